Background: an optimization exercise with open tools, aiming at small area, a short achievable clock period and few clock cycles per item. Do not read the settings as production practice.
At most, simulation tests tie the RTL to the original design; equivalence was not proved.
Order is by start time. A run may have started before the one above it ended, and the first run may already hold edits.
The series may have gaps, and a smaller design here may also do less where the tests do not look.
For runs 2 to 6, 8, 10, 11 and 16 to 18, only the layout was checked, not whether the RTL still works.
Power figures rest on the tool's default switching activity, not on a simulated workload.

--- config.mk ---
export PLATFORM = sky130hd
export DESIGN_NAME = recombination_row_generator_core
export DESIGN_NICKNAME = recombination_row_generator_core
export VERILOG_FILES = /design/flow/design.v
export SDC_FILE = /design/flow/constraint.sdc
export NUM_CORES = 4
export LEC_CHECK = 0
export CAP_MARGIN = 20
export CORE_MARGIN = 2
export CORE_UTILIZATION = 40
export SLEW_MARGIN = 20
--- constraint.sdc ---
create_clock -name core_clock -period 11.0 [get_ports {clk}]
set_input_delay 2.2000 -clock core_clock [delete_from_list [all_inputs] [get_ports {clk}]]
set_output_delay 2.2000 -clock core_clock [all_outputs]
set_load 0.01 [all_outputs]
--- design.v ---
package rrg_pkg;
    localparam int MAX_LOCI  = 6;
    localparam int FRAC_BITS = 16;
    localparam int RATE_REGS = MAX_LOCI - 1;
    localparam int NUM_LEAF  = 1 << (MAX_LOCI - 1);
    localparam int GENO_W    = MAX_LOCI;
    localparam int LOCI_W    = 3;
    localparam int RATE_W    = 16;
    localparam int PROB_W    = FRAC_BITS + 1;
    localparam int LEAF_W    = FRAC_BITS;
    localparam int CFG_IDX_W = 3;
    localparam logic [PROB_W-1:0] PROB_ONE = PROB_W'(1) << FRAC_BITS;
    localparam logic [CFG_IDX_W-1:0] REG_NUM_LOCI   = 3'd0;
    localparam logic [CFG_IDX_W-1:0] REG_RATE_FIRST = 3'd1;
    localparam logic [CFG_IDX_W-1:0] REG_RATE_LAST  = 3'd5;
endpackage
module rrg_ram #(
    parameter int WIDTH = 17,
    parameter int DEPTH = 64
) (
    input  logic                     clk,
    input  logic                     we,
    input  logic [$clog2(DEPTH)-1:0] waddr,
    input  logic [WIDTH-1:0]         wdata,
    input  logic [$clog2(DEPTH)-1:0] raddr,
    output logic [WIDTH-1:0]         rdata
);
    logic [WIDTH-1:0] mem [DEPTH];
    always_ff @(posedge clk)
    begin
        if (we)
        begin
            mem[waddr] <= wdata;
        end
        rdata <= mem[raddr];
    end
endmodule
import rrg_pkg::*;
module recombination_row_generator_core (
    input  logic                          clk,
    input  logic                          rst_n,
    input  logic                          in_valid,
    output logic                          in_stall,
    input  logic [rrg_pkg::GENO_W-1:0]    parent_a,
    input  logic [rrg_pkg::GENO_W-1:0]    parent_b,
    output logic                          out_valid,
    input  logic                          out_stall,
    output logic [rrg_pkg::GENO_W-1:0]    zygote,
    output logic [rrg_pkg::PROB_W-1:0]    probability,
    output logic                          last,
    input  logic                          cfg_valid,
    output logic                          cfg_ready,
    input  logic [rrg_pkg::CFG_IDX_W-1:0] cfg_index,
    input  logic [rrg_pkg::RATE_W-1:0]    cfg_data
);
    logic [LOCI_W-1:0] num_loci_reg;
    logic [RATE_W-1:0] rate_reg [RATE_REGS];
    assign cfg_ready = 1'b1;
    always_ff @(posedge clk or negedge rst_n)
    begin
        if (!rst_n)
        begin
            num_loci_reg <= LOCI_W'(1);
            for (int i = 0; i < RATE_REGS; i++)
            begin
                rate_reg[i] <= '0;
            end
        end
        else if (cfg_valid)
        begin
            if (cfg_index == REG_NUM_LOCI)
            begin
                num_loci_reg <= cfg_data[LOCI_W-1:0];
            end
            else if (cfg_index >= REG_RATE_FIRST && cfg_index <= REG_RATE_LAST)
            begin
                rate_reg[cfg_index - REG_RATE_FIRST] <= cfg_data;
            end
        end
    end
    logic [LOCI_W-1:0] n_used;
    always_comb
    begin
        if (num_loci_reg == '0)
            n_used = LOCI_W'(1);
        else if (num_loci_reg > LOCI_W'(MAX_LOCI))
            n_used = LOCI_W'(MAX_LOCI);
        else
            n_used = num_loci_reg;
    end
    logic [GENO_W-1:0] lmask;
    assign lmask = GENO_W'((GENO_W+1)'(1) << n_used) - GENO_W'(1);
    logic              eng_start;    
    logic              eng_busy;
    logic              leaf_ok;
    logic [2:0]        eng_k;        
    logic [PROB_W-1:0] eng_p;        
    logic [RATE_W-1:0] stk [1:4];    
    logic [4:1]        pend;
    logic [RATE_W-1:0]   eng_r;
    logic [2*RATE_W-1:0] eng_prod;
    logic [RATE_W-1:0]   eng_cross;
    logic                eng_sticky;
    logic [PROB_W-1:0]   eng_nocross;
    assign eng_r       = ((eng_k + 3'd1) < n_used) ? rate_reg[eng_k] : '0;
    assign eng_prod    = eng_p[RATE_W-1:0] * eng_r;
    assign eng_cross   = eng_p[RATE_W] ? eng_r : eng_prod[2*RATE_W-1:RATE_W];
    assign eng_sticky  = |eng_prod[RATE_W-1:0];
    assign eng_nocross = eng_p - PROB_W'(eng_cross) - PROB_W'(eng_sticky);
    logic [LEAF_W-2:0] lx [16];
    logic [LEAF_W-1:0] ln [16];
    always_ff @(posedge clk or negedge rst_n)
    begin
        if (!rst_n)
        begin
            eng_start <= 1'b1;
            eng_busy  <= 1'b0;
            leaf_ok   <= 1'b0;
        end
        else if (eng_start || cfg_valid)
        begin
            eng_start <= 1'b0;
            eng_busy  <= 1'b1;
            leaf_ok   <= 1'b0;
        end
        else if (eng_busy && eng_k == 3'd4 && pend == '0)
        begin
            eng_busy <= 1'b0;
            leaf_ok  <= 1'b1;
        end
    end
    always_ff @(posedge clk)
    begin
        if (eng_start || cfg_valid)
        begin
            eng_k <= 3'd0;
            eng_p <= PROB_ONE;
            pend  <= '0;
        end
        else if (eng_busy)
        begin
            if (eng_k != 3'd4)
            begin
                eng_k                  <= eng_k + 3'd1;
                eng_p                  <= eng_nocross;
                stk[eng_k + 3'd1]      <= eng_cross;
                pend[eng_k + 3'd1]     <= 1'b1;
            end
            else
            begin
                for (int i = 15; i > 0; i--)
                begin
                    lx[i] <= lx[i-1];
                    ln[i] <= ln[i-1];
                end
                lx[0] <= eng_cross[RATE_W-1:1];
                ln[0] <= eng_nocross[PROB_W-1:1];
                if (pend[4])
                begin
                    eng_k   <= 3'd4;
                    eng_p   <= PROB_W'(stk[4]);
                    pend[4] <= 1'b0;
                end
                else if (pend[3])
                begin
                    eng_k   <= 3'd3;
                    eng_p   <= PROB_W'(stk[3]);
                    pend[3] <= 1'b0;
                end
                else if (pend[2])
                begin
                    eng_k   <= 3'd2;
                    eng_p   <= PROB_W'(stk[2]);
                    pend[2] <= 1'b0;
                end
                else if (pend[1])
                begin
                    eng_k   <= 3'd1;
                    eng_p   <= PROB_W'(stk[1]);
                    pend[1] <= 1'b0;
                end
            end
        end
    end
    logic              pb_valid;
    logic [GENO_W-1:0] pb_a, pb_d, pb_zf;
    logic              cu_valid;
    logic [GENO_W-1:0] cu_a, cu_d, cu_zf;
    logic [GENO_W-1:0] z_reg;
    logic              out_valid_reg;
    logic [GENO_W-1:0] zygote_reg;
    logic [PROB_W-1:0] prob_reg;
    logic              last_reg;
    logic              in_take;
    logic              out_free;
    logic              fire;
    logic              z_last;
    logic              cu_load;
    logic [GENO_W-1:0] in_a, in_d, in_zf;
    assign in_stall = pb_valid | ~leaf_ok;
    assign in_take  = in_valid & ~in_stall;
    assign in_a     = parent_a & lmask;
    assign in_d     = (parent_a ^ parent_b) & lmask;
    assign in_zf    = lmask;
    assign out_free = ~out_valid_reg | ~out_stall;
    assign fire     = cu_valid & out_free;
    assign z_last   = (z_reg == cu_zf);
    assign cu_load  = ~cu_valid | (fire & z_last);
    always_ff @(posedge clk or negedge rst_n)
    begin
        if (!rst_n)
        begin
            pb_valid      <= 1'b0;
            cu_valid      <= 1'b0;
            out_valid_reg <= 1'b0;
        end
        else
        begin
            if (cu_load)
                cu_valid <= pb_valid | in_take;
            if (in_take && !cu_load)
                pb_valid <= 1'b1;
            else if (cu_load)
                pb_valid <= 1'b0;
            if (out_free)
                out_valid_reg <= cu_valid;
        end
    end
    always_ff @(posedge clk)
    begin
        if (in_take && !cu_load)
        begin
            pb_a  <= in_a;
            pb_d  <= in_d;
            pb_zf <= in_zf;
        end
        if (cu_load)
        begin
            cu_a  <= pb_valid ? pb_a  : in_a;
            cu_d  <= pb_valid ? pb_d  : in_d;
            cu_zf <= pb_valid ? pb_zf : in_zf;
            z_reg <= '0;
        end
        else if (fire)
        begin
            z_reg <= z_reg + GENO_W'(1);
        end
    end
    function automatic logic [GENO_W-1:0] mask_of_leaf(input logic [4:0] c);
        logic [GENO_W-1:0] m;
        m = '0;
        m[4] = c[0];
        m[3] = c[0] ^ c[1];
        m[2] = c[0] ^ c[1] ^ c[2];
        m[1] = c[0] ^ c[1] ^ c[2] ^ c[3];
        m[0] = c[0] ^ c[1] ^ c[2] ^ c[3] ^ c[4];
        mask_of_leaf = m;
    endfunction
    logic [GENO_W-1:0] x;
    logic              x_ok;
    logic [31:0]       sel;
    logic [LEAF_W-1:0] sum;
    logic [PROB_W-1:0] prob_calc;
    assign x    = z_reg ^ cu_a;
    assign x_ok = ((x & ~cu_d) == '0);
    for (genvar c = 0; c < 32; c++)
    begin : g_sel
        logic [GENO_W-1:0] u;
        assign u      = (x ^ mask_of_leaf(5'(c))) & cu_d;
        assign sel[c] = (u == '0) || (u == cu_d);
    end
    logic [LEAF_W-1:0] term [32];
    for (genvar i = 0; i < 16; i++)
    begin : g_term
        assign term[2*i]   = sel[31 - 2*i] ? LEAF_W'(lx[i]) : '0;
        assign term[2*i+1] = sel[30 - 2*i] ? ln[i] : '0;
    end
    assign sum = term[0]  + term[1]  + term[2]  + term[3]  + term[4]  + term[5]  + term[6]  + term[7]
               + term[8]  + term[9]  + term[10] + term[11] + term[12] + term[13] + term[14] + term[15]
               + term[16] + term[17] + term[18] + term[19] + term[20] + term[21] + term[22] + term[23]
               + term[24] + term[25] + term[26] + term[27] + term[28] + term[29] + term[30] + term[31];
    always_comb
    begin
        if (!x_ok)
            prob_calc = '0;
        else if (cu_d == '0)
            prob_calc = {sum, 1'b0};
        else
            prob_calc = {1'b0, sum};
    end
    always_ff @(posedge clk)
    begin
        if (fire)
        begin
            zygote_reg <= z_reg;
            prob_reg   <= prob_calc;
            last_reg   <= z_last;
        end
    end
    assign out_valid   = out_valid_reg;
    assign zygote      = zygote_reg;
    assign probability = prob_reg;
    assign last        = last_reg;
endmodule
--- run.sh ---
#!/bin/bash
# synth_recipe.tcl (not shown) runs the flow's synth.tcl, then flattens the netlist and writes it again
# the make line also repeats each setting of config.mk as NAME=value (left out here)
make -C /OpenROAD-flow-scripts/flow DESIGN_CONFIG=/design/flow/config.mk WORK_HOME=/design/flow/orfs CLKGATE_MAP_FILE= SYNTH_SCRIPT=/design/flow/synth_recipe.tcl finish
==> results.py, run 1 <==
metrics = {
    "yosys": {
        "synth-async-reset-ratio": 0.120,
        "synthTopCellsByArea": "edfxtp_1 38%, fa_1 25%, inv_1 5.7%",
        "synth_cell_types": 70,
        "syn_area_um2": 48900,
        "synth_compound_area_frac": 0.0456,
        "synth_comb_area_leader": "adder cells",
        "synth_mux_area_frac": 0.0247,
        "synthXorXnorAreaFrac": 0.0228,
        "yosys_warnings": 5,
        "synth-main-ff-cell": "edfxtp_1",
        "ys_ff_latch": 739,
        "synth.top_cell.area_share": 0.381,
        "syn_area_per_cell_um2": 12.0,
        "yosysTopAreaCell": "edfxtp_1",
        "synth_edf_count": 620,
        "yosys.area_share.simple": 0.101,
        "synthAdderAreaFrac": 0.300,
        "ys_seq_area_frac": 0.439,
        "synthCells": 4086,
    },
    "detailed_routing": {
        "dr_wl_met3_um": 4070,
        "drc": 0,
        "initialDrtViolationCount": 2016,
        "wl_met2_um": 54200,
        "wl_um": 110000,
        "top_layer": "met4",
        "drtAntennaViolNets": 0,
        "num_vias": 28900,
        "wl_per_cell_um": 18.7,
        "wl_met1_um": 49200,
        "vias_per_cell": 4.90,
        "dr.pass1.iters": 7,
    },
    "placed_design": {
        "place_congestion": 0.845,
        "io_buffers": 61,
        "dp_hpwl_um": 83100,
    },
    "job": {
        "cap_violations": 0,
    },
    "timing": {
        "drv_slew": 0,
        "timing.fmax_ghz": 0.0971,
        "setup-violations-final": 0,
        "fin_setup_tns_ns": 0,
        "rsz0062_at_grt": "no",
        "finalCritPeriodShare": 0.937,
        "finalCriticalPeriod_ns": 10.30,
        "worst_pin_slew_ns": 1.26,
        "hold_violations": 0,
        "slew_headroom": 0.158,
        "finClkSkew_ns": 0.0338,
        "holdWs_ns": 0.427,
    },
    "layout": {
        "nets": 5039,
        "num_antenna_cells": 0,
        "largest_reg_flops": 256,
        "drive_gt1_frac": 0.0864,
        "syn_to_final_growth_pct": 12.5,
        "fillers": 11100,
    },
    "global_routing": {
        "gr-usage-all-layers": 0.182,
        "overflow": 0,
        "grt_pass1_wl_um": 178000,
        "grt_antenna_before_repair": 0,
        "grt_pass1_vias": 30900,
        "grt_max_degree": 183,
    },
    "die": {
        "rows": 128,
        "start_util": 0.402,
        "coreArea_um2": 122000,
        "ioPinCount": 63,
        "fp.dieH_um": 353,
        "dieArea_um2": 125000,
        "die_w_um": 353,
    },
    "run_status": {
        "status": "complete, no violations",
    },
    "clocking": {
        "cts.root.buffer_cell": "clkbuf_16",
        "htree_levels": 3,
        "cts.sinks": 739,
        "cts_buffer_depth": 3,
        "cts_made_buffers": 82,
        "cts_tree": "built",
        "hold_buffers": 0,
        "insertion_delay_ns": 0.65,
        "clkTransAtPathRegs_ns": 0.07,
    },
    "critical_path": {
        "crit_path_max_incr_delay_ns": 0.54,
        "crit_required_ns": 11.49,
        "arrival_ns": 10.80,
        "cp_slowest_cell": "o21ai_1",
        "crit_path_max_fanout": 9,
        "cp-end-kind": "flip-flop",
        "worst-setup-path-type": "flip-flop to flip-flop",
        "crit_path_start_kind": "flip-flop",
    },
    "worst_hold_path": {
        "hp-class": "flip-flop to flip-flop",
    },
}
==> cell usage after synthesis, types with 60 or more instances <==
master	n
nor2_1	93
a21oi_1	80
inv_1	739
mux2_2	92
nand2_1	699
xnor2_1	79
ha_1	180
fa_1	619
edfxtp_1	620
and2_1	210
dfrtp_1	87
o21ai_0	60
clkbuf_1	124
==> per-layer routing <==
layer / GRT usage / vias up
li1: - / 13300
met2: 0.304 / 572
met4: 0.0494 / 0
met5: 0 / -
met3: 0.0196 / 140
met1: 0.253 / 14900
==> cell families (layout without fill, tap and decap cells) <==
group           count (synthesis)  after routing
fa+ha+maj                     799            799
buf+inv                       873           1055
flops                         739            739
xor+xnor                      121            121
simple gates                 1102           1103
other cells                     2              3
mux                           109            109
compound gates                341            341
==> cells in the final DEF (no fill, tap or decap), types with 9 or more instances in the layout <==
cell             count
nor2_1              92
clkbuf_1            11
a21o_1              19
bufinv_16           12
dfxtp_1             29
clkbuf_8             9
mux2i_1             17
nand2b_1            13
mux2_2              92
nand2_1            699
xnor2_1             78
xor2_1              38
buf_4               95
a31oi_1             11
clkinv_1            15
and2_1             210
clkbuf_16           85
dfrtp_1             87
clkinv_2            11
o21ai_0             53
a211oi_1            11
fa_1               619
o21a_1              10
a22oi_1             42
nor2b_1             12
nor3_1              18
a21oi_1             79
o211ai_1            13
inv_1              739
ha_1               179
edfxtp_1           620
clkdlybuf4s50_1     60
nand3_1             12
o22ai_1             33
==> critical path: cells and delay by family (launching register included) <==
family	cells	cell delay (ns)
flops	1	0.39
buf+inv	8	0.70
simple gates	6	0.79
compound gates	17	3.60
fa+ha+maj	11	4.34
xor+xnor	2	0.32
==> repair_timing <==
| item | 4_1_cts | 5_1_grt |
|---|---|---|
| endpoints found under the setup margin | 0 | 21 |
| resized for setup | 0 | 37 |
| setup buffers | 0 | 5 |
| hold endpoints to repair | 0 | 0 |
==> worst paths after layout <==
kind	start	to	slack, ns	cells past startpoint
max	eng_k[1]$_SDFFE_PN0P_	eng_p[15]$_SDFFE_PN0P_	0.70	44
min	ln[12][6]$_DFFE_PP_	ln[13][6]$_DFFE_PP_	0.43	0
max reg2reg	eng_k[1]$_SDFFE_PN0P_	eng_p[15]$_SDFFE_PN0P_	0.70	44
min reg2reg	ln[12][6]$_DFFE_PP_	ln[13][6]$_DFFE_PP_	0.43	0
max in group asynchronous	rst_n	cu_valid$_DFFE_PN0P_	8.43	2
min in group asynchronous	rst_n	rate_reg[4][7]$_DFFE_PN0P_	1.49	1
==> per-stage QoR <==
stage / setup WS (ns) / utilization / cell area (um^2) / cells
3_3_place_gp: 0.478 / 0.427 / 51900 / 5738
5_1_grt: 0.0643 / 0.452 / 54900 / 5895
6_report: 0.698 / 0.452 / 54900 / 5895
3_5_place_dp: 0.264 / 0.427 / 51900 / 5739
2_1_floorplan: 0.218 / - / 48900 / 4087
4_1_cts: 0.195 / 0.450 / 54800 / 5889
==> area by class of cell <==
cell class | instances | area, um^2 | share of cell area
Sequential cell | 739 | 21400 | 0.390
Tap cell | 1625 | 2030 | 0.0370
Clock inverter | 45 | 558 | 0.0102
Inverter | 739 | 2770 | 0.0505
Timing Repair Buffer | 166 | 1490 | 0.0272
Clock buffer | 105 | 2290 | 0.0417
Multi-Input combinational cell | 2476 | 24300 | 0.443
Testbench counts, summed over its fixed seeds: cycles 12,800, pairs 240.
Power of run 1 is left out: the tool's default activity adds up to more than one toggle a clock period on the data nets, which glitch-free logic cannot reach.
==> run 2, diff against run 1 <==
--- a/design.v
+++ b/design.v
@@ -91,23 +91,63 @@
     logic [GENO_W-1:0] lmask;
     assign lmask = GENO_W'((GENO_W+1)'(1) << n_used) - GENO_W'(1);
+    logic [RATE_W-1:0] reff [RATE_REGS];
+    always_comb
+    begin
+        for (int g = 0; g < RATE_REGS; g++)
+        begin
+            reff[g] = (LOCI_W'(g + 1) < n_used) ? rate_reg[g] : '0;
+        end
+    end
     logic              eng_start;    
-    logic              eng_busy;
     logic              leaf_ok;
-    logic [2:0]        eng_k;        
-    logic [PROB_W-1:0] eng_p;        
-    logic [RATE_W-1:0] stk [1:4];    
-    logic [4:1]        pend;
-    logic [RATE_W-1:0]   eng_r;
-    logic [2*RATE_W-1:0] eng_prod;
-    logic [RATE_W-1:0]   eng_cross;
-    logic                eng_sticky;
-    logic [PROB_W-1:0]   eng_nocross;
-    assign eng_r       = ((eng_k + 3'd1) < n_used) ? rate_reg[eng_k] : '0;
-    assign eng_prod    = eng_p[RATE_W-1:0] * eng_r;
-    assign eng_cross   = eng_p[RATE_W] ? eng_r : eng_prod[2*RATE_W-1:RATE_W];
-    assign eng_sticky  = |eng_prod[RATE_W-1:0];
-    assign eng_nocross = eng_p - PROB_W'(eng_cross) - PROB_W'(eng_sticky);
+    logic              ph;           
+    logic              cx_act  [2];
+    logic [2:0]        cx_k    [2];    
+    logic [PROB_W-1:0] cx_p    [2];    
+    logic [RATE_W-1:0] cx_stk  [2][2:4];
+    logic [4:2]        cx_pend [2];
+    logic              m1_v;
+    logic              m1_c;
+    logic              m1_leaf;
+    logic [PROB_W-1:0] m1_p;
+    logic [RATE_W-1:0] m1_r;
+    logic [23:0]       m1_lo;
+    logic [23:0]       m1_hi;
+    logic [RATE_W-1:0]   is_r;
+    logic [PROB_W-1:0]   is_p;
+    logic [2:0]          is_k;
+    logic                is_v;
+    assign is_v = cx_act[ph];
+    assign is_k = cx_k[ph];
+    assign is_p = cx_p[ph];
+    always_comb
+    begin
+        case (is_k)
+            3'd1:    is_r = reff[1];
+            3'd2:    is_r = reff[2];
+            3'd3:    is_r = reff[3];
+            default: is_r = reff[4];
+        endcase
+    end
+    always_ff @(posedge clk)
+    begin
+        m1_c    <= ph;
+        m1_leaf <= (is_k == 3'd4);
+        m1_p    <= is_p;
+        m1_r    <= is_r;
+        m1_lo   <= is_p[RATE_W-1:0] * is_r[7:0];
+        m1_hi   <= is_p[RATE_W-1:0] * is_r[15:8];
+    end
+    logic [2*RATE_W-1:0] m2_prod;
+    logic [RATE_W-1:0]   m2_cross;
+    logic                m2_sticky;
+    logic [PROB_W-1:0]   m2_nocross;
+    assign m2_prod    = 32'(m1_lo) + {m1_hi, 8'd0};
+    assign m2_cross   = m1_p[RATE_W] ? m1_r : m2_prod[2*RATE_W-1:RATE_W];
+    assign m2_sticky  = |m2_prod[RATE_W-1:0];
+    assign m2_nocross = m1_p - PROB_W'(m2_cross) - PROB_W'(m2_sticky);
     logic [LEAF_W-2:0] lx [16];
-    logic [LEAF_W-1:0] ln [16];
+    logic [LEAF_W-2:0] ln [16];
+    logic              l0_top;
     always_ff @(posedge clk or negedge rst_n)
     begin
@@ -115,17 +155,29 @@
         begin
             eng_start <= 1'b1;
-            eng_busy  <= 1'b0;
             leaf_ok   <= 1'b0;
+            m1_v      <= 1'b0;
+            ph        <= 1'b0;
+            cx_act[0] <= 1'b0;
+            cx_act[1] <= 1'b0;
         end
         else if (eng_start || cfg_valid)
         begin
             eng_start <= 1'b0;
-            eng_busy  <= 1'b1;
             leaf_ok   <= 1'b0;
+            m1_v      <= 1'b0;
+            ph        <= 1'b0;
+            cx_act[0] <= 1'b1;
+            cx_act[1] <= 1'b1;
         end
-        else if (eng_busy && eng_k == 3'd4 && pend == '0)
+        else
         begin
-            eng_busy <= 1'b0;
-            leaf_ok  <= 1'b1;
+            ph   <= ~ph;
+            m1_v <= is_v;
+            if (m1_v && m1_leaf && cx_pend[m1_c] == '0)
+            begin
+                cx_act[m1_c] <= 1'b0;
+                if (!cx_act[~m1_c])
+                    leaf_ok <= 1'b1;
+            end
         end
     end
@@ -134,16 +186,20 @@
         if (eng_start || cfg_valid)
         begin
-            eng_k <= 3'd0;
-            eng_p <= PROB_ONE;
-            pend  <= '0;
+            cx_k[0]    <= 3'd1;
+            cx_k[1]    <= 3'd1;
+            cx_p[0]    <= PROB_ONE - PROB_W'(reff[0]);
+            cx_p[1]    <= PROB_W'(reff[0]);
+            cx_pend[0] <= '0;
+            cx_pend[1] <= '0;
+            l0_top     <= 1'b0;
         end
-        else if (eng_busy)
+        else if (m1_v)
         begin
-            if (eng_k != 3'd4)
+            if (!m1_leaf)
             begin
-                eng_k                  <= eng_k + 3'd1;
-                eng_p                  <= eng_nocross;
-                stk[eng_k + 3'd1]      <= eng_cross;
-                pend[eng_k + 3'd1]     <= 1'b1;
+                cx_k[m1_c]                    <= cx_k[m1_c] + 3'd1;
+                cx_p[m1_c]                    <= m2_nocross;
+                cx_stk[m1_c][cx_k[m1_c] + 3'd1]  <= m2_cross;
+                cx_pend[m1_c][cx_k[m1_c] + 3'd1] <= 1'b1;
             end
             else
@@ -154,29 +210,25 @@
                     ln[i] <= ln[i-1];
                 end
-                lx[0] <= eng_cross[RATE_W-1:1];
-                ln[0] <= eng_nocross[PROB_W-1:1];
-                if (pend[4])
-                begin
-                    eng_k   <= 3'd4;
-                    eng_p   <= PROB_W'(stk[4]);
-                    pend[4] <= 1'b0;
-                end
-                else if (pend[3])
+                lx[0] <= m2_cross[RATE_W-1:1];
+                ln[0] <= m2_nocross[LEAF_W-1:1];
+                if (m2_nocross[PROB_W-1])
+                    l0_top <= 1'b1;
+                if (cx_pend[m1_c][4])
                 begin
-                    eng_k   <= 3'd3;
-                    eng_p   <= PROB_W'(stk[3]);
-                    pend[3] <= 1'b0;
+                    cx_k[m1_c]       <= 3'd4;
+                    cx_p[m1_c]       <= PROB_W'(cx_stk[m1_c][4]);
+                    cx_pend[m1_c][4] <= 1'b0;
                 end
-                else if (pend[2])
+                else if (cx_pend[m1_c][3])
                 begin
-                    eng_k   <= 3'd2;
-                    eng_p   <= PROB_W'(stk[2]);
-                    pend[2] <= 1'b0;
+                    cx_k[m1_c]       <= 3'd3;
+                    cx_p[m1_c]       <= PROB_W'(cx_stk[m1_c][3]);
+                    cx_pend[m1_c][3] <= 1'b0;
                 end
-                else if (pend[1])
+                else if (cx_pend[m1_c][2])
                 begin
-                    eng_k   <= 3'd1;
-                    eng_p   <= PROB_W'(stk[1]);
-                    pend[1] <= 1'b0;
+                    cx_k[m1_c]       <= 3'd2;
+                    cx_p[m1_c]       <= PROB_W'(cx_stk[m1_c][2]);
+                    cx_pend[m1_c][2] <= 1'b0;
                 end
             end
@@ -188,4 +240,16 @@
     logic [GENO_W-1:0] cu_a, cu_d, cu_zf;
     logic [GENO_W-1:0] z_reg;
+    logic              s_valid;
+    logic [31:0]       s_sel;
+    logic              s_zero;
+    logic              s_dbl;
+    logic [GENO_W-1:0] s_zyg;
+    logic              s_last;
+    logic              t_valid;
+    logic [LEAF_W-1:0] t_sum [4];
+    logic              t_zero;
+    logic              t_dbl;
+    logic [GENO_W-1:0] t_zyg;
+    logic              t_last;
     logic              out_valid_reg;
     logic [GENO_W-1:0] zygote_reg;
@@ -193,5 +257,5 @@
     logic              last_reg;
     logic              in_take;
-    logic              out_free;
+    logic              adv;
     logic              fire;
     logic              z_last;
@@ -203,6 +267,6 @@
     assign in_d     = (parent_a ^ parent_b) & lmask;
     assign in_zf    = lmask;
-    assign out_free = ~out_valid_reg | ~out_stall;
-    assign fire     = cu_valid & out_free;
+    assign adv      = ~out_valid_reg | ~out_stall;
+    assign fire     = cu_valid & adv;
     assign z_last   = (z_reg == cu_zf);
     assign cu_load  = ~cu_valid | (fire & z_last);
@@ -213,4 +277,6 @@
             pb_valid      <= 1'b0;
             cu_valid      <= 1'b0;
+            s_valid       <= 1'b0;
+            t_valid       <= 1'b0;
             out_valid_reg <= 1'b0;
         end
@@ -223,6 +289,10 @@
             else if (cu_load)
                 pb_valid <= 1'b0;
-            if (out_free)
-                out_valid_reg <= cu_valid;
+            if (adv)
+            begin
+                s_valid       <= cu_valid;
+                t_valid       <= s_valid;
+                out_valid_reg <= t_valid;
+            end
         end
     end
@@ -257,32 +327,70 @@
         mask_of_leaf = m;
     endfunction
+    function automatic logic [4:0] leaf_of_slot(input int j);
+        int e;
+        e = 15 - j / 2;
+        leaf_of_slot = 5'((e % 2) * 16 + (e / 2) * 2 + ((j % 2 == 0) ? 1 : 0));
+    endfunction
     logic [GENO_W-1:0] x;
-    logic              x_ok;
     logic [31:0]       sel;
-    logic [LEAF_W-1:0] sum;
-    logic [PROB_W-1:0] prob_calc;
-    assign x    = z_reg ^ cu_a;
-    assign x_ok = ((x & ~cu_d) == '0);
-    for (genvar c = 0; c < 32; c++)
+    assign x = z_reg ^ cu_a;
+    for (genvar j = 0; j < 32; j++)
     begin : g_sel
         logic [GENO_W-1:0] u;
-        assign u      = (x ^ mask_of_leaf(5'(c))) & cu_d;
-        assign sel[c] = (u == '0) || (u == cu_d);
+        assign u      = (x ^ mask_of_leaf(leaf_of_slot(j))) & cu_d;
+        assign sel[j] = (u == '0) || (u == cu_d);
+    end
+    always_ff @(posedge clk)
+    begin
+        if (fire)
+        begin
+            s_sel  <= sel;
+            s_zero <= ((x & ~cu_d) != '0);
+            s_dbl  <= (cu_d == '0);
+            s_zyg  <= z_reg;
+            s_last <= z_last;
+        end
     end
     logic [LEAF_W-1:0] term [32];
     for (genvar i = 0; i < 16; i++)
     begin : g_term
-        assign term[2*i]   = sel[31 - 2*i] ? LEAF_W'(lx[i]) : '0;
-        assign term[2*i+1] = sel[30 - 2*i] ? ln[i] : '0;
+        assign term[2*i] = s_sel[2*i] ? LEAF_W'(lx[i]) : '0;
+        if (i == 15)
+        begin : g_top
+            assign term[2*i+1] = s_sel[2*i+1] ? {l0_top, ln[i]} : '0;
+        end
+        else
+        begin : g_rest
+            assign term[2*i+1] = s_sel[2*i+1] ? LEAF_W'(ln[i]) : '0;
+        end
+    end
+    logic [LEAF_W-1:0] psum [4];
+    for (genvar q = 0; q < 4; q++)
+    begin : g_psum
+        assign psum[q] = term[8*q]   + term[8*q+1] + term[8*q+2] + term[8*q+3]
+                       + term[8*q+4] + term[8*q+5] + term[8*q+6] + term[8*q+7];
     end
-    assign sum = term[0]  + term[1]  + term[2]  + term[3]  + term[4]  + term[5]  + term[6]  + term[7]
-               + term[8]  + term[9]  + term[10] + term[11] + term[12] + term[13] + term[14] + term[15]
-               + term[16] + term[17] + term[18] + term[19] + term[20] + term[21] + term[22] + term[23]
-               + term[24] + term[25] + term[26] + term[27] + term[28] + term[29] + term[30] + term[31];
+    always_ff @(posedge clk)
+    begin
+        if (adv && s_valid)
+        begin
+            for (int q = 0; q < 4; q++)
+            begin
+                t_sum[q] <= psum[q];
+            end
+            t_zero <= s_zero;
+            t_dbl  <= s_dbl;
+            t_zyg  <= s_zyg;
+            t_last <= s_last;
+        end
+    end
+    logic [LEAF_W-1:0] sum;
+    logic [PROB_W-1:0] prob_calc;
+    assign sum = t_sum[0] + t_sum[1] + t_sum[2] + t_sum[3];
     always_comb
     begin
-        if (!x_ok)
+        if (t_zero)
             prob_calc = '0;
-        else if (cu_d == '0)
+        else if (t_dbl)
             prob_calc = {sum, 1'b0};
         else
@@ -291,9 +399,9 @@
     always_ff @(posedge clk)
     begin
-        if (fire)
+        if (adv && t_valid)
         begin
-            zygote_reg <= z_reg;
+            zygote_reg <= t_zyg;
             prob_reg   <= prob_calc;
-            last_reg   <= z_last;
+            last_reg   <= t_last;
         end
     end
==> results.py, run 2 <==
metrics = {
    "critical_path": {
        "path_common_cell": "fa_1",
        "arrival_ns": 6.99,
        "cp-end-kind": "flip-flop",
        "r2r_start": "ph$_DFF_PN0_",
        "crit_path_start_kind": "flip-flop",
        "rr_worst_depth": 23,
        "reg2reg_to": "m1_lo[23]$_DFF_P_",
        "crit_path_max_incr_delay_ns": 0.53,
        "crit_path_max_fanout": 29,
        "cp_slowest_cell": "a221oi_2",
        "worstPathCellList": "buf_4, mux2i_1, nor2_1, buf_4, a22oi_1, nor2_1, a221oi_2, buf_6, nor2_1, fa_1, fa_1, fa_1, inv_1, fa_1, inv_1, ha_1, a21o_1, a21oi_1, o21ai_0, a211oi_1, or3_1, o211ai_1, o311ai_0",
        "crit_end": "m1_lo[23]$_DFF_P_",
        "worst-setup-path-type": "flip-flop to flip-flop",
        "crit_required_ns": 11.57,
        "regToRegSetupSlack_ns": 4.57,
        "crit_start": "ph$_DFF_PN0_",
    },
    "clocking": {
        "ctsResizeCount": 0,
        "clkTransAtPathRegs_ns": 0.06,
        "cts_buffer_depth": 3,
        "cts_setup_buffers": 0,
        "hold_buffers": 0,
        "cts_tree": "built",
        "htree_levels": 3,
        "cts.sinks": 980,
        "cts.root.buffer_cell": "clkbuf_16",
        "insertion_delay_ns": 0.71,
        "cts_made_buffers": 103,
    },
    "timing": {
        "timing.fmax_ghz": 0.156,
        "drv_slew": 0,
        "setup-violations-final": 0,
        "finalCritPeriodShare": 0.584,
        "finalCriticalPeriod_ns": 6.43,
        "slew_headroom": 0.150,
        "fin_setup_tns_ns": 0,
        "finClkSkew_ns": 0.0376,
        "rsz0062_at_grt": "no",
        "worst_pin_slew_ns": 1.27,
        "hold_violations": 0,
    },
    "detailed_routing": {
        "dr.pass1.iters": 6,
        "drc": 0,
        "wl_um": 130000,
        "num_vias": 34300,
        "top_layer": "met4",
        "vias_per_cell": 5.09,
        "dr_wl_met3_um": 4780,
        "wl_per_cell_um": 19.3,
        "drtAntennaViolNets": 0,
        "wl_met2_um": 68000,
        "wl_met1_um": 53800,
        "initialDrtViolationCount": 2102,
    },
    "job": {
        "cap_violations": 0,
    },
    "yosys": {
        "synth_comb_area_leader": "adder cells",
        "synth_edf_count": 790,
        "yosys.area_share.simple": 0.0995,
        "synth_mux_area_frac": 0.0316,
        "synth.top_cell.area_share": 0.412,
        "syn_area_um2": 57500,
        "synth-main-ff-cell": "edfxtp_1",
        "netlist_top_cells_count": "790 x edfxtp_1, 572 x inv_1, 550 x fa_1",
        "synthCells": 4637,
        "synth-async-reset-ratio": 0.0959,
        "synthTopCellsByArea": "edfxtp_1 41%, fa_1 19%, ha_1 4.8%",
        "synthAdderAreaFrac": 0.240,
        "yosysTopAreaCell": "edfxtp_1",
        "ys_ff_latch": 980,
        "synth_most_common_cell": "edfxtp_1",
        "synth_cell_types": 93,
        "synth_compound_area_frac": 0.0684,
        "yosys_warnings": 10,
        "ys_seq_area_frac": 0.487,
        "synthXorXnorAreaFrac": 0.0273,
        "syn_area_per_cell_um2": 12.4,
    },
    "die": {
        "rows": 139,
        "ioPinCount": 63,
        "dieArea_um2": 147000,
        "fp.dieH_um": 383,
        "start_util": 0.402,
        "die_w_um": 383,
        "coreArea_um2": 143000,
    },
    "placed_design": {
        "io_buffers": 61,
        "dp_hpwl_um": 97600,
        "place_congestion": 0.860,
        "placed_cells": 6548,
    },
    "global_routing": {
        "grt_antenna_before_repair": 2,
        "overflow": 0,
        "grt_pass1_wl_um": 208000,
        "gr-usage-all-layers": 0.182,
        "grt_pass1_vias": 36600,
        "grt_max_degree": 184,
    },
    "layout": {
        "final_cell_mix": "790 x edfxtp_1, 571 x inv_1, 550 x fa_1",
        "final_common_cell": "edfxtp_1",
        "multi_input_area_um2": 26900,
        "syn_to_final_growth_pct": 11.4,
        "regArea_um2": 28000,
        "instances_no_fill": 6745,
        "nets": 5558,
        "drive_gt1_frac": 0.0824,
        "fillers": 13000,
    },
    "worst_hold_path": {
        "hp-class": "flip-flop to flip-flop",
    },
    "run_status": {
        "status": "complete, no violations",
    },
}
-- run 2: cell types whose count changed in the layout (fill, tap and decap cells not counted), sizes merged, moves of 44 or more --
cell    before  now
fa         619  550
inv        741  577
dfxtp       30   96
clkbuf     105  150
mux2i       17   61
nor2        93  371
a21oi       81  154
edfxtp     620  790
nand2      699  441
o21ai       61  122
xnor2       79  133
-- run 2: cell type report --
class / instances / share of cell area
Antenna cell: 1 / 0.0000391
Multi-Input combinational cell: 2954 / 0.419
Clock buffer: 150 / 0.0457
Clock inverter: 45 / 0.00822
Inverter: 575 / 0.0338
Tap cell: 1903 / 0.0372
Timing Repair Buffer: 137 / 0.0188
Sequential cell: 980 / 0.437
-- run 2: logic make-up (layout without fill, tap and decap cells) --
group,Yosys count,count (layout)
simple gates,1243,1243
flops,980,980
xor+xnor,179,179
buf+inv,704,907
other cells,2,4
mux,168,168
fa+ha+maj,771,771
compound gates,590,590
-- run 2: worst min path at each step --
stage	endpoint	slack, ns	from	cells past startpoint
finish	t_zyg[4]$_DFFE_PP_	0.42	s_zyg[4]$_DFFE_PP_	0
global route	lx[3][12]$_DFFE_PP_	0.43	lx[2][12]$_DFFE_PP_	0
floorplan	m1_c$_DFF_P_	0.35	ph$_DFF_PN0_	0
global placement	last_reg$_DFFE_PP_	0.40	t_last$_DFFE_PP_	0
CTS	ln[3][14]$_DFFE_PP_	0.42	ln[2][14]$_DFFE_PP_	0
detailed placement	zygote_reg[2]$_DFFE_PP_	0.41	t_zyg[2]$_DFFE_PP_	0
-- run 2: through the flow --
step / hold WS (ns) / util / setup WS (ns) / cell area (um^2)
floorplan: 0.348 / - / 0.346 / 57500
global placement: 0.403 / 0.423 / 4.16 / 60600
detailed placement: 0.405 / 0.423 / 4.63 / 60600
CTS: 0.416 / 0.448 / 4.55 / 64100
global route: 0.434 / 0.448 / 4.17 / 64100
finish: 0.419 / 0.448 / 4.57 / 64100
-- run 2: per-layer routing --
layer	vias to the layer above	global-route usage
met5	-	0
met4	0	0.0571
met3	202	0.0244
met2	685	0.328
met1	17600	0.225
li1	15900	-
-- run 2: critical path: cells and delay by family, from the launching register on --
| kind | cells | cell delay, ns |
|---|---|---|
| AND/OR/NAND/NOR | 4 | 0.66 |
| buffers and inverters | 5 | 0.95 |
| flip-flops | 1 | 0.32 |
| AO/OA/AOI/OAI | 8 | 1.68 |
| multiplexers | 1 | 0.30 |
| adder cells (fa/ha/maj) | 5 | 2.36 |
Power of run 2 is left out for the same reason.
==> run 3, diff against run 2 <==
--- a/config.mk
+++ b/config.mk
@@ -6,4 +6,5 @@
 export NUM_CORES = 4
 export LEC_CHECK = 0
+export ABC_CLOCK_PERIOD_IN_PS = 4000
 export CAP_MARGIN = 20
 export CORE_MARGIN = 2
==> results.py, run 3 <==
metrics = {
    "critical_path": {
        "worst-setup-path-type": "flip-flop to flip-flop",
        "regToRegSetupSlack_ns": 4.57,
        "crit_path_start_kind": "flip-flop",
        "crit_path_max_fanout": 29,
        "crit_required_ns": 11.57,
        "cp-end-kind": "flip-flop",
        "arrival_ns": 6.99,
    },
    "yosys": {
        "synthCells": 4637,
        "ys_ff_latch": 980,
        "ys_seq_area_frac": 0.487,
        "netlist_top_cells_count": "790 x edfxtp_1, 572 x inv_1, 550 x fa_1",
        "yosysTopAreaCell": "edfxtp_1",
        "syn_area_per_cell_um2": 12.4,
        "synth-async-reset-ratio": 0.0959,
        "synth-main-ff-cell": "edfxtp_1",
        "synth.top_cell.area_share": 0.412,
        "yosys_warnings": 10,
        "synthTopCellsByArea": "edfxtp_1 41%, fa_1 19%, ha_1 4.8%",
        "synth_cell_types": 93,
        "syn_area_um2": 57500,
        "synth_most_common_cell": "edfxtp_1",
        "synth_edf_count": 790,
    },
    "timing": {
        "worst_pin_slew_ns": 1.27,
        "finalCritPeriodShare": 0.584,
        "hold_violations": 0,
        "finalCriticalPeriod_ns": 6.43,
        "rsz0062_at_grt": "no",
        "slew_headroom": 0.150,
        "drv_slew": 0,
        "setup-violations-final": 0,
        "finClkSkew_ns": 0.0376,
        "fin_setup_tns_ns": 0,
        "timing.fmax_ghz": 0.156,
    },
    "placed_design": {
        "place_congestion": 0.860,
        "dp_hpwl_um": 97600,
        "io_buffers": 61,
    },
    "clocking": {
        "cts_made_buffers": 103,
        "insertion_delay_ns": 0.71,
        "htree_levels": 3,
        "ctsResizeCount": 0,
        "clkTransAtPathRegs_ns": 0.06,
        "cts_tree": "built",
        "cts_buffer_depth": 3,
        "cts.sinks": 980,
        "cts.root.buffer_cell": "clkbuf_16",
        "hold_buffers": 0,
        "cts_setup_buffers": 0,
    },
    "die": {
        "fp.dieH_um": 383,
        "rows": 139,
        "die_w_um": 383,
        "coreArea_um2": 143000,
        "dieArea_um2": 147000,
        "start_util": 0.402,
        "ioPinCount": 63,
    },
    "global_routing": {
        "gr-usage-all-layers": 0.182,
        "overflow": 0,
        "grt_max_degree": 184,
        "grt_antenna_before_repair": 2,
        "grt_pass1_wl_um": 208000,
        "grt_pass1_vias": 36600,
    },
    "detailed_routing": {
        "drc": 0,
        "initialDrtViolationCount": 2102,
        "drtAntennaViolNets": 0,
        "dr.pass1.iters": 6,
        "num_vias": 34300,
        "wl_um": 130000,
        "wl_per_cell_um": 19.3,
        "vias_per_cell": 5.09,
    },
    "layout": {
        "final_common_cell": "edfxtp_1",
        "nets": 5558,
        "syn_to_final_growth_pct": 11.4,
        "fillers": 13000,
        "drive_gt1_frac": 0.0824,
        "final_cell_mix": "790 x edfxtp_1, 571 x inv_1, 550 x fa_1",
    },
    "worst_hold_path": {
        "hp-class": "flip-flop to flip-flop",
    },
    "run_status": {
        "status": "complete, no violations",
    },
    "job": {
        "cap_violations": 0,
    },
}
run 3: logic make-up after synthesis:
family / share of synthesized area
xor+xnor: 0.0273
mux: 0.0316
compound gates: 0.0684
simple gates: 0.0995
buf+inv: 0.0468
other cells: 0.000131
flops: 0.487
fa+ha+maj: 0.240
run 3: metal layers:
layer	GRT usage	wire length (um)	vias to the layer above
li1	-	-	15900
met1	0.225	53800	17600
met2	0.328	68000	685
met3	0.0244	4780	202
met4	0.0571	3890	0
met5	0	0	-
run 3: cell type report:
cell class | instances | area [um^2] | share of cell area
multi-input cells | 2954 | 26900 | 0.419
repair buffers | 137 | 1200 | 0.0188
clock buffers | 150 | 2930 | 0.0457
clock inverters | 45 | 527 | 0.00822
inverters | 575 | 2170 | 0.0338
diodes | 1 | 2.50 | 0.0000391
flip-flops and latches | 980 | 28000 | 0.437
well taps | 1903 | 2380 | 0.0372
run 3: through the flow:
stage	utilization	hold WS (ns)	instances	instance area (um^2)	setup slack, ns
CTS	0.448	0.416	6743	64100	4.55
floorplan	-	0.348	4638	57500	0.346
finish	0.448	0.419	6745	64100	4.57
detailed placement	0.423	0.405	6548	60600	4.63
global placement	0.423	0.403	6547	60600	4.16
global route	0.448	0.434	6745	64100	4.17
run 3: path summary, 6_finish.rpt:
check                              startpoint                    endpoint  depth (start not counted)
setup / recovery                 ph$_DFF_PN0_           m1_lo[23]$_DFF_P_                         23
hold / removal             s_zyg[4]$_DFFE_PP_          t_zyg[4]$_DFFE_PP_                          0
setup reg to reg                 ph$_DFF_PN0_           m1_lo[23]$_DFF_P_                         23
hold reg to reg            s_zyg[4]$_DFFE_PP_          t_zyg[4]$_DFFE_PP_                          0
max in group asynchronous               rst_n       cx_act[1]$_DFFE_PN0P_                          2
min in group asynchronous               rst_n  rate_reg[4][3]$_DFFE_PN0P_                          1
run 3: critical path, cell delays in order (launching register included):
cell	delay (ns)
dfrtp_1	0.32
buf_4	0.41
mux2i_1	0.30
nor2_1	0.07
buf_4	0.20
a22oi_1	0.20
nor2_1	0.08
a221oi_2	0.53
buf_6	0.24
nor2_1	0.07
fa_1	0.50
fa_1	0.51
fa_1	0.53
inv_1	0.06
fa_1	0.48
inv_1	0.04
ha_1	0.34
a21o_1	0.18
a21oi_1	0.08
o21ai_0	0.26
a211oi_1	0.12
or3_1	0.44
o211ai_1	0.18
o311ai_0	0.13
Power of run 3 is left out for the same reason.
==> run 4, diff against run 3 <==
--- a/design.v
+++ b/design.v
@@ -99,84 +99,198 @@
         end
     end
-    logic              eng_start;    
+    logic              eng_run;
     logic              leaf_ok;
-    logic              ph;           
-    logic              cx_act  [2];
-    logic [2:0]        cx_k    [2];    
-    logic [PROB_W-1:0] cx_p    [2];    
-    logic [RATE_W-1:0] cx_stk  [2][2:4];
-    logic [4:2]        cx_pend [2];
-    logic              m1_v;
-    logic              m1_c;
-    logic              m1_leaf;
-    logic [PROB_W-1:0] m1_p;
-    logic [RATE_W-1:0] m1_r;
-    logic [23:0]       m1_lo;
-    logic [23:0]       m1_hi;
-    logic [RATE_W-1:0]   is_r;
-    logic [PROB_W-1:0]   is_p;
-    logic [2:0]          is_k;
-    logic                is_v;
-    assign is_v = cx_act[ph];
-    assign is_k = cx_k[ph];
-    assign is_p = cx_p[ph];
+    logic [2:0]        st;           
+    logic              i_v;
+    logic [2:0]        i_k;
+    logic [PROB_W-1:0] i_p;
+    logic [RATE_W-1:0] i_r;
+    logic [RATE_W-1:0] i_s3, i_s4;
+    logic [1:0]        i_pd;         
+    logic              m_v;
+    logic [2:0]        m_k;
+    logic [PROB_W-1:0] m_p;
+    logic [RATE_W-1:0] m_r;
+    logic [31:0]       m_a, m_b;
+    logic [RATE_W-1:0] m_s3, m_s4;
+    logic [1:0]        m_pd;
+    logic              n_v;
+    logic [2:0]        n_k;
+    logic [PROB_W-1:0] n_p;
+    logic [RATE_W-1:0] n_cross;
+    logic              n_sticky;
+    logic [RATE_W-1:0] n_s3, n_s4;
+    logic [1:0]        n_pd;
+    logic              u_v;
+    logic [2:0]        u_k;
+    logic [RATE_W-1:0] u_cross;
+    logic [PROB_W-1:0] u_nocross;
+    logic [RATE_W-1:0] u_s3, u_s4;
+    logic [1:0]        u_pd;
+    logic              sp_v;
+    logic [RATE_W-1:0] sp_p;
+    logic [31:0] pp [16];
+    for (genvar i = 0; i < 16; i++)
+    begin : g_pp
+        assign pp[i] = i_r[i] ? (32'(i_p[RATE_W-1:0]) << i) : 32'd0;
+    end
+    function automatic logic [63:0] csa(input logic [31:0] a, input logic [31:0] b,
+                                        input logic [31:0] c);
+        csa = {((a & b) | (a & c) | (b & c)) << 1, a ^ b ^ c};
+    endfunction
+    logic [31:0] r1 [11];
+    logic [31:0] r2 [8];
+    logic [31:0] r3 [6];
+    logic [31:0] r4 [4];
+    logic [31:0] r5 [3];
+    logic [31:0] r6 [2];
+    assign {r1[1],  r1[0]}  = csa(pp[0],  pp[1],  pp[2]);
+    assign {r1[3],  r1[2]}  = csa(pp[3],  pp[4],  pp[5]);
+    assign {r1[5],  r1[4]}  = csa(pp[6],  pp[7],  pp[8]);
+    assign {r1[7],  r1[6]}  = csa(pp[9],  pp[10], pp[11]);
+    assign {r1[9],  r1[8]}  = csa(pp[12], pp[13], pp[14]);
+    assign r1[10] = pp[15];
+    assign {r2[1],  r2[0]}  = csa(r1[0], r1[1], r1[2]);
+    assign {r2[3],  r2[2]}  = csa(r1[3], r1[4], r1[5]);
+    assign {r2[5],  r2[4]}  = csa(r1[6], r1[7], r1[8]);
+    assign r2[6] = r1[9];
+    assign r2[7] = r1[10];
+    assign {r3[1],  r3[0]}  = csa(r2[0], r2[1], r2[2]);
+    assign {r3[3],  r3[2]}  = csa(r2[3], r2[4], r2[5]);
+    assign r3[4] = r2[6];
+    assign r3[5] = r2[7];
+    assign {r4[1],  r4[0]}  = csa(r3[0], r3[1], r3[2]);
+    assign {r4[3],  r4[2]}  = csa(r3[3], r3[4], r3[5]);
+    assign {r5[1],  r5[0]}  = csa(r4[0], r4[1], r4[2]);
+    assign r5[2] = r4[3];
+    assign {r6[1],  r6[0]}  = csa(r5[0], r5[1], r5[2]);
+    logic [31:0]       m_prod;
+    assign m_prod = m_a + m_b;
+    logic [PROB_W-1:0] n_nocross;
+    assign n_nocross = n_p - PROB_W'(n_cross) - PROB_W'(n_sticky);
+    logic              w_v;
+    logic [2:0]        w_k;
+    logic [PROB_W-1:0] w_p;
+    logic [RATE_W-1:0] w_s3, w_s4;
+    logic [1:0]        w_pd;
+    logic              w_spawn;
+    logic              leaf_ev;
+    assign leaf_ev = u_v && (u_k == 3'd4);
     always_comb
     begin
-        case (is_k)
-            3'd1:    is_r = reff[1];
-            3'd2:    is_r = reff[2];
-            3'd3:    is_r = reff[3];
-            default: is_r = reff[4];
-        endcase
+        w_v     = u_v;
+        w_k     = u_k;
+        w_p     = u_nocross;
+        w_s3    = u_s3;
+        w_s4    = u_s4;
+        w_pd    = u_pd;
+        w_spawn = 1'b0;
+        if (st == 3'd0 || st == 3'd2)
+        begin
+            w_v  = 1'b1;
+            w_k  = 3'd1;
+            w_p  = (st == 3'd0) ? (PROB_ONE - PROB_W'(reff[0])) : PROB_W'(reff[0]);
+            w_pd = '0;
+        end
+        else if (!u_v)
+        begin
+            w_v  = sp_v;
+            w_k  = 3'd2;
+            w_p  = PROB_W'(sp_p);
+            w_pd = '0;
+        end
+        else if (u_k != 3'd4)
+        begin
+            w_k = u_k + 3'd1;
+            w_p = u_nocross;
+            if (u_k == 3'd1)
+                w_spawn = 1'b1;
+            else if (u_k == 3'd2)
+            begin
+                w_s3    = u_cross;
+                w_pd[0] = 1'b1;
+            end
+            else
+            begin
+                w_s4    = u_cross;
+                w_pd[1] = 1'b1;
+            end
+        end
+        else if (u_pd[1])
+        begin
+            w_k     = 3'd4;
+            w_p     = PROB_W'(u_s4);
+            w_pd[1] = 1'b0;
+        end
+        else if (u_pd[0])
+        begin
+            w_k     = 3'd3;
+            w_p     = PROB_W'(u_s3);
+            w_pd[0] = 1'b0;
+        end
+        else
+        begin
+            w_v = 1'b0;
+        end
     end
-    always_ff @(posedge clk)
+    logic [RATE_W-1:0] w_r;
+    always_comb
     begin
-        m1_c    <= ph;
-        m1_leaf <= (is_k == 3'd4);
-        m1_p    <= is_p;
-        m1_r    <= is_r;
-        m1_lo   <= is_p[RATE_W-1:0] * is_r[7:0];
-        m1_hi   <= is_p[RATE_W-1:0] * is_r[15:8];
-    end
-    logic [2*RATE_W-1:0] m2_prod;
-    logic [RATE_W-1:0]   m2_cross;
-    logic                m2_sticky;
-    logic [PROB_W-1:0]   m2_nocross;
-    assign m2_prod    = 32'(m1_lo) + {m1_hi, 8'd0};
-    assign m2_cross   = m1_p[RATE_W] ? m1_r : m2_prod[2*RATE_W-1:RATE_W];
-    assign m2_sticky  = |m2_prod[RATE_W-1:0];
-    assign m2_nocross = m1_p - PROB_W'(m2_cross) - PROB_W'(m2_sticky);
+        case (w_k)
+            3'd1:    w_r = reff[1];
+            3'd2:    w_r = reff[2];
+            3'd3:    w_r = reff[3];
+            default: w_r = reff[4];
+        endcase
+    end
     logic [LEAF_W-2:0] lx [16];
     logic [LEAF_W-2:0] ln [16];
     logic              l0_top;
+    logic eng_restart;
+    logic eng_done;
+    logic leaf_ok_nx;
+    assign eng_restart = cfg_valid;
+    assign eng_done    = eng_run && st == 3'd4 && !i_v && !m_v && !n_v && !u_v && !sp_v;
+    assign leaf_ok_nx  = !eng_restart && (leaf_ok || eng_done);
     always_ff @(posedge clk or negedge rst_n)
     begin
         if (!rst_n)
         begin
-            eng_start <= 1'b1;
-            leaf_ok   <= 1'b0;
-            m1_v      <= 1'b0;
-            ph        <= 1'b0;
-            cx_act[0] <= 1'b0;
-            cx_act[1] <= 1'b0;
-        end
-        else if (eng_start || cfg_valid)
-        begin
-            eng_start <= 1'b0;
-            leaf_ok   <= 1'b0;
-            m1_v      <= 1'b0;
-            ph        <= 1'b0;
-            cx_act[0] <= 1'b1;
-            cx_act[1] <= 1'b1;
+            eng_run <= 1'b1;
+            leaf_ok <= 1'b0;
+            st      <= 3'd0;
+            i_v     <= 1'b0;
+            m_v     <= 1'b0;
+            n_v     <= 1'b0;
+            u_v     <= 1'b0;
+            sp_v    <= 1'b0;
+        end
+        else if (eng_restart)
+        begin
+            eng_run <= 1'b1;
+            leaf_ok <= 1'b0;
+            st      <= 3'd0;
+            i_v     <= 1'b0;
+            m_v     <= 1'b0;
+            n_v     <= 1'b0;
+            u_v     <= 1'b0;
+            sp_v    <= 1'b0;
         end
         else
         begin
-            ph   <= ~ph;
-            m1_v <= is_v;
-            if (m1_v && m1_leaf && cx_pend[m1_c] == '0)
+            if (st != 3'd4)
+                st <= st + 3'd1;
+            i_v <= w_v;
+            m_v <= i_v;
+            n_v <= m_v;
+            u_v <= n_v;
+            if (w_spawn)
+                sp_v <= 1'b1;
+            else if (!u_v && st == 3'd4)
+                sp_v <= 1'b0;
+            if (eng_done)
             begin
-                cx_act[m1_c] <= 1'b0;
-                if (!cx_act[~m1_c])
-                    leaf_ok <= 1'b1;
+                eng_run <= 1'b0;
+                leaf_ok <= 1'b1;
             end
         end
@@ -184,53 +298,46 @@
     always_ff @(posedge clk)
     begin
-        if (eng_start || cfg_valid)
-        begin
-            cx_k[0]    <= 3'd1;
-            cx_k[1]    <= 3'd1;
-            cx_p[0]    <= PROB_ONE - PROB_W'(reff[0]);
-            cx_p[1]    <= PROB_W'(reff[0]);
-            cx_pend[0] <= '0;
-            cx_pend[1] <= '0;
-            l0_top     <= 1'b0;
-        end
-        else if (m1_v)
+        i_k  <= w_k;
+        i_p  <= w_p;
+        i_r  <= w_r;
+        i_s3 <= w_s3;
+        i_s4 <= w_s4;
+        i_pd <= w_pd;
+        m_k  <= i_k;
+        m_p  <= i_p;
+        m_r  <= i_r;
+        m_a  <= r6[0];
+        m_b  <= r6[1];
+        m_s3 <= i_s3;
+        m_s4 <= i_s4;
+        m_pd <= i_pd;
+        n_k      <= m_k;
+        n_p      <= m_p;
+        n_cross  <= m_p[RATE_W] ? m_r : m_prod[31:16];
+        n_sticky <= |m_prod[15:0];
+        n_s3     <= m_s3;
+        n_s4     <= m_s4;
+        n_pd     <= m_pd;
+        u_k       <= n_k;
+        u_cross   <= n_cross;
+        u_nocross <= n_nocross;
+        u_s3      <= n_s3;
+        u_s4      <= n_s4;
+        u_pd      <= n_pd;
+        if (w_spawn)
+            sp_p <= u_cross;
+        if (eng_restart)
+            l0_top <= 1'b0;
+        else if (leaf_ev)
         begin
-            if (!m1_leaf)
+            for (int i = 15; i > 0; i--)
             begin
-                cx_k[m1_c]                    <= cx_k[m1_c] + 3'd1;
-                cx_p[m1_c]                    <= m2_nocross;
-                cx_stk[m1_c][cx_k[m1_c] + 3'd1]  <= m2_cross;
-                cx_pend[m1_c][cx_k[m1_c] + 3'd1] <= 1'b1;
-            end
-            else
-            begin
-                for (int i = 15; i > 0; i--)
-                begin
-                    lx[i] <= lx[i-1];
-                    ln[i] <= ln[i-1];
-                end
-                lx[0] <= m2_cross[RATE_W-1:1];
-                ln[0] <= m2_nocross[LEAF_W-1:1];
-                if (m2_nocross[PROB_W-1])
-                    l0_top <= 1'b1;
-                if (cx_pend[m1_c][4])
-                begin
-                    cx_k[m1_c]       <= 3'd4;
-                    cx_p[m1_c]       <= PROB_W'(cx_stk[m1_c][4]);
-                    cx_pend[m1_c][4] <= 1'b0;
-                end
-                else if (cx_pend[m1_c][3])
-                begin
-                    cx_k[m1_c]       <= 3'd3;
-                    cx_p[m1_c]       <= PROB_W'(cx_stk[m1_c][3]);
-                    cx_pend[m1_c][3] <= 1'b0;
-                end
-                else if (cx_pend[m1_c][2])
-                begin
-                    cx_k[m1_c]       <= 3'd2;
-                    cx_p[m1_c]       <= PROB_W'(cx_stk[m1_c][2]);
-                    cx_pend[m1_c][2] <= 1'b0;
-                end
+                lx[i] <= lx[i-1];
+                ln[i] <= ln[i-1];
             end
+            lx[0] <= u_cross[RATE_W-1:1];
+            ln[0] <= u_nocross[LEAF_W-1:1];
+            if (u_nocross[PROB_W-1])
+                l0_top <= 1'b1;
         end
     end
@@ -262,6 +369,8 @@
     logic              cu_load;
     logic [GENO_W-1:0] in_a, in_d, in_zf;
-    assign in_stall = pb_valid | ~leaf_ok;
-    assign in_take  = in_valid & ~in_stall;
+    logic              in_stall_q;
+    logic              pb_valid_nx;
+    assign in_stall = in_stall_q;
+    assign in_take  = in_valid & ~in_stall_q;
     assign in_a     = parent_a & lmask;
     assign in_d     = (parent_a ^ parent_b) & lmask;
@@ -271,4 +380,13 @@
     assign z_last   = (z_reg == cu_zf);
     assign cu_load  = ~cu_valid | (fire & z_last);
+    always_comb
+    begin
+        if (in_take && !cu_load)
+            pb_valid_nx = 1'b1;
+        else if (cu_load)
+            pb_valid_nx = 1'b0;
+        else
+            pb_valid_nx = pb_valid;
+    end
     always_ff @(posedge clk or negedge rst_n)
     begin
@@ -276,4 +394,5 @@
         begin
             pb_valid      <= 1'b0;
+            in_stall_q    <= 1'b1;
             cu_valid      <= 1'b0;
             s_valid       <= 1'b0;
@@ -285,8 +404,6 @@
             if (cu_load)
                 cu_valid <= pb_valid | in_take;
-            if (in_take && !cu_load)
-                pb_valid <= 1'b1;
-            else if (cu_load)
-                pb_valid <= 1'b0;
+            pb_valid   <= pb_valid_nx;
+            in_stall_q <= pb_valid_nx | ~leaf_ok_nx;
             if (adv)
             begin
@@ -330,5 +447,6 @@
         int e;
         e = 15 - j / 2;
-        leaf_of_slot = 5'((e % 2) * 16 + (e / 2) * 2 + ((j % 2 == 0) ? 1 : 0));
+        leaf_of_slot = 5'(((e >> 1) & 1) * 16 + (e & 1) * 8 + ((e >> 3) & 1) * 4
+                          + ((e >> 2) & 1) * 2 + ((j % 2 == 0) ? 1 : 0));
     endfunction
     logic [GENO_W-1:0] x;
--- a/config.mk
+++ b/config.mk
@@ -6,5 +6,4 @@
 export NUM_CORES = 4
 export LEC_CHECK = 0
-export ABC_CLOCK_PERIOD_IN_PS = 4000
 export CAP_MARGIN = 20
 export CORE_MARGIN = 2
==> results.py, run 4 <==
metrics = {
    "global_routing": {
        "grt_antenna_before_repair": 2,
        "overflow": 0,
        "grt_pass1_vias": 34600,
        "grt_pass1_wl_um": 197000,
        "gr-usage-all-layers": 0.170,
        "grt_max_degree": 183,
    },
    "yosys": {
        "synth_edf_count": 670,
        "synthCells": 4555,
        "ys_seq_area_frac": 0.508,
        "netlist_top_cells_count": "670 x edfxtp_1, 581 x fa_1, 564 x inv_1",
        "syn_area_per_cell_um2": 12.8,
        "yosys_warnings": 15,
        "yosysTopAreaCell": "edfxtp_1",
        "ys_ff_latch": 1113,
        "synth-main-ff-cell": "edfxtp_1",
        "synth.top_cell.area_share": 0.346,
        "syn_area_um2": 58100,
        "synth_cell_types": 76,
        "synthTopCellsByArea": "edfxtp_1 35%, fa_1 20%, dfxtp_1 12%",
        "synth-async-reset-ratio": 0.0889,
        "synth_most_common_cell": "edfxtp_1",
    },
    "critical_path": {
        "worst-setup-path-type": "flip-flop to flip-flop",
        "cp-end-kind": "flip-flop",
        "cp_slowest_cell": "edfxtp_1",
        "worstPathCellList": "and2_1, fa_1, inv_1, fa_1, fa_1, fa_1, inv_1, ha_1, inv_1, fa_1, nor2b_1, o21ai_0, a21boi_0, o21bai_1, a21oi_1, nor3_1, nand3b_1",
        "path_common_cell": "fa_1",
        "regToRegSetupSlack_ns": 5.68,
        "crit_path_start_kind": "flip-flop",
        "crit_path_max_incr_delay_ns": 0.69,
        "crit_path_max_fanout": 15,
        "arrival_ns": 5.75,
        "crit_required_ns": 11.43,
    },
    "job": {
        "cap_violations": 0,
    },
    "die": {
        "rows": 139,
        "coreArea_um2": 144000,
        "start_util": 0.404,
        "dieArea_um2": 148000,
        "die_w_um": 385,
        "ioPinCount": 63,
        "fp.dieH_um": 385,
    },
    "detailed_routing": {
        "dr.pass1.iters": 8,
        "wl_um": 123000,
        "wl_per_cell_um": 18.5,
        "num_vias": 32400,
        "drc": 0,
        "vias_per_cell": 4.89,
        "drtAntennaViolNets": 0,
        "initialDrtViolationCount": 1900,
    },
    "timing": {
        "rsz0062_at_grt": "no",
        "worst_pin_slew_ns": 1.10,
        "setup-violations-final": 0,
        "timing.fmax_ghz": 0.188,
        "finalCriticalPeriod_ns": 5.32,
        "slew_headroom": 0.264,
        "hold_violations": 0,
        "finalCritPeriodShare": 0.484,
        "drv_slew": 0,
        "finClkSkew_ns": 0.0748,
        "fin_setup_tns_ns": 0,
    },
    "layout": {
        "nets": 5442,
        "final_cell_mix": "670 x edfxtp_1, 581 x fa_1, 564 x inv_1",
        "final_common_cell": "edfxtp_1",
        "syn_to_final_growth_pct": 11.2,
        "finalInstanceArea_um2": 64600,
        "drive_gt1_frac": 0.0724,
    },
    "worst_hold_path": {
        "hp-class": "flip-flop to flip-flop",
    },
    "placed_design": {
        "io_buffers": 61,
        "placed_cell_area_um2": 60900,
        "place_congestion": 0.854,
        "dp_hpwl_um": 90600,
    },
    "clocking": {
        "cts.root.buffer_cell": "clkbuf_16",
        "clkTransAtPathRegs_ns": 0.06,
        "cts_made_buffers": 113,
        "htree_levels": 3,
        "cts_setup_buffers": 0,
        "ctsResizeCount": 0,
        "cts_tree": "built",
        "cts_buffer_depth": 3,
        "cts.sinks": 1113,
        "insertion_delay_ns": 0.72,
        "hold_buffers": 0,
    },
    "run_status": {
        "status": "complete, no violations",
    },
}
==> run 4: final timing paths <==
kind	from	endpoint	cells after the start
hold / removal	m_s3[7]$_DFF_P_	n_s3[7]$_DFF_P_	0
hold reg to reg	m_s3[7]$_DFF_P_	n_s3[7]$_DFF_P_	0
setup / recovery	s_sel[21]$_DFFE_PP_	t_sum[2][14]$_DFFE_PP_	17
min in group asynchronous	rst_n	rate_reg[2][9]$_DFFE_PN0P_	1
max in group asynchronous	rst_n	i_v$_DFF_PN0_	2
setup reg to reg	s_sel[21]$_DFFE_PP_	t_sum[2][14]$_DFFE_PP_	17
==> run 4: kinds of logic after synthesis <==
family,share of synthesized area
and+or+nand+nor,0.112
DFF,0.508
adders and majority gates,0.242
buffers and inverters,0.0453
AOI/OAI and AO/OA,0.0515
xor gates and xnor gates,0.0194
muxes,0.0225
other,0.0000646
==> run 4: cell type report <==
cell class / count / area [um^2]
Antenna cell: 1 / 2.50
Clock buffer: 148 / 3130
Clock inverter: 62 / 576
Fill cell: 13000 / 79200
Inverter: 565 / 2120
Multi-Input combinational cell: 2747 / 26000
Sequential cell: 1113 / 29500
Tap cell: 1903 / 2380
Timing Repair Buffer: 91 / 876
==> run 4: critical path, delay by kind of cell, from the launching register on <==
family / cells / cell delay (ns)
compound gates: 4 / 0.82
fa+ha+maj: 6 / 2.61
simple gates: 4 / 0.71
flops: 1 / 0.69
buf+inv: 3 / 0.20
==> run 4: per-layer routing <==
layer / part of all wire / routed length (um) / vias up / GRT usage
met5: 0 / 0 / - / 0
met4: 0.025 / 3110 / 0 / 0.0429
met3: 0.035 / 4350 / 187 / 0.0229
met2: 0.50 / 61700 / 526 / 0.295
met1: 0.44 / 53400 / 16500 / 0.224
li1: - / - / 15200 / -
==> run 4: stage by stage <==
| stage | utilization | std cells | setup slack, ns | hold WS (ns) |
|---|---|---|---|---|
| 2_1_floorplan | - | 4556 | 0.811 | 0.310 |
| 3_3_place_gp | 0.423 | 6416 | 5.78 | 0.310 |
| 3_5_place_dp | 0.423 | 6418 | 5.70 | 0.312 |
| 4_1_cts | 0.449 | 6628 | 5.65 | 0.319 |
| 5_1_grt | 0.449 | 6629 | 5.30 | 0.321 |
| 6_report | 0.449 | 6630 | 5.68 | 0.321 |
Power of run 4 is left out for the same reason.
==> run 5, diff against run 4 <==
==> flow/run.sh (new file) <==
#!/bin/bash
# Standard layout, full log kept in this folder.
bash standard.sh > standard.log 2>&1
==> standard.sh (new file) <==
#!/bin/bash
# synth_recipe.tcl (not shown) runs the flow's synth.tcl, then flattens the netlist and writes it again
# the make line also repeats each setting of config.mk as NAME=value (left out here)
make -C /OpenROAD-flow-scripts/flow DESIGN_CONFIG=/design/flow/config.mk WORK_HOME=/design/flow/orfs CLKGATE_MAP_FILE= SYNTH_SCRIPT=/design/flow/synth_recipe.tcl "${@:-finish}"
removed: run.sh
==> results.py, run 5 <==
metrics = {
    "yosys": {
        "syn_area_per_cell_um2": 12.8,
        "synth_mux_area_frac": 0.0225,
        "syn_area_um2": 58100,
        "yosysTopAreaCell": "edfxtp_1",
        "ys_seq_area_frac": 0.508,
        "synth_edf_count": 670,
        "synthXorXnorAreaFrac": 0.0194,
        "yosys.area_share.simple": 0.112,
        "synth_cell_types": 76,
        "synth.top_cell.area_share": 0.346,
        "synthCells": 4555,
        "synth_most_common_cell": "edfxtp_1",
        "synthAdderAreaFrac": 0.242,
        "ys_ff_latch": 1113,
        "synth_comb_area_leader": "adder cells",
        "synth-async-reset-ratio": 0.0889,
        "synth-main-ff-cell": "edfxtp_1",
        "synth_compound_area_frac": 0.0515,
        "synthTopCellsByArea": "edfxtp_1 35%, fa_1 20%, dfxtp_1 12%",
        "netlist_top_cells_count": "670 x edfxtp_1, 581 x fa_1, 564 x inv_1",
        "yosys_warnings": 15,
    },
    "timing": {
        "drv_slew": 0,
        "setup-violations-final": 0,
        "finClkSkew_ns": 0.0748,
        "worst_pin_slew_ns": 1.10,
        "timing.fmax_ghz": 0.188,
        "fin_setup_tns_ns": 0,
        "setup_slack_ns": 5.68,
        "finalCriticalPeriod_ns": 5.32,
        "finalCritPeriodShare": 0.484,
        "rsz0062_at_grt": "no",
        "slew_headroom": 0.264,
        "hold_violations": 0,
    },
    "global_routing": {
        "grt_pass1_vias": 34600,
        "grt_antenna_before_repair": 2,
        "gr-usage-all-layers": 0.170,
        "grt_pass1_wl_um": 197000,
        "overflow": 0,
        "grt_max_degree": 183,
    },
    "die": {
        "fp.dieH_um": 385,
        "dieArea_um2": 148000,
        "coreArea_um2": 144000,
        "die_w_um": 385,
        "rows": 139,
        "ioPinCount": 63,
        "start_util": 0.404,
    },
    "detailed_routing": {
        "initialDrtViolationCount": 1900,
        "drc": 0,
        "dr.pass1.iters": 8,
        "wl_per_cell_um": 18.5,
        "drtAntennaViolNets": 0,
        "vias_per_cell": 4.89,
        "wl_um": 123000,
        "num_vias": 32400,
    },
    "clocking": {
        "hold_buffers": 0,
        "htree_levels": 3,
        "cts_tree": "built",
        "cts.root.buffer_cell": "clkbuf_16",
        "cts_buffer_depth": 3,
        "clkTransAtPathRegs_ns": 0.06,
        "insertion_delay_ns": 0.72,
        "cts.sinks": 1113,
        "ctsResizeCount": 0,
        "cts_setup_buffers": 0,
        "cts_made_buffers": 113,
    },
    "critical_path": {
        "crit_required_ns": 11.43,
        "r2r_start": "s_sel[21]$_DFFE_PP_",
        "crit_path_max_fanout": 15,
        "cp-end-kind": "flip-flop",
        "crit_path_start_kind": "flip-flop",
        "regToRegSetupSlack_ns": 5.68,
        "worst-setup-path-type": "flip-flop to flip-flop",
        "rr_worst_depth": 17,
        "arrival_ns": 5.75,
        "reg2reg_to": "t_sum[2][14]$_DFFE_PP_",
    },
    "layout": {
        "final_cell_mix": "670 x edfxtp_1, 581 x fa_1, 564 x inv_1",
        "fillers": 13000,
        "regArea_um2": 29500,
        "syn_to_final_growth_pct": 11.2,
        "multi_input_area_um2": 26000,
        "instances_no_fill": 6630,
        "nets": 5442,
        "final_common_cell": "edfxtp_1",
        "finalInstanceArea_um2": 64600,
        "drive_gt1_frac": 0.0724,
    },
    "run_status": {
        "status": "complete, no violations",
    },
    "worst_hold_path": {
        "hold_depth": 0,
        "hp-class": "flip-flop to flip-flop",
        "min_to": "n_s3[7]$_DFF_P_",
        "holdCritStartpoint": "m_s3[7]$_DFF_P_",
    },
    "job": {
        "cap_violations": 0,
    },
    "placed_design": {
        "placed_cell_area_um2": 60900,
        "placed_cells": 6418,
        "place_ws_ns": 5.70,
        "place_congestion": 0.854,
        "io_buffers": 61,
        "dp_hpwl_um": 90600,
    },
}
run 5: worst max path at each step:
stage	from	to	slack (ns)	cells after the start
finish	s_sel[21]$_DFFE_PP_	t_sum[2][14]$_DFFE_PP_	5.68	17
global route	s_sel[21]$_DFFE_PP_	t_sum[2][14]$_DFFE_PP_	5.30	17
CTS	s_sel[21]$_DFFE_PP_	t_sum[2][14]$_DFFE_PP_	5.65	17
detailed placement	s_sel[21]$_DFFE_PP_	t_sum[2][14]$_DFFE_PP_	5.70	17
global placement	cfg_valid	ln[3][14]$_DFFE_PP_	5.78	5
floorplan	cfg_valid	ln[0][0]$_DFFE_PP_	0.81	3
run 5: cell families after synthesis:
family | count (synthesis)
AOI/OAI and AO/OA | 468
xor gates and xnor gates | 129
adders and majority gates | 775
buffers and inverters | 696
DFF | 1113
muxes | 117
other | 1
and+or+nand+nor | 1256
run 5: worst max-delay path, cell delays in order (launching register included):
cell	delay, ns
edfxtp_1	0.69
and2_1	0.32
fa_1	0.55
inv_1	0.06
fa_1	0.57
fa_1	0.45
fa_1	0.43
inv_1	0.08
ha_1	0.16
inv_1	0.06
fa_1	0.45
nor2b_1	0.12
o21ai_0	0.10
a21boi_0	0.34
o21bai_1	0.13
a21oi_1	0.25
nor3_1	0.09
nand3b_1	0.18
run 5: layout make-up:
| class | instances | area share |
|---|---|---|
| clock buffers | 148 | 0.0485 |
| diodes | 1 | 0.0000387 |
| clock inverters | 62 | 0.00891 |
| well taps | 1903 | 0.0369 |
| flip-flops and latches | 1113 | 0.456 |
| inverters | 565 | 0.0328 |
| multi-input cells | 2747 | 0.403 |
| repair buffers | 91 | 0.0136 |
run 5: layer usage:
metal,GRT usage,vias to the layer above,routed length [um]
met1,0.224,16500,53400
met4,0.0429,0,3110
met5,0,-,0
met2,0.295,526,61700
met3,0.0229,187,4350
li1,-,15200,-
run 5: per-stage QoR:
stage,util,hold WS (ns)
floorplan,-,0.310
global placement,0.423,0.310
detailed placement,0.423,0.312
CTS,0.449,0.319
global route,0.449,0.321
finish,0.449,0.321
Power of run 5 is left out for the same reason.
==> run 6, diff against run 5 <==
==> flow/run.sh (replaced) <==
#!/bin/bash
# Standard layout with a larger setup repair margin, full log kept here.
bash standard.sh SETUP_SLACK_MARGIN=7 finish > standard.log 2>&1
==> results.py, run 6 <==
metrics = {
    "yosys": {
        "syn_area_per_cell_um2": 12.8,
        "ys_ff_latch": 1113,
        "synth_cell_types": 76,
        "synth_edf_count": 670,
        "yosysTopAreaCell": "edfxtp_1",
        "synth-async-reset-ratio": 0.0889,
        "yosys_warnings": 15,
        "synth_most_common_cell": "edfxtp_1",
        "synth-main-ff-cell": "edfxtp_1",
        "ys_seq_area_frac": 0.508,
        "synthCells": 4555,
        "syn_area_um2": 58100,
        "netlist_top_cells_count": "670 x edfxtp_1, 581 x fa_1, 564 x inv_1",
        "synth.top_cell.area_share": 0.346,
        "synthTopCellsByArea": "edfxtp_1 35%, fa_1 20%, dfxtp_1 12%",
    },
    "layout": {
        "finalInstanceArea_um2": 66800,
        "final_common_cell": "edfxtp_1",
        "num_antenna_cells": 0,
        "drive_gt1_frac": 0.134,
        "final_cell_mix": "670 x edfxtp_1, 564 x fa_1, 555 x inv_1",
        "syn_to_final_growth_pct": 15.0,
        "instances_no_fill": 6746,
        "nets": 5554,
        "fillers": 12800,
    },
    "critical_path": {
        "crit_path_max_fanout": 9,
        "cp_slowest_cell": "fa_1",
        "cp-end-kind": "flip-flop",
        "arrival_ns": 5.03,
        "crit_start": "s_sel[13]$_DFFE_PP_",
        "crit_required_ns": 11.45,
        "path_common_cell": "fa_1",
        "crit_path_max_incr_delay_ns": 0.55,
        "r2r_start": "s_sel[13]$_DFFE_PP_",
        "worst-setup-path-type": "flip-flop to flip-flop",
        "crit_path_start_kind": "flip-flop",
        "worstPathCellList": "buf_6, and2_4, fa_1, fa_1, fa_1, inv_1, fa_1, inv_1, ha_1, a21oi_2, o21ai_2, a2111oi_4, nor2_1, a21oi_1, o21bai_1, xor2_1",
    },
    "timing": {
        "setup-violations-final": 0,
        "finalCritPeriodShare": 0.417,
        "rsz0062_at_grt": "yes",
        "setup_slack_ns": 6.42,
        "hold_violations": 0,
        "finClkSkew_ns": 0.0392,
        "finalCriticalPeriod_ns": 4.58,
        "timing.fmax_ghz": 0.218,
        "drv_slew": 0,
        "fin_setup_tns_ns": 0,
        "slew_headroom": 0.323,
        "worst_pin_slew_ns": 1.01,
    },
    "die": {
        "start_util": 0.404,
        "die_w_um": 385,
        "fp.dieH_um": 385,
        "coreArea_um2": 144000,
        "ioPinCount": 63,
        "dieArea_um2": 148000,
        "rows": 139,
    },
    "clocking": {
        "cts_buffer_depth": 3,
        "cts_tree": "built",
        "cts.sinks": 1113,
        "insertion_delay_ns": 0.71,
        "cts.root.buffer_cell": "clkbuf_16",
        "clkTransAtPathRegs_ns": 0.06,
        "cts_made_buffers": 112,
        "htree_levels": 3,
    },
    "placed_design": {
        "placed_cells": 6416,
        "place_ws_ns": 5.89,
        "place_congestion": 0.831,
        "placed_cell_area_um2": 61000,
        "io_buffers": 61,
        "dp_hpwl_um": 89100,
    },
    "detailed_routing": {
        "wl_per_cell_um": 18.3,
        "num_vias": 33000,
        "drc": 0,
        "initialDrtViolationCount": 1844,
        "vias_per_cell": 4.89,
        "dr.pass1.iters": 7,
        "drtAntennaViolNets": 0,
        "wl_um": 123000,
    },
    "global_routing": {
        "overflow": 0,
        "grt_antenna_before_repair": 2,
        "gr-usage-all-layers": 0.169,
        "grt_pass1_vias": 35200,
        "grt_pass1_wl_um": 197000,
        "grt_max_degree": 172,
    },
    "worst_hold_path": {
        "hp-class": "flip-flop to flip-flop",
        "holdCritStartpoint": "m_s3[10]$_DFF_P_",
    },
    "run_status": {
        "status": "complete, no violations",
    },
    "job": {
        "cap_violations": 0,
    },
}
run 6: logic make-up (layout without fill, tap and decap cells):
family                     after synthesis  count (layout)  share of synthesized area
other                                    1               2                  0.0000646
AOI/OAI and AO/OA                      468             468                     0.0515
buffers and inverters                  696             983                     0.0453
muxes                                  117             117                     0.0225
and+or+nand+nor                       1256            1256                      0.112
adders and majority gates              775             775                      0.242
xor gates and xnor gates               129             129                     0.0194
DFF                                   1113            1113                      0.508
run 6: final cells by class:
cell class	instances	area, um^2	share of cell area
inverters	565	2120	0.0318
multi-input cells	2747	26800	0.401
well taps	1903	2380	0.0356
clock buffers	152	3280	0.0492
clock inverters	62	681	0.0102
repair buffers	204	1980	0.0296
flip-flops and latches	1113	29600	0.443
run 6: final timing paths:
path	slack, ns	endpoint	cells after the start
setup / recovery	6.42	t_sum[1][13]$_DFFE_PP_	16
hold / removal	0.32	n_s3[10]$_DFF_P_	0
setup reg to reg	6.42	t_sum[1][13]$_DFFE_PP_	16
hold reg to reg	0.32	n_s3[10]$_DFF_P_	0
max in group asynchronous	8.34	rate_reg[4][15]$_DFFE_PN0P_	2
min in group asynchronous	1.42	rate_reg[3][7]$_DFFE_PN0P_	1
run 6: metrics by stage:
| step | hold WS (ns) | utilization |
|---|---|---|
| 2_1_floorplan | 0.310 | - |
| 4_1_cts | 0.323 | 0.461 |
| 3_5_place_dp | 0.312 | 0.424 |
| 3_3_place_gp | 0.310 | 0.424 |
| 6_report | 0.324 | 0.465 |
| 5_1_grt | 0.328 | 0.465 |
run 6: timing repair:
item                       in CTS  in global routing
pin swaps                      84                 44
gates cloned                    0                  2
setup buffers                  95                 18
resized for setup             127                 81
hold buffers                    0                  0
setup endpoints to repair     266                217
run 6: per-layer routing:
| layer | routed length (um) | global-route usage | part of all wire |
|---|---|---|---|
| met3 | 4360 | 0.0204 | 0.035 |
| met5 | 0 | 0 | 0 |
| met4 | 3140 | 0.0428 | 0.025 |
| met1 | 53400 | 0.221 | 0.43 |
| met2 | 62500 | 0.298 | 0.51 |
run 6: worst max-delay path, delay by kind of cell (launching register included):
| kind | cells | cell delay [ns] |
|---|---|---|
| XOR/XNOR | 1 | 0.15 |
| adder cells (fa/ha/maj) | 5 | 2.29 |
| buffers and inverters | 3 | 0.27 |
| flip-flops | 1 | 0.42 |
| AO/OA/AOI/OAI | 5 | 0.94 |
| AND/OR/NAND/NOR | 2 | 0.25 |
Power of run 6 is left out for the same reason.
==> run 7, diff against run 6 <==
--- a/design.v
+++ b/design.v
@@ -112,5 +112,5 @@
     logic [PROB_W-1:0] m_p;
     logic [RATE_W-1:0] m_r;
-    logic [31:0]       m_a, m_b;
+    logic [31:0]       m_a, m_b, m_c;
     logic [RATE_W-1:0] m_s3, m_s4;
     logic [1:0]        m_pd;
@@ -128,4 +128,9 @@
     logic [RATE_W-1:0] u_s3, u_s4;
     logic [1:0]        u_pd;
+    logic [PROB_W-1:0] root_nc;
+    always_ff @(posedge clk)
+    begin
+        root_nc <= PROB_ONE - PROB_W'(reff[0]);
+    end
     logic              sp_v;
     logic [RATE_W-1:0] sp_p;
@@ -144,5 +149,4 @@
     logic [31:0] r4 [4];
     logic [31:0] r5 [3];
-    logic [31:0] r6 [2];
     assign {r1[1],  r1[0]}  = csa(pp[0],  pp[1],  pp[2]);
     assign {r1[3],  r1[2]}  = csa(pp[3],  pp[4],  pp[5]);
@@ -164,7 +168,8 @@
     assign {r5[1],  r5[0]}  = csa(r4[0], r4[1], r4[2]);
     assign r5[2] = r4[3];
-    assign {r6[1],  r6[0]}  = csa(r5[0], r5[1], r5[2]);
     logic [31:0]       m_prod;
-    assign m_prod = m_a + m_b;
+    logic [31:0]       m_x, m_y;
+    assign {m_y, m_x} = csa(m_a, m_b, m_c);
+    assign m_prod = m_x + m_y;
     logic [PROB_W-1:0] n_nocross;
     assign n_nocross = n_p - PROB_W'(n_cross) - PROB_W'(n_sticky);
@@ -176,5 +181,6 @@
     logic              w_spawn;
     logic              leaf_ev;
-    assign leaf_ev = u_v && (u_k == 3'd4);
+    logic leaf_ev_q;
+    assign leaf_ev = leaf_ev_q;
     always_comb
     begin
@@ -186,9 +192,9 @@
         w_pd    = u_pd;
         w_spawn = 1'b0;
-        if (st == 3'd0 || st == 3'd2)
+        if (st == 3'd1 || st == 3'd3)
         begin
             w_v  = 1'b1;
             w_k  = 3'd1;
-            w_p  = (st == 3'd0) ? (PROB_ONE - PROB_W'(reff[0])) : PROB_W'(reff[0]);
+            w_p  = (st == 3'd1) ? root_nc : PROB_W'(reff[0]);
             w_pd = '0;
         end
@@ -251,5 +257,5 @@
     logic leaf_ok_nx;
     assign eng_restart = cfg_valid;
-    assign eng_done    = eng_run && st == 3'd4 && !i_v && !m_v && !n_v && !u_v && !sp_v;
+    assign eng_done    = eng_run && st == 3'd5 && !i_v && !m_v && !n_v && !u_v && !sp_v;
     assign leaf_ok_nx  = !eng_restart && (leaf_ok || eng_done);
     always_ff @(posedge clk or negedge rst_n)
@@ -265,4 +271,5 @@
             u_v     <= 1'b0;
             sp_v    <= 1'b0;
+            leaf_ev_q <= 1'b0;
         end
         else if (eng_restart)
@@ -276,8 +283,10 @@
             u_v     <= 1'b0;
             sp_v    <= 1'b0;
+            leaf_ev_q <= 1'b0;
         end
         else
         begin
-            if (st != 3'd4)
+            leaf_ev_q <= n_v && (n_k == 3'd4);
+            if (st != 3'd5)
                 st <= st + 3'd1;
             i_v <= w_v;
@@ -287,5 +296,5 @@
             if (w_spawn)
                 sp_v <= 1'b1;
-            else if (!u_v && st == 3'd4)
+            else if (!u_v && st == 3'd5)
                 sp_v <= 1'b0;
             if (eng_done)
@@ -307,6 +316,7 @@
         m_p  <= i_p;
         m_r  <= i_r;
-        m_a  <= r6[0];
-        m_b  <= r6[1];
+        m_a  <= r5[0];
+        m_b  <= r5[1];
+        m_c  <= r5[2];
         m_s3 <= i_s3;
         m_s4 <= i_s4;
@@ -483,18 +493,57 @@
         end
     end
-    logic [LEAF_W-1:0] psum [4];
-    for (genvar q = 0; q < 4; q++)
-    begin : g_psum
-        assign psum[q] = term[8*q]   + term[8*q+1] + term[8*q+2] + term[8*q+3]
-                       + term[8*q+4] + term[8*q+5] + term[8*q+6] + term[8*q+7];
-    end
+    function automatic logic [31:0] csa16(input logic [15:0] a, input logic [15:0] b,
+                                          input logic [15:0] c);
+        csa16 = {((a & b) | (a & c) | (b & c)) << 1, a ^ b ^ c};
+    endfunction
+    function automatic logic [31:0] red16(input logic [255:0] t);
+        logic [15:0] a [16];
+        logic [15:0] b [11];
+        logic [15:0] c [8];
+        logic [15:0] d [6];
+        logic [15:0] e [4];
+        logic [15:0] f [3];
+        logic [15:0] g [2];
+        for (int i = 0; i < 16; i++)
+            a[i] = t[16*i +: 16];
+        {b[1], b[0]} = csa16(a[0],  a[1],  a[2]);
+        {b[3], b[2]} = csa16(a[3],  a[4],  a[5]);
+        {b[5], b[4]} = csa16(a[6],  a[7],  a[8]);
+        {b[7], b[6]} = csa16(a[9],  a[10], a[11]);
+        {b[9], b[8]} = csa16(a[12], a[13], a[14]);
+        b[10] = a[15];
+        {c[1], c[0]} = csa16(b[0], b[1], b[2]);
+        {c[3], c[2]} = csa16(b[3], b[4], b[5]);
+        {c[5], c[4]} = csa16(b[6], b[7], b[8]);
+        c[6] = b[9];
+        c[7] = b[10];
+        {d[1], d[0]} = csa16(c[0], c[1], c[2]);
+        {d[3], d[2]} = csa16(c[3], c[4], c[5]);
+        d[4] = c[6];
+        d[5] = c[7];
+        {e[1], e[0]} = csa16(d[0], d[1], d[2]);
+        {e[3], e[2]} = csa16(d[3], d[4], d[5]);
+        {f[1], f[0]} = csa16(e[0], e[1], e[2]);
+        f[2] = e[3];
+        {g[1], g[0]} = csa16(f[0], f[1], f[2]);
+        red16 = {g[1], g[0]};
+    endfunction
+    logic [255:0] grp [2];
+    for (genvar i = 0; i < 16; i++)
+    begin : g_grp
+        assign grp[0][16*i +: 16] = term[i];
+        assign grp[1][16*i +: 16] = term[16 + i];
+    end
+    logic [31:0] rows [2];
+    assign rows[0] = red16(grp[0]);
+    assign rows[1] = red16(grp[1]);
     always_ff @(posedge clk)
     begin
         if (adv && s_valid)
         begin
-            for (int q = 0; q < 4; q++)
-            begin
-                t_sum[q] <= psum[q];
-            end
+            t_sum[0] <= rows[0][15:0];
+            t_sum[1] <= rows[0][31:16];
+            t_sum[2] <= rows[1][15:0];
+            t_sum[3] <= rows[1][31:16];
             t_zero <= s_zero;
             t_dbl  <= s_dbl;
@@ -505,5 +554,8 @@
     logic [LEAF_W-1:0] sum;
     logic [PROB_W-1:0] prob_calc;
-    assign sum = t_sum[0] + t_sum[1] + t_sum[2] + t_sum[3];
+    logic [15:0] o_a, o_b, o_c, o_d;
+    assign {o_b, o_a} = csa16(t_sum[0], t_sum[1], t_sum[2]);
+    assign {o_d, o_c} = csa16(o_a, o_b, t_sum[3]);
+    assign sum = o_c + o_d;
     always_comb
     begin
==> flow/run.sh (replaced) <==
#!/bin/bash
# Standard layout with a larger setup repair margin, full log kept here.
bash standard.sh SETUP_SLACK_MARGIN=8 finish > standard.log 2>&1
==> results.py, run 7 <==
metrics = {
    "die": {
        "start_util": 0.403,
        "ioPinCount": 63,
        "rows": 138,
        "dieArea_um2": 145000,
        "fp.dieH_um": 381,
        "coreArea_um2": 141000,
        "die_w_um": 381,
    },
    "global_routing": {
        "gr-usage-all-layers": 0.170,
        "met1_usage": 0.230,
        "overflow": 0,
        "grt_max_degree": 99,
        "grt_use_met3": 0.0274,
        "grt_pass1_vias": 34000,
        "grt_pass1_wl_um": 194000,
        "grt_antenna_before_repair": 3,
        "use_met2": 0.282,
        "grt.busiest_layer": "met2",
    },
    "clocking": {
        "clkTransAtPathRegs_ns": 0.06,
        "cts.sinks": 1143,
        "cts_tree": "built",
        "cts_made_buffers": 111,
        "cts.root.buffer_cell": "clkbuf_16",
        "cts_buffer_depth": 3,
        "insertion_delay_ns": 0.72,
        "htree_levels": 3,
    },
    "critical_path": {
        "crit_path_max_fanout": 6,
        "worst-setup-path-type": "flip-flop to flip-flop",
        "worstPathCellList": "buf_4, clkbuf_16, and2_4, fa_1, inv_1, fa_1, fa_1, fa_1, fa_1, inv_2, fa_2",
        "cp_slowest_cell": "fa_1",
        "crit_path_max_incr_delay_ns": 0.59,
        "crit_required_ns": 11.46,
        "cp-end-kind": "flip-flop",
        "arrival_ns": 4.71,
        "crit_path_start_kind": "flip-flop",
        "path_common_cell": "fa_1",
        "crit_start": "s_sel[5]$_DFFE_PP_",
        "r2r_start": "s_sel[5]$_DFFE_PP_",
    },
    "placed_design": {
        "placed_cells": 6039,
        "io_buffers": 61,
        "placed_cell_area_um2": 59900,
        "dp_hpwl_um": 79100,
        "place_congestion": 0.797,
    },
    "yosys": {
        "synthAdderAreaFrac": 0.253,
        "synth_mux_area_frac": 0.0292,
        "yosysTopAreaCell": "edfxtp_1",
        "synth_compound_area_frac": 0.0419,
        "synth_comb_area_leader": "adder cells",
        "yosys.area_share.simple": 0.0942,
        "syn_area_um2": 56900,
        "ys_seq_area_frac": 0.528,
        "ys_ff_latch": 1143,
        "synth_cell_types": 75,
        "synthTopCellsByArea": "edfxtp_1 35%, fa_1 22%, dfxtp_1 13%",
        "synth-main-ff-cell": "edfxtp_1",
        "synthXorXnorAreaFrac": 0.0158,
        "netlist_top_cells_count": "666 x edfxtp_1, 626 x fa_1, 491 x nand2_1",
        "synth_edf_count": 666,
        "yosys_warnings": 29,
        "syn_area_per_cell_um2": 13.5,
        "synth_most_common_cell": "edfxtp_1",
        "synth-async-reset-ratio": 0.0875,
        "synth.top_cell.area_share": 0.351,
        "synthCells": 4202,
    },
    "job": {
        "cap_violations": 0,
    },
    "detailed_routing": {
        "dr.pass1.iters": 7,
        "drtAntennaViolNets": 0,
        "wl_um": 123000,
        "drc": 0,
        "initialDrtViolationCount": 1830,
        "wl_per_cell_um": 18.8,
        "vias_per_cell": 4.82,
        "num_vias": 31500,
    },
    "timing": {
        "fin_setup_tns_ns": 0,
        "worst_pin_slew_ns": 0.926,
        "hold_violations": 0,
        "drv_slew": 0,
        "finClkSkew_ns": 0.0238,
        "timing.fmax_ghz": 0.235,
        "finalCritPeriodShare": 0.386,
        "finalCriticalPeriod_ns": 4.25,
        "slew_headroom": 0.381,
        "setup-violations-final": 0,
        "rsz0062_at_grt": "yes",
    },
    "layout": {
        "nets": 5356,
        "drive_gt1_frac": 0.223,
        "final_cell_mix": "666 x edfxtp_1, 522 x fa_1, 452 x nand2_1",
        "finalInstanceArea_um2": 68100,
        "num_antenna_cells": 0,
        "syn_to_final_growth_pct": 19.7,
        "instances_no_fill": 6533,
        "fillers": 12200,
        "final_common_cell": "edfxtp_1",
    },
    "run_status": {
        "status": "complete, no violations",
    },
    "worst_hold_path": {
        "holdCritStartpoint": "i_s3[3]$_DFF_P_",
        "hp-class": "flip-flop to flip-flop",
    },
}
run 7: cell count changes in the layout (fill, tap and decap cells not counted), moves of 55 or more:
cell	before	now
fa_2	17	104
and2_4	33	97
nand2_1	375	452
buf_12	9	70
and2_1	493	280
inv_1	555	384
nor2_1	151	96
run 7: path summary, 6_finish.rpt:
check	end	cells after the start	slack (ns)
worst max register to register	t_sum[0][5]$_DFFE_PP_	11	6.75
min in group asynchronous	rate_reg[3][3]$_DFFE_PN0P_	1	1.38
max in group asynchronous	rate_reg[0][2]$_DFFE_PN0P_	3	8.56
worst min register to register	m_s3[3]$_DFF_P_	0	0.32
worst max-delay path	t_sum[0][5]$_DFFE_PP_	11	6.75
worst min-delay path	m_s3[3]$_DFF_P_	0	0.32
run 7: logic make-up (layout without fill, tap and decap cells):
logic type,Yosys count,after routing
AOI/OAI and AO/OA,368,368
xor gates and xnor gates,103,103
adders and majority gates,774,774
buffers and inverters,574,1009
DFF,1143,1143
muxes,150,150
other,1,2
and+or+nand+nor,1089,1094
run 7: metal layers:
metal / vias to the layer above / part of all wire
met3: 204 / 0.043
met4: 0 / 0.033
met1: 16100 / 0.43
met5: - / 0
met2: 648 / 0.49
li1: 14600 / -
run 7: final cells by class:
type	count	area, um^2	area share
timing repair buffer	356	4300	0.0631
clock buffer	151	3050	0.0447
inverter	442	1660	0.0244
timing repair inverter	1	5.00	0.0000734
tap	1890	2360	0.0347
clock inverter	59	633	0.00929
sequential	1143	30200	0.443
multi-input combinational	2491	26000	0.381
run 7: critical path: cells and delay by family (launching register included):
| kind | cells | cell delay [ns] |
|---|---|---|
| adder cells (fa/ha/maj) | 6 | 2.93 |
| buffers and inverters | 4 | 0.48 |
| AND/OR/NAND/NOR | 1 | 0.15 |
| flip-flops | 1 | 0.43 |
run 7: what timing repair did:
action / 4_1_cts / 5_1_grt
pin swaps: 193 / 139
setup buffers: 230 / 30
hold buffers: 0 / 0
cloned: 14 / 9
gates resized for setup: 496 / 145
endpoints found under the setup margin: 864 / 390
run 7: metrics by stage:
step | setup slack (ns) | hold WS, ns | utilization
2_1_floorplan | 1.15 | 0.310 | -
3_3_place_gp | 5.47 | 0.310 | 0.423
6_report | 6.75 | 0.317 | 0.482
4_1_cts | 6.83 | 0.319 | 0.476
3_5_place_dp | 5.45 | 0.312 | 0.424
5_1_grt | 6.66 | 0.328 | 0.482
Testbench counts for the RTL of run 7, summed over its fixed seeds: cycles 13,160, pairs 240.
Power of run 7 is left out for the same reason.
==> run 8, diff against run 7 <==
--- a/design.v
+++ b/design.v
@@ -99,13 +99,14 @@
         end
     end
+    localparam logic [2:0] STEP_G1 = 3'd7;    
     logic              eng_run;
     logic              leaf_ok;
     logic [2:0]        st;           
     logic              i_v;
-    logic [2:0]        i_k;
+    logic [2:0]        i_k;          
     logic [PROB_W-1:0] i_p;
     logic [RATE_W-1:0] i_r;
-    logic [RATE_W-1:0] i_s3, i_s4;
-    logic [1:0]        i_pd;         
+    logic [PROB_W-1:0] i_qa;     
+    logic [RATE_W-1:0] i_qb, i_qc;
     logic              m_v;
     logic [2:0]        m_k;
@@ -113,6 +114,6 @@
     logic [RATE_W-1:0] m_r;
     logic [31:0]       m_a, m_b, m_c;
-    logic [RATE_W-1:0] m_s3, m_s4;
-    logic [1:0]        m_pd;
+    logic [PROB_W-1:0] m_qa;     
+    logic [RATE_W-1:0] m_qb, m_qc;
     logic              n_v;
     logic [2:0]        n_k;
@@ -120,12 +121,12 @@
     logic [RATE_W-1:0] n_cross;
     logic              n_sticky;
-    logic [RATE_W-1:0] n_s3, n_s4;
-    logic [1:0]        n_pd;
+    logic [PROB_W-1:0] n_qa;     
+    logic [RATE_W-1:0] n_qb, n_qc;
     logic              u_v;
     logic [2:0]        u_k;
     logic [RATE_W-1:0] u_cross;
     logic [PROB_W-1:0] u_nocross;
-    logic [RATE_W-1:0] u_s3, u_s4;
-    logic [1:0]        u_pd;
+    logic [PROB_W-1:0] u_qa;     
+    logic [RATE_W-1:0] u_qb, u_qc;
     logic [PROB_W-1:0] root_nc;
     always_ff @(posedge clk)
@@ -177,65 +178,69 @@
     logic [2:0]        w_k;
     logic [PROB_W-1:0] w_p;
-    logic [RATE_W-1:0] w_s3, w_s4;
-    logic [1:0]        w_pd;
+    logic [PROB_W-1:0] w_qa;     
+    logic [RATE_W-1:0] w_qb, w_qc;
     logic              w_spawn;
-    logic              leaf_ev;
-    logic leaf_ev_q;
-    assign leaf_ev = leaf_ev_q;
     always_comb
     begin
         w_v     = u_v;
-        w_k     = u_k;
-        w_p     = u_nocross;
-        w_s3    = u_s3;
-        w_s4    = u_s4;
-        w_pd    = u_pd;
+        w_k     = u_k + 3'd1;
+        w_p     = u_qa;
+        w_qa    = u_qa;
+        w_qb    = u_qb;
+        w_qc    = u_qc;
         w_spawn = 1'b0;
         if (st == 3'd1 || st == 3'd3)
         begin
-            w_v  = 1'b1;
-            w_k  = 3'd1;
-            w_p  = (st == 3'd1) ? root_nc : PROB_W'(reff[0]);
-            w_pd = '0;
+            w_v = 1'b1;
+            w_k = STEP_G1;
+            w_p = (st == 3'd1) ? root_nc : PROB_W'(reff[0]);
         end
         else if (!u_v)
         begin
-            w_v  = sp_v;
-            w_k  = 3'd2;
-            w_p  = PROB_W'(sp_p);
-            w_pd = '0;
-        end
-        else if (u_k != 3'd4)
-        begin
-            w_k = u_k + 3'd1;
-            w_p = u_nocross;
-            if (u_k == 3'd1)
-                w_spawn = 1'b1;
-            else if (u_k == 3'd2)
-            begin
-                w_s3    = u_cross;
-                w_pd[0] = 1'b1;
-            end
-            else
-            begin
-                w_s4    = u_cross;
-                w_pd[1] = 1'b1;
-            end
-        end
-        else if (u_pd[1])
-        begin
-            w_k     = 3'd4;
-            w_p     = PROB_W'(u_s4);
-            w_pd[1] = 1'b0;
-        end
-        else if (u_pd[0])
-        begin
-            w_k     = 3'd3;
-            w_p     = PROB_W'(u_s3);
-            w_pd[0] = 1'b0;
+            w_v = sp_v;
+            w_k = 3'd0;
+            w_p = PROB_W'(sp_p);
         end
         else
         begin
-            w_v = 1'b0;
+            case (u_k)
+                STEP_G1:
+                begin
+                    w_spawn = 1'b1;
+                    w_p     = u_nocross;
+                end
+                3'd0:
+                begin
+                    w_p  = u_nocross;
+                    w_qa = PROB_W'(u_cross);
+                end
+                3'd1:
+                begin
+                    w_qa = u_nocross;
+                    w_qb = u_cross;
+                end
+                3'd2:
+                begin
+                    w_qa = PROB_W'(u_qb);
+                    w_qb = u_nocross[RATE_W-1:0];
+                    w_qc = u_cross;
+                end
+                3'd3:
+                begin
+                    w_qa = PROB_W'(u_qb);
+                    w_qb = u_qc;
+                end
+                3'd4:
+                begin
+                    w_qa = PROB_W'(u_qb);
+                end
+                3'd5:
+                begin
+                end
+                default:
+                begin
+                    w_v = 1'b0;
+                end
+            endcase
         end
     end
@@ -244,8 +249,8 @@
     begin
         case (w_k)
-            3'd1:    w_r = reff[1];
-            3'd2:    w_r = reff[2];
-            3'd3:    w_r = reff[3];
-            default: w_r = reff[4];
+            STEP_G1:      w_r = reff[1];
+            3'd0:         w_r = reff[2];
+            3'd1, 3'd2:   w_r = reff[3];
+            default:      w_r = reff[4];
         endcase
     end
@@ -253,4 +258,7 @@
     logic [LEAF_W-2:0] ln [16];
     logic              l0_top;
+    logic [3:0]        ring_ph;
+    logic              ev_first;
+    logic              leaf_ev;
     logic eng_restart;
     logic eng_done;
@@ -263,29 +271,33 @@
         if (!rst_n)
         begin
-            eng_run <= 1'b1;
-            leaf_ok <= 1'b0;
-            st      <= 3'd0;
-            i_v     <= 1'b0;
-            m_v     <= 1'b0;
-            n_v     <= 1'b0;
-            u_v     <= 1'b0;
-            sp_v    <= 1'b0;
-            leaf_ev_q <= 1'b0;
+            eng_run  <= 1'b1;
+            leaf_ok  <= 1'b0;
+            st       <= 3'd0;
+            i_v      <= 1'b0;
+            m_v      <= 1'b0;
+            n_v      <= 1'b0;
+            u_v      <= 1'b0;
+            sp_v     <= 1'b0;
+            leaf_ev  <= 1'b0;
+            ev_first <= 1'b1;
         end
         else if (eng_restart)
         begin
-            eng_run <= 1'b1;
-            leaf_ok <= 1'b0;
-            st      <= 3'd0;
-            i_v     <= 1'b0;
-            m_v     <= 1'b0;
-            n_v     <= 1'b0;
-            u_v     <= 1'b0;
-            sp_v    <= 1'b0;
-            leaf_ev_q <= 1'b0;
+            eng_run  <= 1'b1;
+            leaf_ok  <= 1'b0;
+            st       <= 3'd0;
+            i_v      <= 1'b0;
+            m_v      <= 1'b0;
+            n_v      <= 1'b0;
+            u_v      <= 1'b0;
+            sp_v     <= 1'b0;
+            leaf_ev  <= 1'b0;
+            ev_first <= 1'b1;
         end
         else
         begin
-            leaf_ev_q <= n_v && (n_k == 3'd4);
+            leaf_ev <= n_v && (n_k >= 3'd3) && (n_k <= 3'd6);
+            if (leaf_ev)
+                ev_first <= 1'b0;
             if (st != 3'd5)
                 st <= st + 3'd1;
@@ -310,7 +322,7 @@
         i_p  <= w_p;
         i_r  <= w_r;
-        i_s3 <= w_s3;
-        i_s4 <= w_s4;
-        i_pd <= w_pd;
+        i_qa <= w_qa;
+        i_qb <= w_qb;
+        i_qc <= w_qc;
         m_k  <= i_k;
         m_p  <= i_p;
@@ -319,36 +331,42 @@
         m_b  <= r5[1];
         m_c  <= r5[2];
-        m_s3 <= i_s3;
-        m_s4 <= i_s4;
-        m_pd <= i_pd;
+        m_qa <= i_qa;
+        m_qb <= i_qb;
+        m_qc <= i_qc;
         n_k      <= m_k;
         n_p      <= m_p;
         n_cross  <= m_p[RATE_W] ? m_r : m_prod[31:16];
         n_sticky <= |m_prod[15:0];
-        n_s3     <= m_s3;
-        n_s4     <= m_s4;
-        n_pd     <= m_pd;
+        n_qa     <= m_qa;
+        n_qb     <= m_qb;
+        n_qc     <= m_qc;
         u_k       <= n_k;
         u_cross   <= n_cross;
         u_nocross <= n_nocross;
-        u_s3      <= n_s3;
-        u_s4      <= n_s4;
-        u_pd      <= n_pd;
+        u_qa      <= n_qa;
+        u_qb      <= n_qb;
+        u_qc      <= n_qc;
         if (w_spawn)
             sp_p <= u_cross;
-        if (eng_restart)
-            l0_top <= 1'b0;
-        else if (leaf_ev)
+        for (int i = 15; i > 0; i--)
+        begin
+            lx[i] <= lx[i-1];
+            ln[i] <= ln[i-1];
+        end
+        if (leaf_ev)
         begin
-            for (int i = 15; i > 0; i--)
-            begin
-                lx[i] <= lx[i-1];
-                ln[i] <= ln[i-1];
-            end
             lx[0] <= u_cross[RATE_W-1:1];
             ln[0] <= u_nocross[LEAF_W-1:1];
-            if (u_nocross[PROB_W-1])
-                l0_top <= 1'b1;
         end
+        else
+        begin
+            lx[0] <= lx[15];
+            ln[0] <= ln[15];
+        end
+        ring_ph <= (leaf_ev && ev_first) ? 4'd0 : ring_ph + 4'd1;
+        if (eng_restart)
+            l0_top <= 1'b0;
+        else if (leaf_ev && u_nocross[PROB_W-1])
+            l0_top <= 1'b1;
     end
     logic              pb_valid;
@@ -454,24 +472,35 @@
         mask_of_leaf = m;
     endfunction
-    function automatic logic [4:0] leaf_of_slot(input int j);
-        int e;
-        e = 15 - j / 2;
-        leaf_of_slot = 5'(((e >> 1) & 1) * 16 + (e & 1) * 8 + ((e >> 3) & 1) * 4
-                          + ((e >> 2) & 1) * 2 + ((j % 2 == 0) ? 1 : 0));
+    function automatic logic [4:0] leaf_of_entry(input int j);
+        int k;
+        k = j / 2;
+        leaf_of_entry = 5'(((k >> 1) & 1) * 16 + (k & 1) * 8 + ((k >> 3) & 1) * 4
+                           + ((k >> 2) & 1) * 2 + (j % 2));
     endfunction
     logic [GENO_W-1:0] x;
-    logic [31:0]       sel;
-    assign x = z_reg ^ cu_a;
+    logic [31:0]       sel;       
+    logic [31:0]       sel_rev;   
+    logic [31:0]       sel_ph;    
+    logic [3:0]        ph_next;
+    assign x       = z_reg ^ cu_a;
+    assign ph_next = ring_ph + 4'd1;
     for (genvar j = 0; j < 32; j++)
     begin : g_sel
         logic [GENO_W-1:0] u;
-        assign u      = (x ^ mask_of_leaf(leaf_of_slot(j))) & cu_d;
+        assign u      = (x ^ mask_of_leaf(leaf_of_entry(j))) & cu_d;
         assign sel[j] = (u == '0) || (u == cu_d);
     end
+    for (genvar q = 0; q < 16; q++)
+    begin : g_rev
+        assign sel_rev[2*q +: 2] = sel[2*((16 - q) % 16) +: 2];
+    end
+    assign sel_ph = 32'({sel_rev, sel_rev} << (2 * ph_next) >> 32);
+    logic s_c0;    
     always_ff @(posedge clk)
     begin
         if (fire)
         begin
-            s_sel  <= sel;
+            s_sel  <= sel_ph;
+            s_c0   <= sel[0];
             s_zero <= ((x & ~cu_d) != '0);
             s_dbl  <= (cu_d == '0);
@@ -479,17 +508,21 @@
             s_last <= z_last;
         end
+        else
+        begin
+            s_sel  <= {s_sel[29:0], s_sel[31:30]};
+        end
     end
     logic [LEAF_W-1:0] term [32];
     for (genvar i = 0; i < 16; i++)
     begin : g_term
-        assign term[2*i] = s_sel[2*i] ? LEAF_W'(lx[i]) : '0;
-        if (i == 15)
+        if (i == 0)
         begin : g_top
-            assign term[2*i+1] = s_sel[2*i+1] ? {l0_top, ln[i]} : '0;
+            assign term[2*i] = {s_c0 & l0_top, s_sel[2*i+1] ? lx[i] : 15'd0};
         end
         else
         begin : g_rest
-            assign term[2*i+1] = s_sel[2*i+1] ? LEAF_W'(ln[i]) : '0;
+            assign term[2*i] = s_sel[2*i+1] ? LEAF_W'(lx[i]) : '0;
         end
+        assign term[2*i+1] = s_sel[2*i] ? LEAF_W'(ln[i]) : '0;
     end
     function automatic logic [31:0] csa16(input logic [15:0] a, input logic [15:0] b,
==> flow/run.sh (replaced) <==
#!/bin/bash
# Standard layout with a larger setup repair margin, full log kept here.
bash standard.sh SETUP_SLACK_MARGIN=7 finish > standard.log 2>&1
==> results.py, run 8 <==
metrics = {
    "run_status": {
        "status": "complete, no violations",
    },
    "clocking": {
        "cts.root.buffer_cell": "clkbuf_16",
        "cts_made_buffers": 132,
        "insertion_delay_ns": 0.75,
        "cts_tree": "built",
        "cts.sinks": 1209,
        "clkTransAtPathRegs_ns": 0.06,
        "htree_levels": 4,
        "cts_buffer_depth": 3,
    },
    "yosys": {
        "synth_compound_area_frac": 0.0532,
        "synth-async-reset-ratio": 0.0835,
        "yosysTopAreaCell": "dfxtp_1",
        "synthXorXnorAreaFrac": 0.0183,
        "syn_area_um2": 55500,
        "yosys.area_share.simple": 0.103,
        "synth_edf_count": 155,
        "synth_mux_area_frac": 0.0504,
        "synth_cell_types": 77,
        "synth_most_common_cell": "dfxtp_1",
        "synth_comb_area_leader": "adder cells",
        "synthTopCellsByArea": "dfxtp_1 34%, fa_1 23%, edfxtp_1 8.4%",
        "syn_area_per_cell_um2": 12.2,
        "synthCells": 4537,
        "ys_ff_latch": 1209,
        "synthAdderAreaFrac": 0.260,
        "synth.top_cell.area_share": 0.344,
        "netlist_top_cells_count": "953 x dfxtp_1, 626 x fa_1, 555 x nand2_1",
        "synth-main-ff-cell": "dfxtp_1",
        "yosys_warnings": 29,
        "ys_seq_area_frac": 0.473,
    },
    "timing": {
        "finClkSkew_ns": 0.0296,
        "rsz0062_at_grt": "yes",
        "finalCritPeriodShare": 0.371,
        "hold_violations": 0,
        "worst_pin_slew_ns": 1.10,
        "timing.fmax_ghz": 0.245,
        "fin_setup_tns_ns": 0,
        "finalCriticalPeriod_ns": 4.08,
        "setup-violations-final": 0,
        "drv_slew": 0,
        "slew_headroom": 0.261,
    },
    "power_and_ir_drop": {
        "vdd_ir_drop_max_v": 0.000183,
        "p_leak_nw": 25.3,
        "total_power_mw": 16.7,
        "p_per_area_nw_per_um2": 261,
    },
    "die": {
        "rows": 136,
        "dieArea_um2": 142000,
        "fp.dieH_um": 376,
        "start_util": 0.404,
        "ioPinCount": 63,
        "die_w_um": 376,
        "coreArea_um2": 137000,
    },
    "critical_path": {
        "cp_slowest_cell": "fa_1",
        "crit_path_start_kind": "flip-flop",
        "worst-setup-path-type": "flip-flop to flip-flop",
        "r2r_start": "s_sel[5]$_DFF_P_",
        "crit_required_ns": 11.48,
        "path_common_cell": "fa_1",
        "worstPathCellList": "buf_12, and2_4, fa_1, inv_2, fa_1, fa_1, fa_1, fa_1, inv_2, fa_1",
        "cp_top_family": "adder cells",
        "crit_path_max_incr_delay_ns": 0.58,
        "rr_worst_depth": 10,
        "arrival_ns": 4.56,
        "reg2reg_to": "t_sum[0][5]$_DFFE_PP_",
        "cp.buffers_inverters": 3,
        "crit_path_max_fanout": 6,
        "cp-end-kind": "flip-flop",
        "regToRegSetupSlack_ns": 6.92,
        "crit_start": "s_sel[5]$_DFF_P_",
    },
    "layout": {
        "fillers": 12300,
        "nets": 5488,
        "syn_to_final_growth_pct": 15.4,
        "drive_gt1_frac": 0.149,
        "multi_input_area_um2": 27300,
        "regArea_um2": 26400,
        "final_cell_mix": "915 x dfxtp_1, 564 x fa_1, 547 x nand2_1",
        "final_common_cell": "dfxtp_1",
    },
    "placed_design": {
        "dp_hpwl_um": 89800,
        "io_buffers": 61,
        "place_congestion": 0.864,
    },
    "worst_hold_path": {
        "holdCritStartpoint": "i_qb[7]$_DFF_P_",
        "hp-class": "flip-flop to flip-flop",
        "min_to": "m_qb[7]$_DFF_P_",
        "hold_depth": 0,
    },
    "detailed_routing": {
        "drc": 0,
        "num_vias": 32600,
        "dr.pass1.iters": 6,
        "wl_um": 126000,
        "drtAntennaViolNets": 0,
        "vias_per_cell": 4.95,
        "wl_per_cell_um": 19.2,
        "initialDrtViolationCount": 2029,
    },
    "job": {
        "cap_violations": 0,
    },
    "global_routing": {
        "grt_max_degree": 73,
        "overflow": 0,
        "grt_antenna_before_repair": 13,
        "gr-usage-all-layers": 0.181,
        "grt_pass1_vias": 35000,
        "grt_pass1_wl_um": 198000,
    },
}
## run 8: worst max-delay path by stage
stage	end	cells past startpoint
after floorplan	rate_reg[1][10]$_DFFE_PN0P_	7
after global placement	rate_reg[2][14]$_DFFE_PN0P_	6
after detailed placement	pb_a[0]$_DFFE_PP_	5
after CTS	t_sum[0][13]$_DFFE_PP_	12
after global routing	t_sum[0][5]$_DFFE_PP_	9
final	t_sum[0][5]$_DFFE_PP_	10
## run 8: per-layer routing
metal / GRT usage / vias to the layer above / wire length [um]
met5: 0 / - / 0
met4: 0.0526 / 0 / 3220
met3: 0.0345 / 193 / 6670
met2: 0.301 / 713 / 60800
met1: 0.241 / 16700 / 55500
li1: - / 15000 / -
## run 8: cells by family (layout without fill, tap and decap cells)
logic type               count (synthesis)  count (layout)
AO/OA/AOI/OAI                          422             422
XOR/XNOR                               114             114
adder cells (fa/ha/maj)                778             778
buffers and inverters                  603             846
flip-flops                            1209            1209
multiplexers                           221             221
other                                    1              10
AND/OR/NAND/NOR                       1189            1189
## run 8: timing repair
action | CTS | global route
hold buffers | 0 | 0
gates resized for setup | 108 | 146
pin swaps | 55 | 104
gates cloned | 0 | 0
setup endpoints to repair | 111 | 77
setup buffers | 57 | 34
## run 8: power breakdown
| part | leakage (nW) | internal [mW] | switching [mW] | total [mW] |
|---|---|---|---|---|
| logic | 12.7 | 2.72 | 3.40 | 6.12 |
| registers | 10.5 | 5.40 | 0.810 | 6.21 |
| clock network | 2.13 | 2.55 | 1.85 | 4.41 |
| total | 25.3 | 10.7 | 6.06 | 16.7 |
## run 8: cell type report
| type | instances | share of cell area |
|---|---|---|
| diodes | 8 | 0.000313 |
| clock buffers | 190 | 0.0593 |
| clock inverters | 51 | 0.00923 |
| inverters | 429 | 0.0252 |
| multi-input cells | 2726 | 0.427 |
| flip-flops and latches | 1209 | 0.412 |
| well taps | 1794 | 0.0351 |
| repair buffers | 176 | 0.0321 |
## run 8: per-stage QoR
stage / instance area [um^2] / setup slack, ns / hold WS (ns) / std cells / utilization
finish: 64000 / 6.92 / 0.310 / 6583 / 0.466
global route: 64000 / 6.85 / 0.317 / 6575 / 0.465
floorplan: 55500 / 6.70 / 0.310 / 4538 / -
global placement: 57900 / 5.96 / 0.310 / 6241 / 0.421
detailed placement: 57900 / 5.98 / 0.312 / 6242 / 0.421
CTS: 63200 / 6.92 / 0.313 / 6540 / 0.459
==> run 9, diff against run 8 <==
==> design.v: back to that of run 7 <==
==> results.py, run 9 <==
metrics = {
    "layout": {
        "nets": 5157,
        "syn_to_final_growth_pct": 13.7,
        "num_antenna_cells": 0,
        "final_common_cell": "edfxtp_1",
        "drive_gt1_frac": 0.122,
        "final_cell_mix": "666 x edfxtp_1, 570 x fa_1, 486 x nand2_1",
    },
    "timing": {
        "setup-violations-final": 0,
        "worst_pin_slew_ns": 1.01,
        "fin_setup_tns_ns": 0,
        "finClkSkew_ns": 0.0274,
        "timing.fmax_ghz": 0.237,
        "finalCriticalPeriod_ns": 4.22,
        "rsz0062_at_grt": "yes",
        "hold_violations": 0,
        "slew_headroom": 0.326,
        "finalCritPeriodShare": 0.383,
        "drv_slew": 0,
    },
    "detailed_routing": {
        "wl_per_cell_um": 17.8,
        "wl_um": 113000,
        "drtAntennaViolNets": 0,
        "vias_per_cell": 4.76,
        "initialDrtViolationCount": 1662,
        "dr.pass1.iters": 5,
        "drc": 0,
        "num_vias": 30200,
    },
    "clocking": {
        "cts_buffer_depth": 3,
        "clkTransAtPathRegs_ns": 0.06,
        "insertion_delay_ns": 0.72,
        "cts.sinks": 1143,
        "cts_made_buffers": 113,
        "htree_levels": 3,
        "cts_tree": "built",
        "cts.root.buffer_cell": "clkbuf_16",
    },
    "job": {
        "cap_violations": 0,
    },
    "yosys": {
        "synth_most_common_cell": "edfxtp_1",
        "netlist_top_cells_count": "666 x edfxtp_1, 626 x fa_1, 491 x nand2_1",
        "ys_ff_latch": 1143,
        "ys_seq_area_frac": 0.528,
        "synth-main-ff-cell": "edfxtp_1",
        "yosysTopAreaCell": "edfxtp_1",
        "synth_cell_types": 75,
        "yosys_warnings": 29,
        "synth_edf_count": 666,
        "synth-async-reset-ratio": 0.0875,
        "synthTopCellsByArea": "edfxtp_1 35%, fa_1 22%, dfxtp_1 13%",
        "synth.top_cell.area_share": 0.351,
        "syn_area_um2": 56900,
        "syn_area_per_cell_um2": 13.5,
        "synthCells": 4202,
    },
    "global_routing": {
        "gr-usage-all-layers": 0.160,
        "overflow": 0,
        "grt_pass1_vias": 32700,
        "grt_max_degree": 90,
        "grt_antenna_before_repair": 2,
        "grt_pass1_wl_um": 184000,
        "use_met2": 0.264,
        "grt.busiest_layer": "met2",
        "met1_usage": 0.218,
        "grt_use_met3": 0.0240,
    },
    "placed_design": {
        "place_congestion": 0.801,
        "io_buffers": 61,
        "dp_hpwl_um": 79400,
    },
    "critical_path": {
        "regToRegSetupSlack_ns": 6.78,
        "rr_worst_depth": 11,
        "worst-setup-path-type": "flip-flop to flip-flop",
        "crit_path_max_fanout": 7,
        "crit_path_start_kind": "flip-flop",
        "arrival_ns": 4.66,
        "crit_required_ns": 11.44,
        "r2r_start": "s_sel[5]$_DFFE_PP_",
        "reg2reg_to": "t_sum[0][11]$_DFFE_PP_",
        "cp-end-kind": "flip-flop",
        "crit_start": "s_sel[5]$_DFFE_PP_",
    },
    "die": {
        "coreArea_um2": 141000,
        "ioPinCount": 63,
        "start_util": 0.403,
        "die_w_um": 381,
        "dieArea_um2": 145000,
        "fp.dieH_um": 381,
        "rows": 138,
    },
    "worst_hold_path": {
        "holdCritStartpoint": "m_p[0]$_DFF_P_",
        "min_to": "n_p[0]$_DFF_P_",
        "hold_depth": 0,
        "hp-class": "flip-flop to flip-flop",
    },
    "run_status": {
        "status": "complete, no violations",
    },
}
-- run 9: cell count changes in the layout (fill, tap and decap cells not counted), moves of 21 or more --
cell       before  now
a22oi_1       100   35
nand2_1       547  486
mux2i_1        47   23
and2_4         40   18
o22ai_1         5   36
a222oi_1       32    0
dfxtp_4        30    0
and2_1        333  359
clkbuf_16     136  115
inv_1         400  424
nor2_1        128   96
dfxtp_1       915  372
mux4_2         31    0
edfxtp_1      155  666
-- run 9: repair_timing --
| action | CTS | global route |
|---|---|---|
| endpoints found under the setup margin | 384 | 111 |
| hold buffers | 0 | 0 |
| setup buffers | 77 | 1 |
| pin swaps | 64 | 56 |
| cloned | 3 | 0 |
| gates resized for setup | 64 | 50 |
-- run 9: cell type report --
type,count,area (um^2)
clock inverter,59,633
multi-input combinational,2486,25000
timing repair buffer,161,1880
clock buffer,153,3130
sequential,1143,30100
fill,12500,76700
tap,1890,2360
inverter,442,1660
-- run 9: worst max-delay path: stages (launching register included) --
cell	delay, ns
edfxtp_1	0.42
buf_6	0.15
buf_12	0.13
and2_4	0.14
fa_1	0.55
inv_2	0.04
fa_2	0.55
fa_1	0.44
fa_2	0.61
fa_1	0.41
inv_1	0.08
fa_2	0.42
-- run 9: worst max-delay path by stage --
stage                                  end  slack, ns  cells after the start
floorplan               ln[0][0]$_DFFE_PP_       1.15                      2
global placement       lx[15][0]$_DFFE_PP_       5.98                      5
detailed placement      pb_zf[1]$_DFFE_PP_       5.95                      5
CTS                  t_sum[0][2]$_DFFE_PP_       6.76                     11
global route        t_sum[2][13]$_DFFE_PP_       6.68                     13
finish              t_sum[0][11]$_DFFE_PP_       6.78                     11
-- run 9: cell families (layout without fill, tap and decap cells) --
kind of cell    count (synthesis)  in the layout  synth area share
other cells                     1              2         0.0000659
buf+inv                       574            815            0.0384
flops                        1143           1143             0.528
fa+ha+maj                     774            774             0.253
compound gates                368            368            0.0419
mux                           150            150            0.0292
simple gates                 1089           1089            0.0942
xor+xnor                      103            103            0.0158
-- run 9: layer usage --
metal  wire length [um]  share of wire  up-vias
li1                   -              -    14100
met1              50600           0.45    15400
met2              54600           0.49      451
met3               4040          0.036      155
met4               3320          0.029        0
met5                  0              0        -
-- run 9: through the flow --
| step | instance area (um^2) | hold slack, ns | util | instances | setup slack, ns |
|---|---|---|---|---|---|
| 6_report | 64700 | 0.317 | 0.458 | 6334 | 6.78 |
| 3_3_place_gp | 59600 | 0.310 | 0.421 | 6041 | 5.98 |
| 5_1_grt | 64700 | 0.325 | 0.458 | 6334 | 6.68 |
| 4_1_cts | 64600 | 0.308 | 0.457 | 6333 | 6.76 |
| 3_5_place_dp | 59600 | 0.312 | 0.421 | 6041 | 5.95 |
| 2_1_floorplan | 57000 | 0.310 | - | 4203 | 1.15 |
Testbench counts for the RTL of run 9, summed over its fixed seeds: cycles 13,160, pairs 240.
Power of run 9 is left out: the tool's default activity adds up to more than one toggle a clock period on the data nets, which glitch-free logic cannot reach.
==> run 10, diff against run 9 <==
==> design.v: back to that of run 8 <==
==> flow/run.sh (replaced) <==
#!/bin/bash
# Standard layout without the adder cell map, with a larger setup repair
# margin; full log kept here.
bash standard.sh ADDER_MAP_FILE= SETUP_SLACK_MARGIN=7 finish > standard.log 2>&1
==> results.py, run 10 <==
metrics = {
    "run_status": {
        "status": "complete, no violations",
    },
    "placed_design": {
        "dp_hpwl_um": 98700,
        "placed_cell_area_um2": 61900,
        "io_buffers": 61,
        "place_congestion": 0.832,
    },
    "yosys": {
        "synthTopCellsByArea": "dfxtp_1 32%, xnor2_1 14%, edfxtp_1 7.9%",
        "synth-main-ff-cell": "dfxtp_1",
        "synthCells": 6120,
        "synth_cell_types": 79,
        "synth-async-reset-ratio": 0.0835,
        "synth.top_cell.area_share": 0.322,
        "ys_ff_latch": 1209,
        "synth_edf_count": 155,
        "netlist_top_cells_count": "1124 x nand2_1, 973 x xnor2_1, 953 x dfxtp_1",
        "synth_most_common_cell": "nand2_1",
        "ys_seq_area_frac": 0.444,
        "syn_area_um2": 59200,
        "yosysTopAreaCell": "dfxtp_1",
        "syn_area_per_cell_um2": 9.67,
        "yosys_warnings": 29,
    },
    "clocking": {
        "cts.sinks": 1209,
        "hold_buffers": 0,
        "cts_tree": "built",
        "cts_made_buffers": 133,
        "cts.root.buffer_cell": "clkbuf_16",
        "htree_levels": 4,
        "insertion_delay_ns": 0.77,
        "cts_buffer_depth": 3,
        "clkTransAtPathRegs_ns": 0.06,
    },
    "critical_path": {
        "crit_path_start_kind": "flip-flop",
        "crit_path_max_fanout": 6,
        "worstPathCellList": "xnor3_1, xnor3_1, a21boi_4, a21boi_2, a31oi_4, a2111oi_4, buf_4, a2111oi_4, nor3_4, o21ai_2, a22o_1, a2111oi_4, xnor2_1, mux2i_1, nor2_1",
        "cp.buffers_inverters": 1,
        "cp-end-kind": "flip-flop",
        "path_common_cell": "a2111oi_4",
        "arrival_ns": 4.42,
        "cp_top_family": "compound AO/OA/AOI/OAI gates",
        "crit_path_max_incr_delay_ns": 0.41,
        "crit_required_ns": 11.48,
        "cp_slowest_cell": "edfxtp_1",
        "worst-setup-path-type": "flip-flop to flip-flop",
    },
    "detailed_routing": {
        "wl_um": 134000,
        "wl_per_cell_um": 16.3,
        "num_vias": 40500,
        "drc": 0,
        "vias_per_cell": 4.94,
        "drtAntennaViolNets": 0,
        "initialDrtViolationCount": 1742,
        "dr.pass1.iters": 5,
    },
    "power_and_ir_drop": {
        "total_power_mw": 16.5,
        "p_per_area_nw_per_um2": 247,
        "p_leak_nw": 23.3,
        "vdd_ir_drop_max_v": 0.000187,
    },
    "timing": {
        "finClkSkew_ns": 0.0477,
        "worst_pin_slew_ns": 1.14,
        "setup-violations-final": 0,
        "rsz0062_at_grt": "yes",
        "slew_headroom": 0.239,
        "drv_slew": 0,
        "finalCritPeriodShare": 0.358,
        "fin_setup_tns_ns": 0,
        "hold_violations": 0,
        "holdWs_ns": 0.297,
        "timing.fmax_ghz": 0.254,
        "finalCriticalPeriod_ns": 3.94,
    },
    "layout": {
        "final_common_cell": "nand2_1",
        "drive_gt1_frac": 0.0934,
        "syn_to_final_growth_pct": 13.0,
        "final_cell_mix": "1123 x nand2_1, 972 x xnor2_1, 926 x dfxtp_1",
        "finalInstanceArea_um2": 66900,
        "nets": 6198,
        "fin_util": 0.454,
        "fillers": 13800,
    },
    "global_routing": {
        "grt_max_degree": 80,
        "overflow": 0,
        "grt_pass1_wl_um": 213000,
        "grt_pass1_vias": 39800,
        "gr-usage-all-layers": 0.177,
        "grt_antenna_before_repair": 11,
    },
    "die": {
        "start_util": 0.402,
        "ioPinCount": 63,
        "coreArea_um2": 147000,
        "die_w_um": 389,
        "dieArea_um2": 151000,
        "fp.dieH_um": 389,
        "rows": 141,
    },
    "worst_hold_path": {
        "hp-class": "flip-flop to flip-flop",
    },
    "job": {
        "cap_violations": 0,
    },
}
run 10: cell count changes in the layout (fill, tap and decap cells not counted), moves of 140 or more:
cell,previous run,this run
and2_1,359,60
dfxtp_1,372,926
edfxtp_1,666,155
fa_1,570,0
ha_1,147,0
inv_1,424,136
maj3_1,0,440
nand2_1,486,1123
nor2_1,96,313
o21ai_0,72,212
xnor2_1,71,972
xor2_1,29,386
run 10: worst paths after layout:
check                                       from                          to  slack [ns]  depth (start not counted)
setup / recovery           t_sum[0][3]$_DFFE_PP_  prob_reg[13]$_SDFFCE_PP0P_        7.06                         15
hold / removal                  n_qc[12]$_DFF_P_            u_qc[12]$_DFF_P_        0.30                          0
setup reg to reg           t_sum[0][3]$_DFFE_PP_  prob_reg[13]$_SDFFCE_PP0P_        7.06                         15
hold reg to reg                 n_qc[12]$_DFF_P_            u_qc[12]$_DFF_P_        0.30                          0
max in group asynchronous                  rst_n         t_valid$_DFFE_PN0N_        8.61                          2
min in group asynchronous                  rst_n  rate_reg[1][8]$_DFFE_PN0P_        1.32                          1
run 10: cell families (layout without fill, tap and decap cells):
group                      Yosys count  in the layout  synth area share
AOI/OAI and AO/OA                  646            646            0.0672
DFF                               1209           1209             0.444
buffers and inverters              369            521            0.0235
other                                1              4         0.0000634
and+or+nand+nor                   1743           1743             0.123
muxes                              327            327            0.0593
xor gates and xnor gates          1379           1379             0.208
adders and majority gates          446            446            0.0755
run 10: power breakdown:
group	total (mW)	switching, mW	internal (mW)
logic	5.97	3.32	2.64
clock network	4.52	1.86	2.67
registers	6.04	0.811	5.23
total	16.5	5.99	10.5
run 10: per-layer routing:
layer / vias to the layer above / GRT usage / wire length (um)
met2: 558 / 0.301 / 62700
met5: - / 0 / 0
met1: 19300 / 0.234 / 64000
met3: 198 / 0.0241 / 4350
met4: 0 / 0.0476 / 2600
li1: 20500 / - / -
run 10: layout make-up:
type,count,area (um^2),share of cell area
repair buffers,139,1200,0.0179
flip-flops and latches,1209,26300,0.393
clock inverters,59,662,0.00989
inverters,136,510,0.00763
well taps,1930,2410,0.0361
diodes,2,5.00,0.0000748
multi-input cells,4543,31900,0.477
clock buffers,187,3860,0.0577
run 10: through the flow:
stage,std cells,setup slack (ns)
6_report,8205,7.06
5_1_grt,8203,6.83
4_1_cts,8190,6.99
3_5_place_dp,7935,6.10
3_3_place_gp,7935,6.12
2_1_floorplan,6121,7.01
run 10: what timing repair did:
| action | 4_1_cts | 5_1_grt |
|---|---|---|
| endpoints found under the hold margin | 0 | 0 |
| pin swaps | 6 | 33 |
| gates resized for setup | 40 | 46 |
| setup endpoints to repair | 32 | 80 |
| setup buffers | 9 | 12 |
==> run 11, diff against run 10 <==
==> flow/run.sh (replaced) <==
#!/bin/bash
# Standard layout with a larger setup repair margin, full log kept here.
bash standard.sh SETUP_SLACK_MARGIN=7.5 finish > standard.log 2>&1
==> results.py, run 11 <==
metrics = {
    "layout": {
        "syn_to_final_growth_pct": 17.1,
        "final_common_cell": "dfxtp_1",
        "finalInstanceArea_um2": 65000,
        "nets": 5535,
        "drive_gt1_frac": 0.184,
        "final_cell_mix": "893 x dfxtp_1, 542 x fa_1, 530 x nand2_1",
    },
    "clocking": {
        "cts_made_buffers": 132,
        "cts_buffer_depth": 3,
        "clkTransAtPathRegs_ns": 0.06,
        "insertion_delay_ns": 0.76,
        "cts.root.buffer_cell": "clkbuf_16",
        "cts_tree": "built",
        "htree_levels": 4,
        "cts.sinks": 1209,
        "hold_buffers": 0,
    },
    "placed_design": {
        "io_buffers": 61,
        "place_congestion": 0.842,
        "place_ws_ns": 6.03,
        "placed_cell_area_um2": 58500,
        "dp_hpwl_um": 90100,
    },
    "yosys": {
        "ys_ff_latch": 1209,
        "syn_area_um2": 55500,
        "synth_most_common_cell": "dfxtp_1",
        "synth.top_cell.area_share": 0.344,
        "syn_area_per_cell_um2": 12.2,
        "synthTopCellsByArea": "dfxtp_1 34%, fa_1 23%, edfxtp_1 8.4%",
        "synth-main-ff-cell": "dfxtp_1",
        "netlist_top_cells_count": "953 x dfxtp_1, 626 x fa_1, 555 x nand2_1",
        "yosysTopAreaCell": "dfxtp_1",
        "synthCells": 4537,
        "synth_edf_count": 155,
        "synth_cell_types": 77,
        "ys_seq_area_frac": 0.473,
        "synth-async-reset-ratio": 0.0835,
        "yosys_warnings": 29,
    },
    "job": {
        "cap_violations": 0,
    },
    "global_routing": {
        "grt_pass1_wl_um": 201000,
        "grt_pass1_vias": 35000,
        "met1_usage": 0.249,
        "grt_use_met3": 0.0294,
        "grt.busiest_layer": "met2",
        "gr-usage-all-layers": 0.185,
        "overflow": 0,
        "use_met2": 0.307,
        "grt_max_degree": 63,
        "grt_antenna_before_repair": 11,
    },
    "detailed_routing": {
        "wl_per_cell_um": 19.5,
        "drtAntennaViolNets": 0,
        "vias_per_cell": 4.93,
        "dr.pass1.iters": 5,
        "drc": 0,
        "num_vias": 32700,
        "wl_um": 129000,
        "initialDrtViolationCount": 2380,
    },
    "critical_path": {
        "worstPathCellList": "buf_12, and2_1, fa_1, inv_1, fa_1, fa_1, fa_2, fa_1, inv_1, fa_2",
        "crit_path_start_kind": "flip-flop",
        "crit_path_max_fanout": 8,
        "crit_cells": 10,
        "r2r_start": "s_sel[4]$_DFF_P_",
        "path_common_cell": "fa_1",
        "crit_path_max_incr_delay_ns": 0.60,
        "crit_end": "t_sum[0][4]$_DFFE_PP_",
        "crit_start": "s_sel[4]$_DFF_P_",
        "worst-setup-path-type": "flip-flop to flip-flop",
        "cp_slowest_cell": "fa_2",
        "cp.buffers_inverters": 3,
        "reg2reg_to": "t_sum[0][4]$_DFFE_PP_",
        "arrival_ns": 4.51,
        "cp-end-kind": "flip-flop",
        "rr_worst_depth": 10,
        "regToRegSetupSlack_ns": 6.98,
        "crit_required_ns": 11.49,
        "cp_top_family": "adder cells",
    },
    "die": {
        "start_util": 0.404,
        "die_w_um": 376,
        "fp.dieH_um": 376,
        "coreArea_um2": 137000,
        "dieArea_um2": 142000,
        "rows": 136,
        "ioPinCount": 63,
    },
    "timing": {
        "worst_pin_slew_ns": 1.06,
        "rsz0062_at_grt": "yes",
        "timing.fmax_ghz": 0.249,
        "setup_slack_ns": 6.98,
        "finalCriticalPeriod_ns": 4.02,
        "slew_headroom": 0.287,
        "setup-violations-final": 0,
        "finClkSkew_ns": 0.0476,
        "hold_violations": 0,
        "fin_setup_tns_ns": 0,
        "drv_slew": 0,
        "finalCritPeriodShare": 0.365,
    },
    "power_and_ir_drop": {
        "pwr-share-seq": 0.360,
        "p_leak_nw": 25.9,
        "swShare": 0.370,
        "combPwrFrac": 0.387,
        "clockPowerShare": 0.253,
        "total_power_mw": 17.3,
        "p_per_area_nw_per_um2": 266,
        "p_int_mw": 10.9,
        "vdd_ir_drop_max_v": 0.000303,
        "power.switching_mw": 6.40,
    },
    "run_status": {
        "status": "complete, no violations",
    },
    "worst_hold_path": {
        "hp-class": "flip-flop to flip-flop",
    },
}
==> run 11: changes by cell type after synthesis, moves of 77 or more <==
cell | before | now
xnor2_1 | 973 | 72
fa_1 | 0 | 626
nand2_1 | 1124 | 555
maj3_1 | 441 | 0
xor2_1 | 389 | 40
and2_1 | 61 | 374
inv_1 | 136 | 428
nor2_1 | 313 | 130
ha_1 | 0 | 152
o21ai_0 | 215 | 77
mux2i_1 | 136 | 47
a21oi_1 | 158 | 79
a22oi_1 | 23 | 100
==> run 11: cells by family (layout without fill, tap and decap cells) <==
logic type | after synthesis | count (layout) | share of synthesized area
fa+ha+maj | 778 | 778 | 0.260
buf+inv | 603 | 893 | 0.0416
flops | 1209 | 1209 | 0.473
mux | 221 | 221 | 0.0504
xor+xnor | 114 | 114 | 0.0183
other cells | 1 | 7 | 0.0000676
compound gates | 422 | 422 | 0.0532
simple gates | 1189 | 1189 | 0.103
==> run 11: final cells by class <==
type	count	area, um^2
tap	1794	2240
sequential	1209	26500
multi-input combinational	2726	27900
clock inverter	52	513
inverter	429	1610
clock buffer	189	3800
antenna	5	12.5
fill	12200	72500
timing repair buffer	223	2420
==> run 11: per-stage QoR <==
step	std cells	hold WS, ns	utilization
after global placement	6240	0.310	0.425
after global routing	6623	0.326	0.472
after detailed placement	6241	0.312	0.425
final	6627	0.318	0.473
after CTS	6566	0.319	0.466
after floorplan	4538	0.310	-
==> run 11: power by group through the flow <==
stage	sequential, mW	clock [mW]	combinational [mW]
5_1_grt	6.33	4.66	7.35
3_5_place_dp	6.50	0	5.47
6_report	6.22	4.38	6.70
4_1_cts	6.30	4.49	6.19
3_3_place_gp	6.49	0	5.39
2_1_floorplan	5.80	0	4.33
==> run 11: worst min-delay path by stage <==
stage / start / end / cells after the start
after floorplan: i_k[0]$_DFF_P_ / m_k[0]$_DFF_P_ / 0
after global placement: m_p[14]$_DFF_P_ / n_p[14]$_DFF_P_ / 0
after detailed placement: i_qc[15]$_DFF_P_ / m_qc[15]$_DFF_P_ / 0
after CTS: ln[10][1]$_DFF_P_ / ln[11][1]$_DFF_P_ / 0
after global routing: m_k[2]$_DFF_P_ / n_k[2]$_DFF_P_ / 0
final: ln[10][1]$_DFF_P_ / ln[11][1]$_DFF_P_ / 0
==> run 11: what timing repair did <==
item	CTS	global route
endpoints found under the setup margin	260	226
pin swaps	70	99
gates cloned	2	0
resized for setup	288	102
setup buffers	82	56
==> run 11: metal layers <==
layer	up-vias	share of wire	wire, um
met4	0	0.025	3210
met3	186	0.046	5990
met1	16700	0.45	58000
met5	-	0	0
li1	15100	-	-
met2	703	0.48	62000
==> run 12, diff against run 11 <==
--- a/design.v
+++ b/design.v
@@ -264,5 +264,41 @@
     logic eng_done;
     logic leaf_ok_nx;
-    assign eng_restart = cfg_valid;
+    logic [4:1] gap_used;
+    logic [4:1] gap_now;
+    always_comb
+    begin
+        gap_now = '0;
+        if (w_v)
+        begin
+            case (w_k)
+                STEP_G1:    gap_now[1] = 1'b1;
+                3'd0:       gap_now[2] = 1'b1;
+                3'd1, 3'd2: gap_now[3] = 1'b1;
+                default:    gap_now[4] = 1'b1;
+            endcase
+        end
+    end
+    logic [4:1] gap_hit;
+    assign gap_hit = gap_used | gap_now;
+    always_comb
+    begin
+        case (cfg_index)
+            3'd0, 3'd1: eng_restart = cfg_valid;
+            3'd2:       eng_restart = cfg_valid & gap_hit[1];
+            3'd3:       eng_restart = cfg_valid & gap_hit[2];
+            3'd4:       eng_restart = cfg_valid & gap_hit[3];
+            3'd5:       eng_restart = cfg_valid & gap_hit[4];
+            default:    eng_restart = 1'b0;
+        endcase
+    end
+    always_ff @(posedge clk or negedge rst_n)
+    begin
+        if (!rst_n)
+            gap_used <= '0;
+        else if (eng_restart)
+            gap_used <= '0;
+        else
+            gap_used <= gap_hit;
+    end
     assign eng_done    = eng_run && st == 3'd5 && !i_v && !m_v && !n_v && !u_v && !sp_v;
     assign leaf_ok_nx  = !eng_restart && (leaf_ok || eng_done);
@@ -377,5 +413,4 @@
     logic              s_valid;
     logic [31:0]       s_sel;
-    logic              s_zero;
     logic              s_dbl;
     logic [GENO_W-1:0] s_zyg;
@@ -383,5 +418,4 @@
     logic              t_valid;
     logic [LEAF_W-1:0] t_sum [4];
-    logic              t_zero;
     logic              t_dbl;
     logic [GENO_W-1:0] t_zyg;
@@ -393,4 +427,6 @@
     logic              in_take;
     logic              adv;
+    logic              go;
+    logic              s_ld;
     logic              fire;
     logic              z_last;
@@ -405,5 +441,7 @@
     assign in_zf    = lmask;
     assign adv      = ~out_valid_reg | ~out_stall;
-    assign fire     = cu_valid & adv;
+    assign go       = adv & (leaf_ok | eng_done);
+    assign s_ld     = (go | ~s_valid) & ~ev_first;
+    assign fire     = cu_valid & s_ld;
     assign z_last   = (z_reg == cu_zf);
     assign cu_load  = ~cu_valid | (fire & z_last);
@@ -433,8 +471,9 @@
                 cu_valid <= pb_valid | in_take;
             pb_valid   <= pb_valid_nx;
-            in_stall_q <= pb_valid_nx | ~leaf_ok_nx;
-            if (adv)
-            begin
+            in_stall_q <= pb_valid_nx;
+            if (s_ld)
                 s_valid       <= cu_valid;
+            if (go)
+            begin
                 t_valid       <= s_valid;
                 out_valid_reg <= t_valid;
@@ -483,5 +522,7 @@
     logic [31:0]       sel_ph;    
     logic [3:0]        ph_next;
+    logic              x_out;
     assign x       = z_reg ^ cu_a;
+    assign x_out   = ((x & ~cu_d) != '0);
     assign ph_next = ring_ph + 4'd1;
     for (genvar j = 0; j < 32; j++)
@@ -501,7 +542,6 @@
         if (fire)
         begin
-            s_sel  <= sel_ph;
-            s_c0   <= sel[0];
-            s_zero <= ((x & ~cu_d) != '0);
+            s_sel  <= x_out ? '0 : sel_ph;
+            s_c0   <= sel[0] & ~x_out;
             s_dbl  <= (cu_d == '0);
             s_zyg  <= z_reg;
@@ -573,5 +613,5 @@
     always_ff @(posedge clk)
     begin
-        if (adv && s_valid)
+        if (go && s_valid)
         begin
             t_sum[0] <= rows[0][15:0];
@@ -579,5 +619,4 @@
             t_sum[2] <= rows[1][15:0];
             t_sum[3] <= rows[1][31:16];
-            t_zero <= s_zero;
             t_dbl  <= s_dbl;
             t_zyg  <= s_zyg;
@@ -593,7 +632,5 @@
     always_comb
     begin
-        if (t_zero)
-            prob_calc = '0;
-        else if (t_dbl)
+        if (t_dbl)
             prob_calc = {sum, 1'b0};
         else
@@ -602,5 +639,5 @@
     always_ff @(posedge clk)
     begin
-        if (adv && t_valid)
+        if (go && t_valid)
         begin
             zygote_reg <= t_zyg;
==> flow/run.sh (replaced) <==
#!/bin/bash
# Standard layout at higher utilisation with a larger setup repair margin;
# full log kept here.
bash standard.sh CORE_UTILIZATION=60 SETUP_SLACK_MARGIN=7 finish > standard.log 2>&1
==> results.py, run 12 <==
metrics = {
    "global_routing": {
        "grt_antenna_before_repair": 5,
        "grt_max_degree": 68,
        "overflow": 0,
        "grt_pass1_wl_um": 200000,
        "gr-usage-all-layers": 0.275,
        "grt_pass1_vias": 34400,
    },
    "clocking": {
        "hold_buffers": 0,
        "cts_made_buffers": 119,
        "cts_buffer_depth": 3,
        "clkTransAtPathRegs_ns": 0.06,
        "cts.root.buffer_cell": "clkbuf_16",
        "cts.sinks": 1211,
        "insertion_delay_ns": 0.73,
        "cts_tree": "built",
        "htree_levels": 3,
    },
    "yosys": {
        "synth_compound_area_frac": 0.0635,
        "synth_comb_area_leader": "adder cells",
        "yosysTopAreaCell": "dfxtp_1",
        "synth-main-ff-cell": "dfxtp_1",
        "synthXorXnorAreaFrac": 0.0193,
        "ys_seq_area_frac": 0.470,
        "ys_ff_latch": 1211,
        "synth-async-reset-ratio": 0.0867,
        "netlist_top_cells_count": "953 x dfxtp_1, 626 x fa_1, 470 x inv_1",
        "synth_cell_types": 81,
        "synth_edf_count": 153,
        "synth_most_common_cell": "dfxtp_1",
        "synth.top_cell.area_share": 0.341,
        "synth_mux_area_frac": 0.0427,
        "yosys.area_share.simple": 0.104,
        "synthTopCellsByArea": "dfxtp_1 34%, fa_1 22%, edfxtp_1 8.2%",
        "synthCells": 4641,
        "yosys_warnings": 29,
        "synthAdderAreaFrac": 0.258,
        "syn_area_per_cell_um2": 12.1,
        "syn_area_um2": 56000,
    },
    "worst_hold_path": {
        "hp-class": "flip-flop to flip-flop",
        "holdCritStartpoint": "n_qb[7]$_DFF_P_",
    },
    "critical_path": {
        "arrival_ns": 4.64,
        "cp-end-kind": "flip-flop",
        "r2r_start": "s_sel[17]$_DFF_P_",
        "worst-setup-path-type": "flip-flop to flip-flop",
        "crit_path_start_kind": "flip-flop",
        "crit_required_ns": 11.49,
        "crit_path_max_fanout": 5,
        "crit_start": "s_sel[17]$_DFF_P_",
    },
    "detailed_routing": {
        "drc": 0,
        "vias_per_cell": 5.44,
        "initialDrtViolationCount": 2495,
        "num_vias": 33500,
        "dr.pass1.iters": 6,
        "drtAntennaViolNets": 0,
        "wl_per_cell_um": 21.4,
        "wl_um": 132000,
    },
    "power_and_ir_drop": {
        "vdd_ir_drop_max_v": 0.000172,
        "p_per_area_nw_per_um2": 289,
        "p_leak_nw": 25.6,
    },
    "timing": {
        "finalCriticalPeriod_ns": 4.15,
        "setup-violations-final": 0,
        "worst_pin_slew_ns": 1.16,
        "hold_violations": 0,
        "finalCritPeriodShare": 0.377,
        "setup_slack_ns": 6.85,
        "holdWs_ns": 0.317,
        "fin_setup_tns_ns": 0,
        "drv_slew": 0,
        "rsz0062_at_grt": "yes",
        "timing.fmax_ghz": 0.241,
        "finClkSkew_ns": 0.0277,
        "slew_headroom": 0.226,
    },
    "layout": {
        "final_common_cell": "dfxtp_1",
        "drive_gt1_frac": 0.153,
        "nets": 5618,
        "final_cell_mix": "921 x dfxtp_1, 559 x fa_1, 460 x nand2_1",
        "instances_no_fill": 6165,
        "syn_to_final_growth_pct": 14.0,
    },
    "die": {
        "coreArea_um2": 92900,
        "dieArea_um2": 95800,
        "rows": 112,
        "ioPinCount": 63,
        "die_w_um": 310,
        "fp.dieH_um": 310,
        "start_util": 0.603,
    },
    "placed_design": {
        "dp_hpwl_um": 91300,
        "placed_cells": 5824,
        "place_ws_ns": 6.13,
        "place_congestion": 0.843,
        "io_buffers": 61,
    },
    "job": {
        "cap_violations": 0,
    },
    "run_status": {
        "status": "complete, no violations",
    },
}
run 12: cell types whose count changed in the layout (fill, tap and decap cells not counted), moves of 31 or more:
cell and change:
and2_1 +106, nand2_1 -70, o22ai_1 +51, a22oi_1 -49, mux2_2 +49, inv_1 +43
mux2_4 -40, dfxtp_4 -34, a21oi_1 +31, and2_4 -31
run 12: metal layers:
metal | track usage | part of all wire
met1 | 0.385 | 0.43
met2 | 0.453 | 0.49
met3 | 0.0344 | 0.049
met4 | 0.0847 | 0.032
met5 | 0 | 0
run 12: cell families (layout without fill, tap and decap cells):
kind of cell	count (synthesis)	count (layout)
flip-flops	1211	1211
AND/OR/NAND/NOR	1171	1171
adder cells (fa/ha/maj)	778	778
buffers and inverters	641	908
AO/OA/AOI/OAI	523	523
multiplexers	195	195
XOR/XNOR	121	121
other	1	4
run 12: path summary, 6_finish.rpt:
| kind | to | slack, ns | depth (start not counted) |
|---|---|---|---|
| setup / recovery | t_sum[2][2]$_DFFE_PP_ | 6.85 | 12 |
| hold / removal | u_qb[7]$_DFF_P_ | 0.32 | 0 |
| setup reg to reg | t_sum[2][2]$_DFFE_PP_ | 6.85 | 12 |
| hold reg to reg | u_qb[7]$_DFF_P_ | 0.32 | 0 |
| max in group asynchronous | rate_reg[0][0]$_DFFE_PN0P_ | 8.32 | 2 |
| min in group asynchronous | pb_valid$_DFF_PN0_ | 1.45 | 1 |
run 12: repair_timing:
item,CTS,global route
setup endpoints to repair,114,85
hold endpoints to repair,0,0
cloned,0,4
pin swaps,34,134
resized for setup,80,204
setup buffers,38,66
run 12: worst max-delay path, cell delays in order, from the launching register on:
cell     delay (ns)
dfxtp_4        0.43
buf_12         0.17
buf_4          0.13
buf_4          0.10
buf_4          0.10
nand2_1        0.06
fa_2           0.39
fa_2           0.58
fa_2           0.45
fa_2           0.54
fa_2           0.44
fa_1           0.49
inv_1          0.04
run 12: cell type report:
class	count	area (um^2)
sequential	1211	26400
fill	6885	29000
antenna	2	5.00
inverter	472	1770
clock buffer	166	3570
clock inverter	60	652
tap	1254	1570
timing repair buffer	210	2190
multi-input combinational	2790	27700
run 12: metrics by stage:
stage                     cell area (um^2)   util  total power, mW
after detailed placement             57900  0.623             13.7
after global placement               57900  0.623             13.6
after floorplan                      56100      -             11.4
after global routing                 63900  0.688             19.8
final                                63900  0.688             18.5
after CTS                            62700  0.674             18.2
run 12: power breakdown:
part	switching, mW	internal, mW
clock	1.79	2.50
sequential	1.24	5.99
combinational	3.96	3.01
Testbench counts for the RTL of run 12, summed over its fixed seeds: cycles 12,880, pairs 240.
==> run 13, diff against run 12 <==
==> flow/run.sh (replaced) <==
#!/bin/bash
# Standard layout with a larger setup repair margin, full log kept here.
bash standard.sh SETUP_SLACK_MARGIN=7 finish > standard.log 2>&1
==> results.py, run 13 <==
metrics = {
    "yosys": {
        "yosys_warnings": 29,
        "syn_area_per_cell_um2": 12.1,
        "synth-main-ff-cell": "dfxtp_1",
        "synth_most_common_cell": "dfxtp_1",
        "synthXorXnorAreaFrac": 0.0193,
        "synth_comb_area_leader": "adder cells",
        "synthTopCellsByArea": "dfxtp_1 34%, fa_1 22%, edfxtp_1 8.2%",
        "yosys.area_share.simple": 0.104,
        "ys_ff_latch": 1211,
        "synth.top_cell.area_share": 0.341,
        "synth_cell_types": 81,
        "yosysTopAreaCell": "dfxtp_1",
        "netlist_top_cells_count": "953 x dfxtp_1, 626 x fa_1, 470 x inv_1",
        "synth_edf_count": 153,
        "synthCells": 4641,
        "synthAdderAreaFrac": 0.258,
        "ys_seq_area_frac": 0.470,
        "syn_area_um2": 56000,
        "synth_compound_area_frac": 0.0635,
        "synth_mux_area_frac": 0.0427,
        "synth-async-reset-ratio": 0.0867,
    },
    "job": {
        "cap_violations": 0,
    },
    "global_routing": {
        "overflow": 0,
        "grt_max_degree": 61,
        "gr-usage-all-layers": 0.181,
        "grt_pass1_vias": 35400,
        "grt_antenna_before_repair": 12,
        "grt_pass1_wl_um": 200000,
    },
    "clocking": {
        "cts_buffer_depth": 3,
        "cts_tree": "built",
        "cts.root.buffer_cell": "clkbuf_16",
        "insertion_delay_ns": 0.76,
        "htree_levels": 3,
        "cts_made_buffers": 119,
        "cts.sinks": 1211,
        "clkTransAtPathRegs_ns": 0.06,
    },
    "timing": {
        "rsz0062_at_grt": "yes",
        "setup_slack_ns": 6.93,
        "holdWs_ns": 0.304,
        "finClkSkew_ns": 0.0813,
        "worst_pin_slew_ns": 1.14,
        "fin_setup_tns_ns": 0,
        "slew_headroom": 0.237,
        "timing.fmax_ghz": 0.246,
        "drv_slew": 0,
        "finalCritPeriodShare": 0.370,
        "hold_violations": 0,
        "finalCriticalPeriod_ns": 4.07,
        "setup-violations-final": 0,
    },
    "detailed_routing": {
        "drtAntennaViolNets": 0,
        "drc": 0,
        "num_vias": 33200,
        "initialDrtViolationCount": 2359,
        "wl_um": 129000,
        "wl_per_cell_um": 19.0,
        "vias_per_cell": 4.91,
        "dr.pass1.iters": 7,
    },
    "die": {
        "rows": 137,
        "dieArea_um2": 143000,
        "die_w_um": 378,
        "coreArea_um2": 139000,
        "start_util": 0.402,
        "ioPinCount": 63,
        "fp.dieH_um": 378,
    },
    "layout": {
        "final_common_cell": "dfxtp_1",
        "finalInstanceArea_um2": 64500,
        "fin_util": 0.464,
        "syn_to_final_growth_pct": 15.2,
        "drive_gt1_frac": 0.141,
        "nets": 5597,
        "final_cell_mix": "916 x dfxtp_1, 577 x fa_1, 464 x nand2_1",
    },
    "worst_hold_path": {
        "hp-class": "flip-flop to flip-flop",
    },
    "placed_design": {
        "place_ws_ns": 6.08,
        "place_congestion": 0.839,
        "dp_hpwl_um": 90100,
        "placed_cell_area_um2": 58600,
        "io_buffers": 61,
    },
    "critical_path": {
        "worst-setup-path-type": "flip-flop to flip-flop",
        "worstPathCellList": "buf_12, and2_1, fa_1, inv_1, fa_1, fa_1, fa_1, fa_1, inv_1, fa_2",
        "regToRegSetupSlack_ns": 6.93,
        "crit_required_ns": 11.46,
        "cp-end-kind": "flip-flop",
        "crit_path_max_incr_delay_ns": 0.57,
        "arrival_ns": 4.52,
        "crit_path_max_fanout": 5,
        "cp_top_family": "adder cells",
        "path_common_cell": "fa_1",
        "crit_path_start_kind": "flip-flop",
        "cp.buffers_inverters": 3,
        "cp_slowest_cell": "fa_1",
    },
    "power_and_ir_drop": {
        "p_per_area_nw_per_um2": 287,
        "p_leak_nw": 25.5,
        "vdd_ir_drop_max_v": 0.000212,
    },
    "run_status": {
        "status": "complete, no violations",
    },
}
run 13: layer usage:
layer / track usage / wire (um)
met1: 0.248 / 58900
met2: 0.290 / 59300
met5: 0 / 10
met4: 0.0587 / 4260
met3: 0.0312 / 6070
run 13: metrics by stage:
stage          total power [mW]  cells
2_1_floorplan              11.4   4642
3_3_place_gp               13.6   6439
3_5_place_dp               13.7   6439
4_1_cts                    18.4   6720
5_1_grt                    19.9   6762
6_report                   18.5   6762
run 13: logic make-up (layout without fill, tap and decap cells):
kind of cell	count (synthesis)	count (layout)
adder cells (fa/ha/maj)	778	778
AND/OR/NAND/NOR	1171	1171
buffers and inverters	641	884
flip-flops	1211	1211
XOR/XNOR	121	121
multiplexers	195	195
AO/OA/AOI/OAI	523	523
other	1	3
run 13: final timing paths:
path,to,cells after the start,from
min,u_qc[15]$_DFF_P_,0,n_qc[15]$_DFF_P_
max,t_sum[0][5]$_DFFE_PP_,10,s_sel[5]$_DFF_P_
max in group asynchronous,rate_reg[2][6]$_DFFE_PN0P_,2,rst_n
min in group asynchronous,rate_reg[4][2]$_DFFE_PN0P_,1,rst_n
max reg2reg,t_sum[0][5]$_DFFE_PP_,10,s_sel[5]$_DFF_P_
min reg2reg,u_qc[15]$_DFF_P_,0,n_qc[15]$_DFF_P_
run 13: cell type report:
cell class	instances	area, um^2
timing repair buffer	189	2110
inverter	472	1770
clock buffer	172	3650
tap	1876	2350
clock inverter	51	598
fill	12700	74600
sequential	1211	26400
antenna	1	2.50
multi-input combinational	2790	27600
run 13: worst reg2reg max path, stage by stage (launching register included):
cell and delay [ns]:
dfxtp_4 0.40, buf_12 0.16, and2_1 0.15, fa_1 0.50
inv_1 0.05, fa_1 0.47, fa_1 0.55, fa_1 0.57
fa_1 0.41, inv_1 0.09, fa_2 0.45
run 13: repair_timing:
action / in CTS / in global routing
gates resized for setup: 88 / 132
pin swaps: 40 / 120
hold buffers: 0 / 0
setup buffers: 58 / 38
endpoints found under the setup margin: 99 / 88
gates cloned: 0 / 0
run 13: where the power goes:
| part | switching, mW | internal (mW) | leakage [nW] |
|---|---|---|---|
| Sequential | 1.22 | 6.00 | 10.5 |
| Combinational | 3.98 | 3.00 | 12.9 |
| Clock | 1.80 | 2.49 | 2.07 |
==> run 14, diff against run 13 <==
==> flow/run.sh (replaced) <==
#!/bin/bash
# Standard layout with ABC's area script and a larger setup repair margin;
# full log kept here.
bash standard.sh ABC_AREA=1 SETUP_SLACK_MARGIN=7 finish > standard.log 2>&1
==> results.py, run 14 <==
metrics = {
    "die": {
        "coreArea_um2": 142000,
        "ioPinCount": 63,
        "fp.dieH_um": 382,
        "start_util": 0.403,
        "dieArea_um2": 146000,
        "rows": 138,
        "die_w_um": 382,
    },
    "critical_path": {
        "crit_path_start_kind": "flip-flop",
        "r2r_start": "s_sel[9]$_DFF_P_",
        "rr_worst_depth": 13,
        "arrival_ns": 4.63,
        "cp-end-kind": "flip-flop",
        "crit_required_ns": 11.47,
        "reg2reg_to": "t_sum[0][14]$_DFFE_PP_",
        "worstPathCellList": "buf_12, nand2_1, inv_1, fa_1, inv_1, fa_1, fa_1, inv_1, fa_1, inv_1, fa_2, inv_1, fa_1",
        "crit_path_max_fanout": 16,
        "crit_path_max_incr_delay_ns": 0.55,
        "worst-setup-path-type": "flip-flop to flip-flop",
        "regToRegSetupSlack_ns": 6.85,
        "cp_slowest_cell": "fa_1",
    },
    "yosys": {
        "synthXorXnorAreaFrac": 0.0129,
        "synth_comb_area_leader": "adder cells",
        "syn_area_per_cell_um2": 9.77,
        "synth_cell_types": 55,
        "synth.top_cell.area_share": 0.334,
        "synth_compound_area_frac": 0.0450,
        "netlist_top_cells_count": "1442 x nand2_1, 1093 x inv_1, 953 x dfxtp_1",
        "synthAdderAreaFrac": 0.252,
        "synth-async-reset-ratio": 0.0867,
        "synth_edf_count": 153,
        "ys_ff_latch": 1211,
        "ys_seq_area_frac": 0.460,
        "yosysTopAreaCell": "dfxtp_1",
        "synthCells": 5849,
        "synthTopCellsByArea": "dfxtp_1 33%, fa_1 22%, nand2_1 9.5%",
        "synth_most_common_cell": "nand2_1",
        "yosys_warnings": 29,
        "yosys.area_share.simple": 0.140,
        "synth-main-ff-cell": "dfxtp_1",
        "synth_mux_area_frac": 0.00134,
        "syn_area_um2": 57200,
    },
    "layout": {
        "nets": 6771,
        "multi_input_area_um2": 26200,
        "syn_to_final_growth_pct": 15.2,
        "final_common_cell": "nand2_1",
        "fillers": 13100,
        "regArea_um2": 26400,
        "drive_gt1_frac": 0.104,
        "final_cell_mix": "1404 x nand2_1, 1047 x inv_1, 920 x dfxtp_1",
        "num_antenna_cells": 0,
        "finalInstanceArea_um2": 65800,
    },
    "detailed_routing": {
        "dr.pass1.iters": 6,
        "num_vias": 37800,
        "wl_um": 145000,
        "drtAntennaViolNets": 0,
        "wl_per_cell_um": 18.3,
        "initialDrtViolationCount": 2568,
        "vias_per_cell": 4.76,
        "drc": 0,
    },
    "placed_design": {
        "dp_hpwl_um": 103000,
        "place_congestion": 0.898,
        "placed_cell_area_um2": 59600,
        "io_buffers": 61,
    },
    "timing": {
        "slew_headroom": 0.190,
        "finalCriticalPeriod_ns": 4.15,
        "worst_pin_slew_ns": 1.21,
        "fin_setup_tns_ns": 0,
        "finClkSkew_ns": 0.0675,
        "rsz0062_at_grt": "yes",
        "hold_violations": 0,
        "drv_slew": 0,
        "finalCritPeriodShare": 0.377,
        "holdWs_ns": 0.311,
        "setup-violations-final": 0,
        "timing.fmax_ghz": 0.241,
    },
    "power_and_ir_drop": {
        "total_power_mw": 19.7,
        "vdd_ir_drop_max_v": 0.000195,
        "p_leak_nw": 30.5,
        "p_per_area_nw_per_um2": 299,
    },
    "run_status": {
        "status": "complete, no violations",
    },
    "global_routing": {
        "grt_pass1_wl_um": 224000,
        "overflow": 0,
        "grt_max_degree": 59,
        "gr-usage-all-layers": 0.199,
        "grt_antenna_before_repair": 3,
        "grt_pass1_vias": 39500,
    },
    "clocking": {
        "cts_buffer_depth": 3,
        "htree_levels": 3,
        "cts_made_buffers": 119,
        "insertion_delay_ns": 0.76,
        "cts_tree": "built",
        "hold_buffers": 0,
        "cts.root.buffer_cell": "clkbuf_16",
        "cts.sinks": 1211,
        "clkTransAtPathRegs_ns": 0.07,
    },
    "worst_hold_path": {
        "hp-class": "flip-flop to flip-flop",
        "min_to": "ln[8][4]$_DFF_P_",
        "holdCritStartpoint": "ln[7][4]$_DFF_P_",
        "hold_depth": 0,
    },
    "job": {
        "cap_violations": 0,
    },
}
==> run 14: cell count changes after synthesis, sizes merged, moves of 32 or more <==
| cell | delta |
|---|---|
| nand2 | +980 |
| clkbuf | +57 |
| nor2 | +35 |
| and2 | -450 |
| mux2 | -146 |
| nand3 | +292 |
| inv | +635 |
| xnor2 | -40 |
| o21ai | +126 |
| o22ai | -58 |
| a222oi | -32 |
==> run 14: what timing repair did <==
| item | 4_1_cts | 5_1_grt |
|---|---|---|
| gates cloned | 0 | 8 |
| setup buffers | 70 | 36 |
| gates resized for setup | 121 | 188 |
| setup endpoints to repair | 62 | 98 |
| pin swaps | 62 | 107 |
==> run 14: per-stage QoR <==
stage / utilization / cells / setup slack, ns
after floorplan: - / 5850 / 6.98
after global placement: 0.421 / 7612 / 6.33
after detailed placement: 0.421 / 7612 / 6.19
after CTS: 0.457 / 7907 / 6.89
after global routing: 0.464 / 7951 / 6.75
final: 0.464 / 7951 / 6.85
==> run 14: layout make-up <==
cell class                      instances  share of cell area
Tap cell                             1890              0.0359
Timing Repair Buffer                  216              0.0373
Clock inverter                         62              0.0118
Clock buffer                          163              0.0524
Sequential cell                      1211               0.401
Multi-Input combinational cell       3303               0.398
Inverter                             1106              0.0631
==> run 14: layer usage <==
layer / GRT usage / vias to the layer above / part of all wire / routed length [um]
li1: - / 17900 / - / -
met2: 0.343 / 947 / 0.49 / 71300
met5: 0 / - / 0 / 0
met4: 0.0797 / 0 / 0.046 / 6690
met3: 0.0283 / 294 / 0.047 / 6810
met1: 0.250 / 18700 / 0.42 / 60700
==> run 14: worst max path at each step <==
stage | from | to | cells past startpoint
after detailed placement | cfg_index[1] | rate_reg[1][9]$_DFFE_PN0P_ | 8
after CTS | s_sel[9]$_DFF_P_ | t_sum[0][10]$_DFFE_PP_ | 11
final | s_sel[9]$_DFF_P_ | t_sum[0][14]$_DFFE_PP_ | 13
after floorplan | s_sel[18]$_DFF_P_ | t_sum[2][15]$_DFFE_PP_ | 15
after global placement | cfg_index[1] | rate_reg[1][10]$_DFFE_PN0P_ | 8
after global routing | s_sel[9]$_DFF_P_ | t_sum[0][15]$_DFFE_PP_ | 15
==> run 14: cells by family after synthesis <==
group,after synthesis
xor+xnor,84
simple gates,1976
flops,1211
compound gates,456
mux,7
other cells,1
fa+ha+maj,778
buf+inv,1336
==> run 14: critical path, delay by kind of cell (launching register included) <==
| family | cells | cell delay, ns |
|---|---|---|
| adders and majority gates | 6 | 3.04 |
| buffers and inverters | 6 | 0.42 |
| DFF | 1 | 0.33 |
| and+or+nand+nor | 1 | 0.07 |
==> run 14: report_power, final <==
part,internal [mW],leakage (nW),switching (mW)
Combinational,2.97,17.9,4.79
Sequential,6.30,10.6,1.30
Clock,2.50,2.07,1.82
Total,11.8,30.5,7.91
==> run 15, diff against run 14 <==
==> flow/run.sh (replaced) <==
#!/bin/bash
# Standard layout with a larger setup repair margin, full log kept here.
bash standard.sh SETUP_SLACK_MARGIN=7.5 finish > standard.log 2>&1
==> results.py, run 15 <==
metrics = {
    "worst_hold_path": {
        "holdCritStartpoint": "ln[8][1]$_DFF_P_",
        "hp-class": "flip-flop to flip-flop",
    },
    "critical_path": {
        "worst-setup-path-type": "flip-flop to flip-flop",
        "r2r_start": "s_sel[4]$_DFF_P_",
        "crit_start": "s_sel[4]$_DFF_P_",
        "crit_path_max_fanout": 8,
        "crit_path_max_incr_delay_ns": 0.57,
        "crit_required_ns": 11.49,
        "path_common_cell": "fa_1",
        "crit_cells": 10,
        "regToRegSetupSlack_ns": 6.90,
        "crit_path_start_kind": "flip-flop",
        "reg2reg_to": "t_sum[0][5]$_DFFE_PP_",
        "cp.buffers_inverters": 3,
        "worstPathCellList": "buf_12, and2_4, fa_1, inv_2, fa_1, fa_1, fa_1, fa_1, inv_1, fa_2",
        "arrival_ns": 4.60,
        "cp-end-kind": "flip-flop",
        "cp_top_family": "adder cells",
        "rr_worst_depth": 10,
        "crit_end": "t_sum[0][5]$_DFFE_PP_",
        "cp_slowest_cell": "fa_1",
    },
    "layout": {
        "final_common_cell": "dfxtp_1",
        "nets": 5646,
        "fillers": 12500,
        "drive_gt1_frac": 0.181,
        "instances_no_fill": 6816,
        "finalInstanceArea_um2": 65600,
        "final_cell_mix": "897 x dfxtp_1, 576 x fa_1, 444 x inv_1",
        "syn_to_final_growth_pct": 17.1,
        "fin_util": 0.471,
    },
    "placed_design": {
        "dp_hpwl_um": 89400,
        "io_buffers": 61,
        "placed_cell_area_um2": 59100,
        "place_ws_ns": 6.11,
        "place_congestion": 0.835,
        "placed_cells": 6438,
    },
    "clocking": {
        "cts_tree": "built",
        "cts.sinks": 1211,
        "clkTransAtPathRegs_ns": 0.07,
        "cts_buffer_depth": 3,
        "insertion_delay_ns": 0.76,
        "hold_buffers": 0,
        "cts_made_buffers": 120,
        "cts.root.buffer_cell": "clkbuf_16",
        "htree_levels": 3,
    },
    "global_routing": {
        "grt_pass1_wl_um": 201000,
        "gr-usage-all-layers": 0.182,
        "grt_antenna_before_repair": 12,
        "grt_pass1_vias": 35200,
        "overflow": 0,
        "grt_max_degree": 88,
    },
    "power_and_ir_drop": {
        "total_power_mw": 18.8,
        "p_per_area_nw_per_um2": 287,
        "vdd_ir_drop_max_v": 0.000200,
        "p_leak_nw": 26.0,
    },
    "yosys": {
        "netlist_top_cells_count": "953 x dfxtp_1, 626 x fa_1, 470 x inv_1",
        "yosys_warnings": 29,
        "synth_edf_count": 153,
        "synth_most_common_cell": "dfxtp_1",
        "synth-async-reset-ratio": 0.0867,
        "synth_cell_types": 81,
        "ys_ff_latch": 1211,
        "synthTopCellsByArea": "dfxtp_1 34%, fa_1 22%, edfxtp_1 8.2%",
        "ys_seq_area_frac": 0.470,
        "synthCells": 4641,
        "syn_area_um2": 56000,
        "syn_area_per_cell_um2": 12.1,
        "synth-main-ff-cell": "dfxtp_1",
        "yosysTopAreaCell": "dfxtp_1",
        "synth.top_cell.area_share": 0.341,
    },
    "timing": {
        "holdWs_ns": 0.281,
        "finClkSkew_ns": 0.0991,
        "rsz0062_at_grt": "yes",
        "fin_setup_tns_ns": 0,
        "slew_headroom": 0.214,
        "hold_violations": 0,
        "finalCritPeriodShare": 0.373,
        "setup-violations-final": 0,
        "timing.fmax_ghz": 0.244,
        "drv_slew": 0,
        "setup_slack_ns": 6.90,
        "finalCriticalPeriod_ns": 4.10,
        "worst_pin_slew_ns": 1.18,
    },
    "die": {
        "ioPinCount": 63,
        "fp.dieH_um": 378,
        "coreArea_um2": 139000,
        "die_w_um": 378,
        "start_util": 0.402,
        "dieArea_um2": 143000,
        "rows": 137,
    },
    "detailed_routing": {
        "initialDrtViolationCount": 2216,
        "wl_um": 128000,
        "drc": 0,
        "num_vias": 33500,
        "drtAntennaViolNets": 0,
        "wl_per_cell_um": 18.8,
        "vias_per_cell": 4.91,
        "dr.pass1.iters": 7,
    },
    "run_status": {
        "status": "complete, no violations",
    },
    "job": {
        "cap_violations": 0,
    },
}
-- run 15: cell types whose count changed after synthesis, moves of 25 or more --
cell,change
a222oi_1,+32
nand3_1,-291
mux2_2,+146
inv_1,-623
nor2_1,-29
and2_1,+449
xnor2_1,+38
a21oi_1,-28
o22ai_1,+55
nand2_1,-975
o21ai_0,-121
clkbuf_1,-58
a21o_1,+25
-- run 15: how the worst min path moves through the flow --
| stage | to | slack [ns] | depth (start not counted) |
|---|---|---|---|
| after floorplan | m_k[0]$_DFF_P_ | 0.31 | 0 |
| after global placement | m_qc[2]$_DFF_P_ | 0.31 | 0 |
| after detailed placement | n_qc[12]$_DFF_P_ | 0.31 | 0 |
| after CTS | ln[9][1]$_DFF_P_ | 0.28 | 0 |
| after global routing | n_qc[7]$_DFF_P_ | 0.28 | 0 |
| final | ln[9][1]$_DFF_P_ | 0.28 | 0 |
-- run 15: routing by layer --
layer  share of wire  global-route usage  vias to the layer above  wire length [um]
met5               0                   0                        -                 0
met4           0.031              0.0603                        0              3980
met3           0.044              0.0247                      196              5700
met2            0.47               0.291                      713             59700
met1            0.46               0.255                    17100             58900
li1                -                   -                    15500                 -
-- run 15: cell type report --
class	count	area, um^2	share of cell area
Antenna cell	4	10.0	0.000153
Tap cell	1876	2350	0.0358
Clock inverter	59	792	0.0121
Timing Repair Buffer	233	2310	0.0352
Inverter	472	1780	0.0271
Sequential cell	1211	26500	0.404
Multi-Input combinational cell	2794	28300	0.432
Clock buffer	167	3520	0.0537
-- run 15: cell families (layout without fill, tap and decap cells) --
kind of cell / Yosys count / after routing / synth area share
fa+ha+maj: 778 / 778 / 0.258
buf+inv: 641 / 931 / 0.0434
xor+xnor: 121 / 121 / 0.0193
mux: 195 / 195 / 0.0427
flops: 1211 / 1211 / 0.470
simple gates: 1171 / 1175 / 0.104
compound gates: 523 / 523 / 0.0635
other cells: 1 / 6 / 0.0000669
-- run 15: power breakdown --
group          internal [mW]  total, mW  switching, mW
sequential              6.03       7.22           1.19
clock                   2.54       4.35           1.81
combinational           3.11       7.23           4.11
total                   11.7       18.8           7.11
-- run 15: worst register-to-register path, cell delays in order (launching register included) --
cell	delay (ns)
dfxtp_4	0.42
buf_12	0.18
and2_4	0.15
fa_1	0.54
inv_2	0.04
fa_1	0.55
fa_1	0.46
fa_1	0.57
fa_1	0.41
inv_1	0.09
fa_2	0.44
-- run 15: what timing repair did --
action / 4_1_cts / 5_1_grt
setup buffers: 94 / 45
gates cloned: 0 / 5
gates resized for setup: 257 / 130
pin swaps: 61 / 42
setup endpoints to repair: 275 / 182
==> run 16, diff against run 15 <==
--- a/design.v
+++ b/design.v
@@ -57,4 +57,19 @@
     logic [RATE_W-1:0] rate_reg [RATE_REGS];
     assign cfg_ready = 1'b1;
+    logic                 wr_v;
+    logic [CFG_IDX_W-1:0] wr_idx;
+    logic [RATE_W-1:0]    wr_data;
+    always_ff @(posedge clk or negedge rst_n)
+    begin
+        if (!rst_n)
+            wr_v <= 1'b0;
+        else
+            wr_v <= cfg_valid;
+    end
+    always_ff @(posedge clk)
+    begin
+        wr_idx  <= cfg_index;
+        wr_data <= cfg_data;
+    end
     always_ff @(posedge clk or negedge rst_n)
     begin
@@ -67,13 +82,13 @@
             end
         end
-        else if (cfg_valid)
+        else if (wr_v)
         begin
-            if (cfg_index == REG_NUM_LOCI)
+            if (wr_idx == REG_NUM_LOCI)
             begin
-                num_loci_reg <= cfg_data[LOCI_W-1:0];
+                num_loci_reg <= wr_data[LOCI_W-1:0];
             end
-            else if (cfg_index >= REG_RATE_FIRST && cfg_index <= REG_RATE_LAST)
+            else if (wr_idx >= REG_RATE_FIRST && wr_idx <= REG_RATE_LAST)
             begin
-                rate_reg[cfg_index - REG_RATE_FIRST] <= cfg_data;
+                rate_reg[wr_idx - REG_RATE_FIRST] <= wr_data;
             end
         end
@@ -113,5 +128,5 @@
     logic [PROB_W-1:0] m_p;
     logic [RATE_W-1:0] m_r;
-    logic [31:0]       m_a, m_b, m_c;
+    logic [31:0]       m_a, m_b, m_c, m_d;
     logic [PROB_W-1:0] m_qa;     
     logic [RATE_W-1:0] m_qb, m_qc;
@@ -149,5 +164,4 @@
     logic [31:0] r3 [6];
     logic [31:0] r4 [4];
-    logic [31:0] r5 [3];
     assign {r1[1],  r1[0]}  = csa(pp[0],  pp[1],  pp[2]);
     assign {r1[3],  r1[2]}  = csa(pp[3],  pp[4],  pp[5]);
@@ -167,9 +181,9 @@
     assign {r4[1],  r4[0]}  = csa(r3[0], r3[1], r3[2]);
     assign {r4[3],  r4[2]}  = csa(r3[3], r3[4], r3[5]);
-    assign {r5[1],  r5[0]}  = csa(r4[0], r4[1], r4[2]);
-    assign r5[2] = r4[3];
     logic [31:0]       m_prod;
     logic [31:0]       m_x, m_y;
-    assign {m_y, m_x} = csa(m_a, m_b, m_c);
+    logic [31:0]       m_s, m_t;
+    assign {m_t, m_s} = csa(m_a, m_b, m_c);
+    assign {m_y, m_x} = csa(m_s, m_t, m_d);
     assign m_prod = m_x + m_y;
     logic [PROB_W-1:0] n_nocross;
@@ -255,9 +269,23 @@
         endcase
     end
+    function automatic logic [4:0] mask_of_event(input logic [3:0] k);
+        logic c0, c1, c2, c3;
+        logic [4:0] m;
+        c2 = k[3];
+        c3 = k[2];
+        c0 = k[1];
+        c1 = k[0];
+        m[4] = 1'b0;
+        m[3] = c3;
+        m[2] = c2 ^ c3;
+        m[1] = c1 ^ c2 ^ c3;
+        m[0] = c0 ^ c1 ^ c2 ^ c3;
+        mask_of_event = m;
+    endfunction
     logic [LEAF_W-2:0] lx [16];
     logic [LEAF_W-2:0] ln [16];
     logic              l0_top;
-    logic [3:0]        ring_ph;
-    logic              ev_first;
+    logic [4:0]        mk [16];    
+    logic [3:0]        ev_k;       
     logic              leaf_ev;
     logic eng_restart;
@@ -283,10 +311,10 @@
     always_comb
     begin
-        case (cfg_index)
-            3'd0, 3'd1: eng_restart = cfg_valid;
-            3'd2:       eng_restart = cfg_valid & gap_hit[1];
-            3'd3:       eng_restart = cfg_valid & gap_hit[2];
-            3'd4:       eng_restart = cfg_valid & gap_hit[3];
-            3'd5:       eng_restart = cfg_valid & gap_hit[4];
+        case (wr_idx)
+            3'd0, 3'd1: eng_restart = wr_v;
+            3'd2:       eng_restart = wr_v & gap_hit[1];
+            3'd3:       eng_restart = wr_v & gap_hit[2];
+            3'd4:       eng_restart = wr_v & gap_hit[3];
+            3'd5:       eng_restart = wr_v & gap_hit[4];
             default:    eng_restart = 1'b0;
         endcase
@@ -316,5 +344,5 @@
             sp_v     <= 1'b0;
             leaf_ev  <= 1'b0;
-            ev_first <= 1'b1;
+            ev_k     <= 4'd0;
         end
         else if (eng_restart)
@@ -329,5 +357,5 @@
             sp_v     <= 1'b0;
             leaf_ev  <= 1'b0;
-            ev_first <= 1'b1;
+            ev_k     <= 4'd0;
         end
         else
@@ -335,5 +363,5 @@
             leaf_ev <= n_v && (n_k >= 3'd3) && (n_k <= 3'd6);
             if (leaf_ev)
-                ev_first <= 1'b0;
+                ev_k <= ev_k + 4'd1;
             if (st != 3'd5)
                 st <= st + 3'd1;
@@ -364,7 +392,8 @@
         m_p  <= i_p;
         m_r  <= i_r;
-        m_a  <= r5[0];
-        m_b  <= r5[1];
-        m_c  <= r5[2];
+        m_a  <= r4[0];
+        m_b  <= r4[1];
+        m_c  <= r4[2];
+        m_d  <= r4[3];
         m_qa <= i_qa;
         m_qb <= i_qb;
@@ -400,5 +429,9 @@
             ln[0] <= ln[15];
         end
-        ring_ph <= (leaf_ev && ev_first) ? 4'd0 : ring_ph + 4'd1;
+        for (int i = 15; i > 0; i--)
+        begin
+            mk[i] <= mk[i-1];
+        end
+        mk[0] <= leaf_ev ? mask_of_event(ev_k) : mk[15];
         if (eng_restart)
             l0_top <= 1'b0;
@@ -417,8 +450,13 @@
     logic              s_last;
     logic              t_valid;
-    logic [LEAF_W-1:0] t_sum [4];
+    logic [LEAF_W-1:0] t_sum [8];
     logic              t_dbl;
     logic [GENO_W-1:0] t_zyg;
     logic              t_last;
+    logic              v_valid;
+    logic [15:0]       v_a, v_b;
+    logic              v_dbl;
+    logic [GENO_W-1:0] v_zyg;
+    logic              v_last;
     logic              out_valid_reg;
     logic [GENO_W-1:0] zygote_reg;
@@ -442,5 +480,5 @@
     assign adv      = ~out_valid_reg | ~out_stall;
     assign go       = adv & (leaf_ok | eng_done);
-    assign s_ld     = (go | ~s_valid) & ~ev_first;
+    assign s_ld     = (go | ~s_valid) & (leaf_ok | eng_done);
     assign fire     = cu_valid & s_ld;
     assign z_last   = (z_reg == cu_zf);
@@ -464,4 +502,5 @@
             s_valid       <= 1'b0;
             t_valid       <= 1'b0;
+            v_valid       <= 1'b0;
             out_valid_reg <= 1'b0;
         end
@@ -471,5 +510,5 @@
                 cu_valid <= pb_valid | in_take;
             pb_valid   <= pb_valid_nx;
-            in_stall_q <= pb_valid_nx;
+            in_stall_q <= pb_valid_nx | cfg_valid;
             if (s_ld)
                 s_valid       <= cu_valid;
@@ -477,5 +516,6 @@
             begin
                 t_valid       <= s_valid;
-                out_valid_reg <= t_valid;
+                v_valid       <= t_valid;
+                out_valid_reg <= v_valid;
             end
         end
@@ -483,5 +523,5 @@
     always_ff @(posedge clk)
     begin
-        if (in_take && !cu_load)
+        if (!pb_valid)
         begin
             pb_a  <= in_a;
@@ -501,40 +541,21 @@
         end
     end
-    function automatic logic [GENO_W-1:0] mask_of_leaf(input logic [4:0] c);
-        logic [GENO_W-1:0] m;
-        m = '0;
-        m[4] = c[0];
-        m[3] = c[0] ^ c[1];
-        m[2] = c[0] ^ c[1] ^ c[2];
-        m[1] = c[0] ^ c[1] ^ c[2] ^ c[3];
-        m[0] = c[0] ^ c[1] ^ c[2] ^ c[3] ^ c[4];
-        mask_of_leaf = m;
-    endfunction
-    function automatic logic [4:0] leaf_of_entry(input int j);
-        int k;
-        k = j / 2;
-        leaf_of_entry = 5'(((k >> 1) & 1) * 16 + (k & 1) * 8 + ((k >> 3) & 1) * 4
-                           + ((k >> 2) & 1) * 2 + (j % 2));
-    endfunction
     logic [GENO_W-1:0] x;
-    logic [31:0]       sel;       
-    logic [31:0]       sel_rev;   
     logic [31:0]       sel_ph;    
-    logic [3:0]        ph_next;
     logic              x_out;
-    assign x       = z_reg ^ cu_a;
-    assign x_out   = ((x & ~cu_d) != '0);
-    assign ph_next = ring_ph + 4'd1;
-    for (genvar j = 0; j < 32; j++)
-    begin : g_sel
-        logic [GENO_W-1:0] u;
-        assign u      = (x ^ mask_of_leaf(leaf_of_entry(j))) & cu_d;
-        assign sel[j] = (u == '0) || (u == cu_d);
-    end
+    logic              sel0;      
+    logic [GENO_W-1:0] u0;
+    assign x     = z_reg ^ cu_a;
+    assign x_out = ((x & ~cu_d) != '0);
+    assign u0    = x & cu_d;
+    assign sel0  = (u0 == '0) || (u0 == cu_d);
     for (genvar q = 0; q < 16; q++)
-    begin : g_rev
-        assign sel_rev[2*q +: 2] = sel[2*((16 - q) % 16) +: 2];
+    begin : g_sel
+        logic [GENO_W-1:0] un, ux;
+        assign un = (x ^ {1'b0, mk[(q + 15) % 16]}) & cu_d;
+        assign ux = (x ^ {1'b0, mk[(q + 15) % 16] ^ 5'h1f}) & cu_d;
+        assign sel_ph[2*q]   = (un == '0) || (un == cu_d);
+        assign sel_ph[2*q+1] = (ux == '0) || (ux == cu_d);
     end
-    assign sel_ph = 32'({sel_rev, sel_rev} << (2 * ph_next) >> 32);
     logic s_c0;    
     always_ff @(posedge clk)
@@ -543,5 +564,5 @@
         begin
             s_sel  <= x_out ? '0 : sel_ph;
-            s_c0   <= sel[0] & ~x_out;
+            s_c0   <= sel0 & ~x_out;
             s_dbl  <= (cu_d == '0);
             s_zyg  <= z_reg;
@@ -570,5 +591,5 @@
         csa16 = {((a & b) | (a & c) | (b & c)) << 1, a ^ b ^ c};
     endfunction
-    function automatic logic [31:0] red16(input logic [255:0] t);
+    function automatic logic [63:0] red16(input logic [255:0] t);
         logic [15:0] a [16];
         logic [15:0] b [11];
@@ -576,6 +597,4 @@
         logic [15:0] d [6];
         logic [15:0] e [4];
-        logic [15:0] f [3];
-        logic [15:0] g [2];
         for (int i = 0; i < 16; i++)
             a[i] = t[16*i +: 16];
@@ -597,8 +616,5 @@
         {e[1], e[0]} = csa16(d[0], d[1], d[2]);
         {e[3], e[2]} = csa16(d[3], d[4], d[5]);
-        {f[1], f[0]} = csa16(e[0], e[1], e[2]);
-        f[2] = e[3];
-        {g[1], g[0]} = csa16(f[0], f[1], f[2]);
-        red16 = {g[1], g[0]};
+        red16 = {e[3], e[2], e[1], e[0]};
     endfunction
     logic [255:0] grp [2];
@@ -608,5 +624,5 @@
         assign grp[1][16*i +: 16] = term[16 + i];
     end
-    logic [31:0] rows [2];
+    logic [63:0] rows [2];
     assign rows[0] = red16(grp[0]);
     assign rows[1] = red16(grp[1]);
@@ -615,8 +631,9 @@
         if (go && s_valid)
         begin
-            t_sum[0] <= rows[0][15:0];
-            t_sum[1] <= rows[0][31:16];
-            t_sum[2] <= rows[1][15:0];
-            t_sum[3] <= rows[1][31:16];
+            for (int r = 0; r < 4; r++)
+            begin
+                t_sum[r]     <= rows[0][16*r +: 16];
+                t_sum[4 + r] <= rows[1][16*r +: 16];
+            end
             t_dbl  <= s_dbl;
             t_zyg  <= s_zyg;
@@ -624,13 +641,34 @@
         end
     end
+    logic [15:0] h [6];
+    logic [15:0] k4 [4];
+    logic [15:0] k3 [3];
+    logic [15:0] k2 [2];
+    assign {h[1], h[0]}   = csa16(t_sum[0], t_sum[1], t_sum[2]);
+    assign {h[3], h[2]}   = csa16(t_sum[3], t_sum[4], t_sum[5]);
+    assign h[4]           = t_sum[6];
+    assign h[5]           = t_sum[7];
+    assign {k4[1], k4[0]} = csa16(h[0], h[1], h[2]);
+    assign {k4[3], k4[2]} = csa16(h[3], h[4], h[5]);
+    assign {k3[1], k3[0]} = csa16(k4[0], k4[1], k4[2]);
+    assign k3[2]          = k4[3];
+    assign {k2[1], k2[0]} = csa16(k3[0], k3[1], k3[2]);
+    always_ff @(posedge clk)
+    begin
+        if (go && t_valid)
+        begin
+            v_a    <= k2[0];
+            v_b    <= k2[1];
+            v_dbl  <= t_dbl;
+            v_zyg  <= t_zyg;
+            v_last <= t_last;
+        end
+    end
     logic [LEAF_W-1:0] sum;
     logic [PROB_W-1:0] prob_calc;
-    logic [15:0] o_a, o_b, o_c, o_d;
-    assign {o_b, o_a} = csa16(t_sum[0], t_sum[1], t_sum[2]);
-    assign {o_d, o_c} = csa16(o_a, o_b, t_sum[3]);
-    assign sum = o_c + o_d;
+    assign sum = v_a + v_b;
     always_comb
     begin
-        if (t_dbl)
+        if (v_dbl)
             prob_calc = {sum, 1'b0};
         else
@@ -639,9 +677,9 @@
     always_ff @(posedge clk)
     begin
-        if (go && t_valid)
+        if (go && v_valid)
         begin
-            zygote_reg <= t_zyg;
+            zygote_reg <= v_zyg;
             prob_reg   <= prob_calc;
-            last_reg   <= t_last;
+            last_reg   <= v_last;
         end
     end
==> results.py, run 16 <==
metrics = {
    "critical_path": {
        "crit_cells": 1,
        "crit_required_ns": 8.80,
        "crit_start": "zygote_reg[4]$_DFFE_PP_",
        "cp_slowest_cell": "edfxtp_1",
        "cp-end-kind": "output port",
        "cp_top_family": "flip-flops",
        "reg2reg_to": "t_sum[0][4]$_DFFE_PP_",
        "cp.buffers_inverters": 1,
        "arrival_ns": 1.50,
        "worst-setup-path-type": "flip-flop to output port",
        "rr_worst_depth": 7,
        "crit_path_start_kind": "flip-flop",
        "crit_path_max_fanout": 1,
        "worstPathCellList": "buf_2",
        "crit_end": "zygote[4]",
        "crit_path_max_incr_delay_ns": 0.52,
        "r2r_start": "s_sel[1]$_DFF_P_",
        "regToRegSetupSlack_ns": 7.59,
    },
    "global_routing": {
        "grt_pass1_vias": 38500,
        "gr-usage-all-layers": 0.172,
        "grt_max_degree": 73,
        "grt_pass1_wl_um": 217000,
        "overflow": 0,
        "grt_antenna_before_repair": 12,
    },
    "timing": {
        "slew_headroom": 0.276,
        "worst_pin_slew_ns": 1.07,
        "drv_slew": 0,
        "fin_setup_tns_ns": 0,
        "finalCriticalPeriod_ns": 3.70,
        "timing.fmax_ghz": 0.271,
        "rsz0062_at_grt": "yes",
        "finalCritPeriodShare": 0.336,
        "hold_violations": 0,
        "setup-violations-final": 0,
        "finClkSkew_ns": 0.0522,
    },
    "layout": {
        "instances_no_fill": 7521,
        "drive_gt1_frac": 0.0953,
        "nets": 6132,
        "final_common_cell": "dfxtp_1",
        "syn_to_final_growth_pct": 12.7,
        "final_cell_mix": "1065 x dfxtp_1, 773 x inv_1, 673 x and2_1",
    },
    "yosys": {
        "netlist_top_cells_count": "1081 x dfxtp_1, 773 x inv_1, 677 x and2_1",
        "syn_area_per_cell_um2": 12.1,
        "syn_area_um2": 63400,
        "synth.top_cell.area_share": 0.341,
        "yosysTopAreaCell": "dfxtp_1",
        "synth_most_common_cell": "dfxtp_1",
        "ys_seq_area_frac": 0.496,
        "ys_ff_latch": 1426,
        "synth-async-reset-ratio": 0.0771,
        "synth_cell_types": 81,
        "synthCells": 5256,
        "synthTopCellsByArea": "dfxtp_1 34%, fa_1 20%, edfxtp_1 11%",
        "synth-main-ff-cell": "dfxtp_1",
        "synth_edf_count": 235,
        "yosys_warnings": 29,
    },
    "die": {
        "start_util": 0.402,
        "die_w_um": 402,
        "fp.dieH_um": 402,
        "coreArea_um2": 158000,
        "rows": 146,
        "dieArea_um2": 162000,
        "ioPinCount": 63,
    },
    "detailed_routing": {
        "drc": 0,
        "dr.pass1.iters": 9,
        "vias_per_cell": 4.77,
        "wl_per_cell_um": 18.2,
        "initialDrtViolationCount": 2095,
        "wl_um": 137000,
        "drtAntennaViolNets": 0,
        "num_vias": 35900,
    },
    "power_and_ir_drop": {
        "vdd_ir_drop_max_v": 0.000239,
        "p_per_area_nw_per_um2": 285,
        "p_leak_nw": 30.2,
    },
    "placed_design": {
        "io_buffers": 61,
        "place_congestion": 0.822,
        "placed_cells": 7227,
        "dp_hpwl_um": 99500,
    },
    "worst_hold_path": {
        "hp-class": "flip-flop to flip-flop",
    },
    "clocking": {
        "htree_levels": 4,
        "clkTransAtPathRegs_ns": 0.06,
        "hold_buffers": 0,
        "cts_tree": "built",
        "insertion_delay_ns": 0.78,
        "cts_buffer_depth": 3,
        "cts.root.buffer_cell": "clkbuf_16",
        "cts_made_buffers": 153,
        "cts.sinks": 1426,
    },
    "run_status": {
        "status": "complete, no violations",
    },
    "job": {
        "cap_violations": 0,
    },
}
-- run 16: where the power goes --
group | total (mW) | leakage [nW] | switching, mW | internal (mW)
Clock | 5.31 | 2.55 | 2.14 | 3.16
Sequential | 8.55 | 12.4 | 1.46 | 7.10
Combinational | 6.50 | 15.3 | 3.76 | 2.74
Total | 20.4 | 30.2 | 7.36 | 13.0
-- run 16: per-stage QoR --
| stage | setup WS (ns) | hold WS, ns | util | total power [mW] | instance area, um^2 |
|---|---|---|---|---|---|
| floorplan | 7.22 | 0.310 | - | 12.5 | 63400 |
| global placement | 5.95 | 0.310 | 0.418 | 14.9 | 66000 |
| detailed placement | 5.89 | 0.312 | 0.418 | 15.1 | 66000 |
| global route | 7.27 | 0.308 | 0.452 | 21.8 | 71400 |
| finish | 7.30 | 0.299 | 0.452 | 20.4 | 71400 |
| CTS | 7.23 | 0.304 | 0.452 | 20.5 | 71300 |
-- run 16: logic make-up after synthesis --
kind of cell,Yosys count,share of synthesized area
xor gates and xnor gates,184,0.0279
and+or+nand+nor,1242,0.106
other,1,0.0000592
DFF,1426,0.496
AOI/OAI and AO/OA,508,0.0562
muxes,158,0.0279
buffers and inverters,961,0.0581
adders and majority gates,776,0.227
-- run 16: metal layers --
layer | global-route usage | up-vias | part of all wire
met2 | 0.289 | 700 | 0.48
li1 | - | 16900 | -
met5 | 0 | - | 0
met3 | 0.0255 | 172 | 0.039
met1 | 0.234 | 18200 | 0.46
met4 | 0.0439 | 0 | 0.019
-- run 16: worst min path at each step --
stage / startpoint / end / slack [ns] / cells after the start
2_1_floorplan: i_k[0]$_DFF_P_ / m_k[0]$_DFF_P_ / 0.31 / 0
3_3_place_gp: i_qc[3]$_DFF_P_ / m_qc[3]$_DFF_P_ / 0.31 / 0
3_5_place_dp: n_qc[2]$_DFF_P_ / u_qc[2]$_DFF_P_ / 0.31 / 0
4_1_cts: m_qc[15]$_DFF_P_ / n_qc[15]$_DFF_P_ / 0.30 / 0
5_1_grt: m_qc[1]$_DFF_P_ / n_qc[1]$_DFF_P_ / 0.31 / 0
6_report: m_qc[1]$_DFF_P_ / n_qc[1]$_DFF_P_ / 0.30 / 0
-- run 16: timing repair --
action | 4_1_cts | 5_1_grt
setup buffers | 4 | 0
resized for setup | 121 | 30
endpoints found under the setup margin | 189 | 217
cloned | 3 | 2
pin swaps | 3 | 1
-- run 16: layout make-up --
type	instances	area [um^2]
diodes	2	5.00
flip-flops and latches	1426	31500
well taps	2072	2590
repair buffers	86	732
clock inverters	75	981
clock buffers	207	4300
multi-input cells	2873	28400
inverters	780	2930
fillers	14500	86400
==> run 17, diff against run 16 <==
==> flow/run.sh (replaced) <==
#!/bin/bash
# Standard layout with a larger setup repair margin, full log kept here.
bash standard.sh SETUP_SLACK_MARGIN=7.25 finish > standard.log 2>&1
==> results.py, run 17 <==
metrics = {
    "layout": {
        "fillers": 14500,
        "nets": 6128,
        "multi_input_area_um2": 28300,
        "instances_no_fill": 7515,
        "regArea_um2": 31500,
        "final_common_cell": "dfxtp_1",
        "syn_to_final_growth_pct": 12.3,
        "final_cell_mix": "1081 x dfxtp_1, 773 x inv_1, 673 x and2_1",
        "drive_gt1_frac": 0.0871,
        "fin_util": 0.451,
    },
    "critical_path": {
        "cp_slowest_cell": "edfxtp_1",
        "crit_path_start_kind": "flip-flop",
        "crit_path_max_incr_delay_ns": 0.53,
        "cp-end-kind": "output port",
        "crit_start": "zygote_reg[4]$_DFFE_PP_",
        "r2r_start": "m_a[16]$_DFF_P_",
        "arrival_ns": 1.51,
        "crit_path_max_fanout": 1,
        "cp_top_family": "flip-flops",
        "worst-setup-path-type": "flip-flop to output port",
        "worstPathCellList": "buf_2",
        "crit_required_ns": 8.80,
        "cp.buffers_inverters": 1,
    },
    "detailed_routing": {
        "wl_um": 136000,
        "num_vias": 35800,
        "initialDrtViolationCount": 1912,
        "drc": 0,
        "vias_per_cell": 4.77,
        "dr.pass1.iters": 6,
        "wl_per_cell_um": 18.1,
        "drtAntennaViolNets": 0,
    },
    "yosys": {
        "synthTopCellsByArea": "dfxtp_1 34%, fa_1 20%, edfxtp_1 11%",
        "yosysTopAreaCell": "dfxtp_1",
        "synthCells": 5256,
        "synth.top_cell.area_share": 0.341,
        "synth-async-reset-ratio": 0.0771,
        "syn_area_per_cell_um2": 12.1,
        "syn_area_um2": 63400,
        "ys_ff_latch": 1426,
        "yosys_warnings": 29,
        "ys_seq_area_frac": 0.496,
        "synth_edf_count": 235,
        "synth_most_common_cell": "dfxtp_1",
        "synth-main-ff-cell": "dfxtp_1",
        "synth_cell_types": 81,
        "netlist_top_cells_count": "1081 x dfxtp_1, 773 x inv_1, 677 x and2_1",
    },
    "clocking": {
        "cts.root.buffer_cell": "clkbuf_16",
        "htree_levels": 4,
        "cts_buffer_depth": 3,
        "insertion_delay_ns": 0.78,
        "cts.sinks": 1426,
        "clkTransAtPathRegs_ns": 0.06,
        "cts_tree": "built",
        "cts_made_buffers": 148,
    },
    "timing": {
        "finalCritPeriodShare": 0.338,
        "drv_slew": 0,
        "hold_violations": 0,
        "setup-violations-final": 0,
        "fin_setup_tns_ns": 0,
        "finClkSkew_ns": 0.0328,
        "rsz0062_at_grt": "yes",
        "timing.fmax_ghz": 0.269,
        "worst_pin_slew_ns": 1.07,
        "slew_headroom": 0.284,
        "finalCriticalPeriod_ns": 3.71,
    },
    "power_and_ir_drop": {
        "p_leak_nw": 30.1,
        "p_per_area_nw_per_um2": 282,
        "combPwrFrac": 0.322,
        "power.switching_mw": 7.31,
        "total_power_mw": 20.1,
        "clockPowerShare": 0.253,
        "p_int_mw": 12.8,
        "pwr-share-seq": 0.425,
        "vdd_ir_drop_max_v": 0.000228,
        "swShare": 0.364,
    },
    "run_status": {
        "status": "complete, no violations",
    },
    "die": {
        "coreArea_um2": 158000,
        "die_w_um": 402,
        "dieArea_um2": 162000,
        "fp.dieH_um": 402,
        "start_util": 0.402,
        "rows": 146,
        "ioPinCount": 63,
    },
    "global_routing": {
        "grt_pass1_wl_um": 218000,
        "gr-usage-all-layers": 0.173,
        "grt_pass1_vias": 38900,
        "grt_antenna_before_repair": 13,
        "grt_max_degree": 73,
        "met1_usage": 0.231,
        "overflow": 0,
        "grt_use_met3": 0.0329,
        "use_met2": 0.285,
        "grt.busiest_layer": "met2",
    },
    "worst_hold_path": {
        "hp-class": "flip-flop to flip-flop",
        "holdCritStartpoint": "n_qa[2]$_DFF_P_",
    },
    "placed_design": {
        "dp_hpwl_um": 99100,
        "io_buffers": 61,
        "place_congestion": 0.823,
        "placed_cells": 7227,
    },
    "job": {
        "cap_violations": 0,
    },
}
run 17: cell counts after synthesis:
Identical to the previous run, type by type.
run 17: logic make-up (layout without fill, tap and decap cells):
logic type / count (synthesis) / after routing / share of synthesized area
buffers and inverters: 961 / 1143 / 0.0581
XOR/XNOR: 184 / 184 / 0.0279
other: 1 / 4 / 0.0000592
multiplexers: 158 / 158 / 0.0279
flip-flops: 1426 / 1426 / 0.496
AND/OR/NAND/NOR: 1242 / 1244 / 0.106
AO/OA/AOI/OAI: 508 / 508 / 0.0562
adder cells (fa/ha/maj): 776 / 776 / 0.227
run 17: power by group through the flow:
stage	combinational, mW	clock, mW	sequential, mW
after floorplan	4.80	0	7.70
after global placement	6.32	0	8.63
after detailed placement	6.44	0	8.67
after CTS	6.49	5.20	8.57
after global routing	7.42	5.41	8.73
final	6.46	5.08	8.54
run 17: layer usage:
metal / up-vias / share of wire / wire, um
met5: - / 0.000096 / 13
met4: 2 / 0.027 / 3660
met3: 193 / 0.050 / 6840
met2: 745 / 0.47 / 64500
met1: 18100 / 0.45 / 60800
li1: 16800 / - / -
run 17: worst paths after layout:
kind / endpoint / slack [ns] / depth (start not counted)
min in group asynchronous: pb_valid$_DFF_PN0_ / 1.43 / 1
min: u_qa[2]$_DFF_P_ / 0.32 / 0
max reg2reg: n_cross[4]$_DFF_P_ / 7.52 / 11
min reg2reg: u_qa[2]$_DFF_P_ / 0.32 / 0
max: zygote[4] / 7.29 / 1
max in group asynchronous: rate_reg[1][6]$_DFFE_PN0P_ / 8.30 / 2
run 17: area by class of cell:
class                      count  share of cell area
inverter                     780              0.0412
clock inverter                65              0.0102
tap                         2072              0.0364
sequential                  1426               0.442
antenna                        3            0.000105
multi-input combinational   2871               0.398
timing repair buffer          89              0.0113
clock buffer                 209              0.0607
run 17: repair_timing:
action,CTS,global route
gates cloned,1,1
setup buffers,1,6
pin swaps,1,0
resized for setup,58,4
hold buffers,0,0
endpoints found under the setup margin,157,94
run 17: through the flow:
step / cell area, um^2 / setup WS (ns) / hold slack, ns
2_1_floorplan: 63400 / 7.22 / 0.310
3_5_place_dp: 66000 / 5.88 / 0.312
6_report: 71200 / 7.29 / 0.319
5_1_grt: 71200 / 7.24 / 0.319
3_3_place_gp: 66000 / 5.94 / 0.310
4_1_cts: 71100 / 7.23 / 0.317
==> run 18, diff against run 17 <==
==> flow/run.sh (replaced) <==
#!/bin/bash
# Standard layout with a larger setup repair margin, full log kept here.
bash standard.sh SETUP_SLACK_MARGIN=7 finish > standard.log 2>&1
==> results.py, run 18 <==
metrics = {
    "die": {
        "dieArea_um2": 162000,
        "fp.dieH_um": 402,
        "ioPinCount": 63,
        "die_w_um": 402,
        "rows": 146,
        "coreArea_um2": 158000,
        "start_util": 0.402,
    },
    "yosys": {
        "synth_most_common_cell": "dfxtp_1",
        "synth_cell_types": 81,
        "syn_area_um2": 63400,
        "synth_compound_area_frac": 0.0562,
        "synth-main-ff-cell": "dfxtp_1",
        "synth_comb_area_leader": "adder cells",
        "synth_edf_count": 235,
        "netlist_top_cells_count": "1081 x dfxtp_1, 773 x inv_1, 677 x and2_1",
        "ys_seq_area_frac": 0.496,
        "yosysTopAreaCell": "dfxtp_1",
        "ys_ff_latch": 1426,
        "synth.top_cell.area_share": 0.341,
        "yosys_warnings": 29,
        "synth-async-reset-ratio": 0.0771,
        "synthXorXnorAreaFrac": 0.0279,
        "yosys.area_share.simple": 0.106,
        "synthCells": 5256,
        "synthTopCellsByArea": "dfxtp_1 34%, fa_1 20%, edfxtp_1 11%",
        "synth_mux_area_frac": 0.0279,
        "synthAdderAreaFrac": 0.227,
        "syn_area_per_cell_um2": 12.1,
    },
    "power_and_ir_drop": {
        "p_per_area_nw_per_um2": 282,
        "p_leak_nw": 30.0,
        "total_power_mw": 20.0,
        "vdd_ir_drop_max_v": 0.000191,
    },
    "critical_path": {
        "crit_path_start_kind": "input pin",
        "regToRegSetupSlack_ns": 7.49,
        "crit_path_max_fanout": 38,
        "crit_required_ns": 11.36,
        "cp-end-kind": "flip-flop",
        "worst-setup-path-type": "input pin to flip-flop",
        "arrival_ns": 4.26,
    },
    "global_routing": {
        "gr-usage-all-layers": 0.172,
        "grt_pass1_vias": 38700,
        "grt_antenna_before_repair": 8,
        "grt_pass1_wl_um": 217000,
        "overflow": 0,
        "grt_max_degree": 85,
    },
    "layout": {
        "drive_gt1_frac": 0.0838,
        "syn_to_final_growth_pct": 12.1,
        "final_cell_mix": "1081 x dfxtp_1, 773 x inv_1, 673 x and2_1",
        "final_common_cell": "dfxtp_1",
        "finalInstanceArea_um2": 71000,
        "nets": 6122,
    },
    "timing": {
        "finalCriticalPeriod_ns": 3.91,
        "rsz0062_at_grt": "no",
        "slew_headroom": 0.258,
        "drv_slew": 0,
        "worst_pin_slew_ns": 1.11,
        "setup-violations-final": 0,
        "hold_violations": 0,
        "timing.fmax_ghz": 0.256,
        "fin_setup_tns_ns": 0,
        "finalCritPeriodShare": 0.355,
        "finClkSkew_ns": 0.0485,
    },
    "clocking": {
        "hold_buffers": 0,
        "htree_levels": 4,
        "cts_buffer_depth": 3,
        "insertion_delay_ns": 0.78,
        "cts.root.buffer_cell": "clkbuf_16",
        "cts_tree": "built",
        "clkTransAtPathRegs_ns": 0.06,
        "cts_made_buffers": 149,
        "cts.sinks": 1426,
        "cts_setup_buffers": 0,
    },
    "placed_design": {
        "dp_hpwl_um": 99300,
        "io_buffers": 61,
        "placed_cell_area_um2": 66000,
        "place_congestion": 0.818,
    },
    "detailed_routing": {
        "vias_per_cell": 4.77,
        "initialDrtViolationCount": 2007,
        "num_vias": 35800,
        "wl_um": 135000,
        "wl_per_cell_um": 18.0,
        "drc": 0,
        "dr.pass1.iters": 9,
        "drtAntennaViolNets": 0,
    },
    "run_status": {
        "status": "complete, no violations",
    },
    "worst_hold_path": {
        "hp-class": "flip-flop to flip-flop",
    },
    "job": {
        "cap_violations": 0,
    },
}
==> run 18: metrics by stage <==
stage          hold WS (ns)   util  setup WS, ns  cells
2_1_floorplan         0.310      -          7.02   5256
3_3_place_gp          0.310  0.418          5.73   7229
3_5_place_dp          0.312  0.418          5.65   7229
4_1_cts               0.313  0.450          7.01   7503
5_1_grt               0.312  0.450          7.01   7504
6_report              0.315  0.450          7.09   7506
==> run 18: what timing repair did <==
item / 4_1_cts / 5_1_grt
cloned: 1 / 0
setup endpoints to repair: 105 / 110
pin swaps: 1 / 0
gates resized for setup: 13 / 3
hold endpoints to repair: 0 / 0
==> run 18: layout make-up <==
cell class	count	area, um^2
Tap cell	2072	2590
Antenna cell	2	5.00
Sequential cell	1426	31500
Inverter	780	2930
Multi-Input combinational cell	2870	28300
Timing Repair Buffer	83	782
Clock inverter	65	644
Clock buffer	208	4320
Fill cell	14500	86800
==> run 18: cells by family (layout without fill, tap and decap cells) <==
logic type	after synthesis	after routing
compound gates	508	508
xor+xnor	184	184
fa+ha+maj	776	776
buf+inv	961	1136
flops	1426	1426
mux	158	158
other cells	1	3
simple gates	1242	1243
==> run 18: worst max-delay path, cell delays in order <==
cell and delay (ns):
clkdlybuf4s50_1 0.51, a21oi_2 0.52, and2_2 0.95
==> run 18: metal layers <==
layer / up-vias / GRT usage / share of wire
met2: 716 / 0.288 / 0.49
met5: - / 0 / 0
met3: 172 / 0.0261 / 0.042
met4: 0 / 0.0476 / 0.020
met1: 18100 / 0.232 / 0.45
li1: 16800 / - / -
==> run 18: power by group <==
| part | switching [mW] | total, mW | internal, mW |
|---|---|---|---|
| Clock | 2.09 | 5.04 | 2.95 |
| Sequential | 1.44 | 8.53 | 7.09 |
| Combinational | 3.73 | 6.46 | 2.73 |
| Total | 7.26 | 20.0 | 12.8 |
==> run 18: final timing paths <==
check / startpoint / end / depth (start not counted)
worst max-delay path: out_stall / v_a[1]$_DFFE_PP_ / 3
worst min-delay path: i_qa[1]$_DFF_P_ / m_qa[1]$_DFF_P_ / 0
worst max register to register: m_a[7]$_DFF_P_ / n_cross[5]$_DFF_P_ / 10
worst min register to register: i_qa[1]$_DFF_P_ / m_qa[1]$_DFF_P_ / 0
max in group asynchronous: rst_n / rate_reg[3][5]$_DFFE_PN0P_ / 2
min in group asynchronous: rst_n / gap_used[1]$_DFF_PN0_ / 1
==> run 19, diff against run 18 <==
--- a/design.v
+++ b/design.v
@@ -450,5 +450,5 @@
     logic              s_last;
     logic              t_valid;
-    logic [LEAF_W-1:0] t_sum [8];
+    logic [LEAF_W-1:0] t_sum [6];
     logic              t_dbl;
     logic [GENO_W-1:0] t_zyg;
@@ -591,5 +591,5 @@
         csa16 = {((a & b) | (a & c) | (b & c)) << 1, a ^ b ^ c};
     endfunction
-    function automatic logic [63:0] red16(input logic [255:0] t);
+    function automatic logic [47:0] red16(input logic [255:0] t);
         logic [15:0] a [16];
         logic [15:0] b [11];
@@ -597,4 +597,5 @@
         logic [15:0] d [6];
         logic [15:0] e [4];
+        logic [15:0] f [2];
         for (int i = 0; i < 16; i++)
             a[i] = t[16*i +: 16];
@@ -616,5 +617,6 @@
         {e[1], e[0]} = csa16(d[0], d[1], d[2]);
         {e[3], e[2]} = csa16(d[3], d[4], d[5]);
-        red16 = {e[3], e[2], e[1], e[0]};
+        {f[1], f[0]} = csa16(e[0], e[1], e[2]);
+        red16 = {e[3], f[1], f[0]};
     endfunction
     logic [255:0] grp [2];
@@ -624,5 +626,5 @@
         assign grp[1][16*i +: 16] = term[16 + i];
     end
-    logic [63:0] rows [2];
+    logic [47:0] rows [2];
     assign rows[0] = red16(grp[0]);
     assign rows[1] = red16(grp[1]);
@@ -631,8 +633,8 @@
         if (go && s_valid)
         begin
-            for (int r = 0; r < 4; r++)
+            for (int r = 0; r < 3; r++)
             begin
                 t_sum[r]     <= rows[0][16*r +: 16];
-                t_sum[4 + r] <= rows[1][16*r +: 16];
+                t_sum[3 + r] <= rows[1][16*r +: 16];
             end
             t_dbl  <= s_dbl;
@@ -641,16 +643,11 @@
         end
     end
-    logic [15:0] h [6];
-    logic [15:0] k4 [4];
+    logic [15:0] h [4];
     logic [15:0] k3 [3];
     logic [15:0] k2 [2];
     assign {h[1], h[0]}   = csa16(t_sum[0], t_sum[1], t_sum[2]);
     assign {h[3], h[2]}   = csa16(t_sum[3], t_sum[4], t_sum[5]);
-    assign h[4]           = t_sum[6];
-    assign h[5]           = t_sum[7];
-    assign {k4[1], k4[0]} = csa16(h[0], h[1], h[2]);
-    assign {k4[3], k4[2]} = csa16(h[3], h[4], h[5]);
-    assign {k3[1], k3[0]} = csa16(k4[0], k4[1], k4[2]);
-    assign k3[2]          = k4[3];
+    assign {k3[1], k3[0]} = csa16(h[0], h[1], h[2]);
+    assign k3[2]          = h[3];
     assign {k2[1], k2[0]} = csa16(k3[0], k3[1], k3[2]);
     always_ff @(posedge clk)
==> flow/run.sh (replaced) <==
#!/bin/bash
# Standard layout with a larger setup repair margin, full log kept here.
bash standard.sh SETUP_SLACK_MARGIN=7.25 finish > standard.log 2>&1
==> results.py, run 19 <==
metrics = {
    "yosys": {
        "synth_comb_area_leader": "adder cells",
        "synthTopCellsByArea": "dfxtp_1 36%, fa_1 21%, edfxtp_1 10%",
        "synth_most_common_cell": "dfxtp_1",
        "syn_area_um2": 60300,
        "synth_compound_area_frac": 0.0563,
        "ys_seq_area_frac": 0.506,
        "yosysTopAreaCell": "dfxtp_1",
        "synthXorXnorAreaFrac": 0.0295,
        "synth_cell_types": 75,
        "netlist_top_cells_count": "1081 x dfxtp_1, 626 x fa_1, 503 x inv_1",
        "synth.top_cell.area_share": 0.359,
        "ys_ff_latch": 1394,
        "synthAdderAreaFrac": 0.239,
        "synth_edf_count": 203,
        "yosys_warnings": 30,
        "syn_area_per_cell_um2": 12.4,
        "yosys.area_share.simple": 0.0961,
        "synth-main-ff-cell": "dfxtp_1",
        "synth-async-reset-ratio": 0.0789,
        "synth_mux_area_frac": 0.0306,
        "synthCells": 4852,
    },
    "global_routing": {
        "grt_pass1_wl_um": 204000,
        "gr-usage-all-layers": 0.171,
        "grt_max_degree": 67,
        "grt_pass1_vias": 36700,
        "grt_antenna_before_repair": 7,
        "overflow": 0,
    },
    "layout": {
        "fillers": 13600,
        "instances_no_fill": 7058,
        "regArea_um2": 30600,
        "nets": 5734,
        "syn_to_final_growth_pct": 12.9,
        "drive_gt1_frac": 0.0946,
        "final_cell_mix": "1051 x dfxtp_1, 625 x fa_1, 503 x inv_1",
        "final_common_cell": "dfxtp_1",
        "num_antenna_cells": 0,
        "multi_input_area_um2": 27400,
        "fin_util": 0.455,
        "finalInstanceArea_um2": 68100,
    },
    "timing": {
        "drv_slew": 0,
        "slew_headroom": 0.209,
        "setup_slack_ns": 7.33,
        "rsz0062_at_grt": "no",
        "setup-violations-final": 0,
        "timing.fmax_ghz": 0.273,
        "holdWs_ns": 0.317,
        "finalCritPeriodShare": 0.333,
        "fin_setup_tns_ns": 0,
        "worst_pin_slew_ns": 1.18,
        "finClkSkew_ns": 0.0665,
        "hold_violations": 0,
        "finalCriticalPeriod_ns": 3.67,
    },
    "die": {
        "die_w_um": 392,
        "coreArea_um2": 150000,
        "dieArea_um2": 154000,
        "fp.dieH_um": 392,
        "start_util": 0.403,
        "rows": 142,
        "ioPinCount": 63,
    },
    "detailed_routing": {
        "wl_um": 127000,
        "vias_per_cell": 4.81,
        "drc": 0,
        "num_vias": 33900,
        "wl_per_cell_um": 18.0,
        "drtAntennaViolNets": 0,
        "initialDrtViolationCount": 2247,
        "dr.pass1.iters": 10,
    },
    "placed_design": {
        "placed_cells": 6783,
        "place_ws_ns": 5.95,
        "dp_hpwl_um": 92800,
        "io_buffers": 61,
        "place_congestion": 0.830,
        "placed_cell_area_um2": 63000,
    },
    "clocking": {
        "cts_tree": "built",
        "htree_levels": 4,
        "cts.root.buffer_cell": "clkbuf_16",
        "insertion_delay_ns": 0.77,
        "cts_buffer_depth": 3,
        "cts.sinks": 1394,
        "hold_buffers": 0,
        "cts_made_buffers": 145,
        "clkTransAtPathRegs_ns": 0.06,
    },
    "critical_path": {
        "crit_path_max_fanout": 46,
        "worst-setup-path-type": "input pin to flip-flop",
        "cp-end-kind": "flip-flop",
        "crit_path_start_kind": "input pin",
        "arrival_ns": 4.05,
        "cp_slowest_cell": "clkdlybuf4s50_1",
        "worstPathCellList": "clkdlybuf4s50_1, a21oi_4, and2_4, buf_8",
        "crit_path_max_incr_delay_ns": 0.53,
        "crit_required_ns": 11.38,
        "regToRegSetupSlack_ns": 7.39,
    },
    "power_and_ir_drop": {
        "p_leak_nw": 27.5,
        "p_per_area_nw_per_um2": 268,
        "vdd_ir_drop_max_v": 0.000148,
        "total_power_mw": 18.2,
    },
    "run_status": {
        "status": "complete, no violations",
    },
    "worst_hold_path": {
        "hp-class": "flip-flop to flip-flop",
    },
    "job": {
        "cap_violations": 0,
    },
}
## run 19: path summary, 6_finish.rpt
| check | start | endpoint | depth (start not counted) |
|---|---|---|---|
| max reg2reg | s_sel[31]$_DFF_P_ | t_sum[3][6]$_DFFE_PP_ | 9 |
| min in group asynchronous | rst_n | rate_reg[3][12]$_DFFE_PN0P_ | 1 |
| min reg2reg | i_qc[3]$_DFF_P_ | m_qc[3]$_DFF_P_ | 0 |
| max | out_stall | t_sum[5][2]$_DFFE_PP_ | 4 |
| max in group asynchronous | rst_n | out_valid_reg$_DFFE_PN0N_ | 2 |
| min | i_qc[3]$_DFF_P_ | m_qc[3]$_DFF_P_ | 0 |
## run 19: power breakdown
group | switching, mW | internal, mW
combinational | 2.98 | 2.27
sequential | 1.30 | 6.78
clock | 2.06 | 2.85
## run 19: cell type report
class                   instances  share of cell area
repair buffers                 91              0.0123
multi-input cells            2779               0.402
clock inverters                48             0.00823
flip-flops and latches       1394               0.449
clock buffers                 220              0.0631
inverters                     510              0.0281
well taps                    2016              0.0370
## run 19: worst max-delay path, delay by kind of cell
| family | cells | cell delay (ns) |
|---|---|---|
| and+or+nand+nor | 1 | 0.43 |
| buffers and inverters | 2 | 0.91 |
| AOI/OAI and AO/OA | 1 | 0.48 |
## run 19: cell families after synthesis
| group | Yosys count |
|---|---|
| AOI/OAI and AO/OA | 489 |
| xor gates and xnor gates | 194 |
| adders and majority gates | 777 |
| buffers and inverters | 681 |
| DFF | 1394 |
| muxes | 166 |
| other | 1 |
| and+or+nand+nor | 1150 |
## run 19: per-layer routing
layer / wire [um] / vias up / global-route usage
li1: - / 15800 / -
met1: 57300 / 17100 / 0.231
met2: 59500 / 758 / 0.277
met3: 6340 / 211 / 0.0287
met4: 3740 / 0 / 0.0600
met5: 0 / - / 0
## run 19: timing repair
item	in CTS	in global routing
setup endpoints to repair	236	152
gates cloned	1	1
gates resized for setup	66	37
pin swaps	1	5
setup buffers	1	4
Testbench counts for the RTL of run 19, summed over its fixed seeds: cycles 13,000, pairs 240.
==> run 20, diff against run 19 <==
==> flow/run.sh (replaced) <==
#!/bin/bash
# Standard layout with a larger setup repair margin, full log kept here.
bash standard.sh SETUP_SLACK_MARGIN=7.5 finish > standard.log 2>&1
==> results.py, run 20 <==
metrics = {
    "critical_path": {
        "crit_cells": 1,
        "arrival_ns": 1.44,
        "crit_required_ns": 8.80,
        "crit_path_max_fanout": 1,
        "worst-setup-path-type": "flip-flop to output port",
        "worstPathCellList": "buf_2",
        "crit_path_start_kind": "flip-flop",
        "cp_top_family": "flip-flops",
        "cp.buffers_inverters": 1,
        "crit_path_max_incr_delay_ns": 0.49,
        "rr_worst_depth": 9,
        "cp_slowest_cell": "edfxtp_1",
        "cp-end-kind": "output port",
    },
    "timing": {
        "setup-violations-final": 0,
        "fin_setup_tns_ns": 0,
        "timing.fmax_ghz": 0.275,
        "holdWs_ns": 0.305,
        "slew_headroom": 0.272,
        "worst_pin_slew_ns": 1.09,
        "rsz0062_at_grt": "yes",
        "finalCriticalPeriod_ns": 3.64,
        "drv_slew": 0,
        "finalCritPeriodShare": 0.331,
        "finClkSkew_ns": 0.0563,
        "hold_violations": 0,
        "setup_slack_ns": 7.36,
    },
    "placed_design": {
        "dp_hpwl_um": 92700,
        "place_congestion": 0.827,
        "placed_cells": 6782,
        "io_buffers": 61,
        "place_ws_ns": 5.95,
    },
    "die": {
        "die_w_um": 392,
        "ioPinCount": 63,
        "coreArea_um2": 150000,
        "start_util": 0.403,
        "fp.dieH_um": 392,
        "rows": 142,
        "dieArea_um2": 154000,
    },
    "yosys": {
        "synth.top_cell.area_share": 0.359,
        "synth_edf_count": 203,
        "synth-main-ff-cell": "dfxtp_1",
        "synthXorXnorAreaFrac": 0.0295,
        "netlist_top_cells_count": "1081 x dfxtp_1, 626 x fa_1, 503 x inv_1",
        "ys_seq_area_frac": 0.506,
        "syn_area_um2": 60300,
        "synth_compound_area_frac": 0.0563,
        "synthAdderAreaFrac": 0.239,
        "yosysTopAreaCell": "dfxtp_1",
        "synth_mux_area_frac": 0.0306,
        "synthCells": 4852,
        "synth_comb_area_leader": "adder cells",
        "synth-async-reset-ratio": 0.0789,
        "ys_ff_latch": 1394,
        "syn_area_per_cell_um2": 12.4,
        "yosys.area_share.simple": 0.0961,
        "yosys_warnings": 30,
        "synthTopCellsByArea": "dfxtp_1 36%, fa_1 21%, edfxtp_1 10%",
        "synth_most_common_cell": "dfxtp_1",
        "synth_cell_types": 75,
    },
    "layout": {
        "final_cell_mix": "1048 x dfxtp_1, 580 x fa_1, 480 x inv_1",
        "instances_no_fill": 7155,
        "nets": 5830,
        "final_common_cell": "dfxtp_1",
        "drive_gt1_frac": 0.143,
        "syn_to_final_growth_pct": 15.4,
    },
    "run_status": {
        "status": "complete, no violations",
    },
    "clocking": {
        "insertion_delay_ns": 0.77,
        "htree_levels": 4,
        "cts.sinks": 1394,
        "clkTransAtPathRegs_ns": 0.06,
        "cts_made_buffers": 144,
        "cts_buffer_depth": 3,
        "cts.root.buffer_cell": "clkbuf_16",
        "cts_tree": "built",
        "hold_buffers": 0,
    },
    "power_and_ir_drop": {
        "total_power_mw": 18.6,
        "p_leak_nw": 28.2,
        "p_per_area_nw_per_um2": 267,
        "vdd_ir_drop_max_v": 0.000143,
    },
    "global_routing": {
        "grt_pass1_wl_um": 210000,
        "gr-usage-all-layers": 0.178,
        "grt_antenna_before_repair": 11,
        "grt_pass1_vias": 37100,
        "overflow": 0,
        "grt_max_degree": 62,
    },
    "detailed_routing": {
        "wl_per_cell_um": 18.6,
        "vias_per_cell": 4.83,
        "wl_um": 133000,
        "drtAntennaViolNets": 0,
        "num_vias": 34600,
        "dr.pass1.iters": 7,
        "initialDrtViolationCount": 2190,
        "drc": 0,
    },
    "worst_hold_path": {
        "hp-class": "flip-flop to flip-flop",
        "hold_depth": 0,
    },
    "job": {
        "cap_violations": 0,
    },
}
[run 20: cell types whose count changed in the layout (fill, tap and decap cells not counted), sizes merged]
cell | before | now
buf | 32 | 153
dlygate4sd2 | 24 | 0
clkinvlp | 3 | 10
inv | 511 | 506
clkinv | 39 | 36
bufinv | 5 | 3
clkbuf | 220 | 222
diode | 0 | 2
clkdlybuf4s15 | 1 | 0
[run 20: final timing paths]
| check | startpoint | endpoint | slack (ns) |
|---|---|---|---|
| worst max-delay path | zygote_reg[5]$_DFFE_PP_ | zygote[5] | 7.36 |
| worst min-delay path | i_qc[1]$_DFF_P_ | m_qc[1]$_DFF_P_ | 0.31 |
| worst max register to register | s_sel[1]$_DFF_P_ | t_sum[0][1]$_DFFE_PP_ | 7.45 |
| worst min register to register | i_qc[1]$_DFF_P_ | m_qc[1]$_DFF_P_ | 0.31 |
| max in group asynchronous | rst_n | leaf_ev$_DFF_PN0_ | 8.24 |
| min in group asynchronous | rst_n | rate_reg[3][5]$_DFFE_PN0P_ | 1.45 |
[run 20: cells by family (layout without fill, tap and decap cells)]
logic type               Yosys count  after routing
AO/OA/AOI/OAI                    489            489
XOR/XNOR                         194            194
adder cells (fa/ha/maj)          777            777
buffers and inverters            681            964
flip-flops                      1394           1394
multiplexers                     166            166
other                              1              3
AND/OR/NAND/NOR                 1150           1152
[run 20: final cells by class]
type,instances,area (um^2)
Antenna cell,2,5.00
Clock buffer,221,4240
Clock inverter,45,513
Fill cell,13400,80200
Inverter,510,1920
Multi-Input combinational cell,2779,27700
Sequential cell,1394,30600
Tap cell,2016,2520
Timing Repair Buffer,188,2040
[run 20: worst reg2reg max path, cell delays in order, from the launching register on]
cell	delay [ns]
dfxtp_4	0.39
buf_12	0.15
buf_4	0.14
buf_4	0.14
and2_1	0.16
fa_2	0.37
fa_1	0.56
fa_1	0.46
fa_1	0.52
fa_2	0.43
[run 20: where the power goes]
group / switching (mW) / internal (mW) / leakage, nW / total (mW)
registers: 1.25 / 6.79 / 12.1 / 8.03
logic: 3.21 / 2.53 / 13.8 / 5.74
clock network: 2.07 / 2.77 / 2.29 / 4.83
total: 6.53 / 12.1 / 28.2 / 18.6
[run 20: through the flow]
stage | cell area (um^2) | util
floorplan | 60300 | -
global placement | 63000 | 0.421
detailed placement | 63000 | 0.421
CTS | 69000 | 0.461
global route | 69600 | 0.465
finish | 69600 | 0.465
[run 20: routing by layer]
layer | part of all wire | GRT usage | up-vias
li1 | - | - | 16000
met1 | 0.46 | 0.245 | 17600
met2 | 0.46 | 0.285 | 769
met3 | 0.051 | 0.0326 | 194
met4 | 0.026 | 0.0537 | 0
met5 | 0 | 0 | -
[run 20: repair_timing]
action	in CTS	in global routing
resized for setup	281	112
setup buffers	81	21
setup endpoints to repair	255	186
pin swaps	133	111
cloned	2	1
==> run 21, diff against run 20 <==
==> flow/run.sh (replaced) <==
#!/bin/bash
# Standard layout with a larger setup repair margin, repairing only the
# worst endpoints; full log kept here.
bash standard.sh SETUP_SLACK_MARGIN=7.5 TNS_END_PERCENT=0 finish > standard.log 2>&1
==> results.py, run 21 <==
metrics = {
    "run_status": {
        "status": "complete, no violations",
    },
    "power_and_ir_drop": {
        "p_per_area_nw_per_um2": 267,
        "total_power_mw": 18.2,
        "vdd_ir_drop_max_v": 0.000161,
        "p_leak_nw": 27.6,
    },
    "job": {
        "cap_violations": 0,
    },
    "detailed_routing": {
        "wl_met2_um": 59300,
        "dr_wl_met3_um": 4950,
        "drc": 0,
        "wl_per_cell_um": 17.8,
        "num_vias": 33800,
        "initialDrtViolationCount": 2203,
        "wl_met1_um": 58400,
        "drtAntennaViolNets": 0,
        "top_layer": "met4",
        "wl_um": 126000,
        "dr.pass1.iters": 10,
        "vias_per_cell": 4.79,
    },
    "timing": {
        "finalCriticalPeriod_ns": 3.66,
        "fin_setup_tns_ns": 0,
        "slew_headroom": 0.223,
        "hold_violations": 0,
        "worst_pin_slew_ns": 1.16,
        "drv_slew": 0,
        "finClkSkew_ns": 0.0386,
        "rsz0062_at_grt": "yes",
        "finalCritPeriodShare": 0.333,
        "setup-violations-final": 0,
        "timing.fmax_ghz": 0.273,
    },
    "yosys": {
        "synth-main-ff-cell": "dfxtp_1",
        "ys_seq_area_frac": 0.506,
        "syn_area_per_cell_um2": 12.4,
        "synth_edf_count": 203,
        "synthCells": 4852,
        "yosysTopAreaCell": "dfxtp_1",
        "synth-async-reset-ratio": 0.0789,
        "netlist_top_cells_count": "1081 x dfxtp_1, 626 x fa_1, 503 x inv_1",
        "yosys_warnings": 30,
        "synth_most_common_cell": "dfxtp_1",
        "synth.top_cell.area_share": 0.359,
        "synth_cell_types": 75,
        "synthTopCellsByArea": "dfxtp_1 36%, fa_1 21%, edfxtp_1 10%",
        "syn_area_um2": 60300,
        "ys_ff_latch": 1394,
    },
    "critical_path": {
        "rr_worst_depth": 9,
        "reg2reg_to": "t_sum[0][5]$_DFFE_PP_",
        "cp-end-kind": "flip-flop",
        "crit_path_start_kind": "input pin",
        "crit_required_ns": 11.39,
        "crit_end": "t_sum[5][3]$_DFFE_PP_",
        "worst-setup-path-type": "input pin to flip-flop",
        "crit_path_max_fanout": 47,
        "arrival_ns": 4.05,
        "regToRegSetupSlack_ns": 7.39,
        "crit_start": "out_stall",
        "r2r_start": "s_sel[15]$_DFF_P_",
    },
    "clocking": {
        "cts_tree": "built",
        "insertion_delay_ns": 0.77,
        "clkTransAtPathRegs_ns": 0.06,
        "cts.sinks": 1394,
        "htree_levels": 4,
        "hold_buffers": 0,
        "cts_made_buffers": 145,
        "cts.root.buffer_cell": "clkbuf_16",
        "cts_buffer_depth": 3,
    },
    "global_routing": {
        "gr-usage-all-layers": 0.170,
        "grt_antenna_before_repair": 1,
        "grt_max_degree": 68,
        "grt_pass1_wl_um": 203000,
        "overflow": 0,
        "grt_pass1_vias": 36700,
    },
    "layout": {
        "final_common_cell": "dfxtp_1",
        "drive_gt1_frac": 0.0966,
        "syn_to_final_growth_pct": 13.1,
        "nets": 5739,
        "final_cell_mix": "1051 x dfxtp_1, 626 x fa_1, 503 x inv_1",
    },
    "die": {
        "ioPinCount": 63,
        "fp.dieH_um": 392,
        "start_util": 0.403,
        "dieArea_um2": 154000,
        "die_w_um": 392,
        "rows": 142,
        "coreArea_um2": 150000,
    },
    "placed_design": {
        "io_buffers": 61,
        "place_congestion": 0.822,
        "dp_hpwl_um": 92800,
    },
    "worst_hold_path": {
        "holdCritStartpoint": "i_qc[14]$_DFF_P_",
        "hold_depth": 0,
        "hp-class": "flip-flop to flip-flop",
    },
}
-- run 21: cell counts after synthesis --
Identical to the previous run, type by type.
-- run 21: logic make-up after synthesis --
group                      Yosys count  share of synthesized area
buffers and inverters              681                     0.0429
xor gates and xnor gates           194                     0.0295
and+or+nand+nor                   1150                     0.0961
adders and majority gates          777                      0.239
muxes                              166                     0.0306
other                                1                  0.0000622
DFF                               1394                      0.506
AOI/OAI and AO/OA                  489                     0.0563
-- run 21: repair_timing --
item                                    4_1_cts  5_1_grt
resized for setup                            74       35
hold endpoints to repair                      0        0
cloned                                        1        0
endpoints found under the setup margin      329      272
pin swaps                                     1        5
setup buffers                                 1        7
-- run 21: cell type report --
type,count,area (um^2)
antenna,1,2.50
multi-input combinational,2778,27400
tap,2016,2520
sequential,1394,30600
clock inverter,51,617
timing repair buffer,97,925
clock buffer,213,4290
inverter,510,1920
fill,13600,81500
-- run 21: through the flow --
stage                     utilization  std cells  setup slack, ns  area (um^2)  hold slack, ns
final                           0.456       7060             7.34        68200           0.307
after floorplan                     -       4852             7.19        60300           0.310
after global placement          0.421       6783             6.00        63000           0.309
after detailed placement        0.421       6784             5.93        63000           0.312
after global routing            0.456       7059             7.23        68200           0.315
after CTS                       0.454       7050             7.32        68000           0.304
-- run 21: worst max-delay path: stages --
cell	delay, ns
clkdlybuf4s50_1	0.52
a21oi_4	0.36
and2_4	0.50
buf_8	0.40
-- run 21: worst min-delay path by stage --
stage | end
after floorplan | m_k[0]$_DFF_P_
after global routing | m_qc[14]$_DFF_P_
final | m_qc[14]$_DFF_P_
after global placement | n_p[15]$_DFF_P_
after CTS | m_qc[14]$_DFF_P_
after detailed placement | u_qc[1]$_DFF_P_
-- run 21: per-layer routing --
layer  vias to the layer above  GRT usage
li1                      15800          -
met1                     17200      0.234
met2                       605      0.277
met3                       191     0.0266
met4                         0     0.0500
met5                         -          0
-- run 21: report_power, final --
part           leakage [nW]  internal [mW]  switching [mW]
Sequential             12.1           6.78            1.29
Clock                  2.41           2.88            2.07
Combinational          13.1           2.27            2.94
Total                  27.6           11.9            6.30
==> run 22, diff against run 21 <==
==> flow/run.sh (replaced) <==
#!/bin/bash
# Standard layout with a larger setup repair margin, repairing only the
# worst endpoints; full log kept here.
bash standard.sh SETUP_SLACK_MARGIN=7.5 TNS_END_PERCENT=10 finish > standard.log 2>&1
==> results.py, run 22 <==
metrics = {
    "run_status": {
        "status": "complete, no violations",
    },
    "detailed_routing": {
        "wl_um": 127000,
        "wl_met2_um": 60200,
        "num_vias": 34000,
        "wl_met1_um": 57000,
        "drtAntennaViolNets": 0,
        "drc": 0,
        "top_layer": "met5",
        "wl_per_cell_um": 18.0,
        "vias_per_cell": 4.80,
        "initialDrtViolationCount": 2054,
        "dr_wl_met3_um": 6900,
        "dr.pass1.iters": 7,
    },
    "layout": {
        "regArea_um2": 30600,
        "final_cell_mix": "1051 x dfxtp_1, 621 x fa_1, 502 x inv_1",
        "fin_util": 0.458,
        "instances_no_fill": 7090,
        "drive_gt1_frac": 0.104,
        "nets": 5760,
        "syn_to_final_growth_pct": 13.6,
        "final_common_cell": "dfxtp_1",
        "multi_input_area_um2": 27500,
        "fillers": 13500,
    },
    "global_routing": {
        "grt_pass1_wl_um": 203000,
        "gr-usage-all-layers": 0.169,
        "grt_antenna_before_repair": 13,
        "overflow": 0,
        "grt_pass1_vias": 36500,
        "grt_max_degree": 79,
    },
    "clocking": {
        "cts.sinks": 1394,
        "htree_levels": 4,
        "cts_buffer_depth": 3,
        "cts_made_buffers": 146,
        "clkTransAtPathRegs_ns": 0.06,
        "hold_buffers": 0,
        "cts_tree": "built",
        "cts.root.buffer_cell": "clkbuf_16",
        "insertion_delay_ns": 0.77,
    },
    "yosys": {
        "ys_seq_area_frac": 0.506,
        "synth_cell_types": 75,
        "yosys_warnings": 30,
        "syn_area_per_cell_um2": 12.4,
        "synth_edf_count": 203,
        "yosysTopAreaCell": "dfxtp_1",
        "synthTopCellsByArea": "dfxtp_1 36%, fa_1 21%, edfxtp_1 10%",
        "synth-main-ff-cell": "dfxtp_1",
        "synthCells": 4852,
        "syn_area_um2": 60300,
        "ys_ff_latch": 1394,
        "synth-async-reset-ratio": 0.0789,
        "synth.top_cell.area_share": 0.359,
        "synth_most_common_cell": "dfxtp_1",
        "netlist_top_cells_count": "1081 x dfxtp_1, 626 x fa_1, 503 x inv_1",
    },
    "power_and_ir_drop": {
        "total_power_mw": 18.4,
        "vdd_ir_drop_max_v": 0.000206,
        "p_per_area_nw_per_um2": 268,
        "p_leak_nw": 27.7,
    },
    "timing": {
        "finalCriticalPeriod_ns": 3.60,
        "setup-violations-final": 0,
        "finClkSkew_ns": 0.0420,
        "slew_headroom": 0.246,
        "setup_slack_ns": 7.40,
        "hold_violations": 0,
        "worst_pin_slew_ns": 1.13,
        "fin_setup_tns_ns": 0,
        "finalCritPeriodShare": 0.327,
        "rsz0062_at_grt": "yes",
        "drv_slew": 0,
        "timing.fmax_ghz": 0.278,
    },
    "critical_path": {
        "path_common_cell": "fa_1",
        "worst-setup-path-type": "flip-flop to flip-flop",
        "cp-end-kind": "flip-flop",
        "crit_required_ns": 11.49,
        "arrival_ns": 4.09,
        "crit_path_max_fanout": 8,
        "cp_slowest_cell": "fa_1",
        "crit_path_max_incr_delay_ns": 0.55,
        "worstPathCellList": "buf_8, and2_1, fa_1, inv_1, fa_1, fa_1, fa_1, inv_1, fa_1",
        "crit_path_start_kind": "flip-flop",
        "cp.buffers_inverters": 3,
        "cp_top_family": "adder cells",
    },
    "die": {
        "rows": 142,
        "start_util": 0.403,
        "dieArea_um2": 154000,
        "fp.dieH_um": 392,
        "coreArea_um2": 150000,
        "ioPinCount": 63,
        "die_w_um": 392,
    },
    "placed_design": {
        "placed_cells": 6781,
        "dp_hpwl_um": 92300,
        "place_ws_ns": 6.04,
        "io_buffers": 61,
        "place_congestion": 0.833,
    },
    "job": {
        "cap_violations": 0,
    },
    "worst_hold_path": {
        "hp-class": "flip-flop to flip-flop",
    },
}
## run 22: cell counts after synthesis
Identical to the previous run, type by type.
## run 22: layer usage
layer  vias up  global-route usage
met3       187              0.0322
met5         -                   0
met2       766               0.278
met4         2              0.0499
met1     17200               0.228
li1      15900                   -
## run 22: cell type report
| class | count | area share |
|---|---|---|
| flip-flops and latches | 1394 | 0.447 |
| multi-input cells | 2779 | 0.401 |
| clock buffers | 208 | 0.0605 |
| well taps | 2016 | 0.0368 |
| inverters | 510 | 0.0280 |
| repair buffers | 115 | 0.0163 |
| clock inverters | 64 | 0.0108 |
| diodes | 3 | 0.000110 |
| repair inverters | 1 | 0.0000730 |
## run 22: through the flow
stage | hold WS [ns] | instance area (um^2)
global route | 0.328 | 68500
finish | 0.311 | 68500
CTS | 0.313 | 68000
global placement | 0.310 | 63000
detailed placement | 0.312 | 63000
floorplan | 0.310 | 60300
## run 22: final timing paths
path,from,slack [ns],to,cells past startpoint
max,s_sel[31]$_DFF_P_,7.40,t_sum[3][4]$_DFFE_PP_,9
min,n_qb[4]$_DFF_P_,0.31,u_qb[4]$_DFF_P_,0
max reg2reg,s_sel[31]$_DFF_P_,7.40,t_sum[3][4]$_DFFE_PP_,9
min reg2reg,n_qb[4]$_DFF_P_,0.31,u_qb[4]$_DFF_P_,0
max in group asynchronous,rst_n,8.53,leaf_ev$_DFF_PN0_,2
min in group asynchronous,rst_n,1.37,rate_reg[4][12]$_DFFE_PN0P_,1
## run 22: where the power goes
| part | switching, mW | internal (mW) | leakage (nW) | total [mW] |
|---|---|---|---|---|
| registers | 1.28 | 6.78 | 12.1 | 8.07 |
| logic | 3.04 | 2.33 | 13.2 | 5.37 |
| clock network | 2.08 | 2.87 | 2.39 | 4.95 |
| total | 6.40 | 12.0 | 27.7 | 18.4 |
## run 22: worst register-to-register path, cell delays in order (launching register included)
cell and delay [ns]:
dfxtp_4 0.36, buf_8 0.15, and2_1 0.17, fa_1 0.53, inv_1 0.06, fa_1 0.55
fa_1 0.45, fa_1 0.55, inv_1 0.05, fa_1 0.45
## run 22: cells by family (layout without fill, tap and decap cells)
kind of cell,after synthesis,count (layout),share of synthesized area
buffers and inverters,681,898,0.0429
flip-flops,1394,1394,0.506
multiplexers,166,166,0.0306
XOR/XNOR,194,194,0.0295
other,1,4,0.0000622
AO/OA/AOI/OAI,489,489,0.0563
adder cells (fa/ha/maj),777,777,0.239
AND/OR/NAND/NOR,1150,1152,0.0961
## run 22: what timing repair did
| action | in CTS | in global routing |
|---|---|---|
| cloned | 2 | 1 |
| setup buffers | 3 | 27 |
| gates resized for setup | 84 | 80 |
| pin swaps | 3 | 41 |
| endpoints found under the setup margin | 305 | 242 |
==> run 23, diff against run 22 <==
==> flow/run.sh (replaced) <==
#!/bin/bash
# Standard layout with a larger setup repair margin, repairing only the
# worst endpoints; full log kept here.
bash standard.sh SETUP_SLACK_MARGIN=7.75 TNS_END_PERCENT=10 finish > standard.log 2>&1
==> results.py, run 23 <==
metrics = {
    "run_status": {
        "status": "complete, no violations",
    },
    "layout": {
        "fillers": 13500,
        "nets": 5774,
        "multi_input_area_um2": 27700,
        "final_cell_mix": "1048 x dfxtp_1, 618 x fa_1, 501 x inv_1",
        "final_common_cell": "dfxtp_1",
        "instances_no_fill": 7102,
        "regArea_um2": 30600,
        "syn_to_final_growth_pct": 14.3,
        "drive_gt1_frac": 0.114,
    },
    "detailed_routing": {
        "initialDrtViolationCount": 2058,
        "wl_um": 128000,
        "num_vias": 34100,
        "drc": 0,
        "vias_per_cell": 4.80,
        "dr.pass1.iters": 10,
        "wl_per_cell_um": 18.0,
        "drtAntennaViolNets": 0,
    },
    "yosys": {
        "synth_edf_count": 203,
        "netlist_top_cells_count": "1081 x dfxtp_1, 626 x fa_1, 503 x inv_1",
        "syn_area_per_cell_um2": 12.4,
        "synth-main-ff-cell": "dfxtp_1",
        "yosys_warnings": 30,
        "yosysTopAreaCell": "dfxtp_1",
        "ys_seq_area_frac": 0.506,
        "ys_ff_latch": 1394,
        "synthCells": 4852,
        "synth_most_common_cell": "dfxtp_1",
        "synthTopCellsByArea": "dfxtp_1 36%, fa_1 21%, edfxtp_1 10%",
        "syn_area_um2": 60300,
        "synth-async-reset-ratio": 0.0789,
        "synth_cell_types": 75,
        "synth.top_cell.area_share": 0.359,
    },
    "global_routing": {
        "grt_pass1_vias": 36600,
        "gr-usage-all-layers": 0.170,
        "grt_antenna_before_repair": 10,
        "overflow": 0,
        "grt_max_degree": 79,
        "grt_pass1_wl_um": 203000,
    },
    "clocking": {
        "insertion_delay_ns": 0.77,
        "cts_made_buffers": 146,
        "cts_tree": "built",
        "clkTransAtPathRegs_ns": 0.06,
        "cts.sinks": 1394,
        "cts_buffer_depth": 3,
        "htree_levels": 4,
        "cts.root.buffer_cell": "clkbuf_16",
    },
    "critical_path": {
        "crit_required_ns": 11.49,
        "arrival_ns": 4.09,
        "r2r_start": "s_sel[31]$_DFF_P_",
        "worst-setup-path-type": "flip-flop to flip-flop",
        "crit_start": "s_sel[31]$_DFF_P_",
        "cp-end-kind": "flip-flop",
        "crit_path_max_fanout": 8,
        "crit_path_start_kind": "flip-flop",
    },
    "die": {
        "coreArea_um2": 150000,
        "die_w_um": 392,
        "fp.dieH_um": 392,
        "start_util": 0.403,
        "dieArea_um2": 154000,
        "ioPinCount": 63,
        "rows": 142,
    },
    "timing": {
        "finClkSkew_ns": 0.0413,
        "finalCritPeriodShare": 0.327,
        "timing.fmax_ghz": 0.278,
        "hold_violations": 0,
        "finalCriticalPeriod_ns": 3.60,
        "slew_headroom": 0.261,
        "rsz0062_at_grt": "yes",
        "setup-violations-final": 0,
        "drv_slew": 0,
        "worst_pin_slew_ns": 1.11,
        "fin_setup_tns_ns": 0,
    },
    "placed_design": {
        "placed_cells": 6781,
        "place_congestion": 0.833,
        "io_buffers": 61,
        "dp_hpwl_um": 92300,
    },
    "power_and_ir_drop": {
        "p_per_area_nw_per_um2": 269,
        "total_power_mw": 18.5,
        "p_leak_nw": 27.8,
        "vdd_ir_drop_max_v": 0.000183,
    },
    "job": {
        "cap_violations": 0,
    },
    "worst_hold_path": {
        "holdCritStartpoint": "n_qb[4]$_DFF_P_",
        "hp-class": "flip-flop to flip-flop",
    },
}
[run 23: cell counts after synthesis]
No cell type changed its count.
[run 23: critical path, cell delays in order (launching register included)]
cell     delay, ns
dfxtp_4       0.37
buf_12        0.15
and2_1        0.15
fa_1          0.53
inv_1         0.06
fa_1          0.55
fa_1          0.46
fa_1          0.55
inv_1         0.05
fa_1          0.45
[run 23: path summary, 6_finish.rpt]
kind	endpoint	slack, ns	cells past startpoint
setup / recovery	t_sum[3][4]$_DFFE_PP_	7.40	9
hold / removal	u_qb[4]$_DFF_P_	0.31	0
setup reg to reg	t_sum[3][4]$_DFFE_PP_	7.40	9
hold reg to reg	u_qb[4]$_DFF_P_	0.31	0
max in group asynchronous	leaf_ev$_DFF_PN0_	8.51	2
min in group asynchronous	rate_reg[4][12]$_DFFE_PN0P_	1.38	1
[run 23: where the power goes]
| group | internal, mW | switching, mW | leakage (nW) | total, mW |
|---|---|---|---|---|
| Combinational | 2.43 | 3.10 | 13.3 | 5.53 |
| Sequential | 6.78 | 1.28 | 12.1 | 8.07 |
| Clock | 2.87 | 2.08 | 2.39 | 4.95 |
| Total | 12.1 | 6.46 | 27.8 | 18.5 |
[run 23: layout make-up]
cell class	instances	area share
Tap cell	2016	0.0366
Inverter	510	0.0278
Multi-Input combinational cell	2780	0.402
Clock buffer	208	0.0602
Clock inverter	64	0.0107
Sequential cell	1394	0.444
Timing Repair Buffer	129	0.0183
Antenna cell	1	0.0000363
[run 23: layer usage]
metal | track usage | routed length [um] | vias to the layer above
li1 | - | - | 15900
met2 | 0.278 | 60600 | 704
met1 | 0.229 | 58200 | 17300
met3 | 0.0318 | 6100 | 194
met5 | 0 | 8 | -
met4 | 0.0499 | 3250 | 2
[run 23: stage by stage]
step,cell area [um^2],util,setup WS [ns],hold WS [ns]
global placement,63000,0.421,6.11,0.310
finish,68900,0.460,7.40,0.314
detailed placement,63000,0.421,6.04,0.312
floorplan,60300,-,7.19,0.310
CTS,68000,0.454,7.33,0.313
global route,68900,0.460,7.34,0.328
[run 23: timing repair]
action                     CTS  global route
gates resized for setup     85           136
hold buffers                 0             0
setup endpoints to repair  428           383
cloned                       3             0
pin swaps                    4            74
setup buffers                6            38
[run 23: kinds of logic (layout without fill, tap and decap cells)]
| group | after synthesis | count (layout) | synth area share |
|---|---|---|---|
| flip-flops | 1394 | 1394 | 0.506 |
| adder cells (fa/ha/maj) | 777 | 777 | 0.239 |
| XOR/XNOR | 194 | 194 | 0.0295 |
| buffers and inverters | 681 | 911 | 0.0429 |
| AND/OR/NAND/NOR | 1150 | 1152 | 0.0961 |
| other | 1 | 2 | 0.0000622 |
| multiplexers | 166 | 166 | 0.0306 |
| AO/OA/AOI/OAI | 489 | 490 | 0.0563 |

==> re-timing with driven ports <==
How much do the figures lean on ideal ports? The routed layouts below were timed once more, with nothing changed but the port constraints.
Step 1: set_driving_cell puts a clkbuf_16 on clk and a buf_2 on each other input, an assumption about the parent block.
Step 2 moves the port delays by t, midway between the first and last clock arrival at a register: inputs arrive t later, outputs are due t later. That takes back most of the time a late clock gives input paths.
Three values: ideal ports, drivers, drivers and shift; two values: the first two.
run	t, ns	setup WS [ns]	worst setup path at the end
run 1	0.706	0.698 / 0.698 / 0.698	register to register
run 2	0.772	4.572 / 4.572 / 4.572	register to register
run 3	0.772	4.572 / 4.572 / 4.572	register to register
run 4	0.752	5.680 / 5.680 / 5.680	register to register
run 5	0.752	5.680 / 5.680 / 5.680	register to register
run 6	0.766	6.418 / 6.418 / 6.371	input to register
run 7	0.775	6.753 / 6.753 / 6.753	register to register
run 8	0.807	6.923 / 6.923 / 6.453	input to register
run 9	0.776	6.784 / 6.784 / 6.481	input to register
run 10	0.818	7.060 / 7.028 / 6.383	input to register
run 11	0.812	6.983 / 6.983 / 6.779	input to register
run 12	0.781	6.849 / 6.849 / 6.311	input to register
run 13	0.785	6.933 / 6.933 / 6.359	input to register
run 14	0.790	6.848 / 6.848 / 6.500	input to register
run 15	0.786	6.898 / 6.898 / 6.891	input to register
run 16	0.834	7.304 / 7.226 / 6.755	input to register
run 17	0.837	7.285 / 7.211 / 6.625	input to register
run 18	0.826	7.092 / 7.039 / 6.321	input to register
run 19	0.822	7.332 / 7.266 / 6.560	input to register
run 20	0.817	7.363 / 7.289 / 6.758	input to register
run 21	0.822	7.338 / 7.294 / 6.559	input to register
run 22	0.816	7.400 / 7.328 / 6.670	input to register
run 23	0.816	7.398 / 7.329 / 7.140	input to register
After both steps setup and hold are still met in every run listed. The setup slack of run 21, which loses most, moves by -0.044 ns with the drivers and by -0.779 ns with both steps.
